This design comes from an exercise in tuning for small area, a short achievable clock period and few clock cycles per item on the open sky130 flow, not from production work.
Where RTL was checked, it was by simulation tests only, not by an equivalence proof against the original.
Order is by start time. A run may have started before the one above it ended, and the first run may already hold edits.
Not every run is shown, and edits may drop behaviour that the tests do not exercise.
Function not checked in runs 5 to 7: the RTL went through the layout flow alone.
Power is estimated from default activity; no workload was simulated.

$ cat flow/config.mk
export PLATFORM = sky130hd
export DESIGN_NAME = space_to_depth_address_gen_core
export DESIGN_NICKNAME = space_to_depth_address_gen_core
export VERILOG_FILES = /design/flow/design.v
export SDC_FILE = /design/flow/constraint.sdc
export NUM_CORES = 4
export LEC_CHECK = 0
export CAP_MARGIN = 20
export CORE_MARGIN = 2
export CORE_UTILIZATION = 40
export SLEW_MARGIN = 20
$ cat flow/constraint.sdc
create_clock -name core_clock -period 10.0 [get_ports {clk_i}]
set_input_delay 2.0000 -clock core_clock [delete_from_list [all_inputs] [get_ports {clk_i}]]
set_output_delay 2.0000 -clock core_clock [all_outputs]
set_load 0.01 [all_outputs]
$ cat flow/design.v
package s2d_pkg;
  localparam int unsigned NUM_REGS       = 5;
  localparam int unsigned REG_IDX_BITS   = 3;
  localparam int unsigned APB_ADDR_BITS  = 5;
  localparam int unsigned APB_DATA_BITS  = 32;
  localparam logic [REG_IDX_BITS-1:0] REG_BATCH    = 3'd0;
  localparam logic [REG_IDX_BITS-1:0] REG_HEIGHT   = 3'd1;
  localparam logic [REG_IDX_BITS-1:0] REG_WIDTH    = 3'd2;
  localparam logic [REG_IDX_BITS-1:0] REG_CHANNELS = 3'd3;
  localparam logic [REG_IDX_BITS-1:0] REG_BLOCK    = 3'd4;
  localparam int unsigned BATCH_REG_BITS = 7;
  localparam int unsigned DIM_REG_BITS   = 13;
  localparam int unsigned BLOCK_REG_BITS = 5;
  localparam int unsigned MAX_BATCH      = 64;
  localparam int unsigned MAX_BLOCK      = 16;
  localparam int unsigned BATCH_IDX_BITS = 6;
  localparam int unsigned REM_BITS       = 4;
  localparam int unsigned SQ_BITS        = 9;
  localparam int unsigned RBASE_BITS     = 8;
  typedef struct packed {
    logic busy;
    logic clear;
  } cfg_stat_t;
endpackage
module s2d_cfg #(
  parameter int unsigned DIM_BITS = 12
) (
  input  logic                                 clk_i,
  input  logic                                 rst_ni,
  input  logic                                 psel,
  input  logic                                 penable,
  input  logic                                 pwrite,
  input  logic [s2d_pkg::APB_ADDR_BITS-1:0]    paddr,
  input  logic [s2d_pkg::APB_DATA_BITS-1:0]    pwdata,
  output logic [s2d_pkg::APB_DATA_BITS-1:0]    prdata,
  output logic                                 pready,
  output s2d_pkg::cfg_stat_t                   stat_o,
  output logic [s2d_pkg::BATCH_REG_BITS-1:0]   nb_o,
  output logic [DIM_BITS:0]                    hh_o,
  output logic [DIM_BITS:0]                    ww_o,
  output logic [DIM_BITS:0]                    cc_o,
  output logic [s2d_pkg::BLOCK_REG_BITS-1:0]   s_o,
  output logic [s2d_pkg::SQ_BITS-1:0]          ss_o,
  output logic [DIM_BITS:0]                    oh_o,
  output logic [DIM_BITS:0]                    ow_o,
  output logic [DIM_BITS+8:0]                  oc_o
);
  localparam int unsigned DW      = DIM_BITS + 1;
  localparam int unsigned OCW     = DW + 8;
  localparam int unsigned CW      = $clog2(DW);
  localparam int unsigned DIM_MAX = 1 << DIM_BITS;
  typedef enum logic [4:0] {
    CFG_IDLE   = 5'b00001,
    CFG_LOAD   = 5'b00010,
    CFG_SQUARE = 5'b00100,
    CFG_DIV_H  = 5'b01000,
    CFG_DIV_W  = 5'b10000
  } cfg_state_e;
  function automatic logic [DW-1:0] clamp_dim(input logic [s2d_pkg::DIM_REG_BITS-1:0] v);
    logic [DW-1:0] r;
    if (v == '0) begin
      r = DW'(1);
    end else if (32'(v) > 32'(DIM_MAX)) begin
      r = DW'(DIM_MAX);
    end else begin
      r = DW'(v);
    end
    clamp_dim = r;
  endfunction
  logic [s2d_pkg::BATCH_REG_BITS-1:0] batch_q;
  logic [s2d_pkg::DIM_REG_BITS-1:0]   height_q, width_q, chan_q;
  logic [s2d_pkg::BLOCK_REG_BITS-1:0] block_q;
  logic [s2d_pkg::REG_IDX_BITS-1:0]   idx;
  logic                      wr_en, hit;
  cfg_state_e                state_q;
  logic [s2d_pkg::BATCH_REG_BITS-1:0] nb_q, nb_eff;
  logic [DW-1:0]             hh_q, ww_q, cc_q, oh_q, ow_q;
  logic [s2d_pkg::BLOCK_REG_BITS-1:0] s_q, s_eff;
  logic [s2d_pkg::SQ_BITS-1:0]        ss_q;
  logic [OCW-1:0]            oc_q;
  logic [DW-1:0]             dvd_q, dvd_d;
  logic [s2d_pkg::REM_BITS-1:0]       rem_q, rem_d;
  logic [CW-1:0]             cnt_q;
  logic [s2d_pkg::REM_BITS:0]         trial;
  logic                      take, div_done;
  assign idx    = paddr[s2d_pkg::APB_ADDR_BITS-1:2];
  assign wr_en  = psel && penable && pwrite;
  assign hit    = idx < s2d_pkg::REG_IDX_BITS'(s2d_pkg::NUM_REGS);
  assign pready = 1'b1;
  always_ff @(posedge clk_i or negedge rst_ni) begin
    if (!rst_ni) begin
      batch_q  <= s2d_pkg::BATCH_REG_BITS'(1);
      height_q <= s2d_pkg::DIM_REG_BITS'(1);
      width_q  <= s2d_pkg::DIM_REG_BITS'(1);
      chan_q   <= s2d_pkg::DIM_REG_BITS'(1);
      block_q  <= s2d_pkg::BLOCK_REG_BITS'(1);
    end else if (wr_en) begin
      unique case (idx)
        s2d_pkg::REG_BATCH:    batch_q  <= pwdata[s2d_pkg::BATCH_REG_BITS-1:0];
        s2d_pkg::REG_HEIGHT:   height_q <= pwdata[s2d_pkg::DIM_REG_BITS-1:0];
        s2d_pkg::REG_WIDTH:    width_q  <= pwdata[s2d_pkg::DIM_REG_BITS-1:0];
        s2d_pkg::REG_CHANNELS: chan_q   <= pwdata[s2d_pkg::DIM_REG_BITS-1:0];
        s2d_pkg::REG_BLOCK:    block_q  <= pwdata[s2d_pkg::BLOCK_REG_BITS-1:0];
        default: ;
      endcase
    end
  end
  always_comb begin
    unique case (idx)
      s2d_pkg::REG_BATCH:    prdata = s2d_pkg::APB_DATA_BITS'(batch_q);
      s2d_pkg::REG_HEIGHT:   prdata = s2d_pkg::APB_DATA_BITS'(height_q);
      s2d_pkg::REG_WIDTH:    prdata = s2d_pkg::APB_DATA_BITS'(width_q);
      s2d_pkg::REG_CHANNELS: prdata = s2d_pkg::APB_DATA_BITS'(chan_q);
      s2d_pkg::REG_BLOCK:    prdata = s2d_pkg::APB_DATA_BITS'(block_q);
      default:      prdata = '0;
    endcase
  end
  always_comb begin
    if (batch_q == '0) begin
      nb_eff = s2d_pkg::BATCH_REG_BITS'(1);
    end else if (batch_q > s2d_pkg::BATCH_REG_BITS'(s2d_pkg::MAX_BATCH)) begin
      nb_eff = s2d_pkg::BATCH_REG_BITS'(s2d_pkg::MAX_BATCH);
    end else begin
      nb_eff = batch_q;
    end
    if (block_q == '0) begin
      s_eff = s2d_pkg::BLOCK_REG_BITS'(1);
    end else if (block_q > s2d_pkg::BLOCK_REG_BITS'(s2d_pkg::MAX_BLOCK)) begin
      s_eff = s2d_pkg::BLOCK_REG_BITS'(s2d_pkg::MAX_BLOCK);
    end else begin
      s_eff = block_q;
    end
  end
  assign trial    = {rem_q, dvd_q[DW-1]};
  assign take     = trial >= (s2d_pkg::REM_BITS+1)'(s_q);
  assign rem_d    = take ? s2d_pkg::REM_BITS'(trial - (s2d_pkg::REM_BITS+1)'(s_q)) : s2d_pkg::REM_BITS'(trial);
  assign dvd_d    = {dvd_q[DW-2:0], take};
  assign div_done = cnt_q == CW'(DW - 1);
  always_ff @(posedge clk_i or negedge rst_ni) begin
    if (!rst_ni) begin
      state_q <= CFG_IDLE;
      nb_q    <= s2d_pkg::BATCH_REG_BITS'(1);
      hh_q    <= DW'(1);
      ww_q    <= DW'(1);
      cc_q    <= DW'(1);
      s_q     <= s2d_pkg::BLOCK_REG_BITS'(1);
      ss_q    <= s2d_pkg::SQ_BITS'(1);
      oc_q    <= OCW'(1);
      oh_q    <= DW'(1);
      ow_q    <= DW'(1);
      dvd_q   <= '0;
      rem_q   <= '0;
      cnt_q   <= '0;
    end else if (wr_en && hit) begin
      state_q <= CFG_LOAD;
    end else begin
      unique case (state_q)
        CFG_IDLE: ;
        CFG_LOAD: begin
          nb_q    <= nb_eff;
          hh_q    <= clamp_dim(height_q);
          ww_q    <= clamp_dim(width_q);
          cc_q    <= clamp_dim(chan_q);
          s_q     <= s_eff;
          ss_q    <= s2d_pkg::SQ_BITS'(s_eff) * s2d_pkg::SQ_BITS'(s_eff);
          dvd_q   <= clamp_dim(height_q);
          rem_q   <= '0;
          cnt_q   <= '0;
          state_q <= CFG_SQUARE;
        end
        CFG_SQUARE: begin
          oc_q    <= OCW'(cc_q) * OCW'(ss_q);
          state_q <= CFG_DIV_H;
        end
        CFG_DIV_H: begin
          if (div_done) begin
            oh_q    <= dvd_d;
            dvd_q   <= ww_q;
            rem_q   <= '0;
            cnt_q   <= '0;
            state_q <= CFG_DIV_W;
          end else begin
            rem_q <= rem_d;
            cnt_q <= cnt_q + CW'(1);
            dvd_q <= dvd_d;
          end
        end
        CFG_DIV_W: begin
          if (div_done) begin
            ow_q    <= dvd_d;
            state_q <= CFG_IDLE;
          end else begin
            rem_q <= rem_d;
            cnt_q <= cnt_q + CW'(1);
            dvd_q <= dvd_d;
          end
        end
        default: state_q <= CFG_IDLE;
      endcase
    end
  end
  assign stat_o.busy  = state_q != CFG_IDLE;
  assign stat_o.clear = wr_en && hit;
  assign nb_o = nb_q;
  assign hh_o = hh_q;
  assign ww_o = ww_q;
  assign cc_o = cc_q;
  assign s_o  = s_q;
  assign ss_o = ss_q;
  assign oh_o = oh_q;
  assign ow_o = ow_q;
  assign oc_o = oc_q;
endmodule
module s2d_front #(
  parameter int unsigned DATA_BITS = 32,
  parameter int unsigned DIM_BITS  = 12
) (
  input  logic                                 clk_i,
  input  logic                                 rst_ni,
  input  s2d_pkg::cfg_stat_t                   stat_i,
  input  logic                                 push_i,
  input  logic [DATA_BITS-1:0]                 value_i,
  input  logic [s2d_pkg::BATCH_REG_BITS-1:0]   nb_i,
  input  logic [DIM_BITS:0]                    hh_i,
  input  logic [DIM_BITS:0]                    ww_i,
  input  logic [DIM_BITS:0]                    cc_i,
  input  logic [s2d_pkg::BLOCK_REG_BITS-1:0]   s_i,
  input  logic [s2d_pkg::SQ_BITS-1:0]          ss_i,
  output logic [DATA_BITS+s2d_pkg::BATCH_IDX_BITS+3*DIM_BITS+10:0] desc_o
);
  localparam int unsigned DW  = DIM_BITS + 1;
  localparam int unsigned EW  = DW + 1;
  localparam int unsigned OCW = DW + 8;
  localparam int unsigned CBW = DIM_BITS + 8;
  logic [s2d_pkg::BATCH_IDX_BITS-1:0] bat_q;
  logic [DIM_BITS-1:0]       row_q, col_q, chn_q, rblk_q, cblk_q;
  logic [s2d_pkg::REM_BITS-1:0]       rrem_q, crem_q;
  logic [CBW-1:0]            cbase_q;
  logic [s2d_pkg::RBASE_BITS-1:0]     rbase_q;
  logic last_c, last_w, last_h, last_n, last;
  logic rwrap, cwrap, in_blk;
  logic [OCW-1:0] choff;
  assign last_c = (DW'(chn_q) + DW'(1)) >= cc_i;
  assign last_w = (DW'(col_q) + DW'(1)) >= ww_i;
  assign last_h = (DW'(row_q) + DW'(1)) >= hh_i;
  assign last_n = (s2d_pkg::BATCH_REG_BITS'(bat_q) + s2d_pkg::BATCH_REG_BITS'(1)) >= nb_i;
  assign last   = last_c && last_w && last_h && last_n;
  assign rwrap = (s2d_pkg::BLOCK_REG_BITS'(rrem_q) + s2d_pkg::BLOCK_REG_BITS'(1)) >= s_i;
  assign cwrap = (s2d_pkg::BLOCK_REG_BITS'(crem_q) + s2d_pkg::BLOCK_REG_BITS'(1)) >= s_i;
  assign in_blk = (EW'(row_q) - EW'(rrem_q) + EW'(s_i) <= EW'(hh_i)) &&
                  (EW'(col_q) - EW'(crem_q) + EW'(s_i) <= EW'(ww_i));
  assign choff = OCW'(cbase_q) + OCW'(rbase_q) + OCW'(crem_q);
  assign desc_o = {value_i, bat_q, rblk_q, cblk_q, choff, in_blk, last};
  always_ff @(posedge clk_i or negedge rst_ni) begin
    if (!rst_ni) begin
      bat_q   <= '0;
      row_q   <= '0;
      col_q   <= '0;
      chn_q   <= '0;
      rrem_q  <= '0;
      crem_q  <= '0;
      rblk_q  <= '0;
      cblk_q  <= '0;
      cbase_q <= '0;
      rbase_q <= '0;
    end else if (stat_i.clear) begin
      bat_q   <= '0;
      row_q   <= '0;
      col_q   <= '0;
      chn_q   <= '0;
      rrem_q  <= '0;
      crem_q  <= '0;
      rblk_q  <= '0;
      cblk_q  <= '0;
      cbase_q <= '0;
      rbase_q <= '0;
    end else if (push_i) begin
      if (!last_c) begin
        chn_q   <= chn_q + DIM_BITS'(1);
        cbase_q <= cbase_q + CBW'(ss_i);
      end else begin
        chn_q   <= '0;
        cbase_q <= '0;
        if (!last_w) begin
          col_q <= col_q + DIM_BITS'(1);
          if (cwrap) begin
            crem_q <= '0;
            cblk_q <= cblk_q + DIM_BITS'(1);
          end else begin
            crem_q <= crem_q + s2d_pkg::REM_BITS'(1);
          end
        end else begin
          col_q  <= '0;
          crem_q <= '0;
          cblk_q <= '0;
          if (!last_h) begin
            row_q <= row_q + DIM_BITS'(1);
            if (rwrap) begin
              rrem_q  <= '0;
              rblk_q  <= rblk_q + DIM_BITS'(1);
              rbase_q <= '0;
            end else begin
              rrem_q  <= rrem_q + s2d_pkg::REM_BITS'(1);
              rbase_q <= rbase_q + s2d_pkg::RBASE_BITS'(s_i);
            end
          end else begin
            row_q   <= '0;
            rrem_q  <= '0;
            rblk_q  <= '0;
            rbase_q <= '0;
            bat_q   <= last_n ? '0 : bat_q + s2d_pkg::BATCH_IDX_BITS'(1);
          end
        end
      end
    end
  end
endmodule
module s2d_fifo #(
  parameter int unsigned WIDTH = 8
) (
  input  logic             clk_i,
  input  logic             rst_ni,
  input  logic             push_i,
  input  logic [WIDTH-1:0] data_i,
  input  logic             pop_i,
  output logic [WIDTH-1:0] data_o,
  output logic             full_o,
  output logic             empty_o
);
  localparam int unsigned DEPTH = 2;
  localparam int unsigned PW    = $clog2(DEPTH);
  localparam int unsigned CW    = $clog2(DEPTH + 1);
  logic [WIDTH-1:0] mem_q [DEPTH];
  logic [PW-1:0]    wr_ptr_q, rd_ptr_q;
  logic [CW-1:0]    cnt_q;
  assign full_o  = cnt_q == CW'(DEPTH);
  assign empty_o = cnt_q == '0;
  assign data_o  = mem_q[rd_ptr_q];
  always_ff @(posedge clk_i) begin
    if (push_i) begin
      mem_q[wr_ptr_q] <= data_i;
    end
  end
  always_ff @(posedge clk_i or negedge rst_ni) begin
    if (!rst_ni) begin
      wr_ptr_q <= '0;
      rd_ptr_q <= '0;
      cnt_q    <= '0;
    end else begin
      if (push_i) begin
        wr_ptr_q <= wr_ptr_q + PW'(1);
      end
      if (pop_i) begin
        rd_ptr_q <= rd_ptr_q + PW'(1);
      end
      case ({push_i, pop_i})
        2'b10:   cnt_q <= cnt_q + CW'(1);
        2'b01:   cnt_q <= cnt_q - CW'(1);
        default: ;
      endcase
    end
  end
endmodule
module s2d_back #(
  parameter int unsigned DATA_BITS = 32,
  parameter int unsigned DIM_BITS  = 12,
  parameter int unsigned ADDR_BITS = 24
) (
  input  logic                   clk_i,
  input  logic                   rst_ni,
  input  logic [DATA_BITS+s2d_pkg::BATCH_IDX_BITS+3*DIM_BITS+10:0] desc_i,
  input  logic                   empty_i,
  output logic                   pop_o,
  input  logic [DIM_BITS:0]      oh_i,
  input  logic [DIM_BITS:0]      ow_i,
  input  logic [DIM_BITS+8:0]    oc_i,
  output logic                   out_valid_o,
  input  logic                   out_ready_i,
  output logic [DATA_BITS-1:0]   out_value_o,
  output logic [ADDR_BITS-1:0]   out_address_o,
  output logic                   in_range_o,
  output logic                   last_element_o
);
  localparam int unsigned DW  = DIM_BITS + 1;
  localparam int unsigned OCW = DW + 8;
  localparam int unsigned PW  = ADDR_BITS + OCW;
  typedef enum logic [3:0] {
    B_IDLE = 4'b0001,
    B_ROW  = 4'b0010,
    B_COL  = 4'b0100,
    B_CHAN = 4'b1000
  } back_state_e;
  logic [DATA_BITS-1:0]      d_value;
  logic [s2d_pkg::BATCH_IDX_BITS-1:0] d_bat;
  logic [DIM_BITS-1:0]       d_rblk, d_cblk;
  logic [OCW-1:0]            d_choff;
  logic                      d_inside, d_last;
  back_state_e               st_q;
  logic [DATA_BITS-1:0]      h_value_q;
  logic [s2d_pkg::BATCH_IDX_BITS-1:0] h_bat_q;
  logic [DIM_BITS-1:0]       h_rblk_q, h_cblk_q;
  logic [OCW-1:0]            h_choff_q;
  logic                      h_inside_q, h_last_q;
  logic [ADDR_BITS-1:0]      acc_q;
  logic [ADDR_BITS-1:0]      mul_a, mul_add, mul_res;
  logic [OCW-1:0]            mul_b;
  logic [PW-1:0]             prod;
  logic                      fire, load;
  logic                      out_valid_q, out_range_q, out_last_q;
  logic [DATA_BITS-1:0]      out_value_q;
  logic [ADDR_BITS-1:0]      out_addr_q;
  assign {d_value, d_bat, d_rblk, d_cblk, d_choff, d_inside, d_last} = desc_i;
  assign fire  = (st_q == B_CHAN) && (!out_valid_q || out_ready_i);
  assign load  = ((st_q == B_IDLE) || fire) && !empty_i;
  assign pop_o = load;
  always_comb begin
    unique case (st_q)
      B_ROW: begin
        mul_a   = ADDR_BITS'(h_bat_q);
        mul_b   = OCW'(oh_i);
        mul_add = ADDR_BITS'(h_rblk_q);
      end
      B_COL: begin
        mul_a   = acc_q;
        mul_b   = OCW'(ow_i);
        mul_add = ADDR_BITS'(h_cblk_q);
      end
      B_CHAN: begin
        mul_a   = acc_q;
        mul_b   = oc_i;
        mul_add = ADDR_BITS'(h_choff_q);
      end
      default: begin
        mul_a   = '0;
        mul_b   = '0;
        mul_add = '0;
      end
    endcase
  end
  assign prod    = PW'(mul_a) * PW'(mul_b);
  assign mul_res = prod[ADDR_BITS-1:0] + mul_add;
  always_ff @(posedge clk_i or negedge rst_ni) begin
    if (!rst_ni) begin
      st_q <= B_IDLE;
    end else begin
      unique case (st_q)
        B_IDLE: if (load) begin
          st_q <= B_ROW;
        end
        B_ROW:  st_q <= B_COL;
        B_COL:  st_q <= B_CHAN;
        B_CHAN: if (fire) begin
          st_q <= load ? B_ROW : B_IDLE;
        end
        default: st_q <= B_IDLE;
      endcase
    end
  end
  always_ff @(posedge clk_i) begin
    if (load) begin
      h_value_q  <= d_value;
      h_bat_q    <= d_bat;
      h_rblk_q   <= d_rblk;
      h_cblk_q   <= d_cblk;
      h_choff_q  <= d_choff;
      h_inside_q <= d_inside;
      h_last_q   <= d_last;
    end
    if (st_q == B_ROW || st_q == B_COL) begin
      acc_q <= mul_res;
    end
    if (fire) begin
      out_value_q <= h_value_q;
      out_addr_q  <= h_inside_q ? mul_res : '0;
      out_range_q <= h_inside_q;
      out_last_q  <= h_last_q;
    end
  end
  always_ff @(posedge clk_i or negedge rst_ni) begin
    if (!rst_ni) begin
      out_valid_q <= 1'b0;
    end else if (fire) begin
      out_valid_q <= 1'b1;
    end else if (out_ready_i) begin
      out_valid_q <= 1'b0;
    end
  end
  assign out_valid_o    = out_valid_q;
  assign out_value_o    = out_value_q;
  assign out_address_o  = out_addr_q;
  assign in_range_o     = out_range_q;
  assign last_element_o = out_last_q;
endmodule
module space_to_depth_address_gen_core #(
  parameter int unsigned DATA_BITS = 32,
  parameter int unsigned DIM_BITS  = 12,
  parameter int unsigned ADDR_BITS = 24
) (
  input  logic                              clk_i,
  input  logic                              rst_ni,
  input  logic                              psel,
  input  logic                              penable,
  input  logic                              pwrite,
  input  logic [s2d_pkg::APB_ADDR_BITS-1:0] paddr,
  input  logic [s2d_pkg::APB_DATA_BITS-1:0] pwdata,
  output logic [s2d_pkg::APB_DATA_BITS-1:0] prdata,
  output logic                              pready,
  input  logic                              in_valid_i,
  output logic                              in_ready_o,
  input  logic [DATA_BITS-1:0]              element_value_i,
  output logic                              out_valid_o,
  input  logic                              out_ready_i,
  output logic [DATA_BITS-1:0]              out_value_o,
  output logic [ADDR_BITS-1:0]              out_address_o,
  output logic                              in_range_o,
  output logic                              last_element_o
);
  localparam int unsigned DESC_W = DATA_BITS + s2d_pkg::BATCH_IDX_BITS + 3 * DIM_BITS + 11;
  s2d_pkg::cfg_stat_t                 stat;
  logic [s2d_pkg::BATCH_REG_BITS-1:0] nb;
  logic [DIM_BITS:0]         hh, ww, cc, oh, ow;
  logic [s2d_pkg::BLOCK_REG_BITS-1:0] s;
  logic [s2d_pkg::SQ_BITS-1:0]        ss;
  logic [DIM_BITS+8:0]       oc;
  logic [DESC_W-1:0]         desc_in, desc_out;
  logic                      push, pop, full, empty;
  assign in_ready_o = !stat.busy && !full;
  assign push       = in_valid_i && in_ready_o;
  s2d_cfg #(
    .DIM_BITS (DIM_BITS)
  ) u_cfg (
    .clk_i   (clk_i),
    .rst_ni  (rst_ni),
    .psel    (psel),
    .penable (penable),
    .pwrite  (pwrite),
    .paddr   (paddr),
    .pwdata  (pwdata),
    .prdata  (prdata),
    .pready  (pready),
    .stat_o  (stat),
    .nb_o    (nb),
    .hh_o    (hh),
    .ww_o    (ww),
    .cc_o    (cc),
    .s_o     (s),
    .ss_o    (ss),
    .oh_o    (oh),
    .ow_o    (ow),
    .oc_o    (oc)
  );
  s2d_front #(
    .DATA_BITS (DATA_BITS),
    .DIM_BITS  (DIM_BITS)
  ) u_front (
    .clk_i   (clk_i),
    .rst_ni  (rst_ni),
    .stat_i  (stat),
    .push_i  (push),
    .value_i (element_value_i),
    .nb_i    (nb),
    .hh_i    (hh),
    .ww_i    (ww),
    .cc_i    (cc),
    .s_i     (s),
    .ss_i    (ss),
    .desc_o  (desc_in)
  );
  s2d_fifo #(
    .WIDTH (DESC_W)
  ) u_fifo (
    .clk_i   (clk_i),
    .rst_ni  (rst_ni),
    .push_i  (push),
    .data_i  (desc_in),
    .pop_i   (pop),
    .data_o  (desc_out),
    .full_o  (full),
    .empty_o (empty)
  );
  s2d_back #(
    .DATA_BITS (DATA_BITS),
    .DIM_BITS  (DIM_BITS),
    .ADDR_BITS (ADDR_BITS)
  ) u_back (
    .clk_i          (clk_i),
    .rst_ni         (rst_ni),
    .desc_i         (desc_out),
    .empty_i        (empty),
    .pop_o          (pop),
    .oh_i           (oh),
    .ow_i           (ow),
    .oc_i           (oc),
    .out_valid_o    (out_valid_o),
    .out_ready_i    (out_ready_i),
    .out_value_o    (out_value_o),
    .out_address_o  (out_address_o),
    .in_range_o     (in_range_o),
    .last_element_o (last_element_o)
  );
endmodule
$ cat flow/run.sh
#!/bin/bash
# synth_recipe.tcl (not shown) runs the flow's synth.tcl, then flattens the netlist and writes it again
# the make line also repeats each setting of config.mk as NAME=value (left out here)
make -C /OpenROAD-flow-scripts/flow DESIGN_CONFIG=/design/flow/config.mk WORK_HOME=/design/flow/orfs CLKGATE_MAP_FILE= SYNTH_SCRIPT=/design/flow/synth_recipe.tcl finish
==> results of run 1 <==
==> cells in the final DEF (no fill, tap or decap), types with 14 or more instances in the layout <==
cell and instances:
and3_1 35, dfstp_2 15, nor2_1 237, conb_1 24, clkdlybuf4s50_1 126, nor4_1 28, nor3_1 34, fa_1 310
a21o_1 61, edfxtp_1 337, and2_1 108, nand2b_1 31, o31ai_1 30, a22oi_1 31, xnor2_1 128, a222oi_1 36
buf_4 50, nand2_1 381, mux2_2 178, nand3b_1 18, a22o_1 39, a21oi_1 99, clkbuf_1 16, nand4_1 15
o21ai_0 179, ha_1 279, or2_2 14, xor2_1 57, nor2b_1 25, inv_1 494, o21bai_1 14, nand3_1 116
dfrtp_1 277, clkbuf_16 74
==> critical path: stages, from the launching register on <==
cell and delay [ps]:
dfrtp_1 540, nor4b_4 840, buf_4 500, a22oi_1 190, and2_1 390, nor2_1 210, fa_1 460, fa_1 540
ha_1 240, fa_1 530, inv_1 50, fa_1 470, inv_1 50, fa_1 530, inv_1 60, fa_1 520
inv_1 40, ha_1 340, nand2_1 100, o21ai_0 390, nand3_1 150, or3_1 430, a31o_2 250, o21ai_0 230
xnor2_1 130, and2_1 170
==> layout make-up <==
cell class | count | area share
multi-input combinational | 2679 | 0.476
tap | 1403 | 0.0366
clock buffer | 99 | 0.0424
clock inverter | 33 | 0.00732
antenna | 2 | 0.000104
sequential | 630 | 0.364
inverter | 495 | 0.0387
timing repair buffer | 179 | 0.0349
==> logic make-up (layout without fill, tap and decap cells) <==
group / count (synthesis) / in the layout
buffers and inverters: 683 / 806
AOI/OAI and AO/OA: 596 / 596
xor gates and xnor gates: 187 / 187
adders and majority gates: 591 / 591
muxes: 190 / 190
other: 2 / 26
DFF: 630 / 630
and+or+nand+nor: 1091 / 1091
==> report_power, final <==
| part | switching, mW | leakage (nW) | total (mW) | internal (mW) |
|---|---|---|---|---|
| Clock | 1.11 | 1.17 | 2.68 | 1.57 |
| Combinational | 1.61 | 13.2 | 2.76 | 1.15 |
| Sequential | 0.463 | 6.92 | 3.95 | 3.48 |
| Total | 3.18 | 21.3 | 9.39 | 6.20 |
==> per-layer routing <==
metal	up-vias	part of all wire	track usage	wire, um
li1	13677	-	-	-
met1	14510	0.45	0.267	48000
met2	756	0.46	0.316	49000
met3	165	0.060	0.0389	6420
met4	0	0.030	0.0599	3210
met5	-	0	0	0
==> final timing paths <==
kind                                          to  slack (ps)  cells after the start
min reg2reg                u_back.out_value_q[5]         410                      0
max reg2reg                u_back.out_addr_q[23]        1410                     25
max in group asynchronous          u_cfg.oc_q[8]        7320                      2
max                        u_back.out_addr_q[23]        1410                     25
min                        u_back.out_value_q[5]         410                      0
min in group asynchronous       u_front.row_q[8]        1280                      1
==> per-stage QoR <==
stage          instances  utilization  total power, mW
6_report            5520        0.450             9.39
5_1_grt             5519        0.450             9.99
4_1_cts             5517        0.450             9.49
3_5_place_dp        5385        0.428             6.77
3_3_place_gp        5384        0.428             6.71
2_1_floorplan       3992            -             5.90
==> flip-flops by register name (all words and copies together), names as in the netlist, 13 cells and up <==
register and flops:
u_back.out_addr_q 24, u_cfg.width_q 13, u_cfg.cc_q 13, u_cfg.height_q 13, u_fifo.mem_q 170, u_back.h_value_q 32, u_cfg.ww_q 13, u_back.out_value_q 32
u_cfg.hh_q 13, u_cfg.ow_q 13, u_cfg.oc_q 21, u_front.cbase_q 20, u_back.acc_q 24, u_cfg.oh_q 13, u_cfg.dvd_q 13, u_cfg.chan_q 13
u_back.h_choff_q 21
==> run notes, run 1 <==
* Result of the run: timing/DRC/antenna clean
* CTS Buf Count at 73
* Avg Inst Size Synth at 10.8 um^2
* Row count at 120
* Die ar. at 110000 um^2
* Gr usage total at 0.196
* Top cell type's share of synthesized area at 0.236
* Hold WC Path Type: flop to flop
* Clk pin slew, worst setup/hold paths at 60 ps
* H-tree depth at 3
* Die Y at 331 um
* Die Wd at 331 um
* CTS tree: built
* Post-synthesis mux area share at 0.0502
* Maxcap violations at 0
* Yosys reg bits at 630
* Endpoints failing setup at 0
* Leading area contributor after synthesis: edfxtp_1
* Multi-input logic area at 22900 um^2
* Worst setup path startpoint: u_back.st_q[2]
* Worst Path Max Fanout at 43
* Critical Path Sink Type: flop
* Static Leak at 21.3 nW
* Register area at 17500 um^2
* Average wire per standard cell at 19.3 um
* Kind of critical path: flop to flop
* Cells after synthesis at 3970
* Crit Reg-Reg Startpoint: u_back.st_q[2]
* Top cells by area, synth: edfxtp_1 (24%), dfrtp_1 (16%), fa_1 (14%)
* Slew Limit Fails at 0
* EDFF count, synth at 337
* Count of different cell masters after synthesis at 78
* Rel. slew slack at 0.269
* DRC at 0
* Commonest cells post-synth: inv_1 (494), nand2_1 (381), edfxtp_1 (337)
* Core area at 107000 um^2
* Post-DP HPWL at 79600 um
* Setup WS pre-CTS at 1440 ps
* Ys Warns at 4
* Fin. Hold Viols at 0
* Clock skew at 36.9 ps
* Via density at 5.27
* WHS at 414 ps
* Via count at 29108
* Setup TNS at 0 ps
* Top-count cell post-synth: inv_1
* Pin count of the biggest net entering global routing at 164
* Slew @ Worst Pin at 1090 ps
* TritonCTS sink count at 630
* Compound-Gate Fraction of Synth Area at 0.0928
* WP data arrival at 9000 ps
* Minimum clock period at 8590 ps
* Initial drt markers at 1869
* Hold_sp: u_back.h_value_q[5]
* GRT Residual Overflow at 0
* Final instance area at 48000 um^2
* PwrDens at 195 nW/um^2
* Startpoint class of the critical path: flop
* Fmax at 116 MHz
* Setup bufs post-CTS at 0
* Routability congestion estimate at 0.909
* Fin worst setup slack at 1410 ps
* IO Port Bufs at 127
* Required @ worst endpoint at 10400 ps
* Clk Latency, worst-skew pair at 660 ps
* Max VDD drop at 0.184 mV
* Fillers at 10011
* Longest Clk Path Bufs at 3
* CTS Root Buffer Type: clkbuf_16
* Simple-gate share of the synthesized area at 0.121
* Post-DP Area at 45600 um^2
* Vias in the first global route at 29365
* Top_reg_cell synth: edfxtp_1
* Adder-Cell Fraction of Synth Area at 0.227
* # IOs at 169
* Layout area overhead at 12.1%
* First-pass GRT wire length at 169000 um
* Tcrit/Tclk final at 0.859
* Largest family of logic cells by synthesized area: adder cells
* Initial Util at 0.402
* Fraction of layout cells with a size suffix above 1 at 0.0953
* Drt total wl at 107000 um
* Hold-fix buffer count after cts at 0
* RSZ-0062 raised after global routing: no
* Share of the yosys chip area belonging to registers at 0.408
* TritonRoute pass-1 iters at 7
* XOR/XNOR share of the synthesized area at 0.0389
* DRT antenna net count at 0
* Fraction of registers with async set/reset at 0.465
* Nets at 4723
* Synth Cell Area at 42800 um^2
* Initial antenna violation count at 2
* Quantity of gates resized following cts at 0
Testbench counts, summed over its fixed seeds: cycles 161,308, items 52,758.
==> inputs of run 2 (changes only) <==
==> flow/design.v (replaced) <==
module space_to_depth_address_gen_core #(
  parameter int unsigned DATA_BITS = 32,
  parameter int unsigned DIM_BITS  = 12,
  parameter int unsigned ADDR_BITS = 24
) (
  input  logic                   clk_i,
  input  logic                   rst_ni,
  input  logic                   psel,
  input  logic                   penable,
  input  logic                   pwrite,
  input  logic [4:0]             paddr,
  input  logic [31:0]            pwdata,
  output logic [31:0]            prdata,
  output logic                   pready,
  input  logic                   in_valid_i,
  output logic                   in_ready_o,
  input  logic [DATA_BITS-1:0]   element_value_i,
  output logic                   out_valid_o,
  input  logic                   out_ready_i,
  output logic [DATA_BITS-1:0]   out_value_o,
  output logic [ADDR_BITS-1:0]   out_address_o,
  output logic                   in_range_o,
  output logic                   last_element_o
);
  localparam int unsigned DW = DIM_BITS + 1;
  localparam int unsigned AW = ADDR_BITS;
  logic [6:0]    batch_q;
  logic [DW-1:0] height_q, width_q, chan_q;
  logic [4:0]    block_q;
  logic [2:0]    idx;
  logic          wr_en, hit;
  logic [DW-1:0] rd_d, rd_q;
  assign idx    = paddr[4:2];
  assign wr_en  = psel && penable && pwrite;
  assign hit    = idx < 3'd5;
  assign pready = 1'b1;
  always_ff @(posedge clk_i or negedge rst_ni) begin
    if (!rst_ni) begin
      batch_q  <= 7'd1;
      height_q <= DW'(1);
      width_q  <= DW'(1);
      chan_q   <= DW'(1);
      block_q  <= 5'd1;
    end else if (wr_en) begin
      case (idx)
        3'd0: batch_q  <= pwdata[6:0];
        3'd1: height_q <= pwdata[DW-1:0];
        3'd2: width_q  <= pwdata[DW-1:0];
        3'd3: chan_q   <= pwdata[DW-1:0];
        3'd4: block_q  <= pwdata[4:0];
        default: ;
      endcase
    end
  end
  always_comb begin
    case (idx)
      3'd0:    rd_d = DW'(batch_q);
      3'd1:    rd_d = height_q;
      3'd2:    rd_d = width_q;
      3'd3:    rd_d = chan_q;
      3'd4:    rd_d = DW'(block_q);
      default: rd_d = '0;
    endcase
  end
  always_ff @(posedge clk_i) begin
    rd_q <= rd_d;
  end
  assign prdata = 32'(rd_q);
  function automatic logic [DW-1:0] clamp_dim(input logic [DW-1:0] v);
    clamp_dim = v[DW-1] ? {1'b1, {(DW-1){1'b0}}} : ((v == '0) ? DW'(1) : v);
  endfunction
  logic [6:0]    n_eff;
  logic [DW-1:0] h_eff, w_eff, c_eff;
  logic [4:0]    s_eff;
  assign n_eff = batch_q[6] ? 7'd64 : ((batch_q == '0) ? 7'd1 : batch_q);
  assign s_eff = block_q[4] ? 5'd16 : ((block_q == '0) ? 5'd1 : block_q);
  assign h_eff = clamp_dim(height_q);
  assign w_eff = clamp_dim(width_q);
  assign c_eff = clamp_dim(chan_q);
  logic [8:0] ss_q, k2_q, ss_d;
  assign ss_d = 9'(s_eff) * 9'(s_eff);
  always_ff @(posedge clk_i) begin
    ss_q <= ss_d;
    k2_q <= ss_d - 9'(s_eff);
  end
  logic                 o_valid_q, s_valid_q, o_free, o_load;
  logic [DATA_BITS-1:0] s_val_q, o_val_q;
  assign in_ready_o = !s_valid_q;
  assign o_free     = !o_valid_q || out_ready_i;
  assign o_load     = o_free && (s_valid_q || in_valid_i);
  always_ff @(posedge clk_i or negedge rst_ni) begin
    if (!rst_ni) begin
      o_valid_q <= 1'b0;
      s_valid_q <= 1'b0;
    end else begin
      o_valid_q <= o_load || (o_valid_q && !out_ready_i);
      s_valid_q <= (s_valid_q || in_valid_i) && !o_free;
    end
  end
  always_ff @(posedge clk_i) begin
    if (!s_valid_q) s_val_q <= element_value_i;
    if (o_load)     o_val_q <= s_valid_q ? s_val_q : element_value_i;
  end
  logic          fresh_q;
  logic [DW-1:0] cl_q, wl_q, hl_q;
  logic [6:0]    nl_q;
  logic [4:0]    cr_q, rr_q;
  logic          lc_q, lw_q, lh_q, ln_q, cw_q, rw_q, colok_q, rowok_q;
  logic          inr_q, last_q;
  logic [AW-1:0] a_q, q_q, r_q;
  logic          zero, inc_c, inc_w;
  logic [AW-1:0] a_add, q_add, r_add, x_row;
  logic [AW-1:0] a_opd, q_opd;
  logic          a_cin, q_cin;
  assign zero  = fresh_q || (lc_q && lw_q && lh_q && ln_q);
  assign inc_c = !lc_q;
  assign inc_w = lc_q && !lw_q;
  assign a_opd = inc_c ? AW'(ss_q) : (inc_w ? AW'(k2_q) : '0);
  assign a_cin = !inc_c;
  assign q_opd = inc_w ? AW'(cr_q) : ~(AW'(k2_q));
  assign q_cin = !inc_w;
  assign a_add = a_q + a_opd + AW'(a_cin);
  assign q_add = q_q + q_opd + AW'(q_cin);
  assign r_add = r_q + AW'(s_eff);
  assign x_row = rw_q ? (cw_q ? a_add : q_add) : (rowok_q ? r_add : r_q);
  always_ff @(posedge clk_i or negedge rst_ni) begin
    if (!rst_ni) begin
      fresh_q <= 1'b1;
    end else if (wr_en && hit) begin
      fresh_q <= 1'b1;
    end else if (o_load) begin
      fresh_q <= 1'b0;
    end
  end
  logic          lc_d, lw_d, lh_d, ln_d, colok_d, rowok_d;
  always_comb begin
    lc_d    = lc_q;
    lw_d    = lw_q;
    lh_d    = lh_q;
    ln_d    = ln_q;
    colok_d = colok_q;
    rowok_d = rowok_q;
    if (zero) begin
      lc_d    = c_eff == DW'(1);
      lw_d    = w_eff == DW'(1);
      lh_d    = h_eff == DW'(1);
      ln_d    = n_eff == 7'd1;
      colok_d = w_eff >= DW'(s_eff);
      rowok_d = h_eff >= DW'(s_eff);
    end else if (!lc_q) begin
      lc_d = cl_q == DW'(2);
    end else begin
      lc_d = c_eff == DW'(1);
      if (!lw_q) begin
        lw_d = wl_q == DW'(2);
        if (cw_q) colok_d = wl_q > DW'(s_eff);
      end else begin
        lw_d    = w_eff == DW'(1);
        colok_d = w_eff >= DW'(s_eff);
        if (!lh_q) begin
          lh_d = hl_q == DW'(2);
          if (rw_q) rowok_d = hl_q > DW'(s_eff);
        end else begin
          lh_d    = h_eff == DW'(1);
          rowok_d = h_eff >= DW'(s_eff);
          ln_d    = nl_q == 7'd2;
        end
      end
    end
  end
  always_ff @(posedge clk_i) begin
    if (o_load) begin
      lc_q    <= lc_d;
      lw_q    <= lw_d;
      lh_q    <= lh_d;
      ln_q    <= ln_d;
      colok_q <= colok_d;
      rowok_q <= rowok_d;
      inr_q   <= colok_d && rowok_d;
      last_q  <= lc_d && lw_d && lh_d && ln_d;
      if (zero) begin
        cl_q <= c_eff;
        wl_q <= w_eff;
        hl_q <= h_eff;
        nl_q <= n_eff;
        cr_q <= 5'd1;
        rr_q <= 5'd1;
        cw_q <= s_eff == 5'd1;
        rw_q <= s_eff == 5'd1;
        a_q  <= '0;
        q_q  <= '0;
        r_q  <= '0;
      end else if (!lc_q) begin
        cl_q <= cl_q - DW'(1);
        a_q  <= a_add;
      end else begin
        cl_q <= c_eff;
        if (!lw_q) begin
          wl_q <= wl_q - DW'(1);
          if (cw_q) begin
            cr_q <= 5'd1;
            cw_q <= s_eff == 5'd1;
            a_q  <= a_add;
            q_q  <= a_add;
          end else begin
            cr_q <= cr_q + 5'd1;
            cw_q <= (cr_q + 5'd1) == s_eff;
            a_q  <= q_add;
          end
        end else begin
          wl_q <= w_eff;
          cr_q <= 5'd1;
          cw_q <= s_eff == 5'd1;
          a_q  <= x_row;
          q_q  <= x_row;
          r_q  <= x_row;
          if (!lh_q) begin
            hl_q <= hl_q - DW'(1);
            if (rw_q) begin
              rr_q <= 5'd1;
              rw_q <= s_eff == 5'd1;
            end else begin
              rr_q <= rr_q + 5'd1;
              rw_q <= (rr_q + 5'd1) == s_eff;
            end
          end else begin
            hl_q <= h_eff;
            rr_q <= 5'd1;
            rw_q <= s_eff == 5'd1;
            nl_q <= nl_q - 7'd1;
          end
        end
      end
    end
  end
  assign out_valid_o    = o_valid_q;
  assign out_value_o    = o_val_q;
  assign out_address_o  = inr_q ? a_q : '0;
  assign in_range_o     = inr_q;
  assign last_element_o = last_q;
endmodule
==> run 2 against run 1 <==
Compared with the run above:
- synthesized cell count is 60% lower
- first-iteration DRC count down 40%
- clock power decreased by 55%
- critical path depth shrank 10
- area after synthesis down 61%
- utilization increased by 2.5 points
- setup slack improved by 2700 ps
- clock skew fell by 17 ps
- combinational power is 48% lower
==> run notes, run 2 <==
* Result of the run: timing/DRC/antenna clean (unchanged)
* Layout area overhead at 17.4% (was 12.1%)
* Row count at 74 (was 120)
* Critical path buffers and inverters at 3 (was 5)
* GRT Residual Overflow at 0 (unchanged)
* Placed Instances at 2209 (was 5385)
* Vias in the first global route at 12842 (was 29365)
* Clk Latency, worst-skew pair at 530 ps (was 660 ps)
* Via count at 12798 (was 29108)
* Fraction of layout cells with a size suffix above 1 at 0.116 (was 0.0953)
* TritonRoute pass-1 iters at 5 (was 7)
* Initial antenna violation count at 0 (was 2)
* Critical Path, Cell by Cell: inv_1 > nor2_1 > clkinv_1 > fa_1 > inv_1 > fa_1 > nor2b_1 > o2111ai_1 > a21oi_1 > o21a_1 > or2_4 > o41ai_4 > a2bb2oi_2 > o211ai_2 > o21ai_1
* Quantity of gates resized following cts at 0 (unchanged)
* IO Port Bufs at 127 (unchanged)
* Combinational Power Share at 0.335 (was 0.294)
* WP data arrival at 6290 ps (was 9000 ps)
* Top_reg_cell synth: edfxtp_1 (unchanged)
* CTS tree: built (unchanged)
* Top cell type's share of synthesized area at 0.309 (was 0.236)
* Pin count of the biggest net entering global routing at 55 (was 164)
* Clock skew at 20.0 ps (was 36.9 ps)
* Slew @ Worst Pin at 967 ps (was 1090 ps)
* Initial Util at 0.405 (was 0.402)
* Top cells by area, synth: edfxtp_1 (31%), dfxtp_1 (7.4%), dfrtp_1 (7.3%) (was edfxtp_1 (24%), dfrtp_1 (16%), fa_1 (14%))
* Delay-heaviest family, CP: compound AO/OA/AOI/OAI gates (was adder cells)
* Top-count cell post-synth: edfxtp_1 (was inv_1)
* # IOs at 169 (unchanged)
* First-pass GRT wire length at 72200 um (was 169000 um)
* Core area at 40800 um^2 (was 107000 um^2)
* CTS Root Buffer Type: clkbuf_16 (unchanged)
* Hold-fix buffer count after cts at 0 (unchanged)
* Maxcap violations at 0 (unchanged)
* Via density at 5.64 (was 5.27)
* Share of the yosys chip area belonging to registers at 0.464 (was 0.408)
* Clk pin slew, worst setup/hold paths at 60 ps (about the same)
* Die ar. at 43000 um^2 (was 110000 um^2)
* Required @ worst endpoint at 10360 ps (was 10400 ps)
* Clk network pwr share at 0.280 (was 0.285)
* Gr usage total at 0.211 (was 0.196)
* Longest Clk Path Bufs at 3 (unchanged)
* Count of different cell masters after synthesis at 83 (was 78)
* Largest regs: o_val_q: 32 flops, s_val_q: 32 flops (was u_fifo.mem_q: 170 flops, u_back.h_value_q: 32 flops, u_back.out_value_q: 32 flops)
* Commonest cells post-synth: edfxtp_1 (170), nor2_1 (133), nand2_1 (109) (was inv_1 (494), nand2_1 (381), edfxtp_1 (337))
* Register share of total power at 0.385 (was 0.420)
* H-tree depth at 2 (was 3)
* Static Leak at 7.42 nW (was 21.3 nW)
* Initial drt markers at 1123 (was 1869)
* Hold WC Path Type: flop to flop (unchanged)
* Fin. Hold Viols at 0 (unchanged)
* EDFF count, synth at 170 (was 337)
* DRT antenna net count at 0 (unchanged)
* RSZ-0062 raised after global routing: no (unchanged)
* Rel. slew slack at 0.354 (was 0.269)
* Fraction of registers with async set/reset at 0.189 (was 0.465)
* Endpoints failing setup at 0 (unchanged)
* Startpoint class of the critical path: flop (unchanged)
* Register area at 7680 um^2 (was 17500 um^2)
* Minimum clock period at 5930 ps (was 8590 ps)
* Worst Path Max Fanout at 24 (was 43)
* Slew Limit Fails at 0 (unchanged)
* Fillers at 3776 (was 10011)
* Slowest library cell on the worst path: edfxtp_1 (was nor4b_4)
* Critical Path Sink Type: flop (unchanged)
* Net Sw Frac at 0.345 (was 0.339)
* Commonest non-fill, non-tap cell in the layout: edfxtp_1 (was inv_1)
* Worst path max stage delay at 850 ps (was 840 ps)
* Average wire per standard cell at 20.4 um (was 19.3 um)
* Setup bufs post-CTS at 0 (unchanged)
* Post-DP Area at 18300 um^2 (was 45600 um^2)
* CTS Buf Count at 34 (was 73)
* Avg Inst Size Synth at 10.4 um^2 (was 10.8 um^2)
* Die Wd at 207 um (was 331 um)
* Ys Warns at 1 (was 4)
* Diode count at 0 (was 2)
* Most frequent cells in the layout: edfxtp_1 (170), nor2_1 (132), clkdlybuf4s50_1 (126) (was inv_1 (494), nand2_1 (381), edfxtp_1 (337))
* Die Y at 207 um (was 331 um)
* Leading area contributor after synthesis: edfxtp_1 (unchanged)
* Setup TNS at 0 ps (unchanged)
* Psw at 1.48 mW (was 3.18 mW)
* Kind of critical path: flop to flop (unchanged)
* Routability congestion estimate at 0.882 (was 0.909)
* Post-DP HPWL at 33300 um (was 79600 um)
* PwrDens at 220 nW/um^2 (was 195 nW/um^2)
* Layout Cells excl Fill at 2271 (was 5520)
* Fmax at 169 MHz (was 116 MHz)
* Max VDD drop at 0.139 mV (was 0.184 mV)
* Cells after synthesis at 1593 (was 3970)
* Multi-input logic area at 8400 um^2 (was 22900 um^2)
* Drt total wl at 46400 um (was 107000 um)
* Int Pwr at 2.80 mW (was 6.20 mW)
* Yosys reg bits at 285 (was 630)
* Tcrit/Tclk final at 0.593 (was 0.859)
* Final instance area at 19400 um^2 (was 48000 um^2)
* TritonCTS sink count at 285 (was 630)
* DRC at 0 (unchanged)
* Synth Cell Area at 16500 um^2 (was 42800 um^2)
* Nets at 1876 (was 4723)
[run 2: cell count changes in the layout (fill, tap and decap cells not counted), moves of 55 or more]
cell and delta:
inv_1 -449, fa_1 -302, nand2_1 -272, dfrtp_1 -229, ha_1 -200, edfxtp_1 -167, nor2_1 -105, o21ai_0 -93
mux2_2 -85, nand3_1 -75, and2_1 -69, dfxtp_1 +61, xnor2_1 -55
[run 2: kinds of logic after synthesis]
family | count (synthesis) | synth area share
flip-flops | 285 | 0.464
AO/OA/AOI/OAI | 356 | 0.142
buffers and inverters | 134 | 0.0350
AND/OR/NAND/NOR | 507 | 0.153
other | 2 | 0.000454
multiplexers | 104 | 0.0715
XOR/XNOR | 118 | 0.0633
adder cells (fa/ha/maj) | 87 | 0.0694
[run 2: metrics by stage]
stage / utilization / power, mW / worst slack (ps) / hold WS (ps)
2_1_floorplan: - / 2.62 / 4230 / 446
3_3_place_gp: 0.449 / 3.05 / 3130 / 451
3_5_place_dp: 0.449 / 3.07 / 4150 / 459
4_1_cts: 0.476 / 4.28 / 4100 / 471
5_1_grt: 0.476 / 4.50 / 3770 / 483
6_report: 0.476 / 4.27 / 4070 / 468
[run 2: routing by layer]
metal | routed length (um) | global-route usage
met1 | 20100 | 0.278
met2 | 21800 | 0.349
met4 | 1300 | 0.0724
met5 | 0 | 0
met3 | 3220 | 0.0393
[run 2: power groups by stage]
stage          Clock, mW  Combinational, mW  Sequential, mW
2_1_floorplan          0               1.01            1.60
3_3_place_gp           0               1.39            1.66
3_5_place_dp           0               1.41            1.67
4_1_cts             1.22               1.42            1.64
5_1_grt             1.26               1.57            1.66
6_report            1.20               1.43            1.64
[run 2: path summary, 6_finish.rpt]
path	startpoint	end	slack, ps	cells after the start
worst max-delay path	lc_q	a_q[20]	4070	15
worst min-delay path	s_val_q[26]	s_val_q[26]	470	1
max in group asynchronous	rst_ni	o_valid_q	7930	2
min in group asynchronous	rst_ni	chan_q[8]	1610	2
worst max register to register	lc_q	a_q[20]	4070	15
worst min register to register	s_val_q[26]	s_val_q[26]	470	1
[run 2: worst reg2reg max path, stage by stage (launching register included)]
cell and delay (ps):
edfxtp_1 850, inv_1 520, nor2_1 360, clkinv_1 780, fa_1 770, inv_1 90
fa_1 220, nor2b_1 80, o2111ai_1 320, a21oi_1 210, o21a_1 260, or2_4 300
o41ai_4 460, a2bb2oi_2 210, o211ai_2 160, o21ai_1 170
[run 2: layout make-up]
class / count / area share
inverters: 50 / 0.00972
well taps: 532 / 0.0343
repair buffers: 146 / 0.0725
flip-flops and latches: 285 / 0.396
multi-input cells: 1196 / 0.432
clock inverters: 10 / 0.00374
clock buffers: 52 / 0.0520
Testbench counts for the RTL of run 2, summed over its fixed seeds: cycles 53,572, items 52,758.
==> inputs of run 3 (changes only) <==
--- a/flow/config.mk
+++ b/flow/config.mk
@@ -5,7 +5,9 @@
 export SDC_FILE = /design/flow/constraint.sdc
 export NUM_CORES = 4
 export LEC_CHECK = 0
+export ABC_CLOCK_PERIOD_IN_PS = 3000
 export CAP_MARGIN = 20
 export CORE_MARGIN = 2
 export CORE_UTILIZATION = 40
+export SETUP_SLACK_MARGIN = 5
 export SLEW_MARGIN = 20
==> run 3 against run 2 <==
Compared with the run above:
- setup slack improved by 1400 ps
- sequential share of layout area rose by 0.064 points
- die area unchanged
- via count decreased by 0.91%
- clock power hardly changed
- global-route usage is 0.36 points lower
- largest cell class unchanged
- highest routed layer unchanged
==> run notes, run 3 <==
* DRC at 0 (unchanged)
* WP data arrival at 4870 ps (was 6290 ps)
* DRT antenna net count at 0 (unchanged)
* Longest Clk Path Bufs at 3 (unchanged)
* Fin worst setup slack at 5470 ps (was 4070 ps)
* Setup TNS at 0 ps (unchanged)
* Startpoint class of the critical path: flop (unchanged)
* EDFF count, synth at 170 (unchanged)
* Maxcap violations at 0 (unchanged)
* Layout Cells excl Fill at 2267 (was 2271)
* Layout area overhead at 17.2% (was 17.4%)
* Minimum clock period at 4530 ps (was 5930 ps)
* Routability congestion estimate at 0.857 (was 0.882)
* Placed Instances at 2207 (was 2209)
* Count of different cell masters after synthesis at 83 (unchanged)
* Slowest library cell on the worst path: o41ai_2 (was edfxtp_1)
* Worst Path Max Fanout at 32 (was 24)
* Critical Path, Cell by Cell: buf_4 > nor2_4 > clkinv_4 > nor2_1 > a21oi_1 > ha_1 > a21o_1 > a31oi_2 > a21oi_2 > o41ai_2 > o21ai_1 > a211oi_2 > xnor3_1 > a31o_1 > o221ai_2 (was inv_1 > nor2_1 > clkinv_1 > fa_1 > inv_1 > fa_1 > nor2b_1 > o2111ai_1 > a21oi_1 > o21a_1 > or2_4 > o41ai_4 > a2bb2oi_2 > o211ai_2 > o21ai_1)
* Rel. slew slack at 0.291 (was 0.354)
* Multi-input logic area at 8410 um^2 (was 8400 um^2)
* # IOs at 169 (unchanged)
* Largest regs: o_val_q: 32 flops, s_val_q: 32 flops (unchanged)
* Avg Inst Size Synth at 10.4 um^2 (unchanged)
* Via count at 12682 (was 12798)
* Clk Latency, worst-skew pair at 520 ps (was 530 ps)
* Die ar. at 43000 um^2 (unchanged)
* Clock skew at 16.2 ps (was 20.0 ps)
* Yosys reg bits at 285 (unchanged)
* Top-count cell post-synth: edfxtp_1 (unchanged)
* H-tree depth at 2 (unchanged)
* CTS Buf Count at 34 (unchanged)
* Critical path buffers and inverters at 2 (was 3)
* Fin. Hold Viols at 0 (unchanged)
* First-pass GRT wire length at 70900 um (was 72200 um)
* Initial drt markers at 944 (was 1123)
* Psw at 1.45 mW (was 1.48 mW)
* Max VDD drop at 0.133 mV (was 0.139 mV)
* Fraction of registers with async set/reset at 0.189 (unchanged)
* Die Y at 207 um (unchanged)
* IO Port Bufs at 127 (unchanged)
* Top_reg_cell synth: edfxtp_1 (unchanged)
* Commonest cells post-synth: edfxtp_1 (170), nor2_1 (133), nand2_1 (109) (unchanged)
* Share of the yosys chip area belonging to registers at 0.464 (unchanged)
* Fmax at 221 MHz (was 169 MHz)
* Kind of critical path: flop to flop (unchanged)
* Static Leak at 7.40 nW (was 7.42 nW)
* Cells after synthesis at 1593 (unchanged)
* Critical Path Sink Type: flop (unchanged)
* Required @ worst endpoint at 10350 ps (was 10360 ps)
* Fraction of layout cells with a size suffix above 1 at 0.114 (was 0.116)
* Endpoints failing setup at 0 (unchanged)
* Pin count of the biggest net entering global routing at 55 (unchanged)
* Commonest non-fill, non-tap cell in the layout: edfxtp_1 (unchanged)
* PwrDens at 218 nW/um^2 (was 220 nW/um^2)
* Average wire per standard cell at 20.1 um (was 20.4 um)
* Die Wd at 207 um (unchanged)
* Initial antenna violation count at 0 (unchanged)
* Most frequent cells in the layout: edfxtp_1 (170), nor2_1 (131), clkdlybuf4s50_1 (126) (was edfxtp_1 (170), nor2_1 (132), clkdlybuf4s50_1 (126))
* Synth Cell Area at 16500 um^2 (unchanged)
* Net Sw Frac at 0.343 (was 0.345)
* Vias in the first global route at 12585 (was 12842)
* TritonRoute pass-1 iters at 8 (was 5)
* TritonCTS sink count at 285 (unchanged)
* RSZ-0062 raised after global routing: no (unchanged)
* Nets at 1876 (unchanged)
* Register area at 7680 um^2 (unchanged)
* Initial Util at 0.405 (unchanged)
* Gr usage total at 0.207 (was 0.211)
* Tcrit/Tclk final at 0.453 (was 0.593)
* Diode count at 0 (unchanged)
* Setup WS pre-CTS at 3790 ps (was 4150 ps)
* Drt total wl at 45500 um (was 46400 um)
* Top cell type's share of synthesized area at 0.309 (unchanged)
* Worst path max stage delay at 470 ps (was 850 ps)
* Delay-heaviest family, CP: compound AO/OA/AOI/OAI gates (unchanged)
* Slew @ Worst Pin at 1060 ps (was 967 ps)
* Combinational Power Share at 0.337 (was 0.335)
* Ys Warns at 1 (unchanged)
* CTS Root Buffer Type: clkbuf_16 (unchanged)
* Via density at 5.59 (was 5.64)
* Top cells by area, synth: edfxtp_1 (31%), dfxtp_1 (7.4%), dfrtp_1 (7.3%) (unchanged)
* Row count at 74 (unchanged)
* CTS tree: built (unchanged)
* Fillers at 3801 (was 3776)
* Leading area contributor after synthesis: edfxtp_1 (unchanged)
* Clk pin slew, worst setup/hold paths at 60 ps (about the same)
* Clk network pwr share at 0.276 (was 0.280)
* Register share of total power at 0.387 (was 0.385)
* GRT Residual Overflow at 0 (unchanged)
* Slew Limit Fails at 0 (unchanged)
* Post-DP HPWL at 32500 um (was 33300 um)
* Result of the run: timing/DRC/antenna clean (unchanged)
* Core area at 40800 um^2 (unchanged)
* R2R setup slack at 5470 ps (was 4070 ps)
* Int Pwr at 2.78 mW (was 2.80 mW)
* Hold WC Path Type: flop to flop (unchanged)
## run 3: stage by stage
stage          utilization  cell area (um^2)  power, mW  hold slack, ps
4_1_cts              0.475             19400       4.26             473
2_1_floorplan            -             16600       2.62             446
6_report             0.475             19400       4.24             469
5_1_grt              0.475             19400       4.47             482
3_5_place_dp         0.449             18300       3.07             459
3_3_place_gp         0.449             18300       3.05             451
## run 3: kinds of logic after synthesis
kind of cell	after synthesis	share of synthesized area
AOI/OAI and AO/OA	356	0.142
xor gates and xnor gates	118	0.0633
buffers and inverters	134	0.0350
other	2	0.000454
and+or+nand+nor	507	0.153
adders and majority gates	87	0.0694
DFF	285	0.464
muxes	104	0.0715
## run 3: final timing paths
kind / from / end / depth (start not counted)
max: lw_q / a_q[23] / 15
min: s_val_q[27] / s_val_q[27] / 1
max reg2reg: lw_q / a_q[23] / 15
min reg2reg: s_val_q[27] / s_val_q[27] / 1
max in group asynchronous: rst_ni / height_q[6] / 2
min in group asynchronous: rst_ni / batch_q[4] / 2
## run 3: area by class of cell
cell class / instances / area share
Clock buffer: 53 / 0.0517
Clock inverter: 5 / 0.00161
Inverter: 50 / 0.0102
Multi-Input combinational cell: 1196 / 0.433
Sequential cell: 285 / 0.396
Tap cell: 532 / 0.0343
Timing Repair Buffer: 146 / 0.0726
## run 3: timing repair
item / CTS / global route
endpoints found under the setup margin: 68 / 0
endpoints found under the hold margin: 0 / 0
hold buffers: 0 / 0
gates resized for setup: 4 / 0
setup buffers: 2 / 0
## run 3: power by group through the flow
stage	Clock, mW	Sequential [mW]	Combinational, mW
6_report	1.17	1.64	1.43
5_1_grt	1.24	1.66	1.58
4_1_cts	1.19	1.64	1.43
3_5_place_dp	0	1.66	1.41
3_3_place_gp	0	1.66	1.39
2_1_floorplan	0	1.60	1.01
## run 3: routing by layer
layer	GRT usage	up-vias	wire (um)
met5	0	-	0
met4	0.0635	0	1150
met3	0.0384	77	2830
met2	0.340	400	21300
met1	0.279	6163	20200
li1	-	6042	-
==> inputs of run 4 (changes only) <==
==> flow/flow/run.sh (new file) <==
#!/bin/bash
# Standard layout, with timing repair aimed at a larger setup margin.
# Synthesis is the standard synthesis, unchanged.
set -euo pipefail
MARGIN=7
bash standard.sh synth > synth.log 2>&1
sed 's/"\${@:-finish}"/SETUP_SLACK_MARGIN='"$MARGIN"' "${@:-finish}"/' standard.sh > layout.sh
grep -q "SETUP_SLACK_MARGIN=$MARGIN" layout.sh
bash layout.sh > layout.log 2>&1
==> flow/standard.sh (new file) <==
#!/bin/bash
# synth_recipe.tcl (not shown) runs the flow's synth.tcl, then flattens the netlist and writes it again
# the make line also repeats each setting of config.mk as NAME=value (left out here)
make -C /OpenROAD-flow-scripts/flow DESIGN_CONFIG=/design/flow/config.mk WORK_HOME=/design/flow/orfs CLKGATE_MAP_FILE= SYNTH_SCRIPT=/design/flow/synth_recipe.tcl "${@:-finish}"
--- a/flow/config.mk
+++ b/flow/config.mk
@@ -9,5 +9,4 @@
 export CAP_MARGIN = 20
 export CORE_MARGIN = 2
 export CORE_UTILIZATION = 40
-export SETUP_SLACK_MARGIN = 5
 export SLEW_MARGIN = 20
removed: flow/run.sh
==> run 4 against run 3 <==
Compared with the run above:
- critical endpoint is now a_q[14]
- critical path type unchanged
- clock skew grew 0.61 ps
- area after synthesis unchanged
- critical path depth increased by 3
- still clean on timing, DRC and antenna
- largest power group is now combinational logic
- setup slack better by 850 ps
- flip-flop and latch count is the same
- die area unchanged
==> run notes, run 4 <==
* Crit path to: a_q[14] (was a_q[23])
* Initial Util at 0.405 (unchanged)
* Combinational Power Share at 0.410 (was 0.337)
* Post-DP HPWL at 32500 um (about the same)
* Fin. Hold Viols at 0 (unchanged)
* H-tree depth at 2 (unchanged)
* GRT Residual Overflow at 0 (unchanged)
* Endpoints failing setup at 0 (unchanged)
* Startpoint class of the critical path: flop (unchanged)
* Commonest cells post-synth: edfxtp_1 (170), nor2_1 (133), nand2_1 (109) (unchanged)
* Count of different cell masters after synthesis at 83 (unchanged)
* Avg Inst Size Synth at 10.4 um^2 (unchanged)
* Delay-heaviest family, CP: compound AO/OA/AOI/OAI gates (unchanged)
* Die Wd at 207 um (unchanged)
* Yosys reg bits at 285 (unchanged)
* Routability congestion estimate at 0.856 (was 0.857)
* Int Pwr at 3.24 mW (was 2.78 mW)
* TritonRoute pass-1 iters at 6 (was 8)
* Fraction of registers with async set/reset at 0.189 (unchanged)
* Max VDD drop at 0.139 mV (was 0.133 mV)
* Critical Path, Cell by Cell: buf_12 > nor2_4 > buf_12 > clkinv_16 > fa_2 > inv_2 > fa_2 > nor2b_2 > o2111ai_2 > a21oi_4 > buf_6 > o41ai_4 > buf_4 > o211ai_1 > nand3b_1 > buf_4 > o21ai_2 > a22o_1 (was buf_4 > nor2_4 > clkinv_4 > nor2_1 > a21oi_1 > ha_1 > a21o_1 > a31oi_2 > a21oi_2 > o41ai_2 > o21ai_1 > a211oi_2 > xnor3_1 > a31o_1 > o221ai_2)
* CTS Buf Count at 35 (was 34)
* Worst Reg-to-Reg Cells at 18 (was 15)
* Maxcap violations at 0 (unchanged)
* Core area at 40800 um^2 (unchanged)
* Slew @ Worst Pin at 1050 ps (was 1060 ps)
* Top cells by area, synth: edfxtp_1 (31%), dfxtp_1 (7.4%), dfrtp_1 (7.3%) (unchanged)
* Static Leak at 8.83 nW (was 7.40 nW)
* PwrDens at 222 nW/um^2 (was 218 nW/um^2)
* Net Sw Frac at 0.348 (was 0.343)
* DRC at 0 (unchanged)
* Slowest library cell on the worst path: edfxtp_1 (was o41ai_2)
* Cell count along the critical path at 18 (was 15)
* Top_reg_cell synth: edfxtp_1 (unchanged)
* Fraction of layout cells with a size suffix above 1 at 0.333 (was 0.114)
* Hold-fix buffer count after cts at 0 (unchanged)
* Grt peak-use layer: met2 (unchanged)
* Required @ worst endpoint at 10260 ps (was 10350 ps)
* Vias in the first global route at 13393 (was 12585)
* Longest Clk Path Bufs at 3 (unchanged)
* Die ar. at 43000 um^2 (unchanged)
* EDFF count, synth at 170 (unchanged)
* Setup TNS at 0 ps (unchanged)
* Kind of critical path: flop to flop (unchanged)
* CTS Root Buffer Type: clkbuf_16 (unchanged)
* GR met1 Demand/Resource at 0.309 (was 0.279)
* CTS tree: built (unchanged)
* Reg2reg end: a_q[14] (was a_q[23])
* Minimum clock period at 3670 ps (was 4530 ps)
* Leading area contributor after synthesis: edfxtp_1 (unchanged)
* Critical path buffers and inverters at 7 (was 2)
* Commonest non-fill, non-tap cell in the layout: edfxtp_1 (unchanged)
* Worst Path Max Fanout at 5 (was 32)
* Diode count at 0 (unchanged)
* GR Util met2 at 0.365 (was 0.340)
* Via density at 5.62 (was 5.59)
* Fillers at 3515 (was 3801)
* Fmax at 272 MHz (was 221 MHz)
* Worst setup path startpoint: lw_q (unchanged)
* Share of the yosys chip area belonging to registers at 0.464 (unchanged)
* Hold WC Path Type: flop to flop (unchanged)
* Crit Reg-Reg Startpoint: lw_q (unchanged)
* Clk network pwr share at 0.259 (was 0.276)
* Die Y at 207 um (unchanged)
* Nets at 2024 (was 1876)
* Top cell type's share of synthesized area at 0.309 (unchanged)
* Critical Path Sink Type: flop (unchanged)
* Worst path max stage delay at 440 ps (was 470 ps)
* Layout area overhead at 35.5% (was 17.2%)
* Drt total wl at 50300 um (was 45500 um)
* Psw at 1.73 mW (was 1.45 mW)
* Clk pin slew, worst setup/hold paths at 60 ps (about the same)
* RSZ-0062 raised after global routing: yes (was no)
* Row count at 74 (unchanged)
* IO Port Bufs at 127 (unchanged)
* WP data arrival at 3940 ps (was 4870 ps)
* Largest regs: o_val_q: 32 flops, s_val_q: 32 flops (unchanged)
* Ys Warns at 1 (unchanged)
* Via count at 13596 (was 12682)
* Clk Latency, worst-skew pair at 520 ps (about the same)
* Clock skew at 16.8 ps (was 16.2 ps)
* R2R setup slack at 6330 ps (was 5470 ps)
* Synth Cell Area at 16500 um^2 (unchanged)
* Fin util at 0.549 (was 0.475)
* Multi-input logic area at 9770 um^2 (was 8410 um^2)
* Met3 Usage GRT at 0.0348 (was 0.0384)
* Pin count of the biggest net entering global routing at 55 (unchanged)
* First-pass GRT wire length at 76900 um (was 70900 um)
* Cells after synthesis at 1593 (unchanged)
* Register area at 7700 um^2 (was 7680 um^2)
* Most frequent cells in the layout: edfxtp_1 (170), nor2_1 (123), buf_4 (109) (was edfxtp_1 (170), nor2_1 (131), clkdlybuf4s50_1 (126))
* Gr usage total at 0.226 (was 0.207)
* Initial drt markers at 1010 (was 944)
* Initial antenna violation count at 0 (unchanged)
* Slew Limit Fails at 0 (unchanged)
* # IOs at 169 (unchanged)
* Register share of total power at 0.331 (was 0.387)
* Rel. slew slack at 0.299 (was 0.291)
* DRT antenna net count at 0 (unchanged)
* TritonCTS sink count at 285 (unchanged)
* Tcrit/Tclk final at 0.367 (was 0.453)
* Average wire per standard cell at 20.8 um (was 20.1 um)
* Result of the run: timing/DRC/antenna clean (unchanged)
* Top-count cell post-synth: edfxtp_1 (unchanged)
-- run 4: kinds of logic after synthesis --
| kind of cell | synth area share |
|---|---|
| AO/OA/AOI/OAI | 0.142 |
| XOR/XNOR | 0.0633 |
| adder cells (fa/ha/maj) | 0.0694 |
| buffers and inverters | 0.0350 |
| flip-flops | 0.464 |
| multiplexers | 0.0715 |
| other | 0.000454 |
| AND/OR/NAND/NOR | 0.153 |
-- run 4: worst min path at each step --
| stage | start | end | slack, ps | cells after the start |
|---|---|---|---|---|
| final | s_val_q[18] | s_val_q[18] | 470 | 1 |
| after global routing | s_val_q[14] | s_val_q[14] | 480 | 1 |
| after CTS | s_val_q[18] | s_val_q[18] | 470 | 1 |
| after detailed placement | s_val_q[18] | s_val_q[18] | 460 | 1 |
| after global placement | s_val_q[1] | s_val_q[1] | 450 | 1 |
| after floorplan | s_val_q[23] | s_val_q[23] | 450 | 1 |
-- run 4: through the flow --
stage          std cells  instance area [um^2]  hold slack [ps]  power, mW  setup slack (ps)
6_report            2419                 22400              469       4.97              6330
5_1_grt             2419                 22400              482       5.20              6220
4_1_cts             2389                 21600              472       4.77              6340
3_5_place_dp        2209                 18800              458       3.15              5460
3_3_place_gp        2209                 18800              451       3.13              5490
2_1_floorplan       1615                 17200              446       2.69              6180
-- run 4: area by class of cell --
cell class / count / area share
Timing Repair Buffer: 290 / 0.126
Timing Repair inverter: 3 / 0.00145
Multi-Input combinational cell: 1196 / 0.436
Tap cell: 532 / 0.0297
Inverter: 50 / 0.0119
Clock buffer: 50 / 0.0471
Clock inverter: 13 / 0.00547
Sequential cell: 285 / 0.343
-- run 4: power by group through the flow --
stage / clock (mW) / combinational, mW / sequential [mW]
after floorplan: 0 / 1.08 / 1.61
after global placement: 0 / 1.47 / 1.66
after detailed placement: 0 / 1.49 / 1.67
after CTS: 1.31 / 1.82 / 1.64
after global routing: 1.36 / 2.18 / 1.66
final: 1.29 / 2.04 / 1.64
-- run 4: layer usage --
layer  share of wire  routed length, um  vias to the layer above
li1                -                  -                     6359
met1            0.43              21700                     6602
met2            0.46              23300                      519
met3           0.072               3600                      116
met4           0.034               1710                        0
met5               0                  0                        -
-- run 4: repair_timing --
action | CTS | global route
setup buffers | 104 | 30
gates resized for setup | 491 | 122
pin swaps | 85 | 58
endpoints found under the hold margin | 0 | 0
gates cloned | 13 | 0
setup endpoints to repair | 362 | 211
==> inputs of run 5 (changes only) <==
==> flow/design.v (replaced) <==
module space_to_depth_address_gen_core #(
  parameter int unsigned DATA_BITS = 32,
  parameter int unsigned DIM_BITS  = 12,
  parameter int unsigned ADDR_BITS = 24
) (
  input  logic                   clk_i,
  input  logic                   rst_ni,
  input  logic                   psel,
  input  logic                   penable,
  input  logic                   pwrite,
  input  logic [4:0]             paddr,
  input  logic [31:0]            pwdata,
  output logic [31:0]            prdata,
  output logic                   pready,
  input  logic                   in_valid_i,
  output logic                   in_ready_o,
  input  logic [DATA_BITS-1:0]   element_value_i,
  output logic                   out_valid_o,
  input  logic                   out_ready_i,
  output logic [DATA_BITS-1:0]   out_value_o,
  output logic [ADDR_BITS-1:0]   out_address_o,
  output logic                   in_range_o,
  output logic                   last_element_o
);
  localparam int unsigned DW = DIM_BITS + 1;
  localparam int unsigned AW = ADDR_BITS;
  logic [6:0]    batch_q;
  logic [DW-1:0] height_q, width_q, chan_q;
  logic [4:0]    block_q;
  logic [2:0]    idx;
  logic          wr_en, hit;
  logic [DW-1:0] rd_d, rd_q;
  assign idx    = paddr[4:2];
  assign wr_en  = psel && penable && pwrite;
  assign hit    = idx < 3'd5;
  assign pready = 1'b1;
  always_ff @(posedge clk_i or negedge rst_ni) begin
    if (!rst_ni) begin
      batch_q  <= 7'd1;
      height_q <= DW'(1);
      width_q  <= DW'(1);
      chan_q   <= DW'(1);
      block_q  <= 5'd1;
    end else if (wr_en) begin
      case (idx)
        3'd0: batch_q  <= pwdata[6:0];
        3'd1: height_q <= pwdata[DW-1:0];
        3'd2: width_q  <= pwdata[DW-1:0];
        3'd3: chan_q   <= pwdata[DW-1:0];
        3'd4: block_q  <= pwdata[4:0];
        default: ;
      endcase
    end
  end
  always_comb begin
    case (idx)
      3'd0:    rd_d = DW'(batch_q);
      3'd1:    rd_d = height_q;
      3'd2:    rd_d = width_q;
      3'd3:    rd_d = chan_q;
      3'd4:    rd_d = DW'(block_q);
      default: rd_d = '0;
    endcase
  end
  always_ff @(posedge clk_i) begin
    rd_q <= rd_d;
  end
  assign prdata = 32'(rd_q);
  function automatic logic [DW-1:0] clamp_dim(input logic [DW-1:0] v);
    clamp_dim = v[DW-1] ? {1'b1, {(DW-1){1'b0}}} : ((v == '0) ? DW'(1) : v);
  endfunction
  logic [6:0]    n_eff;
  logic [DW-1:0] h_eff, w_eff, c_eff;
  logic [4:0]    s_eff;
  assign n_eff = batch_q[6] ? 7'd64 : ((batch_q == '0) ? 7'd1 : batch_q);
  assign s_eff = block_q[4] ? 5'd16 : ((block_q == '0) ? 5'd1 : block_q);
  assign h_eff = clamp_dim(height_q);
  assign w_eff = clamp_dim(width_q);
  assign c_eff = clamp_dim(chan_q);
  logic [8:0] ss_q, k1_q, ss_d;
  logic [9:0] mk2_q;
  assign ss_d = 9'(s_eff) * 9'(s_eff);
  always_ff @(posedge clk_i) begin
    ss_q  <= ss_d;
    k1_q  <= ss_d - 9'(s_eff) + 9'd1;
    mk2_q <= 10'(s_eff) - 10'(ss_d);
  end
  logic                 o_valid_q, s_valid_q, o_free, o_load;
  logic [DATA_BITS-1:0] s_val_q, o_val_q;
  assign in_ready_o = !s_valid_q;
  assign o_free     = !o_valid_q || out_ready_i;
  assign o_load     = o_free && (s_valid_q || in_valid_i);
  always_ff @(posedge clk_i or negedge rst_ni) begin
    if (!rst_ni) begin
      o_valid_q <= 1'b0;
      s_valid_q <= 1'b0;
    end else begin
      o_valid_q <= o_load || (o_valid_q && !out_ready_i);
      s_valid_q <= (s_valid_q || in_valid_i) && !o_free;
    end
  end
  always_ff @(posedge clk_i) begin
    if (!s_valid_q) s_val_q <= element_value_i;
    if (o_load)     o_val_q <= s_valid_q ? s_val_q : element_value_i;
  end
  logic          z_q;
  logic [DW-1:0] cl_q, wl_q, hl_q;
  logic [6:0]    nl_q;
  logic [4:0]    cr_q, rr_q;
  logic          lc_q, lw_q, lh_q, ln_q, cw_q, rw_q, colok_q, rowok_q;
  logic          mc_q, mp_q, mb_q, mr_q, sa_q, sq_q, sr_q, sh_q;
  logic          inr_q, last_q;
  logic [AW-1:0] a_q, q_q, r_q;
  logic [AW-1:0] a_add, q_add, r_add, a_nxt;
  logic [8:0]    a_opd;
  logic [9:0]    q_opd;
  assign a_opd = mc_q ? ss_q : (mb_q ? k1_q : 9'd1);
  assign q_opd = mp_q ? 10'(cr_q) : mk2_q;
  assign a_add = a_q + AW'(a_opd);
  assign q_add = q_q + {{(AW-10){q_opd[9]}}, q_opd};
  assign r_add = r_q + AW'(s_eff);
  assign a_nxt = ({AW{sa_q && !z_q}} & a_add) | ({AW{sq_q && !z_q}} & q_add) |
                 ({AW{sr_q && !z_q}} & r_add) | ({AW{sh_q && !z_q}} & r_q);
  logic lc_d, lw_d, lh_d, ln_d, cw_d, rw_d, colok_d, rowok_d;
  logic [4:0] cr_d, rr_d;
  logic step_w, step_h, step_n;
  assign step_w = !z_q && lc_q;                    
  assign step_h = !z_q && lc_q && lw_q;            
  assign step_n = !z_q && lc_q && lw_q && lh_q;    
  always_comb begin
    lc_d    = lc_q;
    lw_d    = lw_q;
    lh_d    = lh_q;
    ln_d    = ln_q;
    cw_d    = cw_q;
    rw_d    = rw_q;
    cr_d    = cr_q;
    rr_d    = rr_q;
    colok_d = colok_q;
    rowok_d = rowok_q;
    if (z_q || lc_q) lc_d = c_eff == DW'(1);
    else             lc_d = cl_q == DW'(2);
    if (z_q || step_h) begin
      lw_d    = w_eff == DW'(1);
      cr_d    = 5'd1;
      cw_d    = s_eff == 5'd1;
      colok_d = w_eff >= DW'(s_eff);
    end else if (step_w) begin
      lw_d = wl_q == DW'(2);
      if (cw_q) begin
        cr_d    = 5'd1;
        cw_d    = s_eff == 5'd1;
        colok_d = wl_q > DW'(s_eff);
      end else begin
        cr_d = cr_q + 5'd1;
        cw_d = (cr_q + 5'd1) == s_eff;
      end
    end
    if (z_q || step_n) begin
      lh_d    = h_eff == DW'(1);
      rr_d    = 5'd1;
      rw_d    = s_eff == 5'd1;
      rowok_d = h_eff >= DW'(s_eff);
    end else if (step_h) begin
      lh_d = hl_q == DW'(2);
      if (rw_q) begin
        rr_d    = 5'd1;
        rw_d    = s_eff == 5'd1;
        rowok_d = hl_q > DW'(s_eff);
      end else begin
        rr_d = rr_q + 5'd1;
        rw_d = (rr_q + 5'd1) == s_eff;
      end
    end
    if (z_q)         ln_d = n_eff == 7'd1;
    else if (step_n) ln_d = nl_q == 7'd2;
  end
  logic last_d, mr_d;
  assign last_d = lc_d && lw_d && lh_d && ln_d;
  assign mr_d   = lc_d && lw_d && !(lh_d && ln_d);
  always_ff @(posedge clk_i or negedge rst_ni) begin
    if (!rst_ni) begin
      z_q <= 1'b1;
    end else if (wr_en && hit) begin
      z_q <= 1'b1;
    end else if (o_load) begin
      z_q <= last_d;
    end
  end
  always_ff @(posedge clk_i) begin
    if (o_load) begin
      mc_q <= !lc_d;
      mp_q <= lc_d && !lw_d && !cw_d;
      mb_q <= lc_d && !lw_d && cw_d;
      mr_q <= mr_d;
      sa_q <= !lc_d || (lc_d && !lw_d && cw_d) || (mr_d && rw_d && cw_d);
      sq_q <= (lc_d && !lw_d && !cw_d) || (mr_d && rw_d && !cw_d);
      sr_q <= mr_d && !rw_d && rowok_d;
      sh_q <= mr_d && !rw_d && !rowok_d;
    end
  end
  always_ff @(posedge clk_i) begin
    if (o_load) begin
      lc_q    <= lc_d;
      lw_q    <= lw_d;
      lh_q    <= lh_d;
      ln_q    <= ln_d;
      cw_q    <= cw_d;
      rw_q    <= rw_d;
      cr_q    <= cr_d;
      rr_q    <= rr_d;
      colok_q <= colok_d;
      rowok_q <= rowok_d;
      inr_q   <= colok_d && rowok_d;
      last_q  <= last_d;
      cl_q    <= (z_q || lc_q) ? c_eff : cl_q - DW'(1);
      if (z_q || step_h)  wl_q <= w_eff;
      else if (step_w)    wl_q <= wl_q - DW'(1);
      if (z_q || step_n)  hl_q <= h_eff;
      else if (step_h)    hl_q <= hl_q - DW'(1);
      if (z_q)            nl_q <= n_eff;
      else if (step_n)    nl_q <= nl_q - 7'd1;
      a_q <= a_nxt;
      if (z_q || mb_q || mr_q) q_q <= a_nxt;
      if (z_q || mr_q)         r_q <= a_nxt;
    end
  end
  assign out_valid_o    = o_valid_q;
  assign out_value_o    = o_val_q;
  assign out_address_o  = inr_q ? a_q : '0;
  assign in_range_o     = inr_q;
  assign last_element_o = last_q;
endmodule
==> flow/run.sh (new file) <==
#!/bin/bash
# synth_recipe.tcl (not shown) runs the flow's synth.tcl, then flattens the netlist and writes it again
# the make line also repeats each setting of config.mk as NAME=value (left out here)
make -C /OpenROAD-flow-scripts/flow DESIGN_CONFIG=/design/flow/config.mk WORK_HOME=/design/flow/orfs CLKGATE_MAP_FILE= SYNTH_SCRIPT=/design/flow/synth_recipe.tcl finish
--- a/flow/config.mk
+++ b/flow/config.mk
@@ -9,4 +9,5 @@
 export CAP_MARGIN = 20
 export CORE_MARGIN = 2
 export CORE_UTILIZATION = 40
+export SETUP_SLACK_MARGIN = 5
 export SLEW_MARGIN = 20
removed: flow/flow/run.sh
removed: flow/standard.sh
==> run 5 against run 4 <==
Compared with the run above:
- critical path depth down 1
- synthesized cell count down 4.3%
- sequential power up 9%
- largest cell class is now sequential cells
- largest power group is now registers
==> run notes, run 5 <==
* Diode count at 0 (unchanged)
* Maxcap violations at 0 (unchanged)
* Endpoints failing setup at 0 (unchanged)
* Yosys reg bits at 301 (was 285)
* Largest regs: o_val_q: 32 flops, s_val_q: 32 flops (unchanged)
* Rel. slew slack at 0.177 (was 0.299)
* Commonest cells post-synth: edfxtp_1 (178), nand2_1 (104), nor2_1 (93) (was edfxtp_1 (170), nor2_1 (133), nand2_1 (109))
* Initial Util at 0.405 (about the same)
* EDFF count, synth at 178 (was 170)
* Critical Path, Cell by Cell: inv_8 > nand2_4 > inv_2 > nand2_1 > fa_1 > fa_1 > fa_1 > inv_1 > ha_1 > nor2b_1 > a221o_1 > a211oi_4 > ha_1 > a21oi_2 > o22ai_1 > a21oi_1 > xor2_1 (was buf_12 > nor2_4 > buf_12 > clkinv_16 > fa_2 > inv_2 > fa_2 > nor2b_2 > o2111ai_2 > a21oi_4 > buf_6 > o41ai_4 > buf_4 > o211ai_1 > nand3b_1 > buf_4 > o21ai_2 > a22o_1)
* Tcrit/Tclk final at 0.475 (was 0.367)
* Critical path buffers and inverters at 3 (was 7)
* Most frequent cells in the layout: edfxtp_1 (178), clkdlybuf4s50_1 (126), nand2_1 (103) (was edfxtp_1 (170), nor2_1 (123), buf_4 (109))
* Slew Limit Fails at 0 (unchanged)
* Top_reg_cell synth: edfxtp_1 (unchanged)
* Initial drt markers at 776 (was 1010)
* Max VDD drop at 0.170 mV (was 0.139 mV)
* Clk pin slew, worst setup/hold paths at 60 ps (about the same)
* DRC at 0 (unchanged)
* Top cell type's share of synthesized area at 0.323 (was 0.309)
* Slew @ Worst Pin at 1230 ps (was 1050 ps)
* Average wire per standard cell at 19.4 um (was 20.8 um)
* Kind of critical path: flop to flop (unchanged)
* Setup TNS at 0 ps (unchanged)
* Count of different cell masters after synthesis at 88 (was 83)
* Fin util at 0.478 (was 0.549)
* Leading area contributor after synthesis: edfxtp_1 (unchanged)
* Crit path top cell by count: fa_1
* Hold-fix buffer count after cts at 0 (unchanged)
* DRT antenna net count at 0 (unchanged)
* Post-DP HPWL at 30500 um (was 32500 um)
* Hold WC Path Type: flop to flop (unchanged)
* Result of the run: timing/DRC/antenna clean (unchanged)
* Crit Reg-Reg Startpoint: block_q[4] (was lw_q)
* Hold_sp: s_val_q[31] (was s_val_q[18])
* Layout area overhead at 18.0% (was 35.5%)
* Multi-input logic area at 8000 um^2 (was 9770 um^2)
* Routability congestion estimate at 0.889 (was 0.856)
* Fmax at 211 MHz (was 272 MHz)
* Gr usage total at 0.198 (was 0.226)
* IO Port Bufs at 127 (unchanged)
* Die Y at 207 um (about the same)
* Slowest library cell on the worst path: fa_1 (was edfxtp_1)
* Fin. Hold Viols at 0 (unchanged)
* Ys Warns at 1 (unchanged)
* Worst Path Max Fanout at 12 (was 5)
* Required @ worst endpoint at 10470 ps (was 10260 ps)
* Met3 WL at 2410 um (was 3600 um)
* Cell count along the critical path at 17 (was 18)
* CTS Root Buffer Type: clkbuf_16 (unchanged)
* R2R setup slack at 5250 ps (was 6330 ps)
* Minimum clock period at 4750 ps (was 3670 ps)
* GRT Residual Overflow at 0 (unchanged)
* Synth Cell Area at 16600 um^2 (was 16500 um^2)
* Cells after synthesis at 1524 (was 1593)
* Clock skew at 29.5 ps (was 16.8 ps)
* Routed wl met2 at 20500 um (was 23300 um)
* Worst path max stage delay at 540 ps (was 440 ps)
* Top-count cell post-synth: edfxtp_1 (unchanged)
* TritonRoute pass-1 iters at 5 (was 6)
* Startpoint class of the critical path: flop (unchanged)
* Delay-heaviest family, CP: adder cells (was compound AO/OA/AOI/OAI gates)
* PwrDens at 238 nW/um^2 (was 222 nW/um^2)
* Avg Inst Size Synth at 10.9 um^2 (was 10.4 um^2)
* Die ar. at 43000 um^2 (about the same)
* Via count at 12375 (was 13596)
* Share of the yosys chip area belonging to registers at 0.489 (was 0.464)
* Via density at 5.60 (was 5.62)
* Worst Reg-to-Reg Cells at 17 (was 18)
* Register area at 8090 um^2 (was 7700 um^2)
* Vias in the first global route at 12391 (was 13393)
* WP data arrival at 5220 ps (was 3940 ps)
* Uppermost layer routed: met4 (unchanged)
* Core area at 40800 um^2 (unchanged)
* Fillers at 3736 (was 3515)
* TritonCTS sink count at 301 (was 285)
* Fraction of layout cells with a size suffix above 1 at 0.115 (was 0.333)
* WL met1 at 18500 um (was 21700 um)
* Crit path to: k1_q[8] (was a_q[14])
* Drt total wl at 42800 um (was 50300 um)
* Nets at 1821 (was 2024)
* Worst setup path startpoint: block_q[4] (was lw_q)
* Die Wd at 207 um (about the same)
* Longest Clk Path Bufs at 3 (unchanged)
* Total power at 4.64 mW (was 4.97 mW)
* Static Leak at 7.34 nW (was 8.83 nW)
* Pin count of the biggest net entering global routing at 73 (was 55)
* Clk Latency, worst-skew pair at 570 ps (was 520 ps)
* Fraction of registers with async set/reset at 0.179 (was 0.189)
* RSZ-0062 raised after global routing: no (was yes)
* CTS Buf Count at 36 (was 35)
* Commonest non-fill, non-tap cell in the layout: edfxtp_1 (unchanged)
* WHS at 469 ps (about the same)
* Initial antenna violation count at 0 (unchanged)
* Row count at 74 (unchanged)
* Critical Path Sink Type: flop (unchanged)
* # IOs at 169 (unchanged)
* Reg2reg end: k1_q[8] (was a_q[14])
* Top cells by area, synth: edfxtp_1 (32%), dfxtp_1 (8.3%), dfrtp_1 (7.3%) (was edfxtp_1 (31%), dfxtp_1 (7.4%), dfrtp_1 (7.3%))
* CTS tree: built (unchanged)
* H-tree depth at 2 (unchanged)
* First-pass GRT wire length at 68000 um (was 76900 um)
## run 5: layout make-up
class                   instances  area share
flip-flops and latches        301       0.414
well taps                     532      0.0341
inverters                      51      0.0104
multi-input cells            1110       0.410
clock inverters                 8     0.00474
clock buffers                  57      0.0539
repair buffers                149      0.0733
## run 5: worst min-delay path by stage
stage / endpoint / slack, ps / depth (start not counted)
after detailed placement: s_val_q[31] / 460 / 1
after global routing: s_val_q[27] / 490 / 1
after global placement: s_val_q[31] / 450 / 1
after CTS: s_val_q[31] / 470 / 1
final: s_val_q[31] / 470 / 1
after floorplan: s_val_q[10] / 450 / 1
## run 5: kinds of logic after synthesis
logic type / share of synthesized area
AOI/OAI and AO/OA: 0.127
xor gates and xnor gates: 0.0522
buffers and inverters: 0.0350
DFF: 0.489
adders and majority gates: 0.0767
and+or+nand+nor: 0.147
other: 0.000454
muxes: 0.0731
## run 5: worst reg2reg max path, cell delays in order, from the launching register on
cell	delay, ps
dfrtp_2	480
inv_8	150
nand2_4	140
inv_2	130
nand2_1	120
fa_1	530
fa_1	450
fa_1	540
inv_1	40
ha_1	350
nor2b_1	210
a221o_1	390
a211oi_4	190
ha_1	310
a21oi_2	180
o22ai_1	100
a21oi_1	190
xor2_1	150
## run 5: what timing repair did
item | 4_1_cts | 5_1_grt
setup buffers | 5 | 0
setup endpoints to repair | 11 | 2
gates resized for setup | 7 | 5
pin swaps | 1 | 0
## run 5: power by group
part           internal [mW]  total (mW)  switching, mW
sequential              1.61        1.79          0.183
combinational          0.678        1.56          0.883
clock                  0.757        1.29          0.533
## run 5: per-layer routing
| layer | global-route usage | vias up |
|---|---|---|
| li1 | - | 5830 |
| met1 | 0.255 | 6068 |
| met2 | 0.331 | 387 |
| met3 | 0.0342 | 90 |
| met4 | 0.0739 | 0 |
| met5 | 0 | - |
## run 5: through the flow
| step | cell area (um^2) | setup WS (ps) | cells |
|---|---|---|---|
| global placement | 18300 | 4180 | 2138 |
| detailed placement | 18300 | 4090 | 2138 |
| CTS | 19500 | 5070 | 2208 |
| global route | 19500 | 5010 | 2208 |
| floorplan | 16600 | 5010 | 1545 |
| finish | 19500 | 5250 | 2208 |
==> inputs of run 6 (changes only) <==
--- a/flow/design.v
+++ b/flow/design.v
@@ -77,13 +77,18 @@
   assign h_eff = clamp_dim(height_q);
   assign w_eff = clamp_dim(width_q);
   assign c_eff = clamp_dim(chan_q);
-  logic [8:0] ss_q, k1_q, ss_d;
+  localparam logic [32*9-1:0] SS_TAB = {
+    9'd256, 9'd256, 9'd256, 9'd256, 9'd256, 9'd256, 9'd256, 9'd256, 9'd256, 9'd256, 9'd256, 9'd256, 9'd256, 9'd256, 9'd256, 9'd256, 9'd225, 9'd196, 9'd169, 9'd144, 9'd121, 9'd100, 9'd81, 9'd64, 9'd49, 9'd36, 9'd25, 9'd16, 9'd9, 9'd4, 9'd1, 9'd1};
+  localparam logic [32*9-1:0] K1_TAB = {
+    9'd241, 9'd241, 9'd241, 9'd241, 9'd241, 9'd241, 9'd241, 9'd241, 9'd241, 9'd241, 9'd241, 9'd241, 9'd241, 9'd241, 9'd241, 9'd241, 9'd211, 9'd183, 9'd157, 9'd133, 9'd111, 9'd91, 9'd73, 9'd57, 9'd43, 9'd31, 9'd21, 9'd13, 9'd7, 9'd3, 9'd1, 9'd1};
+  localparam logic [32*10-1:0] MK2_TAB = {
+    10'd784, 10'd784, 10'd784, 10'd784, 10'd784, 10'd784, 10'd784, 10'd784, 10'd784, 10'd784, 10'd784, 10'd784, 10'd784, 10'd784, 10'd784, 10'd784, 10'd814, 10'd842, 10'd868, 10'd892, 10'd914, 10'd934, 10'd952, 10'd968, 10'd982, 10'd994, 10'd1004, 10'd1012, 10'd1018, 10'd1022, 10'd0, 10'd0};
+  logic [8:0] ss_q, k1_q;
   logic [9:0] mk2_q;
-  assign ss_d = 9'(s_eff) * 9'(s_eff);
-  always_ff @(posedge clk_i) begin
-    ss_q  <= ss_d;
-    k1_q  <= ss_d - 9'(s_eff) + 9'd1;
-    mk2_q <= 10'(s_eff) - 10'(ss_d);
+  always_ff @(posedge clk_i) begin
+    ss_q  <= SS_TAB[9*block_q +: 9];
+    k1_q  <= K1_TAB[9*block_q +: 9];
+    mk2_q <= MK2_TAB[10*block_q +: 10];
   end
   logic                 o_valid_q, s_valid_q, o_free, o_load;
   logic [DATA_BITS-1:0] s_val_q, o_val_q;
@@ -220,14 +225,14 @@
       else if (step_h)    hl_q <= hl_q - DW'(1);
       if (z_q)            nl_q <= n_eff;
       else if (step_n)    nl_q <= nl_q - 7'd1;
-      a_q <= a_nxt;
+      a_q <= (colok_d && rowok_d) ? a_nxt : '0;
       if (z_q || mb_q || mr_q) q_q <= a_nxt;
       if (z_q || mr_q)         r_q <= a_nxt;
     end
   end
   assign out_valid_o    = o_valid_q;
   assign out_value_o    = o_val_q;
-  assign out_address_o  = inr_q ? a_q : '0;
+  assign out_address_o  = a_q;
   assign in_range_o     = inr_q;
   assign last_element_o = last_q;
 endmodule
==> flow/flow/run.sh (new file) <==
#!/bin/bash
# Own layout flow: the standard synthesis (standard.sh synth, unchanged),
# then the standard ORFS layout steps with two extra knobs:
#  - port buffers of a small plain buffer cell instead of the resizer's pick
#  - timing repair aimed at a larger setup margin
# Each step's output goes to its own log in this folder; ORFS's per-stage
# logs are under orfs/logs/.
set -euo pipefail
MARGIN=${MARGIN:-7}
PORTBUF=${PORTBUF:-sky130_fd_sc_hd__buf_2}
[[ -f flow/params.sh ]] && source flow/params.sh
bash standard.sh synth > synth.log 2>&1
sed 's/"\${@:-finish}"/SETUP_SLACK_MARGIN='"$MARGIN"' BUFFER_PORTS_ARGS="-buffer_cell '"$PORTBUF"'" "${@:-finish}"/' standard.sh > layout.sh
grep -q "SETUP_SLACK_MARGIN=$MARGIN" layout.sh
bash layout.sh > layout.log 2>&1
==> flow/flow/params.sh (new file) <==
MARGIN=7
==> flow/standard.sh (new file) <==
#!/bin/bash
# synth_recipe.tcl (not shown) runs the flow's synth.tcl, then flattens the netlist and writes it again
# the make line also repeats each setting of config.mk as NAME=value (left out here)
make -C /OpenROAD-flow-scripts/flow DESIGN_CONFIG=/design/flow/config.mk WORK_HOME=/design/flow/orfs CLKGATE_MAP_FILE= SYNTH_SCRIPT=/design/flow/synth_recipe.tcl "${@:-finish}"
--- a/flow/config.mk
+++ b/flow/config.mk
@@ -9,5 +9,4 @@
 export CAP_MARGIN = 20
 export CORE_MARGIN = 2
 export CORE_UTILIZATION = 40
-export SETUP_SLACK_MARGIN = 5
 export SLEW_MARGIN = 20
removed: flow/run.sh
==> run 6 against run 5 <==
Compared with the run above:
- global-route usage up 1.7 points
- cell area up 7.3%
- highest routed layer unchanged
- clock power up 4%
- critical path depth down 1
- flip-flop and latch count down 2
- non-clock buffer count up 110
- sequential power down 3%
- still clean on timing, DRC and antenna
- fmax up 42%
- synthesized cell count down 1.8%
- register-to-register slack better by 1400 ps
- die area down 1.4%
- critical path type unchanged
- first-iteration DRC count up 13%
==> run notes, run 6 <==
* Result of the run: timing/DRC/antenna clean (unchanged)
* Longest Clk Path Bufs at 3 (unchanged)
* First-pass GRT wire length at 70400 um (was 68000 um)
* Top cells by area, synth: edfxtp_1 (33%), dfxtp_1 (8.2%), dfrtp_1 (7.4%) (was edfxtp_1 (32%), dfxtp_1 (8.3%), dfrtp_1 (7.3%))
* Commonest cells post-synth: edfxtp_1 (178), nand2_1 (113), nor2_1 (97) (was edfxtp_1 (178), nand2_1 (104), nor2_1 (93))
* Row count at 73 (was 74)
* WP data arrival at 3640 ps (was 5220 ps)
* RSZ-0062 raised after global routing: yes (was no)
* Routability congestion estimate at 0.851 (was 0.889)
* Synth Cell Area at 16300 um^2 (was 16600 um^2)
* Routed wl met2 at 22300 um (was 20500 um)
* Kind of critical path: flop to flop (unchanged)
* Top-count cell post-synth: edfxtp_1 (unchanged)
* Clk Latency, worst-skew pair at 550 ps (was 570 ps)
* Fin util at 0.524 (was 0.478)
* Pin count of the biggest net entering global routing at 55 (was 73)
* WHS at 469 ps (about the same)
* EDFF count, synth at 178 (unchanged)
* PwrDens at 230 nW/um^2 (was 238 nW/um^2)
* Drt total wl at 46600 um (was 42800 um)
* CTS tree: built (unchanged)
* Diode count at 0 (unchanged)
* GRT Residual Overflow at 0 (unchanged)
* TritonRoute pass-1 iters at 5 (unchanged)
* H-tree depth at 2 (unchanged)
* Adder-Cell Fraction of Synth Area at 0.0604 (was 0.0767)
* Commonest non-fill, non-tap cell in the layout: edfxtp_1 (unchanged)
* Slew Limit Fails at 0 (unchanged)
* Die Wd at 206 um (was 207 um)
* Via count at 12894 (was 12375)
* Share of the yosys chip area belonging to registers at 0.493 (was 0.489)
* Slew @ Worst Pin at 974 ps (was 1230 ps)
* WL met1 at 20200 um (was 18500 um)
* Static Leak at 8.21 nW (was 7.34 nW)
* DRT antenna net count at 0 (unchanged)
* Gr usage total at 0.215 (was 0.198)
* CTS Buf Count at 36 (unchanged)
* Required @ worst endpoint at 10300 ps (was 10470 ps)
* Tcrit/Tclk final at 0.334 (was 0.475)
* Minimum clock period at 3340 ps (was 4750 ps)
* Setup WS pre-CTS at 5000 ps (was 4090 ps)
* Maxcap violations at 0 (unchanged)
* Final instance area at 21000 um^2 (was 19500 um^2)
* Hold WC Path Type: flop to flop (unchanged)
* Hold-fix buffer count after cts at 0 (unchanged)
* Count of different cell masters after synthesis at 92 (was 88)
* Top_reg_cell synth: edfxtp_1 (unchanged)
* Post-synthesis mux area share at 0.0784 (was 0.0731)
* Compound-Gate Fraction of Synth Area at 0.138 (was 0.127)
* Ys Warns at 1 (unchanged)
* Post-DP HPWL at 29500 um (was 30500 um)
* Die Y at 206 um (was 207 um)
* Layout area overhead at 28.5% (was 18.0%)
* Clk pin slew, worst setup/hold paths at 60 ps (about the same)
* Via density at 5.64 (was 5.60)
* Initial antenna violation count at 0 (unchanged)
* Top cell type's share of synthesized area at 0.328 (was 0.323)
* Leading area contributor after synthesis: edfxtp_1 (unchanged)
* Rel. slew slack at 0.350 (was 0.177)
* Die ar. at 42400 um^2 (was 43000 um^2)
* Fin. Hold Viols at 0 (unchanged)
* XOR/XNOR share of the synthesized area at 0.0446 (was 0.0522)
* Nets at 1888 (was 1821)
* IO Port Bufs at 127 (unchanged)
* Layout Cells excl Fill at 2288 (was 2208)
* Max VDD drop at 0.171 mV (was 0.170 mV)
* Largest family of logic cells by synthesized area: simple AND/OR/NAND/NOR gates (unchanged)
* Placed Instances at 2097 (was 2138)
* CTS Root Buffer Type: clkbuf_16 (unchanged)
* Largest regs: o_val_q: 32 flops, s_val_q: 32 flops (unchanged)
* Initial Util at 0.408 (was 0.405)
* Startpoint class of the critical path: flop (unchanged)
* Average wire per standard cell at 20.4 um (was 19.4 um)
* Avg Inst Size Synth at 10.9 um^2 (about the same)
* Most frequent cells in the layout: edfxtp_1 (178), buf_2 (118), nand2_1 (108) (was edfxtp_1 (178), clkdlybuf4s50_1 (126), nand2_1 (103))
* Cells after synthesis at 1496 (was 1524)
* Fmax at 300 MHz (was 211 MHz)
* Total power at 4.82 mW (was 4.64 mW)
* Fraction of registers with async set/reset at 0.181 (was 0.179)
* Core area at 40000 um^2 (was 40800 um^2)
* Worst Path Max Fanout at 4 (was 12)
* TritonCTS sink count at 299 (was 301)
* Setup TNS at 0 ps (unchanged)
* Yosys reg bits at 299 (was 301)
* Simple-gate share of the synthesized area at 0.148 (was 0.147)
* Critical Path Sink Type: flop (unchanged)
* Fillers at 3540 (was 3736)
* Met3 WL at 2740 um (was 2410 um)
* DRC at 0 (unchanged)
* # IOs at 169 (unchanged)
* Uppermost layer routed: met4 (unchanged)
* Endpoints failing setup at 0 (unchanged)
* Fin worst setup slack at 6660 ps (was 5250 ps)
* Clock skew at 14.7 ps (was 29.5 ps)
* Fraction of layout cells with a size suffix above 1 at 0.336 (was 0.115)
* Vias in the first global route at 12582 (was 12391)
* Initial drt markers at 874 (was 776)
* Post-DP Area at 17700 um^2 (was 18300 um^2)
run 6: cell families after synthesis:
family / after synthesis
AOI/OAI and AO/OA: 339
xor gates and xnor gates: 83
adders and majority gates: 77
buffers and inverters: 127
DFF: 299
muxes: 110
other: 2
and+or+nand+nor: 459
run 6: critical path, stage by stage (launching register included):
cell and delay, ps:
dfstp_2 560, inv_4 40, ha_4 150, nor3b_4 160
o21ai_4 170, inv_4 80, buf_12 130, ha_4 150
buf_4 130, buf_6 110, a211oi_4 220, o21bai_2 110
a21o_4 240, and4_1 190, a211o_1 220, a221o_1 280
nor3b_1 140
run 6: layout make-up:
type / instances / area, um^2 / area share
Clock buffer: 55 / 1060 / 0.0507
Clock inverter: 11 / 140 / 0.00669
Inverter: 45 / 194 / 0.00925
Multi-Input combinational cell: 1091 / 8760 / 0.418
Sequential cell: 299 / 8070 / 0.385
Tap cell: 525 / 657 / 0.0313
Timing Repair Buffer: 259 / 2060 / 0.0981
Timing Repair inverter: 3 / 22.5 / 0.00107
run 6: repair_timing:
action,4_1_cts,5_1_grt
setup buffers,71,41
pin swaps,52,45
resized for setup,94,87
gates cloned,8,5
setup endpoints to repair,286,206
run 6: power breakdown:
part / switching [mW] / total [mW] / internal, mW
registers: 0.167 / 1.74 / 1.57
logic: 0.924 / 1.74 / 0.812
clock network: 0.530 / 1.34 / 0.814
total: 1.62 / 4.82 / 3.20
run 6: path summary, 6_finish.rpt:
check                      slack (ps)          to  depth (start not counted)  startpoint
setup / recovery                 6660     a_q[15]                         16  block_q[0]
hold / removal                    470  s_val_q[6]                          1  s_val_q[6]
setup reg to reg                 6660     a_q[15]                         16  block_q[0]
hold reg to reg                   470  s_val_q[6]                          1  s_val_q[6]
max in group asynchronous        7880  block_q[3]                          2      rst_ni
min in group asynchronous        1560   s_valid_q                          2      rst_ni
run 6: routing by layer:
layer	vias to the layer above	track usage
met5	-	0
met2	420	0.355
li1	6033	-
met4	0	0.0719
met3	100	0.0347
met1	6341	0.287
==> inputs of run 7 (changes only) <==
==> flow/flow/params.sh (replaced) <==
MARGIN=5
==> run 7 against run 6 <==
Compared with the run above:
- flip-flop and latch count unchanged
- setup slack got worse by 1200 ps
- total power decreased by 12%
- cell count decreased by 5.2%
- clock power decreased by 6%
- combinational power decreased by 28%
- global-route usage decreased by 1.8 points
- register-to-register slack got worse by 1200 ps
- sequential share of layout area increased by 4.9 points
- cell area decreased by 12%
- count of clock-buffer cells in the layout decreased by 6
- routed wire length decreased by 11%
- highest routed layer is now met5
==> run notes, run 7 <==
* Register share of total power at 0.409 (was 0.361)
* Ys Warns at 1 (unchanged)
* Leading area contributor after synthesis: edfxtp_1 (unchanged)
* Pin count of the biggest net entering global routing at 55 (unchanged)
* H-tree depth at 2 (unchanged)
* Avg Inst Size Synth at 10.9 um^2 (unchanged)
* Hold_sp: s_val_q[10] (was s_val_q[6])
* Net Sw Frac at 0.335 (was 0.336)
* Post-DP Area at 17400 um^2 (was 17700 um^2)
* Gr usage total at 0.197 (was 0.215)
* Clk Latency, worst-skew pair at 550 ps (about the same)
* Hold path depth at 1 (unchanged)
* Top cell type's share of synthesized area at 0.328 (unchanged)
* WP data arrival at 4850 ps (was 3640 ps)
* Quantity of gates resized following cts at 0 (was 94)
* Row count at 73 (unchanged)
* Layout area overhead at 13.5% (was 28.5%)
* Initial Util at 0.408 (unchanged)
* Synth Cell Area at 16300 um^2 (unchanged)
* Combinational Power Share at 0.294 (was 0.360)
* Top-count cell post-synth: edfxtp_1 (unchanged)
* TritonRoute pass-1 iters at 5 (unchanged)
* Nets at 1768 (was 1888)
* Static Leak at 7.23 nW (was 8.21 nW)
* Hold-fix buffer count after cts at 0 (unchanged)
* XOR/XNOR share of the synthesized area at 0.0446 (unchanged)
* Final instance area at 18500 um^2 (was 21000 um^2)
* CTS Buf Count at 36 (unchanged)
* DRC at 0 (unchanged)
* Hold WC Path Type: flop to flop (unchanged)
* Setup WS pre-CTS at 5480 ps (was 5000 ps)
* Critical Path Sink Type: flop (unchanged)
* First-pass GRT wire length at 65500 um (was 70400 um)
* WHS at 470 ps (was 469 ps)
* Drt total wl at 41500 um (was 46600 um)
* Vias in the first global route at 11908 (was 12582)
* TritonCTS sink count at 299 (unchanged)
* Clk pin slew, worst setup/hold paths at 60 ps (about the same)
* Via density at 5.57 (was 5.64)
* Max VDD drop at 0.152 mV (was 0.171 mV)
* Tcrit/Tclk final at 0.459 (was 0.334)
* Average wire per standard cell at 19.1 um (was 20.4 um)
* Adder-Cell Fraction of Synth Area at 0.0604 (unchanged)
* Fillers at 3764 (was 3540)
* Count of different cell masters after synthesis at 92 (unchanged)
* Kind of critical path: flop to flop (unchanged)
* CTS Root Buffer Type: clkbuf_16 (unchanged)
* RSZ-0062 raised after global routing: no (was yes)
* Initial drt markers at 809 (was 874)
* Setup bufs post-CTS at 0 (was 71)
* # IOs at 169 (unchanged)
* Die ar. at 42400 um^2 (unchanged)
* Maxcap violations at 0 (unchanged)
* Routability congestion estimate at 0.891 (was 0.851)
* Clock skew at 15.5 ps (was 14.7 ps)
* Rel. slew slack at 0.365 (was 0.350)
* Worst Path Max Fanout at 12 (was 4)
* Min-Delay Endpoint: s_val_q[10] (was s_val_q[6])
* Multi-input logic area at 7740 um^2 (was 8760 um^2)
* Int Pwr at 2.83 mW (was 3.20 mW)
* Clk network pwr share at 0.297 (was 0.279)
* Share of the yosys chip area belonging to registers at 0.493 (unchanged)
* Result of the run: timing/DRC/antenna clean (unchanged)
* Via count at 12077 (was 12894)
* Largest family of logic cells by synthesized area: simple AND/OR/NAND/NOR gates (unchanged)
* Diode count at 0 (unchanged)
* Slew @ Worst Pin at 953 ps (was 974 ps)
* Yosys reg bits at 299 (unchanged)
* Cells after synthesis at 1496 (unchanged)
* GRT Residual Overflow at 0 (unchanged)
* Slew Limit Fails at 0 (unchanged)
* Fraction of registers with async set/reset at 0.181 (unchanged)
* Commonest non-fill, non-tap cell in the layout: edfxtp_1 (unchanged)
* Startpoint class of the critical path: flop (unchanged)
* Longest Clk Path Bufs at 3 (unchanged)
* Simple-gate share of the synthesized area at 0.148 (unchanged)
* Minimum clock period at 4590 ps (was 3340 ps)
* Worst Reg-to-Reg Cells at 14 (was 16)
* Fraction of layout cells with a size suffix above 1 at 0.206 (was 0.336)
* IO Port Bufs at 127 (unchanged)
* Compound-Gate Fraction of Synth Area at 0.138 (unchanged)
* Fmax at 218 MHz (was 300 MHz)
* EDFF count, synth at 178 (unchanged)
* Commonest cells post-synth: edfxtp_1 (178), nand2_1 (113), nor2_1 (97) (unchanged)
* Crit Reg-Reg Startpoint: block_q[1] (was block_q[0])
* Most frequent cells in the layout: edfxtp_1 (178), buf_2 (127), nand2_1 (113) (was edfxtp_1 (178), buf_2 (118), nand2_1 (108))
* Fin worst setup slack at 5410 ps (was 6660 ps)
* Fin. Hold Viols at 0 (unchanged)
* Psw at 1.43 mW (was 1.62 mW)
* Initial antenna violation count at 1 (was 0)
* Die Y at 206 um (unchanged)
* Reg2reg end: q_q[8] (was a_q[15])
* R2R setup slack at 5410 ps (was 6660 ps)
* Top cells by area, synth: edfxtp_1 (33%), dfxtp_1 (8.2%), dfrtp_1 (7.4%) (unchanged)
* Endpoints failing setup at 0 (unchanged)
* Core area at 40000 um^2 (unchanged)
* Register area at 8050 um^2 (was 8070 um^2)
* Top_reg_cell synth: edfxtp_1 (unchanged)
* DRT antenna net count at 0 (unchanged)
* Post-synthesis mux area share at 0.0784 (unchanged)
* Setup TNS at 0 ps (unchanged)
* Die Wd at 206 um (unchanged)
* Post-DP HPWL at 29400 um (was 29500 um)
* PwrDens at 230 nW/um^2 (about the same)
* CTS tree: built (unchanged)
* Largest regs: o_val_q: 32 flops, s_val_q: 32 flops (unchanged)
* Required @ worst endpoint at 10270 ps (was 10300 ps)
[run 7: cell counts after synthesis]
Identical to the previous run, type by type.
[run 7: metrics by stage]
step | instances | utilization | power (mW)
5_1_grt | 2168 | 0.463 | 4.50
3_3_place_gp | 2101 | 0.434 | 2.98
3_5_place_dp | 2102 | 0.435 | 3.01
4_1_cts | 2168 | 0.463 | 4.29
2_1_floorplan | 1514 | - | 2.64
6_report | 2168 | 0.463 | 4.25
[run 7: critical path, stage by stage, from the launching register on]
cell and delay (ps):
dfrtp_1 570, inv_2 230, ha_1 250, nor3b_2 300, o21ai_1 190, inv_1 370, ha_1 280, inv_1 70
fa_1 400, nor2b_1 240, o31ai_1 140, a21boi_1 470, o21ai_0 140, a221oi_1 480, nand2_1 160
[run 7: metal layers]
metal,up-vias,track usage,share of wire
met2,313,0.317,0.47
met1,5903,0.266,0.46
met3,76,0.0391,0.049
met5,-,0,0.00031
met4,2,0.0663,0.027
li1,5783,-,-
[run 7: kinds of logic (layout without fill, tap and decap cells)]
logic type / count (synthesis) / count (layout)
compound gates: 339 / 339
xor+xnor: 83 / 83
fa+ha+maj: 77 / 77
buf+inv: 127 / 256
flops: 299 / 299
mux: 110 / 110
other cells: 2 / 20
simple gates: 459 / 459
[run 7: cell type report]
cell class / count / area share
inverter: 45 / 0.00932
multi-input combinational: 1088 / 0.418
clock buffer: 49 / 0.0550
tap: 525 / 0.0355
clock inverter: 17 / 0.00615
timing repair buffer: 145 / 0.0423
sequential: 299 / 0.434
[run 7: power groups by stage]
stage                     sequential [mW]  clock [mW]  combinational (mW)
after detailed placement             1.76           0                1.24
after CTS                            1.74        1.29                1.25
after floorplan                      1.71           0               0.931
after global placement               1.76           0                1.22
after global routing                 1.77        1.34                1.40
final                                1.74        1.26                1.25
[run 7: worst max path at each step]
stage | startpoint | endpoint | slack, ps | cells after the start
after floorplan | in_valid_i | q_q[0] | 5170 | 3
after global placement | out_ready_i | q_q[11] | 5020 | 8
after detailed placement | block_q[0] | a_q[17] | 5480 | 14
after CTS | block_q[0] | a_q[17] | 5460 | 14
after global routing | block_q[1] | a_q[19] | 5080 | 14
final | block_q[1] | q_q[8] | 5410 | 14
==> inputs of run 8 (changes only) <==
--- a/flow/design.v
+++ b/flow/design.v
@@ -83,12 +83,14 @@
     9'd241, 9'd241, 9'd241, 9'd241, 9'd241, 9'd241, 9'd241, 9'd241, 9'd241, 9'd241, 9'd241, 9'd241, 9'd241, 9'd241, 9'd241, 9'd241, 9'd211, 9'd183, 9'd157, 9'd133, 9'd111, 9'd91, 9'd73, 9'd57, 9'd43, 9'd31, 9'd21, 9'd13, 9'd7, 9'd3, 9'd1, 9'd1};
   localparam logic [32*10-1:0] MK2_TAB = {
     10'd784, 10'd784, 10'd784, 10'd784, 10'd784, 10'd784, 10'd784, 10'd784, 10'd784, 10'd784, 10'd784, 10'd784, 10'd784, 10'd784, 10'd784, 10'd784, 10'd814, 10'd842, 10'd868, 10'd892, 10'd914, 10'd934, 10'd952, 10'd968, 10'd982, 10'd994, 10'd1004, 10'd1012, 10'd1018, 10'd1022, 10'd0, 10'd0};
-  logic [8:0] ss_q, k1_q;
-  logic [9:0] mk2_q;
-  always_ff @(posedge clk_i) begin
-    ss_q  <= SS_TAB[9*block_q +: 9];
-    k1_q  <= K1_TAB[9*block_q +: 9];
-    mk2_q <= MK2_TAB[10*block_q +: 10];
+  logic [8:0] ss_t, k1_t;
+  logic [9:0] mk2_t;
+  assign ss_t  = SS_TAB[9*block_q +: 9];
+  assign k1_t  = K1_TAB[9*block_q +: 9];
+  assign mk2_t = MK2_TAB[10*block_q +: 10];
+  logic [4:0] s_q;
+  always_ff @(posedge clk_i) begin
+    s_q <= s_eff;
   end
   logic                 o_valid_q, s_valid_q, o_free, o_load;
   logic [DATA_BITS-1:0] s_val_q, o_val_q;
@@ -113,17 +115,15 @@
   logic [6:0]    nl_q;
   logic [4:0]    cr_q, rr_q;
   logic          lc_q, lw_q, lh_q, ln_q, cw_q, rw_q, colok_q, rowok_q;
-  logic          mc_q, mp_q, mb_q, mr_q, sa_q, sq_q, sr_q, sh_q;
+  logic          mb_q, mr_q, sa_q, sq_q, sr_q, sh_q;
   logic          inr_q, last_q;
   logic [AW-1:0] a_q, q_q, r_q;
   logic [AW-1:0] a_add, q_add, r_add, a_nxt;
-  logic [8:0]    a_opd;
-  logic [9:0]    q_opd;
-  assign a_opd = mc_q ? ss_q : (mb_q ? k1_q : 9'd1);
-  assign q_opd = mp_q ? 10'(cr_q) : mk2_q;
-  assign a_add = a_q + AW'(a_opd);
-  assign q_add = q_q + {{(AW-10){q_opd[9]}}, q_opd};
-  assign r_add = r_q + AW'(s_eff);
+  logic [8:0]    a_opd_q;
+  logic [9:0]    q_opd_q;
+  assign a_add = a_q + AW'(a_opd_q);
+  assign q_add = q_q + {{(AW-10){q_opd_q[9]}}, q_opd_q};
+  assign r_add = r_q + AW'(s_q);
   assign a_nxt = ({AW{sa_q && !z_q}} & a_add) | ({AW{sq_q && !z_q}} & q_add) |
                  ({AW{sr_q && !z_q}} & r_add) | ({AW{sh_q && !z_q}} & r_q);
   logic lc_d, lw_d, lh_d, ln_d, cw_d, rw_d, colok_d, rowok_d;
@@ -194,8 +194,8 @@
   end
   always_ff @(posedge clk_i) begin
     if (o_load) begin
-      mc_q <= !lc_d;
-      mp_q <= lc_d && !lw_d && !cw_d;
+      a_opd_q <= !lc_d ? ss_t : ((lc_d && !lw_d && cw_d) ? k1_t : 9'd1);
+      q_opd_q <= (lc_d && !lw_d && !cw_d) ? 10'(cr_d) : mk2_t;
       mb_q <= lc_d && !lw_d && cw_d;
       mr_q <= mr_d;
       sa_q <= !lc_d || (lc_d && !lw_d && cw_d) || (mr_d && rw_d && cw_d);
==> flow/flow/params.sh (replaced) <==
MARGIN=7
--- a/flow/config.mk
+++ b/flow/config.mk
@@ -9,4 +9,6 @@
 export CAP_MARGIN = 20
 export CORE_MARGIN = 2
 export CORE_UTILIZATION = 40
+export CTS_BUF_LIST = sky130_fd_sc_hd__clkbuf_8
+export CTS_CLUSTER_SIZE = 30
 export SLEW_MARGIN = 20
==> run 8 against run 7 <==
Compared with the run above:
- still clean on timing, DRC and antenna
- non-clock buffer count rose by 82
- register-to-register slack gained 1400 ps
- utilization rose by 4.1 points
- sequential power hardly changed
- fmax is 39% higher
- count of clock-buffer cells in the layout up 14
- die area rose by 1.3%
- routed wire length grew 12%
- combinational power rose by 26%
==> run notes, run 8 <==
* Combinational Power Share at 0.352 (was 0.294)
* Total power at 4.46 mW (was 4.25 mW)
* Int Pwr at 2.90 mW (was 2.83 mW)
* Ys Warns at 1 (unchanged)
* Worst Reg-to-Reg Cells at 18 (was 14)
* Tcrit/Tclk final at 0.329 (was 0.459)
* Post-DP HPWL at 31000 um (was 29400 um)
* Slew Limit Fails at 0 (unchanged)
* Psw at 1.57 mW (was 1.43 mW)
* Leading area contributor after synthesis: edfxtp_1 (unchanged)
* Count of different cell masters after synthesis at 89 (was 92)
* Slew @ Worst Pin at 1010 ps (was 953 ps)
* Pin count of the biggest net entering global routing at 55 (unchanged)
* Commonest non-fill, non-tap cell in the layout: edfxtp_1 (unchanged)
* GRT Residual Overflow at 0 (unchanged)
* Hold_sp: s_val_q[13] (was s_val_q[10])
* H-tree depth at 2 (unchanged)
* DRT antenna net count at 0 (unchanged)
* CTS tree: built (unchanged)
* First-pass GRT wire length at 71400 um (was 65500 um)
* Drt total wl at 46600 um (was 41500 um)
* Fraction of registers with async set/reset at 0.181 (about the same)
* Hold WC Path Type: flop to flop (unchanged)
* Top-count cell post-synth: edfxtp_1 (unchanged)
* R2R setup slack at 6780 ps (was 5410 ps)
* Top cells by area, synth: edfxtp_1 (35%), dfrtp_1 (7.3%), dfxtp_1 (6.1%) (was edfxtp_1 (33%), dfxtp_1 (8.2%), dfrtp_1 (7.4%))
* Reg2reg end: a_q[8] (was q_q[8])
* Static Leak at 8.06 nW (was 7.23 nW)
* Longest Clk Path Bufs at 3 (unchanged)
* CTS Root Buffer Type: clkbuf_8 (was clkbuf_16)
* Critical Path Sink Type: primary output (was flop)
* Crit Reg-Reg Startpoint: block_q[0] (was block_q[1])
* Share of the yosys chip area belonging to registers at 0.495 (was 0.493)
* Cells after synthesis at 1541 (was 1496)
* Layout area overhead at 24.5% (was 13.5%)
* Slowest library cell on the worst path: dfrtp_1 (unchanged)
* TritonCTS sink count at 298 (was 299)
* Via density at 5.61 (was 5.57)
* Most frequent cells in the layout: edfxtp_1 (194), buf_2 (117), nand2_1 (103) (was edfxtp_1 (178), buf_2 (127), nand2_1 (113))
* Gr usage total at 0.209 (was 0.197)
* Fin util at 0.504 (was 0.463)
* Post-DP Area at 17900 um^2 (was 17400 um^2)
* EDFF count, synth at 194 (was 178)
* Fin. Hold Viols at 0 (unchanged)
* Result of the run: timing/DRC/antenna clean (unchanged)
* TritonRoute pass-1 iters at 6 (was 5)
* Rel. slew slack at 0.322 (was 0.365)
* DRC at 0 (unchanged)
* Worst Path Max Fanout at 2 (was 12)
* Vias in the first global route at 12925 (was 11908)
* Setup TNS at 0 ps (unchanged)
* Minimum clock period at 3290 ps (was 4590 ps)
* Register share of total power at 0.390 (was 0.409)
* RSZ-0062 raised after global routing: yes (was no)
* Via count at 13116 (was 12077)
* IO Port Bufs at 127 (unchanged)
* Startpoint class of the critical path: flop (unchanged)
* Die Y at 207 um (was 206 um)
* Clk Latency, worst-skew pair at 640 ps (was 550 ps)
* Top cell type's share of synthesized area at 0.352 (was 0.328)
* Nets at 1911 (was 1768)
* CTS Buf Count at 51 (was 36)
* Max VDD drop at 0.160 mV (was 0.152 mV)
* Die ar. at 43000 um^2 (was 42400 um^2)
* Final instance area at 20600 um^2 (was 18500 um^2)
* Clk network pwr share at 0.258 (was 0.297)
* Initial Util at 0.405 (was 0.408)
* PwrDens at 217 nW/um^2 (was 230 nW/um^2)
* Avg Inst Size Synth at 10.7 um^2 (was 10.9 um^2)
* Register area at 8210 um^2 (was 8050 um^2)
* Net Sw Frac at 0.351 (was 0.335)
* Fraction of layout cells with a size suffix above 1 at 0.302 (was 0.206)
* Die Wd at 207 um (was 206 um)
* Diode count at 0 (unchanged)
* Maxcap violations at 0 (unchanged)
* Commonest cells post-synth: edfxtp_1 (194), nor2_1 (107), nand2_1 (105) (was edfxtp_1 (178), nand2_1 (113), nor2_1 (97))
* Initial antenna violation count at 0 (was 1)
* Yosys reg bits at 298 (was 299)
* Clock skew at 23.4 ps (was 15.5 ps)
* Row count at 74 (was 73)
* Hold path depth at 1 (unchanged)
* WHS at 470 ps (about the same)
* Fmax at 304 MHz (was 218 MHz)
* Required @ worst endpoint at 8000 ps (was 10270 ps)
* WP data arrival at 1290 ps (was 4850 ps)
* Clk pin slew, worst setup/hold paths at 70 ps (was 60 ps)
* # IOs at 169 (unchanged)
* Multi-input logic area at 8720 um^2 (was 7740 um^2)
* Average wire per standard cell at 19.9 um (was 19.1 um)
* Critical Path, Cell by Cell: buf_12 > clkinv_4 > buf_6 (was inv_2 > ha_1 > nor3b_2 > o21ai_1 > inv_1 > ha_1 > inv_1 > fa_1 > nor2b_1 > o31ai_1 > a21boi_1 > o21ai_0 > a221oi_1 > nand2_1)
* Hold-fix buffer count after cts at 0 (unchanged)
* Endpoints failing setup at 0 (unchanged)
* Synth Cell Area at 16500 um^2 (was 16300 um^2)
* Largest regs: o_val_q: 32 flops, s_val_q: 32 flops (unchanged)
* Kind of critical path: flop to primary output (was flop to flop)
* Min-Delay Endpoint: s_val_q[13] (was s_val_q[10])
* Top_reg_cell synth: edfxtp_1 (unchanged)
* Core area at 40800 um^2 (was 40000 um^2)
* Initial drt markers at 1033 (was 809)
* Routability congestion estimate at 0.886 (was 0.891)
* Fillers at 3702 (was 3764)
* Worst path max stage delay at 410 ps (was 570 ps)
==> run 8: final cells by class <==
class | instances | area share
repair buffers | 227 | 0.0805
repair inverters | 3 | 0.00109
well taps | 532 | 0.0323
inverters | 56 | 0.0115
clock buffers | 63 | 0.0421
flip-flops and latches | 298 | 0.399
multi-input cells | 1126 | 0.424
clock inverters | 33 | 0.0101
==> run 8: worst max-delay path: cells and delay by family (launching register included) <==
family,cells,cell delay (ps)
DFF,1,410
buffers and inverters,3,250
==> run 8: per-layer routing <==
layer	vias to the layer above	global-route usage	share of wire
met2	453	0.341	0.47
li1	6207	-	-
met3	113	0.0351	0.057
met4	0	0.0850	0.036
met5	-	0	0
met1	6343	0.276	0.43
==> run 8: worst max path at each step <==
stage / from / endpoint
floorplan: out_ready_i / q_q[0]
global placement: in_valid_i / q_q[19]
detailed placement: in_valid_i / q_q[21]
CTS: s_valid_q / in_ready_o
global route: s_valid_q / in_ready_o
finish: s_valid_q / in_ready_o
==> run 8: power by group through the flow <==
stage	Clock, mW	Sequential (mW)	Combinational [mW]
after global routing	1.23	1.76	1.71
after floorplan	0	1.70	0.908
final	1.15	1.74	1.57
after detailed placement	0	1.77	1.21
after global placement	0	1.76	1.19
after CTS	1.18	1.73	1.42
==> run 8: logic make-up after synthesis <==
group	after synthesis	synth area share
adder cells (fa/ha/maj)	74	0.0570
other	2	0.000454
buffers and inverters	137	0.0381
flip-flops	298	0.495
AND/OR/NAND/NOR	482	0.153
multiplexers	104	0.0729
AO/OA/AOI/OAI	372	0.145
XOR/XNOR	72	0.0390
==> run 8: repair_timing <==
action                                  4_1_cts  5_1_grt
gates resized for setup                      89       95
cloned                                        6        3
endpoints found under the setup margin      310      188
pin swaps                                    15       36
setup buffers                                55       28
==> run 8: stage by stage <==
step | instances | setup WS (ps)
6_report | 2338 | 6710
5_1_grt | 2338 | 6640
4_1_cts | 2307 | 6660
3_5_place_dp | 2150 | 4800
3_3_place_gp | 2150 | 4870
2_1_floorplan | 1559 | 5380
Testbench counts for the RTL of run 8, summed over its fixed seeds: cycles 53,572, items 52,758.
==> inputs of run 9 (changes only) <==
--- a/flow/config.mk
+++ b/flow/config.mk
@@ -9,6 +9,4 @@
 export CAP_MARGIN = 20
 export CORE_MARGIN = 2
 export CORE_UTILIZATION = 40
-export CTS_BUF_LIST = sky130_fd_sc_hd__clkbuf_8
-export CTS_CLUSTER_SIZE = 30
 export SLEW_MARGIN = 20
==> run 9 against run 8 <==
Compared with the run above:
- routed wire length is 0.53% higher
- synthesized cell count did not move
- worst hold slack about the same
- utilization rose by 0.21 points
- global-route usage grew 0.10 points
- critical endpoint unchanged
- clock power increased by 8%
- die area is the same
- setup slack improved by 120 ps
- total power is 2.1% higher
- register-to-register slack better by 80 ps
==> run notes, run 9 <==
* Maxcap violations at 0 (unchanged)
* Die ar. at 43000 um^2 (unchanged)
* Pin count of the biggest net entering global routing at 55 (unchanged)
* Net Sw Frac at 0.339 (was 0.351)
* Clk Latency, worst-skew pair at 520 ps (was 640 ps)
* Cells after synthesis at 1541 (unchanged)
* Average wire per standard cell at 20.3 um (was 19.9 um)
* GRT Residual Overflow at 0 (unchanged)
* Via density at 5.65 (was 5.61)
* Ys Warns at 1 (unchanged)
* Kind of critical path: flop to primary output (unchanged)
* Max VDD drop at 0.153 mV (was 0.160 mV)
* Layout area overhead at 25.0% (was 24.5%)
* RSZ-0062 raised after global routing: yes (unchanged)
* Die Wd at 207 um (unchanged)
* DRT antenna net count at 0 (unchanged)
* Post-DP HPWL at 31000 um (unchanged)
* Commonest cells post-synth: edfxtp_1 (194), nor2_1 (107), nand2_1 (105) (unchanged)
* Required @ worst endpoint at 8000 ps (about the same)
* Worst path max stage delay at 410 ps (about the same)
* TritonCTS sink count at 298 (unchanged)
* Clk network pwr share at 0.272 (was 0.258)
* Slew @ Worst Pin at 1050 ps (was 1010 ps)
* DRC at 0 (unchanged)
* Int Pwr at 3.01 mW (was 2.90 mW)
* Fraction of registers with async set/reset at 0.181 (unchanged)
* IO Port Bufs at 127 (unchanged)
* # IOs at 169 (unchanged)
* CTS tree: built (unchanged)
* Count of different cell masters after synthesis at 89 (unchanged)
* Longest Clk Path Bufs at 3 (unchanged)
* Fraction of layout cells with a size suffix above 1 at 0.290 (was 0.302)
* Fin util at 0.506 (was 0.504)
* Delay-heaviest family, CP: flip-flops (unchanged)
* Top_reg_cell synth: edfxtp_1 (unchanged)
* CTS Buf Count at 34 (was 51)
* CTS Root Buffer Type: clkbuf_16 (was clkbuf_8)
* Avg Inst Size Synth at 10.7 um^2 (unchanged)
* Die Y at 207 um (unchanged)
* Vias in the first global route at 12731 (was 12925)
* Diode count at 0 (unchanged)
* Largest regs: o_val_q: 32 flops, s_val_q: 32 flops (unchanged)
* Commonest non-fill, non-tap cell in the layout: edfxtp_1 (unchanged)
* Core area at 40800 um^2 (unchanged)
* Setup TNS at 0 ps (unchanged)
* Combinational Power Share at 0.346 (was 0.352)
* Share of the yosys chip area belonging to registers at 0.495 (unchanged)
* WP data arrival at 1170 ps (was 1290 ps)
* Initial Util at 0.405 (unchanged)
* Top-count cell post-synth: edfxtp_1 (unchanged)
* PwrDens at 220 nW/um^2 (was 217 nW/um^2)
* Most frequent cells in the layout: edfxtp_1 (194), buf_2 (123), nand2_1 (102) (was edfxtp_1 (194), buf_2 (117), nand2_1 (103))
* Startpoint class of the critical path: flop (unchanged)
* Initial drt markers at 1235 (was 1033)
* TritonRoute pass-1 iters at 6 (unchanged)
* Via count at 13032 (was 13116)
* Leading area contributor after synthesis: edfxtp_1 (unchanged)
* Initial antenna violation count at 0 (unchanged)
* Drt total wl at 46800 um (was 46600 um)
* Hold-fix buffer count after cts at 0 (unchanged)
* Fin. Hold Viols at 0 (unchanged)
* First-pass GRT wire length at 72000 um (was 71400 um)
* EDFF count, synth at 194 (unchanged)
* Tcrit/Tclk final at 0.317 (was 0.329)
* Yosys reg bits at 298 (unchanged)
* Nets at 1898 (was 1911)
* Clk pin slew, worst setup/hold paths at 60 ps (was 70 ps)
* Hold WC Path Type: flop to flop (unchanged)
* Critical Path, Cell by Cell: buf_12 > clkinv_4 > buf_6 (unchanged)
* Rel. slew slack at 0.297 (was 0.322)
* Slowest library cell on the worst path: dfrtp_1 (unchanged)
* Critical path buffers and inverters at 3 (unchanged)
* Slew Limit Fails at 0 (unchanged)
* Synth Cell Area at 16500 um^2 (unchanged)
* Gr usage total at 0.210 (was 0.209)
* Worst Path Max Fanout at 2 (unchanged)
* Routability congestion estimate at 0.886 (unchanged)
* Result of the run: timing/DRC/antenna clean (unchanged)
* Endpoints failing setup at 0 (unchanged)
* Register share of total power at 0.381 (was 0.390)
* Static Leak at 8.05 nW (was 8.06 nW)
* Top cells by area, synth: edfxtp_1 (35%), dfrtp_1 (7.3%), dfxtp_1 (6.1%) (unchanged)
* Total power at 4.55 mW (was 4.46 mW)
* Psw at 1.54 mW (was 1.57 mW)
* Top cell type's share of synthesized area at 0.352 (unchanged)
* H-tree depth at 2 (unchanged)
* Critical Path Sink Type: primary output (unchanged)
* Clock skew at 14.5 ps (was 23.4 ps)
* Fmax at 315 MHz (was 304 MHz)
* Row count at 74 (unchanged)
* Minimum clock period at 3170 ps (was 3290 ps)
-- run 9: cell types whose count changed in the layout (fill, tap and decap cells not counted), sizes merged --
cell,previous run,this run
clkinv,16,12
clkbuf,64,50
bufbuf,1,2
inv,68,51
clkinvlp,6,7
a21o,24,26
-- run 9: final timing paths --
| check | start | endpoint | slack [ps] | cells past startpoint |
|---|---|---|---|---|
| setup / recovery | s_valid_q | in_ready_o | 6830 | 3 |
| hold / removal | s_val_q[0] | s_val_q[0] | 470 | 1 |
| setup reg to reg | block_q[0] | a_q[15] | 6860 | 15 |
| max in group asynchronous | rst_ni | block_q[4] | 7860 | 2 |
| min in group asynchronous | rst_ni | o_valid_q | 1620 | 2 |
| hold reg to reg | s_val_q[0] | s_val_q[0] | 470 | 1 |
-- run 9: metrics by stage --
step / std cells / area, um^2 / hold slack [ps] / setup slack, ps
CTS: 2278 / 20000 / 472 / 6810
global placement: 2150 / 17900 / 451 / 4870
floorplan: 1559 / 17000 / 368 / 5380
finish: 2307 / 20700 / 469 / 6830
detailed placement: 2150 / 17900 / 458 / 4800
global route: 2307 / 20700 / 481 / 6760
-- run 9: per-layer routing --
layer  global-route usage  wire (um)  vias to the layer above
met2                0.352      22600                      430
li1                     -          -                     6167
met5                    0          0                        -
met4               0.0655       1400                        0
met1                0.283      20500                     6347
met3               0.0256       2350                       88
-- run 9: worst reg2reg max path, delay by kind of cell (launching register included) --
kind,cells,cell delay [ps]
AOI/OAI and AO/OA,5,550
adders and majority gates,2,450
buffers and inverters,4,490
DFF,1,590
and+or+nand+nor,4,780
-- run 9: cells by family (layout without fill, tap and decap cells) --
group,count (synthesis),in the layout,synth area share
AOI/OAI and AO/OA,372,375,0.145
other,2,20,0.000454
muxes,104,104,0.0729
buffers and inverters,137,349,0.0381
and+or+nand+nor,482,483,0.153
adders and majority gates,74,74,0.0570
xor gates and xnor gates,72,72,0.0390
DFF,298,298,0.495
-- run 9: final cells by class --
type                       instances  area (um^2)
tap                              532          666
timing repair inverter             3         22.5
timing repair buffer             229         1690
multi-input combinational       1128         8760
clock inverter                    13          113
fill                            3657        20200
clock buffer                      48          987
inverter                          56          236
sequential                       298         8200
-- run 9: power by group through the flow --
| stage | Clock [mW] | Sequential, mW | Combinational [mW] |
|---|---|---|---|
| after floorplan | 0 | 1.70 | 0.908 |
| after global placement | 0 | 1.76 | 1.19 |
| after detailed placement | 0 | 1.77 | 1.21 |
| after CTS | 1.26 | 1.73 | 1.44 |
| after global routing | 1.31 | 1.76 | 1.72 |
| final | 1.24 | 1.74 | 1.58 |
-- run 9: timing repair --
action                                  CTS  global route
gates resized for setup                  95            79
cloned                                   10             3
setup buffers                            57            26
endpoints found under the setup margin  305           175
pin swaps                                18            35
==> inputs of run 10 (changes only) <==
--- a/flow/design.v
+++ b/flow/design.v
@@ -34,24 +34,34 @@
   assign wr_en  = psel && penable && pwrite;
   assign hit    = idx < 3'd5;
   assign pready = 1'b1;
+  logic [5:0]      batch_hi;
+  logic [DW-2:0]   height_hi, width_hi, chan_hi;
+  logic [3:0]      block_hi;
+  logic [4:0]      b0n_q;
   always_ff @(posedge clk_i or negedge rst_ni) begin
     if (!rst_ni) begin
-      batch_q  <= 7'd1;
-      height_q <= DW'(1);
-      width_q  <= DW'(1);
-      chan_q   <= DW'(1);
-      block_q  <= 5'd1;
+      batch_hi  <= '0;
+      height_hi <= '0;
+      width_hi  <= '0;
+      chan_hi   <= '0;
+      block_hi  <= '0;
+      b0n_q     <= '0;
     end else if (wr_en) begin
       case (idx)
-        3'd0: batch_q  <= pwdata[6:0];
-        3'd1: height_q <= pwdata[DW-1:0];
-        3'd2: width_q  <= pwdata[DW-1:0];
-        3'd3: chan_q   <= pwdata[DW-1:0];
-        3'd4: block_q  <= pwdata[4:0];
+        3'd0: {batch_hi,  b0n_q[0]} <= {pwdata[6:1],    !pwdata[0]};
+        3'd1: {height_hi, b0n_q[1]} <= {pwdata[DW-1:1], !pwdata[0]};
+        3'd2: {width_hi,  b0n_q[2]} <= {pwdata[DW-1:1], !pwdata[0]};
+        3'd3: {chan_hi,   b0n_q[3]} <= {pwdata[DW-1:1], !pwdata[0]};
+        3'd4: {block_hi,  b0n_q[4]} <= {pwdata[4:1],    !pwdata[0]};
         default: ;
       endcase
     end
   end
+  assign batch_q  = {batch_hi,  !b0n_q[0]};
+  assign height_q = {height_hi, !b0n_q[1]};
+  assign width_q  = {width_hi,  !b0n_q[2]};
+  assign chan_q   = {chan_hi,   !b0n_q[3]};
+  assign block_q  = {block_hi,  !b0n_q[4]};
   always_comb begin
     case (idx)
       3'd0:    rd_d = DW'(batch_q);
@@ -81,29 +91,24 @@
     9'd256, 9'd256, 9'd256, 9'd256, 9'd256, 9'd256, 9'd256, 9'd256, 9'd256, 9'd256, 9'd256, 9'd256, 9'd256, 9'd256, 9'd256, 9'd256, 9'd225, 9'd196, 9'd169, 9'd144, 9'd121, 9'd100, 9'd81, 9'd64, 9'd49, 9'd36, 9'd25, 9'd16, 9'd9, 9'd4, 9'd1, 9'd1};
   localparam logic [32*9-1:0] K1_TAB = {
     9'd241, 9'd241, 9'd241, 9'd241, 9'd241, 9'd241, 9'd241, 9'd241, 9'd241, 9'd241, 9'd241, 9'd241, 9'd241, 9'd241, 9'd241, 9'd241, 9'd211, 9'd183, 9'd157, 9'd133, 9'd111, 9'd91, 9'd73, 9'd57, 9'd43, 9'd31, 9'd21, 9'd13, 9'd7, 9'd3, 9'd1, 9'd1};
-  localparam logic [32*10-1:0] MK2_TAB = {
-    10'd784, 10'd784, 10'd784, 10'd784, 10'd784, 10'd784, 10'd784, 10'd784, 10'd784, 10'd784, 10'd784, 10'd784, 10'd784, 10'd784, 10'd784, 10'd784, 10'd814, 10'd842, 10'd868, 10'd892, 10'd914, 10'd934, 10'd952, 10'd968, 10'd982, 10'd994, 10'd1004, 10'd1012, 10'd1018, 10'd1022, 10'd0, 10'd0};
   logic [8:0] ss_t, k1_t;
-  logic [9:0] mk2_t;
   assign ss_t  = SS_TAB[9*block_q +: 9];
   assign k1_t  = K1_TAB[9*block_q +: 9];
-  assign mk2_t = MK2_TAB[10*block_q +: 10];
-  logic [4:0] s_q;
-  always_ff @(posedge clk_i) begin
-    s_q <= s_eff;
-  end
-  logic                 o_valid_q, s_valid_q, o_free, o_load;
+  logic                 o_valid_q, s_valid_q, rdy_q, s_valid_d, o_free, o_load;
   logic [DATA_BITS-1:0] s_val_q, o_val_q;
-  assign in_ready_o = !s_valid_q;
+  assign in_ready_o = rdy_q;
   assign o_free     = !o_valid_q || out_ready_i;
-  assign o_load     = o_free && (s_valid_q || in_valid_i);
+  assign o_load     = o_free && (s_valid_q || (in_valid_i && rdy_q));
+  assign s_valid_d  = (s_valid_q || (in_valid_i && rdy_q)) && !o_free;
   always_ff @(posedge clk_i or negedge rst_ni) begin
     if (!rst_ni) begin
       o_valid_q <= 1'b0;
       s_valid_q <= 1'b0;
+      rdy_q     <= 1'b0;
     end else begin
       o_valid_q <= o_load || (o_valid_q && !out_ready_i);
-      s_valid_q <= (s_valid_q || in_valid_i) && !o_free;
+      s_valid_q <= s_valid_d;
+      rdy_q     <= !s_valid_d && !(wr_en && hit);
     end
   end
   always_ff @(posedge clk_i) begin
@@ -115,23 +120,41 @@
   logic [6:0]    nl_q;
   logic [4:0]    cr_q, rr_q;
   logic          lc_q, lw_q, lh_q, ln_q, cw_q, rw_q, colok_q, rowok_q;
-  logic          mb_q, mr_q, sa_q, sq_q, sr_q, sh_q;
+  logic          mb_q, mr_q, sa_q, sq_q, sr_q;
   logic          inr_q, last_q;
   logic [AW-1:0] a_q, q_q, r_q;
   logic [AW-1:0] a_add, q_add, r_add, a_nxt;
   logic [8:0]    a_opd_q;
-  logic [9:0]    q_opd_q;
+  logic          mp_q;
+  logic [4:0]    r_opd_q;
   assign a_add = a_q + AW'(a_opd_q);
-  assign q_add = q_q + {{(AW-10){q_opd_q[9]}}, q_opd_q};
-  assign r_add = r_q + AW'(s_q);
+  assign q_add = q_q + AW'(mp_q ? cr_q : 5'd0);
+  assign r_add = r_q + AW'(r_opd_q);
   assign a_nxt = ({AW{sa_q && !z_q}} & a_add) | ({AW{sq_q && !z_q}} & q_add) |
-                 ({AW{sr_q && !z_q}} & r_add) | ({AW{sh_q && !z_q}} & r_q);
+                 ({AW{sr_q && !z_q}} & r_add);
   logic lc_d, lw_d, lh_d, ln_d, cw_d, rw_d, colok_d, rowok_d;
   logic [4:0] cr_d, rr_d;
   logic step_w, step_h, step_n;
   assign step_w = !z_q && lc_q;                    
   assign step_h = !z_q && lc_q && lw_q;            
   assign step_n = !z_q && lc_q && lw_q && lh_q;    
+  logic c1_q, w1_q, h1_q, n1_q, s1_q, wge_q, hge_q, wgt_q;
+  always_ff @(posedge clk_i) begin
+    c1_q  <= c_eff == DW'(1);
+    w1_q  <= w_eff == DW'(1);
+    h1_q  <= h_eff == DW'(1);
+    n1_q  <= n_eff == 7'd1;
+    s1_q  <= s_eff == 5'd1;
+    wge_q <= w_eff >= DW'(s_eff);
+    hge_q <= h_eff >= DW'(s_eff);
+    wgt_q <= w_eff > DW'(s_eff);
+  end
+  logic nbok_d;
+  always_comb begin
+    if (z_q || step_h)  nbok_d = wgt_q;
+    else if (step_w)    nbok_d = wl_q > DW'(s_eff) + DW'(1);
+    else                nbok_d = wl_q > DW'(s_eff);
+  end
   always_comb begin
     lc_d    = lc_q;
     lw_d    = lw_q;
@@ -143,18 +166,18 @@
     rr_d    = rr_q;
     colok_d = colok_q;
     rowok_d = rowok_q;
-    if (z_q || lc_q) lc_d = c_eff == DW'(1);
+    if (z_q || lc_q) lc_d = c1_q;
     else             lc_d = cl_q == DW'(2);
     if (z_q || step_h) begin
-      lw_d    = w_eff == DW'(1);
+      lw_d    = w1_q;
       cr_d    = 5'd1;
-      cw_d    = s_eff == 5'd1;
-      colok_d = w_eff >= DW'(s_eff);
+      cw_d    = s1_q;
+      colok_d = wge_q;
     end else if (step_w) begin
       lw_d = wl_q == DW'(2);
       if (cw_q) begin
         cr_d    = 5'd1;
-        cw_d    = s_eff == 5'd1;
+        cw_d    = s1_q;
         colok_d = wl_q > DW'(s_eff);
       end else begin
         cr_d = cr_q + 5'd1;
@@ -162,22 +185,22 @@
       end
     end
     if (z_q || step_n) begin
-      lh_d    = h_eff == DW'(1);
+      lh_d    = h1_q;
       rr_d    = 5'd1;
-      rw_d    = s_eff == 5'd1;
-      rowok_d = h_eff >= DW'(s_eff);
+      rw_d    = s1_q;
+      rowok_d = hge_q;
     end else if (step_h) begin
       lh_d = hl_q == DW'(2);
       if (rw_q) begin
         rr_d    = 5'd1;
-        rw_d    = s_eff == 5'd1;
+        rw_d    = s1_q;
         rowok_d = hl_q > DW'(s_eff);
       end else begin
         rr_d = rr_q + 5'd1;
         rw_d = (rr_q + 5'd1) == s_eff;
       end
     end
-    if (z_q)         ln_d = n_eff == 7'd1;
+    if (z_q)         ln_d = n1_q;
     else if (step_n) ln_d = nl_q == 7'd2;
   end
   logic last_d, mr_d;
@@ -194,14 +217,14 @@
   end
   always_ff @(posedge clk_i) begin
     if (o_load) begin
-      a_opd_q <= !lc_d ? ss_t : ((lc_d && !lw_d && cw_d) ? k1_t : 9'd1);
-      q_opd_q <= (lc_d && !lw_d && !cw_d) ? 10'(cr_d) : mk2_t;
+      a_opd_q <= !lc_d ? ss_t : ((lc_d && !lw_d && cw_d && nbok_d) ? k1_t : 9'd1);
+      mp_q    <= lc_d && !lw_d && !cw_d;
       mb_q <= lc_d && !lw_d && cw_d;
       mr_q <= mr_d;
       sa_q <= !lc_d || (lc_d && !lw_d && cw_d) || (mr_d && rw_d && cw_d);
       sq_q <= (lc_d && !lw_d && !cw_d) || (mr_d && rw_d && !cw_d);
-      sr_q <= mr_d && !rw_d && rowok_d;
-      sh_q <= mr_d && !rw_d && !rowok_d;
+      sr_q    <= mr_d && !rw_d;
+      r_opd_q <= rowok_d ? s_eff : 5'd0;
     end
   end
   always_ff @(posedge clk_i) begin
==> flow/flow/run.sh (replaced) <==
#!/bin/bash
# Own layout flow: the standard synthesis (standard.sh synth, unchanged),
# then the standard ORFS layout steps with these changes:
#  - port buffers placed by flow/ports.tcl: a small buffer on each input and
#    a faster one on each output (instead of the resizer's single pick)
#  - timing repair aimed at a larger setup margin
# Each step's output goes to its own log in this folder; ORFS's per-stage
# logs are under orfs/logs/.
set -euo pipefail
MARGIN=${MARGIN:-6.8}
[[ -f flow/params.sh ]] && source flow/params.sh
bash standard.sh synth > synth.log 2>&1
PORTS="$PWD/flow/ports.tcl"
sed 's#"\${@:-finish}"#SETUP_SLACK_MARGIN='"$MARGIN"' DONT_BUFFER_PORTS=1 PRE_GLOBAL_PLACE_TCL='"$PORTS"' "${@:-finish}"#' standard.sh > layout.sh
grep -q "SETUP_SLACK_MARGIN=$MARGIN" layout.sh
bash layout.sh > layout.log 2>&1
==> flow/flow/params.sh (replaced) <==
MARGIN=6.8
==> flow/flow/ports.tcl (new file) <==
# Port buffers (run before global placement, in place of ORFS's buffer_ports)
puts "Perform port buffering (flow/ports.tcl)..."
buffer_ports -inputs -buffer_cell sky130_fd_sc_hd__buf_1
buffer_ports -outputs -buffer_cell sky130_fd_sc_hd__buf_4
--- a/flow/config.mk
+++ b/flow/config.mk
@@ -5,8 +5,9 @@
 export SDC_FILE = /design/flow/constraint.sdc
 export NUM_CORES = 4
 export LEC_CHECK = 0
-export ABC_CLOCK_PERIOD_IN_PS = 3000
 export CAP_MARGIN = 20
 export CORE_MARGIN = 2
-export CORE_UTILIZATION = 40
+export CORE_UTILIZATION = 55
+export CTS_CLUSTER_DIAMETER = 80
+export CTS_CLUSTER_SIZE = 30
 export SLEW_MARGIN = 20
==> run 10 against run 9 <==
Compared with the run above:
- utilization rose by 9.9 points
- routed wire length is 21% lower
- non-clock buffer count decreased by 197
- sequential share of layout area grew 8.9 points
- setup slack worse by 200 ps
- count of clock-buffer cells in the layout shrank 31
- clock skew rose by 9.2 ps
- flip-flop and latch count is the same
- global-route usage up 4.0 points
- largest cell class is now sequential cells
==> run notes, run 10 <==
* CTS Root Buffer Type: clkbuf_16 (unchanged)
* Share of the yosys chip area belonging to registers at 0.527 (was 0.495)
* Compound-Gate Fraction of Synth Area at 0.104 (was 0.145)
* Min-Delay Endpoint: s_val_q[6] (was s_val_q[0])
* Hold path depth at 1 (unchanged)
* Synth Cell Area at 15500 um^2 (was 16500 um^2)
* Hold_sp: s_val_q[6] (was s_val_q[0])
* RSZ-0062 raised after global routing: yes (unchanged)
* H-tree depth at 1 (was 2)
* WP data arrival at 3740 ps (was 1170 ps)
* XOR/XNOR share of the synthesized area at 0.0578 (was 0.0390)
* Cells after synthesis at 1372 (was 1541)
* Top cell type's share of synthesized area at 0.369 (was 0.352)
* Slew Limit Fails at 0 (unchanged)
* Slew @ Worst Pin at 984 ps (was 1050 ps)
* CTS tree: built (unchanged)
* Largest regs: o_val_q: 32 flops, s_val_q: 32 flops (unchanged)
* # IOs at 169 (unchanged)
* Commonest cells post-synth: edfxtp_1 (190), nand2_1 (97), nor2_1 (88) (was edfxtp_1 (194), nor2_1 (107), nand2_1 (105))
* Post-DP HPWL at 25900 um (was 31000 um)
* Crit Reg-Reg Startpoint: block_hi[0] (was block_q[0])
* Adder-Cell Fraction of Synth Area at 0.0549 (was 0.0570)
* Worst Path Max Fanout at 6 (was 2)
* Fin worst setup slack at 6630 ps (was 6830 ps)
* Via count at 10576 (was 13032)
* Fraction of layout cells with a size suffix above 1 at 0.155 (was 0.290)
* Row count at 61 (was 74)
* Average wire per standard cell at 21.2 um (was 20.3 um)
* Slowest library cell on the worst path: or4b_4 (was dfrtp_1)
* Result of the run: timing/DRC/antenna clean (unchanged)
* Leading area contributor after synthesis: edfxtp_1 (unchanged)
* First-pass GRT wire length at 56900 um (was 72000 um)
* Gr usage total at 0.249 (was 0.210)
* Setup TNS at 0 ps (unchanged)
* Initial antenna violation count at 0 (unchanged)
* Worst Reg-to-Reg Cells at 15 (unchanged)
* Max VDD drop at 0.161 mV (was 0.153 mV)
* EDFF count, synth at 190 (was 194)
* Multi-input logic area at 7150 um^2 (was 8760 um^2)
* Die Y at 172 um (was 207 um)
* Drt total wl at 37200 um (was 46800 um)
* Initial Util at 0.558 (was 0.405)
* Nets at 1508 (was 1898)
* Tcrit/Tclk final at 0.337 (was 0.317)
* Commonest non-fill, non-tap cell in the layout: edfxtp_1 (unchanged)
* Largest family of logic cells by synthesized area: simple AND/OR/NAND/NOR gates (unchanged)
* TritonRoute pass-1 iters at 5 (was 6)
* PwrDens at 221 nW/um^2 (was 220 nW/um^2)
* TritonCTS sink count at 298 (unchanged)
* Critical Path, Cell by Cell: inv_4 > ha_4 > or3b_4 > a21o_4 > inv_6 > and3_4 > xnor2_2 > ha_1 > and3_4 > buf_4 > nand4_1 > a21oi_2 > or4b_4 > buf_12 > o21ai_4 (was buf_12 > clkinv_4 > buf_6)
* R2R setup slack at 6630 ps (was 6860 ps)
* Crit path top cell by count: and3_4
* Core area at 27700 um^2 (was 40800 um^2)
* Top cells by area, synth: edfxtp_1 (37%), dfrtp_1 (8.7%), dfxtp_1 (6.9%) (was edfxtp_1 (35%), dfrtp_1 (7.3%), dfxtp_1 (6.1%))
* Required @ worst endpoint at 10360 ps (was 8000 ps)
* Clock skew at 23.7 ps (was 14.5 ps)
* IO Port Bufs at 126 (was 127)
* Die Wd at 172 um (was 207 um)
* Yosys reg bits at 298 (unchanged)
* Minimum clock period at 3370 ps (was 3170 ps)
* Layout area overhead at 8.52% (was 25.0%)
* DRC at 0 (unchanged)
* Routability congestion estimate at 0.834 (was 0.886)
* GRT Residual Overflow at 0 (unchanged)
* Longest Clk Path Bufs at 3 (unchanged)
* Fin. Hold Viols at 0 (unchanged)
* Fmax at 297 MHz (was 315 MHz)
* Static Leak at 6.20 nW (was 8.05 nW)
* CTS Buf Count at 15 (was 34)
* Fraction of registers with async set/reset at 0.185 (was 0.181)
* Worst path max stage delay at 560 ps (was 410 ps)
* Setup WS pre-CTS at 5770 ps (was 4800 ps)
* Fillers at 2342 (was 3657)
* Simple-gate share of the synthesized area at 0.148 (was 0.153)
* Top_reg_cell synth: edfxtp_1 (unchanged)
* Clk Latency, worst-skew pair at 520 ps (about the same)
* Count of different cell masters after synthesis at 72 (was 89)
* Hold WC Path Type: flop to flop (unchanged)
* DRT antenna net count at 0 (unchanged)
* Reg2reg end: a_opd_q[6] (was a_q[15])
* Top-count cell post-synth: edfxtp_1 (unchanged)
* Startpoint class of the critical path: flop (unchanged)
* Endpoints failing setup at 0 (unchanged)
* Vias in the first global route at 9917 (was 12731)
* Initial drt markers at 724 (was 1235)
* Critical Path Sink Type: flop (was primary output)
* Die ar. at 29500 um^2 (was 43000 um^2)
* Avg Inst Size Synth at 11.3 um^2 (was 10.7 um^2)
* Post-synthesis mux area share at 0.0751 (was 0.0729)
* Register area at 8160 um^2 (was 8200 um^2)
* Diode count at 0 (unchanged)
* Rel. slew slack at 0.338 (was 0.297)
* Kind of critical path: flop to flop (was flop to primary output)
* Maxcap violations at 0 (unchanged)
* Hold-fix buffer count after cts at 0 (unchanged)
* Via density at 6.03 (was 5.65)
* Clk pin slew, worst setup/hold paths at 110 ps (was 60 ps)
* Pin count of the biggest net entering global routing at 65 (was 55)
* Ys Warns at 1 (unchanged)
* Most frequent cells in the layout: edfxtp_1 (190), nand2_1 (96), nor2_1 (85) (was edfxtp_1 (194), buf_2 (123), nand2_1 (102))
run 10: changes by cell type after synthesis, moves of 9 or more:
cell and change:
o21ai_0 -35, mux2i_1 -9, nor2_1 -19, xor2_1 +24, a31oi_1 -14, inv_1 -12, a22oi_1 +12, a21oi_1 -33
run 10: cell type report:
cell class                      count  share of cell area
Clock buffer                       17              0.0228
Timing Repair inverter              1            0.000447
Inverter                           43              0.0103
Multi-Input combinational cell    975               0.426
Sequential cell                   298               0.486
Timing Repair Buffer               32              0.0196
Clock inverter                      9             0.00634
Tap cell                          378              0.0282
run 10: worst max-delay path by stage:
stage / depth (start not counted) / to / startpoint
2_1_floorplan: 4 / q_q[0] / in_valid_i
3_3_place_gp: 4 / cl_q[4] / in_valid_i
3_5_place_dp: 4 / cl_q[5] / in_valid_i
4_1_cts: 15 / a_opd_q[2] / block_hi[0]
5_1_grt: 15 / a_opd_q[2] / block_hi[0]
6_report: 15 / a_opd_q[6] / block_hi[0]
run 10: per-layer routing:
layer | track usage | vias to the layer above | wire length [um]
met5 | 0 | - | 0
met2 | 0.383 | 343 | 16600
met4 | 0.0409 | 0 | 401
met1 | 0.376 | 5200 | 17400
li1 | - | 5003 | -
met3 | 0.0453 | 30 | 2740
run 10: worst max-delay path, delay by kind of cell (launching register included):
family	cells	cell delay, ps
adder cells (fa/ha/maj)	2	380
flip-flops	1	450
buffers and inverters	4	450
XOR/XNOR	1	110
AND/OR/NAND/NOR	5	1400
AO/OA/AOI/OAI	3	420
run 10: cell families after synthesis:
kind of cell / after synthesis
flops: 298
xor+xnor: 102
fa+ha+maj: 66
buf+inv: 118
mux: 98
compound gates: 248
other cells: 2
simple gates: 440
run 10: timing repair:
action / 4_1_cts / 5_1_grt
setup buffers: 11 / 5
gates cloned: 2 / 2
resized for setup: 33 / 26
hold endpoints to repair: 0 / 0
endpoints found under the setup margin: 138 / 125
pin swaps: 13 / 9
run 10: report_power, final:
group,switching [mW],internal (mW)
sequential,0.235,1.61
clock,0.414,0.321
combinational,0.646,0.477
run 10: metrics by stage:
stage	util	power, mW	area (um^2)	cells	hold WS [ps]
final	0.606	3.71	16800	1753	482
after global routing	0.606	3.91	16800	1753	497
after floorplan	-	2.56	15700	1391	446
after global placement	0.572	2.84	15800	1707	452
after detailed placement	0.572	2.86	15800	1707	459
after CTS	0.597	3.65	16500	1746	486
Testbench counts for the RTL of run 10, summed over its fixed seeds: cycles 53,646, items 52,758.
==> inputs of run 11 (changes only) <==
--- a/flow/config.mk
+++ b/flow/config.mk
@@ -8,6 +8,4 @@
 export CAP_MARGIN = 20
 export CORE_MARGIN = 2
 export CORE_UTILIZATION = 55
-export CTS_CLUSTER_DIAMETER = 80
-export CTS_CLUSTER_SIZE = 30
 export SLEW_MARGIN = 20
==> run 11 against run 10 <==
Compared with the run above:
- cell count increased by 2.1%
- worst hold slack lost 10 ps
- total power increased by 12%
- critical endpoint is now a_opd_q[2]
- clock power increased by 59%
- clock skew decreased by 2.5 ps
- still clean on timing, DRC and antenna
- sequential power hardly changed
- register-to-register slack better by 80 ps
- die area unchanged
- critical path depth did not move
- fmax rose by 2.5%
- largest cell class unchanged
- non-clock buffer count is the same
==> run notes, run 11 <==
* Result of the run: timing/DRC/antenna clean (unchanged)
* Initial antenna violation count at 0 (unchanged)
* Clock skew at 21.2 ps (was 23.7 ps)
* Post-DP HPWL at 25900 um (unchanged)
* Hold WC Path Type: flop to flop (unchanged)
* Setup TNS at 0 ps (unchanged)
* Kind of critical path: flop to flop (unchanged)
* Minimum clock period at 3290 ps (was 3370 ps)
* Fraction of registers with async set/reset at 0.185 (unchanged)
* Startpoint class of the critical path: flop (unchanged)
* Pin count of the biggest net entering global routing at 65 (unchanged)
* Post-DP Area at 15800 um^2 (unchanged)
* IO Port Bufs at 126 (unchanged)
* Fin util at 0.625 (was 0.606)
* Layout Cells excl Fill at 1789 (was 1753)
* CTS Root Buffer Type: clkbuf_16 (unchanged)
* Tcrit/Tclk final at 0.329 (was 0.337)
* # IOs at 169 (unchanged)
* Via density at 6.03 (about the same)
* Final instance area at 17300 um^2 (was 16800 um^2)
* Yosys reg bits at 298 (unchanged)
* Max VDD drop at 0.170 mV (was 0.161 mV)
* Fraction of layout cells with a size suffix above 1 at 0.170 (was 0.155)
* Slew Limit Fails at 0 (unchanged)
* EDFF count, synth at 190 (unchanged)
* Placed Instances at 1707 (unchanged)
* Most frequent cells in the layout: edfxtp_1 (190), nand2_1 (96), nor2_1 (85) (unchanged)
* DRT antenna net count at 0 (unchanged)
* Slowest library cell on the worst path: or4b_4 (unchanged)
* Critical Path, Cell by Cell: inv_4 > ha_4 > or3b_4 > a21o_4 > inv_6 > and3_4 > xnor2_2 > ha_1 > and3_4 > o21ai_2 > nand3_1 > a21o_1 > a21oi_2 > or4b_4 > o32ai_2 (was inv_4 > ha_4 > or3b_4 > a21o_4 > inv_6 > and3_4 > xnor2_2 > ha_1 > and3_4 > buf_4 > nand4_1 > a21oi_2 > or4b_4 > buf_12 > o21ai_4)
* Core area at 27700 um^2 (unchanged)
* Die ar. at 29500 um^2 (unchanged)
* Worst path max stage delay at 570 ps (was 560 ps)
* Commonest non-fill, non-tap cell in the layout: edfxtp_1 (unchanged)
* Critical Path Sink Type: flop (unchanged)
* TritonCTS sink count at 298 (unchanged)
* DRC at 0 (unchanged)
* Fmax at 304 MHz (was 297 MHz)
* Clk Latency, worst-skew pair at 520 ps (about the same)
* Worst Path Max Fanout at 7 (was 6)
* Top-count cell post-synth: edfxtp_1 (unchanged)
* Rel. slew slack at 0.346 (was 0.338)
* WP data arrival at 3640 ps (was 3740 ps)
* Largest regs: o_val_q: 32 flops, s_val_q: 32 flops (unchanged)
* RSZ-0062 raised after global routing: yes (unchanged)
* Longest Clk Path Bufs at 3 (unchanged)
* Routability congestion estimate at 0.834 (unchanged)
* Ys Warns at 1 (unchanged)
* Maxcap violations at 0 (unchanged)
* Avg Inst Size Synth at 11.3 um^2 (unchanged)
* Fin. Hold Viols at 0 (unchanged)
* Average wire per standard cell at 21.0 um (was 21.2 um)
* Gr usage total at 0.254 (was 0.249)
* Leading area contributor after synthesis: edfxtp_1 (unchanged)
* Clk pin slew, worst setup/hold paths at 60 ps (was 110 ps)
* Commonest cells post-synth: edfxtp_1 (190), nand2_1 (97), nor2_1 (88) (unchanged)
* Die Y at 172 um (unchanged)
* Share of the yosys chip area belonging to registers at 0.527 (unchanged)
* Required @ worst endpoint at 10350 ps (was 10360 ps)
* Layout area overhead at 12.0% (was 8.52%)
* PwrDens at 239 nW/um^2 (was 221 nW/um^2)
* Diode count at 0 (unchanged)
* Top cells by area, synth: edfxtp_1 (37%), dfrtp_1 (8.7%), dfxtp_1 (6.9%) (unchanged)
* GRT Residual Overflow at 0 (unchanged)
* Endpoints failing setup at 0 (unchanged)
* Drt total wl at 37600 um (was 37200 um)
* Nets at 1527 (was 1508)
* Initial drt markers at 780 (was 724)
* Cells after synthesis at 1372 (unchanged)
* Critical path buffers and inverters at 2 (was 4)
* CTS Buf Count at 34 (was 15)
* First-pass GRT wire length at 57700 um (was 56900 um)
* Top cell type's share of synthesized area at 0.369 (unchanged)
* Crit path top cell by count: and3_4 (unchanged)
* TritonRoute pass-1 iters at 6 (was 5)
* Vias in the first global route at 10224 (was 9917)
* CTS tree: built (unchanged)
* Top_reg_cell synth: edfxtp_1 (unchanged)
* Row count at 61 (unchanged)
* Slew @ Worst Pin at 972 ps (was 984 ps)
* Synth Cell Area at 15500 um^2 (unchanged)
* Count of different cell masters after synthesis at 72 (unchanged)
* Via count at 10794 (was 10576)
* Delay-heaviest family, CP: simple AND/OR/NAND/NOR gates (unchanged)
* Initial Util at 0.558 (unchanged)
* Static Leak at 6.46 nW (was 6.20 nW)
* H-tree depth at 2 (was 1)
* Die Wd at 172 um (unchanged)
[run 11: cell counts after synthesis]
Identical to the previous run, type by type.
[run 11: power by group]
part	internal (mW)	switching, mW	leakage [nW]
sequential	1.62	0.236	2.93
clock	0.665	0.502	0.510
combinational	0.471	0.642	3.01
[run 11: layout make-up]
cell class                      count  area (um^2)
Clock buffer                       47          940
Clock inverter                     15          106
Fill cell                        2291        10400
Inverter                           43          173
Multi-Input combinational cell    975         7150
Sequential cell                   298         8160
Tap cell                          378          473
Timing Repair Buffer               32          304
Timing Repair inverter              1         7.51
[run 11: worst paths after layout]
check                           slack, ps  cells after the start          end   startpoint
worst max-delay path                 6710                     15   a_opd_q[2]  block_hi[0]
worst min-delay path                  470                      1  s_val_q[15]  s_val_q[15]
worst max register to register       6710                     15   a_opd_q[2]  block_hi[0]
worst min register to register        470                      1  s_val_q[15]  s_val_q[15]
max in group asynchronous            8620                      0          z_q       rst_ni
min in group asynchronous            1180                      0  batch_hi[2]       rst_ni
[run 11: layer usage]
metal / vias up / GRT usage / part of all wire
met5: - / 0 / 0
met4: 0 / 0.0590 / 0.015
met3: 47 / 0.0541 / 0.079
met2: 380 / 0.385 / 0.45
met1: 5313 / 0.375 / 0.46
li1: 5054 / - / -
[run 11: metrics by stage]
step	total power [mW]	setup slack, ps	hold WS [ps]
3_5_place_dp	2.86	5770	459
5_1_grt	4.34	6590	483
3_3_place_gp	2.84	5820	452
6_report	4.14	6710	471
2_1_floorplan	2.56	5510	446
4_1_cts	4.08	6670	473
[run 11: logic make-up (layout without fill, tap and decap cells)]
kind of cell	after synthesis	after routing	share of synthesized area
multiplexers	98	98	0.0751
XOR/XNOR	102	102	0.0578
other	2	21	0.000486
AND/OR/NAND/NOR	440	440	0.148
flip-flops	298	298	0.527
AO/OA/AOI/OAI	248	248	0.104
buffers and inverters	118	138	0.0337
adder cells (fa/ha/maj)	66	66	0.0549
[run 11: timing repair]
item	4_1_cts	5_1_grt
setup buffers	13	3
endpoints found under the setup margin	136	74
endpoints found under the hold margin	0	0
gates cloned	2	2
gates resized for setup	30	28
pin swaps	13	5
hold buffers	0	0
==> inputs of run 12 (changes only) <==
--- a/flow/flow/run.sh
+++ b/flow/flow/run.sh
@@ -11,6 +11,6 @@
 [[ -f flow/params.sh ]] && source flow/params.sh
 bash standard.sh synth > synth.log 2>&1
 PORTS="$PWD/flow/ports.tcl"
-sed 's#"\${@:-finish}"#SETUP_SLACK_MARGIN='"$MARGIN"' DONT_BUFFER_PORTS=1 PRE_GLOBAL_PLACE_TCL='"$PORTS"' "${@:-finish}"#' standard.sh > layout.sh
+sed 's#"\${@:-finish}"#SETUP_SLACK_MARGIN='"$MARGIN"' DONT_BUFFER_PORTS=1 PRE_RESIZE_TCL='"$PORTS"' "${@:-finish}"#' standard.sh > layout.sh
 grep -q "SETUP_SLACK_MARGIN=$MARGIN" layout.sh
 bash layout.sh > layout.log 2>&1
==> flow/flow/ports.tcl (replaced) <==
# Port buffers, placed before the resizer step (after global placement, whose
# timing-driven mode removes buffers), in place of ORFS's buffer_ports
puts "Perform port buffering (flow/ports.tcl)..."
buffer_ports -inputs -buffer_cell sky130_fd_sc_hd__buf_1
buffer_ports -outputs -buffer_cell sky130_fd_sc_hd__buf_4
--- a/flow/config.mk
+++ b/flow/config.mk
@@ -8,4 +8,6 @@
 export CAP_MARGIN = 20
 export CORE_MARGIN = 2
 export CORE_UTILIZATION = 55
+export CTS_CLUSTER_DIAMETER = 80
+export CTS_CLUSTER_SIZE = 25
 export SLEW_MARGIN = 20
==> run 12 against run 11 <==
Compared with the run above:
- area after synthesis unchanged
- setup slack worse by 50 ps
- combinational power rose by 13%
- clock skew grew 1.4 ps
- fmax fell by 1.5%
- global-route usage up 0.18 points
- highest routed layer unchanged
==> run notes, run 12 <==
* Static Leak at 6.73 nW (was 6.46 nW)
* H-tree depth at 1 (was 2)
* CTS Buf Count at 16 (was 34)
* WL met1 at 17800 um (was 17300 um)
* Most frequent cells in the layout: edfxtp_1 (190), buf_4 (110), nand2_1 (96) (was edfxtp_1 (190), nand2_1 (96), nor2_1 (85))
* Top-count cell post-synth: edfxtp_1 (unchanged)
* Drt total wl at 37700 um (was 37600 um)
* Setup WS pre-CTS at 5590 ps (was 5770 ps)
* Hold-fix buffer count after cts at 0 (unchanged)
* Pin count of the biggest net entering global routing at 65 (unchanged)
* Result of the run: timing/DRC/antenna clean (unchanged)
* Crit path top cell by count: and3_4 (unchanged)
* Leading area contributor after synthesis: edfxtp_1 (unchanged)
* Delay-heaviest family, CP: simple AND/OR/NAND/NOR gates (unchanged)
* Slew @ Worst Pin at 938 ps (was 972 ps)
* Layout area overhead at 14.5% (was 12.0%)
* Commonest cells post-synth: edfxtp_1 (190), nand2_1 (97), nor2_1 (88) (unchanged)
* Max VDD drop at 0.178 mV (was 0.170 mV)
* Fmax at 299 MHz (was 304 MHz)
* Worst Path Max Fanout at 18 (was 7)
* CTS Root Buffer Type: clkbuf_16 (unchanged)
* Met3 WL at 2410 um (was 2970 um)
* Routed wl met2 at 17000 um (was 16800 um)
* Tcrit/Tclk final at 0.334 (was 0.329)
* Slowest library cell on the worst path: dfrtp_2 (was or4b_4)
* Top cells by area, synth: edfxtp_1 (37%), dfrtp_1 (8.7%), dfxtp_1 (6.9%) (unchanged)
* Setup TNS at 0 ps (unchanged)
* Endpoints failing setup at 0 (unchanged)
* Critical Path, Cell by Cell: or3b_4 > a21o_4 > inv_6 > and3_4 > xnor2_2 > ha_1 > and3_4 > o21ai_2 > nand3_1 > a21o_1 > a21oi_2 > or4b_4 > buf_6 > o21ai_4 (was inv_4 > ha_4 > or3b_4 > a21o_4 > inv_6 > and3_4 > xnor2_2 > ha_1 > and3_4 > o21ai_2 > nand3_1 > a21o_1 > a21oi_2 > or4b_4 > o32ai_2)
* Row count at 61 (unchanged)
* CTS tree: built (unchanged)
* Count of different cell masters after synthesis at 72 (unchanged)
* Die ar. at 29500 um^2 (unchanged)
* RSZ-0062 raised after global routing: yes (unchanged)
* Startpoint class of the critical path: flop (unchanged)
* Via count at 11067 (was 10794)
* Largest regs: o_val_q: 32 flops, s_val_q: 32 flops (unchanged)
* Clock skew at 22.6 ps (was 21.2 ps)
* PwrDens at 214 nW/um^2 (was 239 nW/um^2)
* Clk Latency, worst-skew pair at 510 ps (was 520 ps)
* Die Y at 172 um (unchanged)
* # IOs at 169 (unchanged)
* Hold WC Path Type: flop to flop (unchanged)
* Initial drt markers at 797 (was 780)
* Commonest non-fill, non-tap cell in the layout: edfxtp_1 (unchanged)
* Critical Path Sink Type: flop (unchanged)
* WP data arrival at 3700 ps (was 3640 ps)
* Minimum clock period at 3340 ps (was 3290 ps)
* Avg Inst Size Synth at 11.3 um^2 (unchanged)
* Kind of critical path: flop to flop (unchanged)
* Diode count at 0 (unchanged)
* Longest Clk Path Bufs at 3 (unchanged)
* TritonRoute pass-1 iters at 5 (was 6)
* DRC at 0 (unchanged)
* Fillers at 2249 (was 2291)
* GRT Residual Overflow at 0 (unchanged)
* Post-DP HPWL at 26500 um (was 25900 um)
* Fin. Hold Viols at 0 (unchanged)
* Fraction of registers with async set/reset at 0.185 (unchanged)
* Via density at 5.83 (was 6.03)
* Average wire per standard cell at 19.9 um (was 21.0 um)
* IO Port Bufs at 0 (was 126)
* Ys Warns at 1 (unchanged)
* Fin worst setup slack at 6660 ps (was 6710 ps)
* Worst path max stage delay at 570 ps (about the same)
* Share of the yosys chip area belonging to registers at 0.527 (unchanged)
* Core area at 27700 um^2 (unchanged)
* Yosys reg bits at 298 (unchanged)
* Top cell type's share of synthesized area at 0.369 (unchanged)
* Critical path buffers and inverters at 2 (unchanged)
* Routability congestion estimate at 0.836 (was 0.834)
* Required @ worst endpoint at 10360 ps (was 10350 ps)
* Gr usage total at 0.256 (was 0.254)
* Uppermost layer routed: met4 (unchanged)
* Die Wd at 172 um (unchanged)
* Initial Util at 0.558 (unchanged)
* Rel. slew slack at 0.369 (was 0.346)
* TritonCTS sink count at 298 (unchanged)
* Vias in the first global route at 10690 (was 10224)
* Slew Limit Fails at 0 (unchanged)
* Maxcap violations at 0 (unchanged)
* Synth Cell Area at 15500 um^2 (unchanged)
* First-pass GRT wire length at 58500 um (was 57700 um)
* Fraction of layout cells with a size suffix above 1 at 0.202 (was 0.170)
* Top_reg_cell synth: edfxtp_1 (unchanged)
* EDFF count, synth at 190 (unchanged)
* Initial antenna violation count at 0 (unchanged)
* Cells after synthesis at 1372 (unchanged)
* Clk pin slew, worst setup/hold paths at 110 ps (was 60 ps)
* Nets at 1653 (was 1527)
* DRT antenna net count at 0 (unchanged)
## run 12: final timing paths
kind	startpoint	end	slack (ps)	cells after the start
min in group asynchronous	rst_ni	batch_hi[2]	1490	1
worst max-delay path	block_hi[2]	a_opd_q[6]	6660	14
max in group asynchronous	rst_ni	width_hi[10]	7930	2
worst max register to register	block_hi[2]	a_opd_q[6]	6660	14
worst min-delay path	s_val_q[24]	s_val_q[24]	480	1
worst min register to register	s_val_q[24]	s_val_q[24]	480	1
## run 12: power by group
part / switching [mW] / internal (mW) / total, mW
Sequential: 0.201 / 1.61 / 1.81
Combinational: 0.706 / 0.545 / 1.25
Clock: 0.399 / 0.323 / 0.722
## run 12: cell type report
cell class | count | area [um^2] | share of cell area
Sequential cell | 298 | 8160 | 0.461
Multi-Input combinational cell | 975 | 7150 | 0.404
Timing Repair Buffer | 176 | 1260 | 0.0714
Tap cell | 378 | 473 | 0.0267
Clock buffer | 23 | 449 | 0.0254
Inverter | 43 | 173 | 0.00975
Clock inverter | 5 | 33.8 | 0.00191
Timing Repair inverter | 1 | 7.51 | 0.000424
## run 12: metrics by stage
stage / std cells / total power, mW / hold slack, ps / util / cell area [um^2]
floorplan: 1391 / 2.56 / 446 / - / 15700
global placement: 1707 / 2.84 / 452 / 0.572 / 15800
detailed placement: 1835 / 2.95 / 458 / 0.600 / 16600
CTS: 1883 / 3.72 / 479 / 0.628 / 17400
global route: 1899 / 3.99 / 495 / 0.639 / 17700
finish: 1899 / 3.79 / 477 / 0.639 / 17700
## run 12: timing repair
action | 4_1_cts | 5_1_grt
gates cloned | 2 | 2
gates resized for setup | 41 | 30
setup endpoints to repair | 214 | 64
setup buffers | 18 | 14
pin swaps | 12 | 13
## run 12: per-layer routing
metal	vias up	global-route usage
li1	5284	-
met2	344	0.396
met4	0	0.0416
met3	36	0.0382
met1	5403	0.389
met5	-	0
## run 12: cell families (layout without fill, tap and decap cells)
logic type | after synthesis | after routing | share of synthesized area
flip-flops | 298 | 298 | 0.527
AO/OA/AOI/OAI | 248 | 248 | 0.104
other | 2 | 21 | 0.000486
adder cells (fa/ha/maj) | 66 | 66 | 0.0549
multiplexers | 98 | 98 | 0.0751
buffers and inverters | 118 | 248 | 0.0337
AND/OR/NAND/NOR | 440 | 440 | 0.148
XOR/XNOR | 102 | 102 | 0.0578
==> inputs of run 13 (changes only) <==
--- a/flow/config.mk
+++ b/flow/config.mk
@@ -8,6 +8,4 @@
 export CAP_MARGIN = 20
 export CORE_MARGIN = 2
 export CORE_UTILIZATION = 55
-export CTS_CLUSTER_DIAMETER = 80
-export CTS_CLUSTER_SIZE = 25
 export SLEW_MARGIN = 20
==> run 13 against run 12 <==
Compared with the run above:
- routed wire length rose by 1.4%
- clock power rose by about 70%
- register-to-register slack barely moved
- fmax fell by 0.22%
- flip-flop and latch count did not move
- critical path depth rose by 2
- cell count rose by 1.5%
- critical path type unchanged
- largest cell class unchanged
- highest routed layer unchanged
==> run notes, run 13 <==
* Tcrit/Tclk final at 0.335 (was 0.334)
* Initial drt markers at 785 (was 797)
* Min-Delay Endpoint: s_val_q[24] (unchanged)
* EDFF count, synth at 190 (unchanged)
* Simple-gate share of the synthesized area at 0.148 (unchanged)
* Crit Reg-Reg Startpoint: block_hi[0] (was block_hi[2])
* Fraction of layout cells with a size suffix above 1 at 0.216 (was 0.202)
* First-pass GRT wire length at 59200 um (was 58500 um)
* Slew Limit Fails at 0 (unchanged)
* Via density at 5.86 (was 5.83)
* Gr usage total at 0.260 (was 0.256)
* Most frequent cells in the layout: edfxtp_1 (190), buf_4 (106), nand2_1 (96) (was edfxtp_1 (190), buf_4 (110), nand2_1 (96))
* H-tree depth at 2 (was 1)
* CTS Root Buffer Type: clkbuf_16 (unchanged)
* Post-DP Area at 16600 um^2 (unchanged)
* Multi-input logic area at 7220 um^2 (was 7150 um^2)
* Top_reg_cell synth: edfxtp_1 (unchanged)
* Slew @ Worst Pin at 954 ps (was 938 ps)
* Cells after synthesis at 1372 (unchanged)
* Via count at 11284 (was 11067)
* Die ar. at 29500 um^2 (unchanged)
* Fin. Hold Viols at 0 (unchanged)
* Longest Clk Path Bufs at 3 (unchanged)
* XOR/XNOR share of the synthesized area at 0.0578 (unchanged)
* Clock skew at 13.8 ps (was 22.6 ps)
* Average wire per standard cell at 19.9 um (about the same)
* Commonest cells post-synth: edfxtp_1 (190), nand2_1 (97), nor2_1 (88) (unchanged)
* Total power at 4.33 mW (was 3.79 mW)
* Post-DP HPWL at 26500 um (unchanged)
* DRT antenna net count at 0 (unchanged)
* DRC at 0 (unchanged)
* Post-synthesis mux area share at 0.0751 (unchanged)
* Hold-fix buffer count after cts at 0 (unchanged)
* Critical Path Sink Type: flop (unchanged)
* Clk Latency, worst-skew pair at 520 ps (was 510 ps)
* Required @ worst endpoint at 10360 ps (about the same)
* Hold WC Path Type: flop to flop (unchanged)
* Kind of critical path: flop to flop (unchanged)
* Avg Inst Size Synth at 11.3 um^2 (unchanged)
* Die Y at 172 um (unchanged)
* Die Wd at 172 um (unchanged)
* Yosys reg bits at 298 (unchanged)
* Pin count of the biggest net entering global routing at 65 (unchanged)
* Fmax at 299 MHz (about the same)
* TritonRoute pass-1 iters at 5 (unchanged)
* WHS at 468 ps (was 477 ps)
* Max VDD drop at 0.183 mV (was 0.178 mV)
* IO Port Bufs at 0 (unchanged)
* Endpoints failing setup at 0 (unchanged)
* Fin util at 0.662 (was 0.639)
* Ys Warns at 1 (unchanged)
* Diode count at 0 (unchanged)
* Setup TNS at 0 ps (unchanged)
* Layout Cells excl Fill at 1927 (was 1899)
* # IOs at 169 (unchanged)
* Top-count cell post-synth: edfxtp_1 (unchanged)
* Fraction of registers with async set/reset at 0.185 (unchanged)
* Core area at 27700 um^2 (unchanged)
* Fin worst setup slack at 6650 ps (was 6660 ps)
* RSZ-0062 raised after global routing: yes (unchanged)
* Minimum clock period at 3350 ps (was 3340 ps)
* Largest family of logic cells by synthesized area: simple AND/OR/NAND/NOR gates (unchanged)
* Top cell type's share of synthesized area at 0.369 (unchanged)
* Placed Instances at 1835 (unchanged)
* PwrDens at 236 nW/um^2 (was 214 nW/um^2)
* Routability congestion estimate at 0.836 (unchanged)
* Register area at 8150 um^2 (was 8160 um^2)
* Result of the run: timing/DRC/antenna clean (unchanged)
* Nets at 1665 (was 1653)
* Leading area contributor after synthesis: edfxtp_1 (unchanged)
* Count of different cell masters after synthesis at 72 (unchanged)
* Layout area overhead at 18.6% (was 14.5%)
* Startpoint class of the critical path: flop (unchanged)
* Initial antenna violation count at 0 (unchanged)
* R2R setup slack at 6650 ps (was 6660 ps)
* Setup WS pre-CTS at 5590 ps (unchanged)
* Share of the yosys chip area belonging to registers at 0.527 (unchanged)
* Final instance area at 18300 um^2 (was 17700 um^2)
* Fillers at 2188 (was 2249)
* Drt total wl at 38300 um (was 37700 um)
* Top cells by area, synth: edfxtp_1 (37%), dfrtp_1 (8.7%), dfxtp_1 (6.9%) (unchanged)
* Static Leak at 7.00 nW (was 6.73 nW)
* Synth Cell Area at 15500 um^2 (unchanged)
* Reg2reg end: a_opd_q[6] (unchanged)
* Clk pin slew, worst setup/hold paths at 60 ps (was 110 ps)
* Vias in the first global route at 10827 (was 10690)
* Row count at 61 (unchanged)
* TritonCTS sink count at 298 (unchanged)
* Hold_sp: s_val_q[24] (unchanged)
* Worst Path Max Fanout at 7 (was 18)
* Compound-Gate Fraction of Synth Area at 0.104 (unchanged)
* Rel. slew slack at 0.363 (was 0.369)
* Commonest non-fill, non-tap cell in the layout: edfxtp_1 (unchanged)
* GRT Residual Overflow at 0 (unchanged)
* Largest regs: o_val_q: 32 flops, s_val_q: 32 flops (unchanged)
* Hold path depth at 1 (unchanged)
* WP data arrival at 3700 ps (about the same)
* CTS Buf Count at 34 (was 16)
* Worst Reg-to-Reg Cells at 16 (was 14)
* Initial Util at 0.558 (unchanged)
* Maxcap violations at 0 (unchanged)
* Adder-Cell Fraction of Synth Area at 0.0549 (unchanged)
* CTS tree: built (unchanged)
-- run 13: changes by cell type in the layout (fill, tap and decap cells not counted), moves of 4 or more --
cell | previous run | this run
a21oi_1 | 43 | 38
a31oi_1 | 12 | 8
a31oi_4 | 0 | 4
buf_4 | 110 | 106
clkbuf_1 | 5 | 11
clkbuf_16 | 19 | 37
clkbuf_8 | 0 | 5
-- run 13: timing repair --
action	in CTS	in global routing
pin swaps	12	10
endpoints found under the setup margin	212	65
gates resized for setup	38	44
setup buffers	19	7
gates cloned	1	3
-- run 13: kinds of logic after synthesis --
logic type               after synthesis
AO/OA/AOI/OAI                        248
XOR/XNOR                             102
adder cells (fa/ha/maj)               66
buffers and inverters                118
flip-flops                           298
multiplexers                          98
other                                  2
AND/OR/NAND/NOR                      440
-- run 13: layer usage --
layer  global-route usage  routed length, um  vias up
met5                    0                  0        -
li1                     -                  -     5325
met1                0.391              17800     5525
met2                0.401              17500      391
met4               0.0586                534        0
met3               0.0364               2520       43
-- run 13: worst max path at each step --
stage                     start         end  slack (ps)
global placement     in_valid_i     cl_q[5]        5820
global route        block_hi[0]  a_opd_q[6]        6560
detailed placement   in_valid_i     cl_q[3]        5590
floorplan            in_valid_i      q_q[0]        5510
finish              block_hi[0]  a_opd_q[6]        6650
CTS                 block_hi[0]  a_opd_q[2]        6610
-- run 13: layout make-up --
type / count / area share
Clock buffer: 51 / 0.0538
Clock inverter: 11 / 0.00669
Inverter: 43 / 0.00942
Multi-Input combinational cell: 975 / 0.394
Sequential cell: 298 / 0.445
Tap cell: 378 / 0.0258
Timing Repair Buffer: 170 / 0.0652
Timing Repair inverter: 1 / 0.000409
-- run 13: where the power goes --
group / switching (mW) / internal, mW / total [mW]
clock network: 0.490 / 0.738 / 1.23
registers: 0.205 / 1.62 / 1.82
logic: 0.723 / 0.554 / 1.28
-- run 13: worst max-delay path, stage by stage (launching register included) --
cell     delay [ps]
dfrtp_2         430
inv_4            70
ha_4            120
or3b_4          370
a21o_4          240
inv_6            80
and3_4          190
xnor2_2          70
ha_1            290
and3_4          190
o21ai_2          50
nand3_1          80
a21o_1          130
a21oi_2          50
or4b_4          550
buf_6           150
o21ai_4         130
==> inputs of run 14 (changes only) <==
==> flow/flow/run.sh (replaced) <==
#!/bin/bash
# Own layout flow: the standard synthesis (standard.sh synth, unchanged),
# then the standard ORFS layout steps with two extra knobs:
#  - port buffers of a small plain buffer cell instead of the resizer's pick
#  - timing repair aimed at a larger setup margin
# Each step's output goes to its own log in this folder; ORFS's per-stage
# logs are under orfs/logs/.
set -euo pipefail
MARGIN=${MARGIN:-7}
PORTBUF=${PORTBUF:-sky130_fd_sc_hd__buf_2}
[[ -f flow/params.sh ]] && source flow/params.sh
bash standard.sh synth > synth.log 2>&1
sed 's/"\${@:-finish}"/SETUP_SLACK_MARGIN='"$MARGIN"' BUFFER_PORTS_ARGS="-buffer_cell '"$PORTBUF"'" "${@:-finish}"/' standard.sh > layout.sh
grep -q "SETUP_SLACK_MARGIN=$MARGIN" layout.sh
bash layout.sh > layout.log 2>&1
--- a/flow/config.mk
+++ b/flow/config.mk
@@ -8,4 +8,6 @@
 export CAP_MARGIN = 20
 export CORE_MARGIN = 2
 export CORE_UTILIZATION = 55
+export CTS_CLUSTER_DIAMETER = 80
+export CTS_CLUSTER_SIZE = 25
 export SLEW_MARGIN = 20
removed: flow/flow/ports.tcl
==> run 14 against run 13 <==
Compared with the run above:
- still clean on timing, DRC and antenna
- global-route usage shrank 0.22 points
- critical path depth decreased by 3
- routed wire length is 0.62% higher
- die area is the same
- first-iteration DRC count grew 19%
- clock skew up 5.5 ps
- setup slack worse by 9.1 ps
- sequential power hardly changed
- largest cell class unchanged
- highest routed layer is now met5
==> run notes, run 14 <==
* Via density at 5.88 (was 5.86)
* TritonRoute pass-1 iters at 5 (unchanged)
* Fraction of registers with async set/reset at 0.185 (unchanged)
* DRT antenna net count at 0 (unchanged)
* CTS Buf Count at 17 (was 34)
* Nets at 1643 (was 1665)
* Static Leak at 6.75 nW (was 7.00 nW)
* Ys Warns at 1 (unchanged)
* Initial drt markers at 934 (was 785)
* Cells after synthesis at 1372 (unchanged)
* Cell count along the critical path at 13 (was 16)
* Slowest library cell on the worst path: dfrtp_2 (was or4b_4)
* Critical Path, Cell by Cell: or3b_4 > a21o_4 > inv_6 > and3_4 > xnor2_2 > ha_1 > and3_4 > o21ai_2 > nand3_2 > a21o_1 > a21oi_2 > or4b_4 > o32ai_2 (was inv_4 > ha_4 > or3b_4 > a21o_4 > inv_6 > and3_4 > xnor2_2 > ha_1 > and3_4 > o21ai_2 > nand3_1 > a21o_1 > a21oi_2 > or4b_4 > buf_6 > o21ai_4)
* Max VDD drop at 0.153 mV (was 0.183 mV)
* Commonest cells post-synth: edfxtp_1 (190), nand2_1 (97), nor2_1 (88) (unchanged)
* Fin. Hold Viols at 0 (unchanged)
* Synth Cell Area at 15500 um^2 (unchanged)
* Gr usage total at 0.258 (was 0.260)
* Fmax at 298 MHz (was 299 MHz)
* Delay-heaviest family, CP: simple AND/OR/NAND/NOR gates (unchanged)
* Layout Cells excl Fill at 1890 (was 1927)
* Fin util at 0.629 (was 0.662)
* IO Port Bufs at 127 (was 0)
* Leading area contributor after synthesis: edfxtp_1 (unchanged)
* Drt total wl at 38500 um (was 38300 um)
* Critical path buffers and inverters at 1 (was 3)
* Maxcap violations at 0 (unchanged)
* CTS Root Buffer Type: clkbuf_16 (unchanged)
* Initial antenna violation count at 1 (was 0)
* EDFF count, synth at 190 (unchanged)
* Top cells by area, synth: edfxtp_1 (37%), dfrtp_1 (8.7%), dfxtp_1 (6.9%) (unchanged)
* Top cell type's share of synthesized area at 0.369 (unchanged)
* Endpoints failing setup at 0 (unchanged)
* Clk pin slew, worst setup/hold paths at 100 ps (was 60 ps)
* Row count at 61 (unchanged)
* Via count at 11117 (was 11284)
* Result of the run: timing/DRC/antenna clean (unchanged)
* DRC at 0 (unchanged)
* Most frequent cells in the layout: edfxtp_1 (190), buf_2 (126), nand2_1 (96) (was edfxtp_1 (190), buf_4 (106), nand2_1 (96))
* Post-DP HPWL at 26300 um (was 26500 um)
* GRT Residual Overflow at 0 (unchanged)
* Largest regs: o_val_q: 32 flops, s_val_q: 32 flops (unchanged)
* First-pass GRT wire length at 58800 um (was 59200 um)
* Kind of critical path: flop to flop (unchanged)
* Hold-fix buffer count after cts at 0 (unchanged)
* Layout area overhead at 12.8% (was 18.6%)
* Longest Clk Path Bufs at 3 (unchanged)
* Initial Util at 0.558 (unchanged)
* Vias in the first global route at 10575 (was 10827)
* Share of the yosys chip area belonging to registers at 0.527 (unchanged)
* Crit path top cell by count: and3_4 (unchanged)
* Top_reg_cell synth: edfxtp_1 (unchanged)
* Worst path max stage delay at 570 ps (was 550 ps)
* PwrDens at 217 nW/um^2 (was 236 nW/um^2)
* Hold path depth at 1 (unchanged)
* Yosys reg bits at 298 (unchanged)
* Top-count cell post-synth: edfxtp_1 (unchanged)
* Routability congestion estimate at 0.870 (was 0.836)
* Worst Path Max Fanout at 18 (was 7)
* Total power at 3.79 mW (was 4.33 mW)
* Count of different cell masters after synthesis at 72 (unchanged)
* Core area at 27700 um^2 (unchanged)
* Die Wd at 172 um (unchanged)
* Avg Inst Size Synth at 11.3 um^2 (unchanged)
* # IOs at 169 (unchanged)
* Slew Limit Fails at 0 (unchanged)
* Setup TNS at 0 ps (unchanged)
* H-tree depth at 1 (was 2)
* CTS tree: built (unchanged)
* WP data arrival at 3700 ps (about the same)
* Placed Instances at 1835 (unchanged)
* Die ar. at 29500 um^2 (unchanged)
* Startpoint class of the critical path: flop (unchanged)
* Pin count of the biggest net entering global routing at 75 (was 65)
* Hold WC Path Type: flop to flop (unchanged)
* Commonest non-fill, non-tap cell in the layout: edfxtp_1 (unchanged)
* Average wire per standard cell at 20.4 um (was 19.9 um)
* Rel. slew slack at 0.378 (was 0.363)
* Worst Reg-to-Reg Cells at 13 (was 16)
* Fraction of layout cells with a size suffix above 1 at 0.226 (was 0.216)
* Minimum clock period at 3360 ps (was 3350 ps)
* Required @ worst endpoint at 10340 ps (was 10360 ps)
* Tcrit/Tclk final at 0.336 (was 0.335)
* Die Y at 172 um (unchanged)
* RSZ-0062 raised after global routing: yes (unchanged)
* Clk Latency, worst-skew pair at 520 ps (about the same)
* TritonCTS sink count at 298 (unchanged)
* Clock skew at 19.3 ps (was 13.8 ps)
* Critical Path Sink Type: flop (unchanged)
* Slew @ Worst Pin at 924 ps (was 954 ps)
[run 14: path summary, 6_finish.rpt]
| check | from | slack, ps | end |
|---|---|---|---|
| hold reg to reg | s_val_q[20] | 480 | s_val_q[20] |
| max in group asynchronous | rst_ni | 7860 | block_hi[1] |
| hold / removal | s_val_q[20] | 480 | s_val_q[20] |
| setup / recovery | block_hi[2] | 6640 | a_opd_q[2] |
| setup reg to reg | block_hi[2] | 6640 | a_opd_q[2] |
| min in group asynchronous | rst_ni | 1600 | batch_hi[2] |
[run 14: worst register-to-register path: cells and delay by family (launching register included)]
family,cells,cell delay [ps]
buf+inv,1,80
fa+ha+maj,1,310
xor+xnor,1,80
compound gates,5,680
simple gates,5,1450
flops,1,570
[run 14: stage by stage]
| step | hold slack [ps] | setup slack (ps) | area [um^2] |
|---|---|---|---|
| 4_1_cts | 481 | 6670 | 17300 |
| 5_1_grt | 492 | 6570 | 17400 |
| 6_report | 478 | 6640 | 17400 |
| 3_5_place_dp | 456 | 5070 | 16500 |
| 3_3_place_gp | 451 | 5070 | 16500 |
| 2_1_floorplan | 446 | 5510 | 15700 |
[run 14: what timing repair did]
item                       CTS  global route
gates cloned                 3             2
setup endpoints to repair  159            57
gates resized for setup     37            18
pin swaps                   12             4
setup buffers               16             4
[run 14: routing by layer]
metal | vias to the layer above | global-route usage | routed length, um
met2 | 323 | 0.398 | 17300
met5 | - | 0 | 11
met1 | 5480 | 0.386 | 18400
met4 | 2 | 0.0508 | 600
li1 | 5269 | - | -
met3 | 43 | 0.0414 | 2150
[run 14: area by class of cell]
class | count | area [um^2]
clock inverter | 6 | 63.8
clock buffer | 23 | 458
timing repair buffer | 164 | 992
antenna | 1 | 2.50
sequential | 298 | 8150
fill | 2334 | 10300
tap | 378 | 473
timing repair inverter | 1 | 5.00
multi-input combinational | 976 | 7120
inverter | 43 | 173
[run 14: cell families after synthesis]
| kind of cell | after synthesis | synth area share |
|---|---|---|
| muxes | 98 | 0.0751 |
| DFF | 298 | 0.527 |
| adders and majority gates | 66 | 0.0549 |
| and+or+nand+nor | 440 | 0.148 |
| AOI/OAI and AO/OA | 248 | 0.104 |
| xor gates and xnor gates | 102 | 0.0578 |
| buffers and inverters | 118 | 0.0337 |
| other | 2 | 0.000486 |
[run 14: where the power goes]
part           internal [mW]  leakage, nW  switching (mW)
sequential              1.61         2.93           0.204
combinational          0.508         3.57           0.697
clock                  0.337        0.254           0.428
==> inputs of run 15 (changes only) <==
==> flow/flow/run.sh (replaced) <==
#!/bin/bash
# Own layout flow: the standard synthesis (standard.sh synth, unchanged),
# then the standard ORFS layout steps with these changes:
#  - port buffers placed by flow/ports.tcl: a small buffer on each input and
#    a faster one on each output (instead of the resizer's single pick)
#  - timing repair aimed at a larger setup margin
# Each step's output goes to its own log in this folder; ORFS's per-stage
# logs are under orfs/logs/.
set -euo pipefail
MARGIN=${MARGIN:-6.8}
[[ -f flow/params.sh ]] && source flow/params.sh
bash standard.sh synth > synth.log 2>&1
PORTS="$PWD/flow/ports.tcl"
sed 's#"\${@:-finish}"#SETUP_SLACK_MARGIN='"$MARGIN"' DONT_BUFFER_PORTS=1 PRE_RESIZE_TCL='"$PORTS"' "${@:-finish}"#' standard.sh > layout.sh
grep -q "SETUP_SLACK_MARGIN=$MARGIN" layout.sh
bash layout.sh > layout.log 2>&1
==> flow/flow/ports.tcl (new file) <==
# Port buffers, placed before the resizer step (after global placement, whose
# timing-driven mode removes buffers), in place of ORFS's buffer_ports
puts "Perform port buffering (flow/ports.tcl)..."
buffer_ports -inputs -buffer_cell sky130_fd_sc_hd__buf_1
buffer_ports -outputs -buffer_cell sky130_fd_sc_hd__buf_2
==> run 15 against run 14 <==
Compared with the run above:
- still clean on timing, DRC and antenna
- synthesized cell count is the same
- routed wire length shrank 2.1%
- total power shrank 0.55%
- critical path type unchanged
- critical endpoint is now a_opd_q[6]
- largest cell class unchanged
- largest power group unchanged
==> run notes, run 15 <==
* Core area at 27700 um^2 (unchanged)
* Share of the yosys chip area belonging to registers at 0.527 (unchanged)
* Fraction of layout cells with a size suffix above 1 at 0.198 (was 0.226)
* Total power at 3.77 mW (was 3.79 mW)
* Hold WC Path Type: flop to flop (unchanged)
* H-tree depth at 1 (unchanged)
* Nets at 1646 (was 1643)
* Clk Latency, worst-skew pair at 520 ps (about the same)
* Ys Warns at 1 (unchanged)
* Fillers at 2283 (was 2334)
* Clock skew at 24.6 ps (was 19.3 ps)
* Die Y at 172 um (unchanged)
* Placed Instances at 1835 (unchanged)
* Die ar. at 29500 um^2 (unchanged)
* Post-DP Area at 16400 um^2 (was 16500 um^2)
* WHS at 478 ps (about the same)
* Top-count cell post-synth: edfxtp_1 (unchanged)
* GRT Residual Overflow at 0 (unchanged)
* Most frequent cells in the layout: edfxtp_1 (190), nand2_1 (96), nor2_1 (84), mux2_2 (84), buf_2 (74) (was edfxtp_1 (190), buf_2 (126), nand2_1 (96))
* Clk network pwr share at 0.197 (was 0.202)
* DRC at 0 (unchanged)
* Net Sw Frac at 0.348 (was 0.351)
* Initial antenna violation count at 0 (was 1)
* Synth Cell Area at 15500 um^2 (unchanged)
* Clk pin slew, worst setup/hold paths at 100 ps (about the same)
* CTS tree: built (unchanged)
* Avg Inst Size Synth at 11.3 um^2 (unchanged)
* Fin. Hold Viols at 0 (unchanged)
* Startpoint class of the critical path: flop (unchanged)
* Vias in the first global route at 10534 (was 10575)
* Commonest non-fill, non-tap cell in the layout: edfxtp_1 (unchanged)
* Fin util at 0.630 (was 0.629)
* Rel. slew slack at 0.300 (was 0.378)
* Register area at 8160 um^2 (was 8150 um^2)
* Final instance area at 17500 um^2 (was 17400 um^2)
* Setup TNS at 0 ps (unchanged)
* Top cell type's share of synthesized area at 0.369 (unchanged)
* Commonest cells post-synth: edfxtp_1 (190), nand2_1 (97), nor2_1 (88) (unchanged)
* Via count at 11141 (was 11117)
* PwrDens at 216 nW/um^2 (was 217 nW/um^2)
* Fraction of registers with async set/reset at 0.185 (unchanged)
* Leading area contributor after synthesis: edfxtp_1 (unchanged)
* Critical Path Sink Type: flop (unchanged)
* Gr usage total at 0.253 (was 0.258)
* Int Pwr at 2.45 mW (was 2.46 mW)
* Average wire per standard cell at 19.9 um (was 20.4 um)
* Die Wd at 172 um (unchanged)
* Via density at 5.89 (was 5.88)
* TritonCTS sink count at 298 (unchanged)
* Required @ worst endpoint at 10370 ps (was 10340 ps)
* Psw at 1.31 mW (was 1.33 mW)
* Routability congestion estimate at 0.836 (was 0.870)
* Slew Limit Fails at 0 (unchanged)
* Endpoints failing setup at 0 (unchanged)
* Minimum clock period at 3340 ps (was 3360 ps)
* CTS Buf Count at 16 (was 17)
* DRT antenna net count at 0 (unchanged)
* Setup WS pre-CTS at 5640 ps (was 5070 ps)
* First-pass GRT wire length at 57900 um (was 58800 um)
* Kind of critical path: flop to flop (unchanged)
* Yosys reg bits at 298 (unchanged)
* Row count at 61 (unchanged)
* Register share of total power at 0.481 (was 0.480)
* # IOs at 169 (unchanged)
* Static Leak at 6.63 nW (was 6.75 nW)
* Largest regs: o_val_q: 32 flops, s_val_q: 32 flops (unchanged)
* Fmax at 299 MHz (was 298 MHz)
* Drt total wl at 37700 um (was 38500 um)
* Pin count of the biggest net entering global routing at 65 (was 75)
* Combinational Power Share at 0.321 (was 0.318)
* Maxcap violations at 0 (unchanged)
* Top cells by area, synth: edfxtp_1 (37%), dfrtp_1 (8.7%), dfxtp_1 (6.9%) (unchanged)
* WP data arrival at 3710 ps (was 3700 ps)
* Count of different cell masters after synthesis at 72 (unchanged)
* Worst Path Max Fanout at 18 (unchanged)
* Post-DP HPWL at 26400 um (was 26300 um)
* EDFF count, synth at 190 (unchanged)
* Hold-fix buffer count after cts at 0 (unchanged)
* Layout Cells excl Fill at 1892 (was 1890)
* RSZ-0062 raised after global routing: yes (unchanged)
* Result of the run: timing/DRC/antenna clean (unchanged)
* TritonRoute pass-1 iters at 5 (unchanged)
* Multi-input logic area at 7160 um^2 (was 7120 um^2)
* Diode count at 0 (was 1)
* Initial drt markers at 795 (was 934)
* Cells after synthesis at 1372 (unchanged)
* Initial Util at 0.558 (unchanged)
* Layout area overhead at 12.9% (was 12.8%)
* Top_reg_cell synth: edfxtp_1 (unchanged)
* Max VDD drop at 0.160 mV (was 0.153 mV)
* IO Port Bufs at 0 (was 127)
* Longest Clk Path Bufs at 3 (unchanged)
* Fin worst setup slack at 6660 ps (was 6640 ps)
* CTS Root Buffer Type: clkbuf_16 (unchanged)
* Slew @ Worst Pin at 1020 ps (was 924 ps)
* Tcrit/Tclk final at 0.334 (was 0.336)
run 15: cell counts after synthesis:
No cell type changed its count.
run 15: per-layer routing:
metal / up-vias / global-route usage / wire length, um
met2: 353 / 0.387 / 16900
met3: 52 / 0.0311 / 2270
li1: 5280 / - / -
met1: 5456 / 0.390 / 17800
met4: 0 / 0.0483 / 687
met5: - / 0 / 0
run 15: repair_timing:
action | 4_1_cts | 5_1_grt
cloned | 1 | 2
endpoints found under the setup margin | 219 | 71
setup buffers | 18 | 8
resized for setup | 39 | 29
pin swaps | 12 | 10
run 15: layout make-up:
cell class	instances	share of cell area
sequential	298	0.467
multi-input combinational	975	0.410
timing repair buffer	169	0.0562
tap	378	0.0271
clock buffer	24	0.0270
inverter	43	0.00989
clock inverter	4	0.00165
timing repair inverter	1	0.000430
run 15: power by group through the flow:
stage,registers (mW),logic (mW),clock network [mW]
final,1.81,1.21,0.743
after global routing,1.84,1.33,0.792
after CTS,1.81,1.14,0.755
after detailed placement,1.85,1.07,0
after global placement,1.88,0.964,0
after floorplan,1.78,0.780,0
run 15: worst max-delay path, cell delays in order (launching register included):
cell and delay, ps:
dfrtp_2 570, or3b_1 420, a21o_4 230, inv_6 80, and3_4 200, xnor2_2 70
ha_1 300, and3_4 190, o21ai_2 50, nand3_1 70, a21o_1 120, a21oi_2 50
or4b_4 550, buf_6 150, o21ai_4 130
run 15: worst paths after layout:
path | to | slack, ps | startpoint | depth (start not counted)
hold reg to reg | s_val_q[14] | 480 | s_val_q[14] | 1
min in group asynchronous | batch_hi[2] | 1480 | rst_ni | 1
hold / removal | s_val_q[14] | 480 | s_val_q[14] | 1
setup / recovery | a_opd_q[6] | 6660 | block_hi[2] | 14
max in group asynchronous | chan_hi[9] | 7910 | rst_ni | 2
setup reg to reg | a_opd_q[6] | 6660 | block_hi[2] | 14
run 15: cell families after synthesis:
| kind of cell | share of synthesized area |
|---|---|
| and+or+nand+nor | 0.148 |
| DFF | 0.527 |
| AOI/OAI and AO/OA | 0.104 |
| buffers and inverters | 0.0337 |
| xor gates and xnor gates | 0.0578 |
| muxes | 0.0751 |
| adders and majority gates | 0.0549 |
| other | 0.000486 |
==> inputs of run 16 (changes only) <==
--- a/flow/flow/run.sh
+++ b/flow/flow/run.sh
@@ -1,8 +1,9 @@
 #!/bin/bash
 # Own layout flow: the standard synthesis (standard.sh synth, unchanged),
 # then the standard ORFS layout steps with these changes:
-#  - port buffers placed by flow/ports.tcl: a small buffer on each input and
-#    a faster one on each output (instead of the resizer's single pick)
+#  - port buffers placed by flow/ports.tcl, just before the resizer step: a
+#    buf_1 on each input and a buf_2 on each output (instead of the resizer's
+#    single pick, placed before global placement)
 #  - timing repair aimed at a larger setup margin
 # Each step's output goes to its own log in this folder; ORFS's per-stage
 # logs are under orfs/logs/.
==> run 16 against run 15 <==
Compared with the run above:
- first-iteration DRC count stayed put
- sequential share of layout area stayed put
- register-to-register slack hardly changed
- utilization stayed put
- still clean
- critical path type unchanged
- highest routed layer unchanged
- total power stayed put
- count of clock-buffer cells in the layout stayed put
==> run notes, run 16 <==
* Critical Path, Cell by Cell: or3b_1 > a21o_4 > inv_6 > and3_4 > xnor2_2 > ha_1 > and3_4 > o21ai_2 > nand3_1 > a21o_1 > a21oi_2 > or4b_4 > buf_6 > o21ai_4 (unchanged)
* Setup TNS at 0 ps (unchanged)
* Top-count cell post-synth: edfxtp_1 (unchanged)
* Rel. slew slack at 0.300 (unchanged)
* Commonest cells post-synth: edfxtp_1 (190), nand2_1 (97), nor2_1 (88) (unchanged)
* Top_reg_cell synth: edfxtp_1 (unchanged)
* Top cells by area, synth: edfxtp_1 (37%), dfrtp_1 (8.7%), dfxtp_1 (6.9%) (unchanged)
* CTS tree: built (unchanged)
* Minimum clock period at 3340 ps (unchanged)
* Longest Clk Path Bufs at 3 (unchanged)
* Endpoints failing setup at 0 (unchanged)
* Hold WC Path Type: flop to flop (unchanged)
* Worst Path Max Fanout at 18 (unchanged)
* Startpoint class of the critical path: flop (unchanged)
* WP data arrival at 3710 ps (about the same)
* TritonCTS sink count at 298 (unchanged)
* Fin util at 0.630 (unchanged)
* Fin. Hold Viols at 0 (unchanged)
* DRT antenna net count at 0 (unchanged)
* Post-DP HPWL at 26400 um (unchanged)
* Largest family of logic cells by synthesized area: simple AND/OR/NAND/NOR gates (unchanged)
* Slowest library cell on the worst path: dfrtp_2 (unchanged)
* Row count at 61 (unchanged)
* Initial drt markers at 795 (unchanged)
* IO Port Bufs at 0 (unchanged)
* Critical Path Sink Type: flop (unchanged)
* Gr usage total at 0.253 (unchanged)
* Die Wd at 172 um (unchanged)
* Slew Limit Fails at 0 (unchanged)
* Static Leak at 6.63 nW (unchanged)
* XOR/XNOR share of the synthesized area at 0.0578 (unchanged)
* Largest regs: o_val_q: 32 flops, s_val_q: 32 flops (unchanged)
* Nets at 1646 (unchanged)
* Core area at 27700 um^2 (unchanged)
* Max VDD drop at 0.160 mV (unchanged)
* Cells after synthesis at 1372 (unchanged)
* Drt total wl at 37700 um (unchanged)
* Commonest non-fill, non-tap cell in the layout: edfxtp_1 (unchanged)
* Share of the yosys chip area belonging to registers at 0.527 (unchanged)
* Layout area overhead at 12.9% (unchanged)
* Initial Util at 0.558 (unchanged)
* DRC at 0 (unchanged)
* Via count at 11141 (unchanged)
* Fmax at 299 MHz (unchanged)
* GRT Residual Overflow at 0 (unchanged)
* Required @ worst endpoint at 10370 ps (about the same)
* Routability congestion estimate at 0.836 (unchanged)
* Initial antenna violation count at 0 (unchanged)
* RSZ-0062 raised after global routing: yes (unchanged)
* Via density at 5.89 (unchanged)
* Leading area contributor after synthesis: edfxtp_1 (unchanged)
* Crit path top cell by count: and3_4 (unchanged)
* Clk Latency, worst-skew pair at 520 ps (about the same)
* Tcrit/Tclk final at 0.334 (unchanged)
* Count of different cell masters after synthesis at 72 (unchanged)
* Placed Instances at 1835 (unchanged)
* H-tree depth at 1 (unchanged)
* Yosys reg bits at 298 (unchanged)
* Layout Cells excl Fill at 1892 (unchanged)
* Top cell type's share of synthesized area at 0.369 (unchanged)
* Slew @ Worst Pin at 1020 ps (unchanged)
* Worst path max stage delay at 570 ps (about the same)
* Hold-fix buffer count after cts at 0 (unchanged)
* Synth Cell Area at 15500 um^2 (unchanged)
* Result of the run: timing/DRC/antenna clean (unchanged)
* Vias in the first global route at 10534 (unchanged)
* CTS Root Buffer Type: clkbuf_16 (unchanged)
* Most frequent cells in the layout: edfxtp_1 (190), nand2_1 (96), nor2_1 (84), mux2_2 (84), buf_2 (74) (unchanged)
* Average wire per standard cell at 19.9 um (unchanged)
* Die Y at 172 um (unchanged)
* First-pass GRT wire length at 57900 um (unchanged)
* Post-synthesis mux area share at 0.0751 (unchanged)
* # IOs at 169 (unchanged)
* Maxcap violations at 0 (unchanged)
* Compound-Gate Fraction of Synth Area at 0.104 (unchanged)
* Clk pin slew, worst setup/hold paths at 100 ps (about the same)
* Fraction of registers with async set/reset at 0.185 (unchanged)
* Simple-gate share of the synthesized area at 0.148 (unchanged)
* Fraction of layout cells with a size suffix above 1 at 0.198 (unchanged)
* Diode count at 0 (unchanged)
* Clock skew at 24.6 ps (unchanged)
* CTS Buf Count at 16 (unchanged)
* Ys Warns at 1 (unchanged)
* Die ar. at 29500 um^2 (unchanged)
* Avg Inst Size Synth at 11.3 um^2 (unchanged)
* PwrDens at 216 nW/um^2 (unchanged)
* TritonRoute pass-1 iters at 5 (unchanged)
* EDFF count, synth at 190 (unchanged)
* Kind of critical path: flop to flop (unchanged)
* Adder-Cell Fraction of Synth Area at 0.0549 (unchanged)
* Pin count of the biggest net entering global routing at 65 (unchanged)
run 16: report_power, final:
group	internal [mW]	total, mW	switching, mW
sequential	1.61	1.81	0.200
clock	0.336	0.743	0.407
combinational	0.504	1.21	0.705
total	2.45	3.77	1.31
run 16: metal layers:
metal | share of wire | track usage | vias up
li1 | - | - | 5280
met4 | 0.018 | 0.0483 | 0
met5 | 0 | 0 | -
met1 | 0.47 | 0.390 | 5456
met3 | 0.060 | 0.0311 | 52
met2 | 0.45 | 0.387 | 353
run 16: kinds of logic (layout without fill, tap and decap cells):
logic type | after synthesis | in the layout
DFF | 298 | 298
other | 2 | 21
adders and majority gates | 66 | 66
AOI/OAI and AO/OA | 248 | 248
and+or+nand+nor | 440 | 440
buffers and inverters | 118 | 241
muxes | 98 | 98
xor gates and xnor gates | 102 | 102
run 16: per-stage QoR:
step / setup slack (ps) / hold WS (ps) / cell area [um^2] / power [mW]
floorplan: 5510 / 446 / 15700 / 2.56
global placement: 5820 / 452 / 15800 / 2.84
detailed placement: 5640 / 458 / 16400 / 2.92
CTS: 6610 / 480 / 17200 / 3.71
global route: 6600 / 492 / 17500 / 3.97
finish: 6660 / 478 / 17500 / 3.77
run 16: worst max-delay path: cells and delay by family, from the launching register on:
family | cells | cell delay [ps]
AO/OA/AOI/OAI | 5 | 580
XOR/XNOR | 1 | 70
adder cells (fa/ha/maj) | 1 | 300
buffers and inverters | 2 | 230
flip-flops | 1 | 570
AND/OR/NAND/NOR | 5 | 1430
run 16: repair_timing:
| item | in CTS | in global routing |
|---|---|---|
| hold endpoints to repair | 0 | 0 |
| resized for setup | 39 | 29 |
| setup buffers | 18 | 8 |
| pin swaps | 12 | 10 |
| endpoints found under the setup margin | 219 | 71 |
| cloned | 1 | 2 |
run 16: cell type report:
class / instances / area, um^2
inverters: 43 / 173
flip-flops and latches: 298 / 8160
clock buffers: 24 / 472
multi-input cells: 975 / 7160
well taps: 378 / 473
fillers: 2283 / 10300
clock inverters: 4 / 28.8
repair buffers: 169 / 981
repair inverters: 1 / 7.51
run 16: final timing paths:
path                                   from          end  slack [ps]  depth (start not counted)
worst max-delay path            block_hi[2]   a_opd_q[6]        6660                         14
min in group asynchronous            rst_ni  batch_hi[2]        1480                          1
worst max register to register  block_hi[2]   a_opd_q[6]        6660                         14
max in group asynchronous            rst_ni   chan_hi[9]        7910                          2
worst min register to register  s_val_q[14]  s_val_q[14]         480                          1
worst min-delay path            s_val_q[14]  s_val_q[14]         480                          1
==> inputs of run 17 (changes only) <==
==> flow/flow/params.sh (replaced) <==
MARGIN=6.7
--- a/flow/config.mk
+++ b/flow/config.mk
@@ -7,7 +7,7 @@
 export LEC_CHECK = 0
 export CAP_MARGIN = 20
 export CORE_MARGIN = 2
-export CORE_UTILIZATION = 55
+export CORE_UTILIZATION = 65
 export CTS_CLUSTER_DIAMETER = 80
 export CTS_CLUSTER_SIZE = 25
 export SLEW_MARGIN = 20
==> run 17 against run 16 <==
Compared with the run above:
- count of clock-buffer cells in the layout down 1
- setup slack gained 15 ps
- combinational power decreased by 5%
- die area shrank 15%
- sequential share of layout area rose by 0.56 points
- worst hold slack improved by 1.0 ps
- first-iteration DRC count increased by 51%
- global-route usage increased by 4.9 points
- total power fell by 0.55%
- sequential power barely moved
- highest routed layer unchanged
- still clean on timing, DRC and antenna
- clock skew down 10 ps
- via count increased by 1.1%
==> run notes, run 17 <==
* Routability congestion estimate at 0.882 (was 0.836)
* Critical Path Sink Type: flop (unchanged)
* Minimum clock period at 3320 ps (was 3340 ps)
* Clk Latency, worst-skew pair at 520 ps (about the same)
* Critical path buffers and inverters at 2 (unchanged)
* Clock skew at 14.5 ps (was 24.6 ps)
* Fillers at 1644 (was 2283)
* Required @ worst endpoint at 10350 ps (was 10370 ps)
* Top_reg_cell synth: edfxtp_1 (unchanged)
* First-pass GRT wire length at 58100 um (was 57900 um)
* Int Pwr at 2.43 mW (was 2.45 mW)
* Setup TNS at 0 ps (unchanged)
* Most frequent cells in the layout: edfxtp_1 (190), nand2_1 (96), nor2_1 (85) (was edfxtp_1 (190), nand2_1 (96), nor2_1 (84), mux2_2 (84), buf_2 (74))
* Min-Delay Endpoint: s_val_q[17] (was s_val_q[14])
* Commonest cells post-synth: edfxtp_1 (190), nand2_1 (97), nor2_1 (88) (unchanged)
* Maxcap violations at 0 (unchanged)
* Setup WS pre-CTS at 5700 ps (was 5640 ps)
* Clk pin slew, worst setup/hold paths at 90 ps (was 100 ps)
* Slew Limit Fails at 0 (unchanged)
* Worst setup path startpoint: block_hi[0] (was block_hi[2])
* Crit Reg-Reg Startpoint: block_hi[0] (was block_hi[2])
* Leading area contributor after synthesis: edfxtp_1 (unchanged)
* TritonCTS sink count at 298 (unchanged)
* Combinational Power Share at 0.308 (was 0.321)
* R2R setup slack at 6680 ps (was 6660 ps)
* Fin util at 0.737 (was 0.630)
* CTS Buf Count at 17 (was 16)
* Fraction of registers with async set/reset at 0.185 (unchanged)
* WP data arrival at 3670 ps (was 3710 ps)
* Longest Clk Path Bufs at 3 (unchanged)
* RSZ-0062 raised after global routing: yes (unchanged)
* WHS at 479 ps (was 478 ps)
* IO Port Bufs at 0 (unchanged)
* Drt total wl at 38000 um (was 37700 um)
* Endpoints failing setup at 0 (unchanged)
* Hold-fix buffer count after cts at 0 (unchanged)
* Fin worst setup slack at 6680 ps (was 6660 ps)
* Die Wd at 158 um (was 172 um)
* Gr usage total at 0.302 (was 0.253)
* Initial antenna violation count at 0 (unchanged)
* Max VDD drop at 0.172 mV (was 0.160 mV)
* # IOs at 169 (unchanged)
* Tcrit/Tclk final at 0.332 (was 0.334)
* H-tree depth at 1 (unchanged)
* Static Leak at 6.58 nW (was 6.63 nW)
* Count of different cell masters after synthesis at 72 (unchanged)
* Synth Cell Area at 15500 um^2 (unchanged)
* Share of the yosys chip area belonging to registers at 0.527 (unchanged)
* Result of the run: timing/DRC/antenna clean (unchanged)
* Yosys reg bits at 298 (unchanged)
* Slew @ Worst Pin at 949 ps (was 1020 ps)
* Pin count of the biggest net entering global routing at 54 (was 65)
* Startpoint class of the critical path: flop (unchanged)
* Reg2reg end: a_opd_q[2] (was a_opd_q[6])
* Layout area overhead at 11.5% (was 12.9%)
* DRC at 0 (unchanged)
* Via density at 6.18 (was 5.89)
* Register share of total power at 0.490 (was 0.481)
* Nets at 1635 (was 1646)
* Worst Reg-to-Reg Cells at 15 (was 14)
* Delay-heaviest family, CP: simple AND/OR/NAND/NOR gates (unchanged)
* Row count at 56 (was 61)
* Core area at 23400 um^2 (was 27700 um^2)
* Top cell type's share of synthesized area at 0.369 (unchanged)
* Top cells by area, synth: edfxtp_1 (37%), dfrtp_1 (8.7%), dfxtp_1 (6.9%) (unchanged)
* Clk network pwr share at 0.202 (was 0.197)
* Ys Warns at 1 (unchanged)
* Psw at 1.31 mW (about the same)
* Average wire per standard cell at 20.8 um (was 19.9 um)
* EDFF count, synth at 190 (unchanged)
* Fin. Hold Viols at 0 (unchanged)
* Fraction of layout cells with a size suffix above 1 at 0.187 (was 0.198)
* Die ar. at 25000 um^2 (was 29500 um^2)
* Diode count at 0 (unchanged)
* Net Sw Frac at 0.351 (was 0.348)
* Cells after synthesis at 1372 (unchanged)
* Largest regs: o_val_q: 32 flops, s_val_q: 32 flops (unchanged)
* GRT Residual Overflow at 0 (unchanged)
* Hold WC Path Type: flop to flop (unchanged)
* Die Y at 158 um (was 172 um)
* Kind of critical path: flop to flop (unchanged)
* Critical Path, Cell by Cell: inv_4 > ha_4 > or3b_4 > a21o_4 > inv_6 > ha_4 > a31oi_1 > ha_1 > and3_4 > o21ai_2 > nand3_1 > a21o_1 > a21oi_2 > or4b_4 > o32ai_2 (was or3b_1 > a21o_4 > inv_6 > and3_4 > xnor2_2 > ha_1 > and3_4 > o21ai_2 > nand3_1 > a21o_1 > a21oi_2 > or4b_4 > buf_6 > o21ai_4)
* Via count at 11269 (was 11141)
* Hold_sp: s_val_q[17] (was s_val_q[14])
* Worst Path Max Fanout at 7 (was 18)
* TritonRoute pass-1 iters at 6 (was 5)
* Worst path max stage delay at 560 ps (was 570 ps)
* Avg Inst Size Synth at 11.3 um^2 (unchanged)
* PwrDens at 217 nW/um^2 (was 216 nW/um^2)
* Initial Util at 0.661 (was 0.558)
* Initial drt markers at 1203 (was 795)
* Total power at 3.74 mW (was 3.77 mW)
* DRT antenna net count at 0 (unchanged)
* Vias in the first global route at 10599 (was 10534)
* Commonest non-fill, non-tap cell in the layout: edfxtp_1 (unchanged)
* Rel. slew slack at 0.366 (was 0.300)
* Post-DP HPWL at 26100 um (was 26400 um)
* Hold path depth at 1 (unchanged)
* Fmax at 301 MHz (was 299 MHz)
* Top-count cell post-synth: edfxtp_1 (unchanged)
* CTS Root Buffer Type: clkbuf_16 (unchanged)
* Crit path top cell by count: ha_4 (was and3_4)
* Slowest library cell on the worst path: or4b_4 (was dfrtp_2)
* CTS tree: built (unchanged)
[run 17: cell counts after synthesis]
Identical to the previous run, type by type.
[run 17: worst max path at each step]
stage / endpoint / depth (start not counted)
after floorplan: q_q[0] / 4
after global placement: q_q[11] / 4
after detailed placement: chan_hi[7] / 3
after CTS: a_opd_q[2] / 15
after global routing: a_opd_q[2] / 15
final: a_opd_q[2] / 15
[run 17: through the flow]
step / cell area [um^2] / std cells
3_3_place_gp: 15700 / 1647
2_1_floorplan: 15600 / 1391
5_1_grt: 17200 / 1823
6_report: 17200 / 1823
4_1_cts: 17100 / 1818
3_5_place_dp: 16400 / 1776
[run 17: power groups by stage]
stage,Sequential [mW],Combinational [mW],Clock (mW)
after global placement,1.88,0.940,0
after detailed placement,1.85,1.06,0
final,1.84,1.15,0.756
after floorplan,1.78,0.779,0
after CTS,1.83,1.11,0.766
after global routing,1.86,1.27,0.807
[run 17: final cells by class]
cell class | instances | area [um^2] | area share
clock inverters | 7 | 70.1 | 0.00406
well taps | 319 | 399 | 0.0231
inverters | 43 | 176 | 0.0102
repair buffers | 156 | 891 | 0.0517
flip-flops and latches | 298 | 8160 | 0.473
multi-input cells | 977 | 7100 | 0.411
clock buffers | 23 | 458 | 0.0266
[run 17: timing repair]
item | in CTS | in global routing
gates cloned | 1 | 2
gates resized for setup | 35 | 19
pin swaps | 9 | 15
setup buffers | 11 | 3
setup endpoints to repair | 107 | 92
[run 17: routing by layer]
layer,global-route usage,vias up,wire [um]
met5,0,-,0
met4,0.0480,0,439
met3,0.0504,33,3520
met2,0.477,507,17500
met1,0.451,5465,16600
li1,-,5264,-
[run 17: cell families after synthesis]
group | synth area share
flops | 0.527
compound gates | 0.104
fa+ha+maj | 0.0549
mux | 0.0751
simple gates | 0.148
buf+inv | 0.0337
xor+xnor | 0.0578
other cells | 0.000486
==> inputs of run 18 (changes only) <==
==> flow/flow/params.sh (replaced) <==
MARGIN=6.6
--- a/flow/config.mk
+++ b/flow/config.mk
@@ -7,7 +7,7 @@
 export LEC_CHECK = 0
 export CAP_MARGIN = 20
 export CORE_MARGIN = 2
-export CORE_UTILIZATION = 65
+export CORE_UTILIZATION = 70
 export CTS_CLUSTER_DIAMETER = 80
 export CTS_CLUSTER_SIZE = 25
 export SLEW_MARGIN = 20
==> run 18 against run 17 <==
Compared with the run above:
- total power shrank 1.7%
- critical path depth is the same
- global-route usage grew 0.79 points
- clock skew grew 1.7 ps
- critical path type unchanged
- sequential power is essentially flat
- critical endpoint unchanged
- utilization grew 4.8 points
- combinational power is essentially flat
- first-iteration DRC count shrank 15%
- still clean
- highest routed layer unchanged
- non-clock buffer count shrank 4
- setup slack lost 80 ps
==> run notes, run 18 <==
* Result of the run: timing/DRC/antenna clean (unchanged)
* Required @ worst endpoint at 10340 ps (was 10350 ps)
* Initial drt markers at 1020 (was 1203)
* Most frequent cells in the layout: edfxtp_1 (190), nand2_1 (96), nor2_1 (85) (unchanged)
* Diode count at 0 (unchanged)
* Post-synthesis mux area share at 0.0751 (unchanged)
* Slew Limit Fails at 0 (unchanged)
* DRC at 0 (unchanged)
* Tcrit/Tclk final at 0.340 (was 0.332)
* Setup TNS at 0 ps (unchanged)
* Nets at 1630 (was 1635)
* Top cells by area, synth: edfxtp_1 (37%), dfrtp_1 (8.7%), dfxtp_1 (6.9%) (unchanged)
* TritonCTS sink count at 298 (unchanged)
* Via density at 6.35 (was 6.18)
* Avg Inst Size Synth at 11.3 um^2 (unchanged)
* Initial Util at 0.711 (was 0.661)
* # IOs at 169 (unchanged)
* Drt total wl at 36500 um (was 38000 um)
* DRT antenna net count at 0 (unchanged)
* Leading area contributor after synthesis: edfxtp_1 (unchanged)
* Top-count cell post-synth: edfxtp_1 (unchanged)
* Commonest non-fill, non-tap cell in the layout: edfxtp_1 (unchanged)
* H-tree depth at 1 (unchanged)
* Via count at 11285 (was 11269)
* Maxcap violations at 0 (unchanged)
* Layout area overhead at 10.4% (was 11.5%)
* CTS tree: built (unchanged)
* Row count at 54 (was 56)
* Vias in the first global route at 10837 (was 10599)
* Compound-Gate Fraction of Synth Area at 0.104 (unchanged)
* Worst Path Max Fanout at 7 (unchanged)
* Die ar. at 23300 um^2 (was 25000 um^2)
* Yosys reg bits at 298 (unchanged)
* Adder-Cell Fraction of Synth Area at 0.0549 (unchanged)
* Routability congestion estimate at 0.944 (was 0.882)
* First-pass GRT wire length at 57600 um (was 58100 um)
* Fraction of layout cells with a size suffix above 1 at 0.183 (was 0.187)
* Fin util at 0.785 (was 0.737)
* Total power at 3.68 mW (was 3.74 mW)
* Gr usage total at 0.310 (was 0.302)
* Clk Latency, worst-skew pair at 490 ps (was 520 ps)
* PwrDens at 216 nW/um^2 (was 217 nW/um^2)
* Fmax at 294 MHz (was 301 MHz)
* TritonRoute pass-1 iters at 5 (was 6)
* Startpoint class of the critical path: flop (unchanged)
* Worst Reg-to-Reg Cells at 15 (unchanged)
* Average wire per standard cell at 20.6 um (was 20.8 um)
* IO Port Bufs at 0 (unchanged)
* Count of different cell masters after synthesis at 72 (unchanged)
* XOR/XNOR share of the synthesized area at 0.0578 (unchanged)
* Rel. slew slack at 0.307 (was 0.366)
* Ys Warns at 1 (unchanged)
* CTS Buf Count at 16 (was 17)
* GRT Residual Overflow at 0 (unchanged)
* CTS Root Buffer Type: clkbuf_16 (unchanged)
* Fillers at 1400 (was 1644)
* Share of the yosys chip area belonging to registers at 0.527 (unchanged)
* Static Leak at 6.51 nW (was 6.58 nW)
* Simple-gate share of the synthesized area at 0.148 (unchanged)
* Hold WC Path Type: flop to flop (unchanged)
* Synth Cell Area at 15500 um^2 (unchanged)
* Max VDD drop at 0.173 mV (was 0.172 mV)
* Largest family of logic cells by synthesized area: simple AND/OR/NAND/NOR gates (unchanged)
* Core area at 21800 um^2 (was 23400 um^2)
* RSZ-0062 raised after global routing: yes (unchanged)
* Clock skew at 16.2 ps (was 14.5 ps)
* Die Y at 153 um (was 158 um)
* WP data arrival at 3740 ps (was 3670 ps)
* Slew @ Worst Pin at 1030 ps (was 949 ps)
* Post-DP HPWL at 25600 um (was 26100 um)
* Commonest cells post-synth: edfxtp_1 (190), nand2_1 (97), nor2_1 (88) (unchanged)
* Initial antenna violation count at 0 (unchanged)
* Clk pin slew, worst setup/hold paths at 100 ps (was 90 ps)
* Die Wd at 153 um (was 158 um)
* Minimum clock period at 3400 ps (was 3320 ps)
* Longest Clk Path Bufs at 3 (unchanged)
* Kind of critical path: flop to flop (unchanged)
* Fraction of registers with async set/reset at 0.185 (unchanged)
* Critical Path Sink Type: flop (unchanged)
* Fin. Hold Viols at 0 (unchanged)
* Pin count of the biggest net entering global routing at 55 (was 54)
* Cells after synthesis at 1372 (unchanged)
* Top cell type's share of synthesized area at 0.369 (unchanged)
* EDFF count, synth at 190 (unchanged)
* Endpoints failing setup at 0 (unchanged)
* Top_reg_cell synth: edfxtp_1 (unchanged)
* Largest regs: o_val_q: 32 flops, s_val_q: 32 flops (unchanged)
* Hold path depth at 1 (unchanged)
run 18: cells by family after synthesis:
| kind of cell | count (synthesis) |
|---|---|
| AO/OA/AOI/OAI | 248 |
| XOR/XNOR | 102 |
| adder cells (fa/ha/maj) | 66 |
| buffers and inverters | 118 |
| flip-flops | 298 |
| multiplexers | 98 |
| other | 2 |
| AND/OR/NAND/NOR | 440 |
run 18: cell type report:
class                           count  area [um^2]  area share
Inverter                           43          179      0.0105
Clock buffer                       25          455      0.0267
Multi-Input combinational cell    975         7080       0.415
Clock inverter                      3         32.5     0.00191
Timing Repair inverter              2         12.5    0.000733
Tap cell                          280          350      0.0205
Timing Repair Buffer              152          810      0.0474
Sequential cell                   298         8150       0.478
run 18: worst max-delay path, stage by stage (launching register included):
cell     delay (ps)
dfrtp_2         450
inv_4            70
ha_4            120
or3b_4          370
a21o_4          260
inv_8            70
and3_4          190
xnor2_2          70
ha_1            310
and3_4          190
o21ai_2          50
nand3_1          70
a21o_1          140
a21oi_2          60
or4b_4          590
o32ai_2         220
run 18: power breakdown:
part	total [mW]	internal [mW]	switching, mW	leakage, nW
sequential	1.82	1.61	0.210	2.93
clock	0.714	0.326	0.388	0.238
combinational	1.15	0.471	0.675	3.35
run 18: repair_timing:
item	CTS	global route
hold buffers	0	0
cloned	1	2
setup buffers	10	3
pin swaps	6	11
endpoints found under the setup margin	203	171
gates resized for setup	33	26
run 18: worst paths after layout:
path                              from           end  slack (ps)
max                        block_hi[0]    a_opd_q[2]        6600
min                        s_val_q[19]   s_val_q[19]         480
max reg2reg                block_hi[0]    a_opd_q[2]        6600
min reg2reg                s_val_q[19]   s_val_q[19]         480
max in group asynchronous       rst_ni  height_hi[8]        8030
min in group asynchronous       rst_ni   width_hi[4]        1350
run 18: per-stage QoR:
step	hold slack [ps]	worst slack, ps	cells	area [um^2]
after global placement	451	5660	1605	15700
after CTS	481	6460	1773	17000
after floorplan	446	5510	1391	15600
after global routing	494	6540	1778	17100
after detailed placement	460	5480	1734	16300
final	479	6600	1778	17100
run 18: layer usage:
layer  wire, um  vias to the layer above  share of wire  global-route usage
li1           -                     5238              -                   -
met1      15500                     5474           0.42               0.455
met2      17200                      521           0.47               0.496
met3       3300                       52          0.090              0.0509
met4        588                        0          0.016              0.0635
met5          0                        -              0                   0
==> inputs of run 19 (changes only) <==
--- a/flow/design.v
+++ b/flow/design.v
@@ -139,6 +139,7 @@
   assign step_h = !z_q && lc_q && lw_q;            
   assign step_n = !z_q && lc_q && lw_q && lh_q;    
   logic c1_q, w1_q, h1_q, n1_q, s1_q, wge_q, hge_q, wgt_q;
+  logic [5:0] sp1_q;    
   always_ff @(posedge clk_i) begin
     c1_q  <= c_eff == DW'(1);
     w1_q  <= w_eff == DW'(1);
@@ -148,11 +149,12 @@
     wge_q <= w_eff >= DW'(s_eff);
     hge_q <= h_eff >= DW'(s_eff);
     wgt_q <= w_eff > DW'(s_eff);
+    sp1_q <= 6'(s_eff) + 6'd1;
   end
   logic nbok_d;
   always_comb begin
     if (z_q || step_h)  nbok_d = wgt_q;
-    else if (step_w)    nbok_d = wl_q > DW'(s_eff) + DW'(1);
+    else if (step_w)    nbok_d = wl_q > DW'(sp1_q);
     else                nbok_d = wl_q > DW'(s_eff);
   end
   always_comb begin
==> flow/flow/params.sh (replaced) <==
MARGIN=6.8
--- a/flow/config.mk
+++ b/flow/config.mk
@@ -7,7 +7,7 @@
 export LEC_CHECK = 0
 export CAP_MARGIN = 20
 export CORE_MARGIN = 2
-export CORE_UTILIZATION = 70
+export CORE_UTILIZATION = 65
 export CTS_CLUSTER_DIAMETER = 80
 export CTS_CLUSTER_SIZE = 25
 export SLEW_MARGIN = 20
==> run 19 against run 18 <==
Compared with the run above:
- largest power group unchanged
- largest cell class unchanged
- combinational power fell by 4%
- register-to-register slack improved by 300 ps
- global-route usage fell by 2.0 points
- clock skew fell by 2.2 ps
- fmax rose by 7.5%
==> run notes, run 19 <==
* Final instance area at 17200 um^2 (was 17100 um^2)
* Nets at 1630 (unchanged)
* TritonRoute pass-1 iters at 8 (was 5)
* Via density at 6.04 (was 6.35)
* Placed Instances at 1773 (was 1734)
* PwrDens at 213 nW/um^2 (was 216 nW/um^2)
* H-tree depth at 1 (unchanged)
* Commonest non-fill, non-tap cell in the layout: edfxtp_1 (unchanged)
* DRC at 0 (unchanged)
* Longest Clk Path Bufs at 3 (unchanged)
* Layout area overhead at 10.7% (was 10.4%)
* Clock skew at 14.0 ps (was 16.2 ps)
* Fraction of registers with async set/reset at 0.181 (was 0.185)
* Share of the yosys chip area belonging to registers at 0.532 (was 0.527)
* CTS Root Buffer Type: clkbuf_16 (unchanged)
* Synth Cell Area at 15500 um^2 (about the same)
* Minimum clock period at 3170 ps (was 3400 ps)
* Layout Cells excl Fill at 1820 (was 1778)
* Core area at 23500 um^2 (was 21800 um^2)
* Max VDD drop at 0.152 mV (was 0.173 mV)
* GRT Residual Overflow at 0 (unchanged)
* Endpoints failing setup at 0 (unchanged)
* Hold-fix buffer count after cts at 0 (unchanged)
* CTS Buf Count at 16 (unchanged)
* Fmax at 316 MHz (was 294 MHz)
* Top_reg_cell synth: edfxtp_1 (unchanged)
* Required @ worst endpoint at 10400 ps (was 10340 ps)
* Ys Warns at 1 (unchanged)
* Total power at 3.67 mW (was 3.68 mW)
* Fraction of layout cells with a size suffix above 1 at 0.179 (was 0.183)
* Average wire per standard cell at 20.1 um (was 20.6 um)
* Fin worst setup slack at 6830 ps (was 6600 ps)
* Clk Latency, worst-skew pair at 510 ps (was 490 ps)
* R2R setup slack at 6900 ps (was 6600 ps)
* Avg Inst Size Synth at 11.3 um^2 (about the same)
* Top cells by area, synth: edfxtp_1 (37%), dfrtp_1 (8.7%), dfxtp_1 (7.6%) (was edfxtp_1 (37%), dfrtp_1 (8.7%), dfxtp_1 (6.9%))
* CTS tree: built (unchanged)
* Vias in the first global route at 10477 (was 10837)
* Slew @ Worst Pin at 962 ps (was 1030 ps)
* Setup WS pre-CTS at 5020 ps (was 5480 ps)
* Static Leak at 6.46 nW (was 6.51 nW)
* Delay-heaviest family, CP: buffers and inverters (was simple AND/OR/NAND/NOR gates)
* Worst setup path startpoint: paddr[3] (was block_hi[0])
* Fin. Hold Viols at 0 (unchanged)
* # IOs at 169 (unchanged)
* RSZ-0062 raised after global routing: no (was yes)
* Worst path max stage delay at 450 ps (was 590 ps)
* Diode count at 0 (unchanged)
* TritonCTS sink count at 304 (was 298)
* Slew Limit Fails at 0 (unchanged)
* WP data arrival at 3560 ps (was 3740 ps)
* Startpoint class of the critical path: input pin (was flop)
* Met3 WL at 2180 um (was 3300 um)
* DRT antenna net count at 0 (unchanged)
* Hold WC Path Type: flop to flop (unchanged)
* Post-DP HPWL at 25500 um (was 25600 um)
* IO Port Bufs at 0 (unchanged)
* Via count at 10988 (was 11285)
* Crit Reg-Reg Startpoint: cl_q[0] (was block_hi[0])
* Initial drt markers at 892 (was 1020)
* WL met1 at 16000 um (was 15500 um)
* Largest regs: o_val_q: 32 flops, s_val_q: 32 flops (unchanged)
* Result of the run: timing/DRC/antenna clean (unchanged)
* Count of different cell masters after synthesis at 80 (was 72)
* Cells after synthesis at 1368 (was 1372)
* Initial Util at 0.661 (was 0.711)
* Uppermost layer routed: met4 (unchanged)
* Rel. slew slack at 0.354 (was 0.307)
* Commonest cells post-synth: edfxtp_1 (190), nand2_1 (101), nor2_1 (98) (was edfxtp_1 (190), nand2_1 (97), nor2_1 (88))
* Maxcap violations at 0 (unchanged)
* Top-count cell post-synth: edfxtp_1 (unchanged)
* Most frequent cells in the layout: edfxtp_1 (190), nand2_1 (99), nor2_1 (94) (was edfxtp_1 (190), nand2_1 (96), nor2_1 (85))
* Initial antenna violation count at 0 (unchanged)
* Top cell type's share of synthesized area at 0.367 (was 0.369)
* Critical Path, Cell by Cell: clkdlybuf4s15_2 > nor2_4 > inv_1 > nor3_4 > buf_12 > mux2_2 (was inv_4 > ha_4 > or3b_4 > a21o_4 > inv_8 > and3_4 > xnor2_2 > ha_1 > and3_4 > o21ai_2 > nand3_1 > a21o_1 > a21oi_2 > or4b_4 > o32ai_2)
* Routability congestion estimate at 0.898 (was 0.944)
* Post-DP Area at 16400 um^2 (was 16300 um^2)
* Die ar. at 25100 um^2 (was 23300 um^2)
* Critical path buffers and inverters at 3 (was 2)
* Crit path to: batch_hi[0] (was a_opd_q[2])
* First-pass GRT wire length at 55900 um (was 57600 um)
* Kind of critical path: input pin to flop (was flop to flop)
* Worst Reg-to-Reg Cells at 9 (was 15)
* Worst Path Max Fanout at 23 (was 7)
* Tcrit/Tclk final at 0.317 (was 0.340)
* Drt total wl at 36600 um (was 36500 um)
* Leading area contributor after synthesis: edfxtp_1 (unchanged)
* Cell count along the critical path at 6 (was 15)
* Slowest library cell on the worst path: clkdlybuf4s15_2 (was or4b_4)
* WHS at 480 ps (was 479 ps)
* Fin util at 0.733 (was 0.785)
* Critical Path Sink Type: flop (unchanged)
* Die Y at 159 um (was 153 um)
* Pin count of the biggest net entering global routing at 54 (was 55)
* Yosys reg bits at 304 (was 298)
* EDFF count, synth at 190 (unchanged)
* Gr usage total at 0.290 (was 0.310)
* Row count at 56 (was 54)
* Reg2reg end: a_opd_q[3] (was a_opd_q[2])
* Clk pin slew, worst setup/hold paths at 90 ps (was 100 ps)
* Setup TNS at 0 ps (unchanged)
* Routed wl met2 at 17500 um (was 17200 um)
* Die Wd at 159 um (was 153 um)
==> run 19: changes by cell type after synthesis, sizes merged, moves of 5 or more <==
cell	delta
nor2b	+13
nor2	+11
nor4b	-5
clkbuf	-6
xnor2	+14
dfxtp	+6
inv	-8
a21o	-6
a21oi	-5
nor4	-7
nand3	-6
and2	-5
==> run 19: repair_timing <==
action,in CTS,in global routing
endpoints found under the setup margin,215,101
gates resized for setup,27,14
setup buffers,8,8
hold endpoints to repair,0,0
pin swaps,3,2
gates cloned,3,1
==> run 19: cell type report <==
cell class	count	area, um^2
sequential	304	8270
multi-input combinational	980	7040
fill	1728	6280
timing repair buffer	153	853
clock buffer	24	453
tap	319	399
inverter	35	141
clock inverter	3	22.5
timing repair inverter	2	12.5
==> run 19: worst min-delay path by stage <==
stage	startpoint	cells after the start	slack [ps]	end
after floorplan	s_val_q[10]	1	450	s_val_q[10]
after global placement	s_val_q[15]	1	450	s_val_q[15]
after global routing	s_val_q[24]	1	500	s_val_q[24]
after detailed placement	s_val_q[17]	1	460	s_val_q[17]
final	s_val_q[25]	1	480	s_val_q[25]
after CTS	s_val_q[17]	1	480	s_val_q[17]
==> run 19: layer usage <==
metal  track usage  up-vias
li1              -     5222
met1         0.411     5319
met2         0.478      381
met3        0.0318       66
met4        0.0807        0
met5             0        -
==> run 19: kinds of logic after synthesis <==
logic type	Yosys count	share of synthesized area
AO/OA/AOI/OAI	245	0.104
XOR/XNOR	115	0.0649
adder cells (fa/ha/maj)	63	0.0521
buffers and inverters	105	0.0305
flip-flops	304	0.532
multiplexers	95	0.0707
other	2	0.000484
AND/OR/NAND/NOR	439	0.145
==> run 19: where the power goes <==
group	switching [mW]	leakage (nW)	internal (mW)
combinational	0.648	3.24	0.457
clock	0.396	0.234	0.322
sequential	0.209	2.98	1.64
Testbench counts for the RTL of run 19, summed over its fixed seeds: cycles 53,646, items 52,758.
==> inputs of run 20 (changes only) <==
--- a/flow/config.mk
+++ b/flow/config.mk
@@ -7,7 +7,7 @@
 export LEC_CHECK = 0
 export CAP_MARGIN = 20
 export CORE_MARGIN = 2
-export CORE_UTILIZATION = 65
+export CORE_UTILIZATION = 55
 export CTS_CLUSTER_DIAMETER = 80
 export CTS_CLUSTER_SIZE = 25
 export SLEW_MARGIN = 20
==> run 20 against run 19 <==
Compared with the run above:
- via count is 1.5% lower
- non-clock buffer count is 2 higher
- worst hold slack worse by 2.1 ps
- cell area is 0.49% higher
- routed wire length is 1.5% higher
- clock power is 5.7% higher
- utilization is 11 points lower
- still clean
- sequential power hardly changed
- total power is 0.61% higher
- first-iteration DRC count is 15% lower
==> run notes, run 20 <==
* DRT antenna net count at 0 (unchanged)
* Clk Latency, worst-skew pair at 510 ps (about the same)
* First-pass GRT wire length at 57900 um (was 55900 um)
* Tcrit/Tclk final at 0.316 (was 0.317)
* Startpoint class of the critical path: input pin (unchanged)
* CTS tree: built (unchanged)
* Initial antenna violation count at 0 (unchanged)
* DRC at 0 (unchanged)
* H-tree depth at 1 (unchanged)
* Setup TNS at 0 ps (unchanged)
* Via density at 5.75 (was 6.04)
* Layout area overhead at 11.3% (was 10.7%)
* Via count at 10819 (was 10988)
* Slowest library cell on the worst path: clkdlybuf4s15_2 (unchanged)
* Commonest cells post-synth: edfxtp_1 (190), nand2_1 (101), nor2_1 (98) (unchanged)
* Worst Path Max Fanout at 23 (unchanged)
* Static Leak at 6.47 nW (was 6.46 nW)
* Ys Warns at 1 (unchanged)
* Maxcap violations at 0 (unchanged)
* Average wire per standard cell at 19.7 um (was 20.1 um)
* TritonCTS sink count at 304 (unchanged)
* Gr usage total at 0.254 (was 0.290)
* Slew @ Worst Pin at 930 ps (was 962 ps)
* Rel. slew slack at 0.375 (was 0.354)
* Top cells by area, synth: edfxtp_1 (37%), dfrtp_1 (8.7%), dfxtp_1 (7.6%) (unchanged)
* EDFF count, synth at 190 (unchanged)
* Core area at 27800 um^2 (was 23500 um^2)
* Routability congestion estimate at 0.846 (was 0.898)
* Longest Clk Path Bufs at 3 (unchanged)
* Drt total wl at 37100 um (was 36600 um)
* Die Wd at 172 um (was 159 um)
* Fraction of layout cells with a size suffix above 1 at 0.180 (was 0.179)
* Hold WC Path Type: flop to flop (unchanged)
* Nets at 1631 (was 1630)
* Avg Inst Size Synth at 11.3 um^2 (unchanged)
* Critical Path Sink Type: flop (unchanged)
* Hold-fix buffer count after cts at 0 (unchanged)
* IO Port Bufs at 0 (unchanged)
* Initial drt markers at 759 (was 892)
* Required @ worst endpoint at 10410 ps (was 10400 ps)
* Largest regs: o_val_q: 32 flops, s_val_q: 32 flops (unchanged)
* Endpoints failing setup at 0 (unchanged)
* Initial Util at 0.559 (was 0.661)
* TritonRoute pass-1 iters at 5 (was 8)
* Post-DP HPWL at 26100 um (was 25500 um)
* Fmax at 317 MHz (was 316 MHz)
* Die Y at 172 um (was 159 um)
* Diode count at 0 (unchanged)
* # IOs at 169 (unchanged)
* Row count at 61 (was 56)
* WP data arrival at 3570 ps (was 3560 ps)
* Top-count cell post-synth: edfxtp_1 (unchanged)
* CTS Root Buffer Type: clkbuf_16 (unchanged)
* PwrDens at 214 nW/um^2 (was 213 nW/um^2)
* Cells after synthesis at 1368 (unchanged)
* Fin util at 0.622 (was 0.733)
* Clk pin slew, worst setup/hold paths at 90 ps (about the same)
* Fraction of registers with async set/reset at 0.181 (unchanged)
* Clock skew at 17.2 ps (was 14.0 ps)
* CTS Buf Count at 17 (was 16)
* Result of the run: timing/DRC/antenna clean (unchanged)
* Most frequent cells in the layout: edfxtp_1 (190), nand2_1 (100), nor2_1 (95) (was edfxtp_1 (190), nand2_1 (99), nor2_1 (94))
* Count of different cell masters after synthesis at 80 (unchanged)
* Pin count of the biggest net entering global routing at 52 (was 54)
* Kind of critical path: input pin to flop (unchanged)
* Fillers at 2341 (was 1728)
* Synth Cell Area at 15500 um^2 (unchanged)
* Top cell type's share of synthesized area at 0.367 (unchanged)
* Leading area contributor after synthesis: edfxtp_1 (unchanged)
* RSZ-0062 raised after global routing: yes (was no)
* Worst path max stage delay at 450 ps (about the same)
* Die ar. at 29600 um^2 (was 25100 um^2)
* Commonest non-fill, non-tap cell in the layout: edfxtp_1 (unchanged)
* Yosys reg bits at 304 (unchanged)
* GRT Residual Overflow at 0 (unchanged)
* Share of the yosys chip area belonging to registers at 0.532 (unchanged)
* Vias in the first global route at 10470 (was 10477)
* Max VDD drop at 0.161 mV (was 0.152 mV)
* Slew Limit Fails at 0 (unchanged)
* Minimum clock period at 3160 ps (was 3170 ps)
* Fin. Hold Viols at 0 (unchanged)
* Top_reg_cell synth: edfxtp_1 (unchanged)
* Critical Path, Cell by Cell: clkdlybuf4s15_2 > nor2_4 > inv_1 > nor3_4 > buf_12 > mux2_2 (unchanged)
run 20: cells by family after synthesis:
family                     synth area share
DFF                                   0.532
buffers and inverters                0.0305
adders and majority gates            0.0521
xor gates and xnor gates             0.0649
AOI/OAI and AO/OA                     0.104
other                              0.000484
and+or+nand+nor                       0.145
muxes                                0.0707
run 20: where the power goes:
part | switching, mW | internal, mW
Combinational | 0.639 | 0.451
Clock | 0.423 | 0.337
Sequential | 0.205 | 1.64
Total | 1.27 | 2.42
run 20: repair_timing:
action                     4_1_cts  5_1_grt
setup endpoints to repair      118       65
pin swaps                        4        9
gates cloned                     2        0
resized for setup               25       10
setup buffers                    9        7
run 20: area by class of cell:
cell class | instances | area, um^2 | area share
clock buffer | 23 | 458 | 0.0265
clock inverter | 7 | 63.8 | 0.00369
inverter | 35 | 141 | 0.00818
multi-input combinational | 980 | 7020 | 0.406
sequential | 304 | 8270 | 0.479
tap | 378 | 473 | 0.0274
timing repair buffer | 155 | 852 | 0.0493
run 20: worst paths after layout:
path / slack [ps] / from / depth (start not counted) / end
max: 6840 / paddr[3] / 6 / batch_hi[5]
min: 480 / s_val_q[17] / 1 / s_val_q[17]
max reg2reg: 6910 / block_hi[0] / 12 / a_opd_q[2]
min reg2reg: 480 / s_val_q[17] / 1 / s_val_q[17]
max in group asynchronous: 8060 / rst_ni / 3 / block_hi[3]
min in group asynchronous: 1310 / rst_ni / 1 / s_valid_q
run 20: metrics by stage:
stage	cell area, um^2	total power [mW]	hold slack, ps	std cells	worst slack (ps)
3_5_place_dp	16500	2.91	459	1834	5640
5_1_grt	17300	3.91	497	1882	6770
2_1_floorplan	15700	2.56	446	1387	5510
6_report	17300	3.69	478	1882	6840
3_3_place_gp	15900	2.83	451	1705	5780
4_1_cts	17200	3.69	481	1875	6810
run 20: layer usage:
layer  vias up  part of all wire  wire (um)  global-route usage
met5         -                 0          0                   0
met4         0             0.016        589              0.0490
met3        36             0.051       1880              0.0320
met1      5285              0.46      17000               0.367
li1       5217                 -          -                   -
met2       281              0.48      17600               0.417
run 20: worst max-delay path, delay by kind of cell:
| family | cells | cell delay, ps |
|---|---|---|
| and+or+nand+nor | 2 | 500 |
| muxes | 1 | 330 |
| buffers and inverters | 3 | 730 |
==> inputs of run 21 (changes only) <==
==> flow/flow/params.sh (replaced) <==
MARGIN=6.6
==> run 21 against run 20 <==
Compared with the run above:
- still clean
- cell area fell by 0.52%
- utilization shrank 0.32 points
- setup slack worse by 200 ps
- sequential power is essentially flat
- largest cell class unchanged
==> run notes, run 21 <==
* Result of the run: timing/DRC/antenna clean (unchanged)
* H-tree depth at 1 (unchanged)
* Count of different cell masters after synthesis at 80 (unchanged)
* Pin count of the biggest net entering global routing at 61 (was 52)
* RSZ-0062 raised after global routing: yes (unchanged)
* Net Sw Frac at 0.344 (was 0.343)
* Initial Util at 0.559 (unchanged)
* Worst Reg-to-Reg Cells at 12 (unchanged)
* Slew Limit Fails at 0 (unchanged)
* Fmax at 297 MHz (was 317 MHz)
* Minimum clock period at 3360 ps (was 3160 ps)
* Clock skew at 23.9 ps (was 17.2 ps)
* Worst Path Max Fanout at 23 (unchanged)
* Clk pin slew, worst setup/hold paths at 90 ps (about the same)
* Top_reg_cell synth: edfxtp_1 (unchanged)
* Via count at 10773 (was 10819)
* Hold path depth at 1 (unchanged)
* Die Y at 172 um (unchanged)
* Register share of total power at 0.495 (was 0.499)
* Longest Clk Path Bufs at 3 (unchanged)
* CTS Buf Count at 18 (was 17)
* Average wire per standard cell at 19.7 um (about the same)
* WHS at 477 ps (was 478 ps)
* Startpoint class of the critical path: input pin (unchanged)
* Core area at 27800 um^2 (unchanged)
* Die Wd at 172 um (unchanged)
* Leading area contributor after synthesis: edfxtp_1 (unchanged)
* First-pass GRT wire length at 56700 um (was 57900 um)
* Largest regs: o_val_q: 32 flops, s_val_q: 32 flops (unchanged)
* Top cell type's share of synthesized area at 0.367 (unchanged)
* Setup TNS at 0 ps (unchanged)
* Critical path buffers and inverters at 1 (was 3)
* R2R setup slack at 6780 ps (was 6910 ps)
* WP data arrival at 3760 ps (was 3570 ps)
* Via density at 5.75 (about the same)
* Diode count at 0 (unchanged)
* Most frequent cells in the layout: edfxtp_1 (190), nand2_1 (100), nor2_1 (94) (was edfxtp_1 (190), nand2_1 (100), nor2_1 (95))
* Nets at 1622 (was 1631)
* Static Leak at 6.43 nW (was 6.47 nW)
* Ys Warns at 1 (unchanged)
* Reg2reg end: a_q[10] (was a_opd_q[2])
* CTS Root Buffer Type: clkbuf_16 (unchanged)
* Kind of critical path: input pin to flop (unchanged)
* Row count at 61 (unchanged)
* Fin. Hold Viols at 0 (unchanged)
* TritonCTS sink count at 304 (unchanged)
* Routability congestion estimate at 0.853 (was 0.846)
* Required @ worst endpoint at 10400 ps (was 10410 ps)
* Delay-heaviest family, CP: simple AND/OR/NAND/NOR gates (was buffers and inverters)
* Max VDD drop at 0.156 mV (was 0.161 mV)
* Commonest cells post-synth: edfxtp_1 (190), nand2_1 (101), nor2_1 (98) (unchanged)
* Drt total wl at 37000 um (was 37100 um)
* Post-DP HPWL at 26000 um (was 26100 um)
* Crit path to: height_hi[0] (was batch_hi[5])
* # IOs at 169 (unchanged)
* Share of the yosys chip area belonging to registers at 0.532 (unchanged)
* Worst setup path startpoint: paddr[2] (was paddr[3])
* IO Port Bufs at 0 (unchanged)
* Initial antenna violation count at 0 (unchanged)
* Layout area overhead at 10.7% (was 11.3%)
* TritonRoute pass-1 iters at 5 (unchanged)
* GRT Residual Overflow at 0 (unchanged)
* DRT antenna net count at 0 (unchanged)
* Avg Inst Size Synth at 11.3 um^2 (unchanged)
* Top cells by area, synth: edfxtp_1 (37%), dfrtp_1 (8.7%), dfxtp_1 (7.6%) (unchanged)
* CTS tree: built (unchanged)
* DRC at 0 (unchanged)
* Worst path max stage delay at 470 ps (was 450 ps)
* Crit Reg-Reg Startpoint: block_hi[0] (unchanged)
* Fraction of registers with async set/reset at 0.181 (unchanged)
* Clk Latency, worst-skew pair at 520 ps (was 510 ps)
* Top-count cell post-synth: edfxtp_1 (unchanged)
* EDFF count, synth at 190 (unchanged)
* Vias in the first global route at 10310 (was 10470)
* Gr usage total at 0.249 (was 0.254)
* PwrDens at 217 nW/um^2 (was 214 nW/um^2)
* Clk network pwr share at 0.219 (was 0.206)
* Yosys reg bits at 304 (unchanged)
* Psw at 1.29 mW (was 1.27 mW)
* Synth Cell Area at 15500 um^2 (unchanged)
* Cell count along the critical path at 4 (was 6)
* Hold-fix buffer count after cts at 0 (unchanged)
* Fraction of layout cells with a size suffix above 1 at 0.172 (was 0.180)
* Slew @ Worst Pin at 940 ps (was 930 ps)
* Die ar. at 29600 um^2 (unchanged)
* Hold WC Path Type: flop to flop (unchanged)
* Commonest non-fill, non-tap cell in the layout: edfxtp_1 (unchanged)
* Initial drt markers at 787 (was 759)
* Cells after synthesis at 1368 (unchanged)
* Rel. slew slack at 0.369 (was 0.375)
* Slowest library cell on the worst path: and2_2 (was clkdlybuf4s15_2)
* Tcrit/Tclk final at 0.336 (was 0.316)
* Endpoints failing setup at 0 (unchanged)
* Critical Path, Cell by Cell: buf_2 > nor2b_2 > and2_2 > mux2_2 (was clkdlybuf4s15_2 > nor2_4 > inv_1 > nor3_4 > buf_12 > mux2_2)
* Maxcap violations at 0 (unchanged)
* Combinational Power Share at 0.286 (was 0.295)
* Int Pwr at 2.45 mW (was 2.42 mW)
* Critical Path Sink Type: flop (unchanged)
## run 21: cell counts after synthesis
No cell type changed its count.
## run 21: cells by family (layout without fill, tap and decap cells)
kind of cell	Yosys count	after routing	share of synthesized area
compound gates	245	245	0.104
xor+xnor	115	115	0.0649
fa+ha+maj	63	63	0.0521
buf+inv	105	213	0.0305
flops	304	304	0.532
mux	95	95	0.0707
other cells	2	21	0.000484
simple gates	439	440	0.145
## run 21: layer usage
layer | global-route usage | routed length (um)
met5 | 0 | 0
met4 | 0.0574 | 784
met3 | 0.0327 | 1690
met2 | 0.404 | 17200
met1 | 0.357 | 17300
## run 21: cell type report
class / instances / area, um^2
clock buffers: 25 / 508
flip-flops and latches: 304 / 8270
multi-input cells: 979 / 6970
clock inverters: 7 / 85.1
repair inverters: 2 / 12.5
inverters: 35 / 141
fillers: 2315 / 10600
well taps: 378 / 473
repair buffers: 144 / 726
## run 21: power by group through the flow
stage                     clock [mW]  sequential, mW  combinational, mW
after detailed placement           0            1.88               1.03
after floorplan                    0            1.81              0.759
after global routing           0.881            1.88               1.20
after CTS                      0.842            1.85               1.06
after global placement             0            1.91              0.927
final                          0.818            1.85               1.07
## run 21: worst min-delay path by stage
stage | from | end | slack [ps]
after floorplan | s_val_q[10] | s_val_q[10] | 450
after global placement | s_val_q[20] | s_val_q[20] | 450
after detailed placement | s_val_q[9] | s_val_q[9] | 460
after CTS | s_val_q[19] | s_val_q[19] | 480
after global routing | s_val_q[16] | s_val_q[16] | 490
final | s_val_q[19] | s_val_q[19] | 480
## run 21: repair_timing
action,in CTS,in global routing
gates resized for setup,15,14
endpoints found under the hold margin,0,0
setup endpoints to repair,160,99
pin swaps,2,1
cloned,2,1
setup buffers,3,3
## run 21: worst register-to-register path: cells and delay by family, from the launching register on
family / cells / cell delay [ps]
AO/OA/AOI/OAI: 3 / 780
adder cells (fa/ha/maj): 2 / 340
buffers and inverters: 3 / 540
flip-flops: 1 / 470
AND/OR/NAND/NOR: 4 / 820
## run 21: metrics by stage
step | util | area (um^2) | instances | setup slack [ps] | power [mW]
final | 0.619 | 17200 | 1874 | 6640 | 3.74
after global routing | 0.619 | 17200 | 1874 | 6600 | 3.96
after CTS | 0.616 | 17100 | 1870 | 6590 | 3.75
after detailed placement | 0.592 | 16400 | 1833 | 5640 | 2.91
after global placement | 0.570 | 15800 | 1705 | 5760 | 2.83
after floorplan | - | 15600 | 1387 | 5510 | 2.56
==> inputs of run 22 (changes only) <==
==> flow/flow/params.sh (replaced) <==
MARGIN=6.9
==> run 22 against run 21 <==
Compared with the run above:
- worst hold slack better by 1.6 ps
- setup slack gained 230 ps
- still clean on timing, DRC and antenna
- sequential power about the same
- clock power down 3.7%
==> run notes, run 22 <==
* Top-count cell post-synth: edfxtp_1 (unchanged)
* Critical Path Sink Type: primary output (was flop)
* Initial drt markers at 860 (was 787)
* Commonest cells post-synth: edfxtp_1 (190), nand2_1 (101), nor2_1 (98) (unchanged)
* Avg Inst Size Synth at 11.3 um^2 (unchanged)
* H-tree depth at 1 (unchanged)
* Drt total wl at 37700 um (was 37000 um)
* Top cell type's share of synthesized area at 0.367 (unchanged)
* Delay-heaviest family, CP: flip-flops (was simple AND/OR/NAND/NOR gates)
* DRC at 0 (unchanged)
* PwrDens at 214 nW/um^2 (was 217 nW/um^2)
* Static Leak at 6.67 nW (was 6.43 nW)
* Fin. Hold Viols at 0 (unchanged)
* Net Sw Frac at 0.341 (was 0.344)
* Fin util at 0.635 (was 0.619)
* Register share of total power at 0.485 (was 0.495)
* Kind of critical path: flop to primary output (was input pin to flop)
* WP data arrival at 1130 ps (was 3760 ps)
* Clock skew at 28.7 ps (was 23.9 ps)
* Row count at 61 (unchanged)
* Fraction of registers with async set/reset at 0.181 (unchanged)
* Clk pin slew, worst setup/hold paths at 90 ps (about the same)
* Minimum clock period at 3130 ps (was 3360 ps)
* Worst path max stage delay at 450 ps (was 470 ps)
* EDFF count, synth at 190 (unchanged)
* Share of the yosys chip area belonging to registers at 0.532 (unchanged)
* IO Port Bufs at 0 (unchanged)
* CTS tree: built (unchanged)
* Slowest library cell on the worst path: edfxtp_1 (was and2_2)
* Fmax at 319 MHz (was 297 MHz)
* Fraction of layout cells with a size suffix above 1 at 0.201 (was 0.172)
* Hold WC Path Type: flop to flop (unchanged)
* Pin count of the biggest net entering global routing at 56 (was 61)
* Leading area contributor after synthesis: edfxtp_1 (unchanged)
* Worst Path Max Fanout at 3 (was 23)
* Die Wd at 172 um (unchanged)
* Psw at 1.29 mW (about the same)
* Via density at 5.74 (was 5.75)
* Initial antenna violation count at 0 (unchanged)
* Longest Clk Path Bufs at 3 (unchanged)
* Via count at 11009 (was 10773)
* Critical Path, Cell by Cell: buf_2 (was buf_2 > nor2b_2 > and2_2 > mux2_2)
* Int Pwr at 2.49 mW (was 2.45 mW)
* Maxcap violations at 0 (unchanged)
* Nets at 1666 (was 1622)
* Startpoint class of the critical path: flop (was input pin)
* Routability congestion estimate at 0.837 (was 0.853)
* TritonCTS sink count at 304 (unchanged)
* Layout area overhead at 13.7% (was 10.7%)
* Commonest non-fill, non-tap cell in the layout: edfxtp_1 (unchanged)
* GRT Residual Overflow at 0 (unchanged)
* Die Y at 172 um (unchanged)
* Clk network pwr share at 0.208 (was 0.219)
* Result of the run: timing/DRC/antenna clean (unchanged)
* Rel. slew slack at 0.408 (was 0.369)
* # IOs at 169 (unchanged)
* Placed Instances at 1835 (was 1833)
* Count of different cell masters after synthesis at 80 (unchanged)
* TritonRoute pass-1 iters at 5 (unchanged)
* Die ar. at 29600 um^2 (unchanged)
* CTS Root Buffer Type: clkbuf_16 (unchanged)
* Top_reg_cell synth: edfxtp_1 (unchanged)
* Endpoints failing setup at 0 (unchanged)
* Post-DP HPWL at 26000 um (about the same)
* Yosys reg bits at 304 (unchanged)
* Largest regs: o_val_q: 32 flops, s_val_q: 32 flops (unchanged)
* Most frequent cells in the layout: edfxtp_1 (190), nand2_1 (99), nor2_1 (94) (was edfxtp_1 (190), nand2_1 (100), nor2_1 (94))
* Setup TNS at 0 ps (unchanged)
* Combinational Power Share at 0.306 (was 0.286)
* Ys Warns at 1 (unchanged)
* Slew @ Worst Pin at 881 ps (was 940 ps)
* Top cells by area, synth: edfxtp_1 (37%), dfrtp_1 (8.7%), dfxtp_1 (7.6%) (unchanged)
* Synth Cell Area at 15500 um^2 (unchanged)
* Vias in the first global route at 10338 (was 10310)
* Clk Latency, worst-skew pair at 520 ps (about the same)
* Core area at 27800 um^2 (unchanged)
* RSZ-0062 raised after global routing: yes (unchanged)
* Tcrit/Tclk final at 0.313 (was 0.336)
* Critical path buffers and inverters at 1 (unchanged)
* Required @ worst endpoint at 8000 ps (was 10400 ps)
* CTS Buf Count at 17 (was 18)
* Slew Limit Fails at 0 (unchanged)
* Layout Cells excl Fill at 1917 (was 1874)
* Gr usage total at 0.255 (was 0.249)
* Hold-fix buffer count after cts at 0 (unchanged)
* Average wire per standard cell at 19.7 um (about the same)
* Max VDD drop at 0.160 mV (was 0.156 mV)
* Diode count at 0 (unchanged)
* First-pass GRT wire length at 57700 um (was 56700 um)
* Initial Util at 0.559 (unchanged)
* DRT antenna net count at 0 (unchanged)
* Cells after synthesis at 1368 (unchanged)
==> run 22: cell types whose count changed in the layout (fill, tap and decap cells not counted), moves of 2 or more <==
cell and change:
clkbuf_8 -2, buf_6 +5, buf_4 +40, buf_12 +4, inv_1 -2, clkbuf_1 +2, buf_2 -2
==> run 22: layer usage <==
metal  global-route usage  routed length [um]
met1                0.361               16900
met2                0.420               18100
met3               0.0378                2040
met4               0.0537                 625
met5                    0                   0
==> run 22: power by group through the flow <==
stage          Clock (mW)  Combinational, mW  Sequential, mW
6_report            0.788               1.16            1.83
5_1_grt             0.852               1.29            1.86
4_1_cts             0.804               1.13            1.83
3_5_place_dp            0               1.04            1.87
3_3_place_gp            0              0.933            1.90
2_1_floorplan           0              0.760            1.81
==> run 22: final cells by class <==
| class | instances | area, um^2 |
|---|---|---|
| inverter | 35 | 145 |
| timing repair inverter | 2 | 12.5 |
| timing repair buffer | 188 | 1120 |
| tap | 378 | 473 |
| sequential | 304 | 8270 |
| multi-input combinational | 980 | 7070 |
| clock inverter | 4 | 57.6 |
| clock buffer | 26 | 502 |
| fill | 2320 | 10100 |
==> run 22: logic make-up after synthesis <==
family          share of synthesized area
compound gates                      0.104
buf+inv                            0.0305
simple gates                        0.145
fa+ha+maj                          0.0521
other cells                      0.000484
mux                                0.0707
flops                               0.532
xor+xnor                           0.0649
==> run 22: path summary, 6_finish.rpt <==
kind	startpoint	to	slack [ps]	depth (start not counted)
worst max-delay path	a_q[11]	out_address_o[11]	6870	1
worst min-delay path	s_val_q[12]	s_val_q[12]	480	1
worst max register to register	cl_q[0]	a_opd_q[2]	6990	9
worst min register to register	s_val_q[12]	s_val_q[12]	480	1
max in group asynchronous	rst_ni	width_hi[11]	8050	3
min in group asynchronous	rst_ni	s_valid_q	1310	1
==> run 22: stage by stage <==
stage | setup slack [ps] | power, mW | cell area (um^2) | hold WS (ps)
finish | 6870 | 3.78 | 17700 | 478
global route | 6830 | 4.00 | 17700 | 493
CTS | 6790 | 3.77 | 17400 | 480
detailed placement | 5010 | 2.91 | 16500 | 458
global placement | 5200 | 2.84 | 15900 | 451
floorplan | 5510 | 2.57 | 15700 | 446
==> run 22: timing repair <==
action,4_1_cts,5_1_grt
gates resized for setup,31,18
cloned,4,0
pin swaps,5,3
endpoints found under the hold margin,0,0
setup buffers,31,17
endpoints found under the setup margin,241,106
==> inputs of run 23 (changes only) <==
==> flow/flow/params.sh (replaced) <==
MARGIN=6.8
--- a/flow/config.mk
+++ b/flow/config.mk
@@ -5,9 +5,9 @@
 export SDC_FILE = /design/flow/constraint.sdc
 export NUM_CORES = 4
 export LEC_CHECK = 0
-export CAP_MARGIN = 20
+export CAP_MARGIN = 10
 export CORE_MARGIN = 2
 export CORE_UTILIZATION = 55
 export CTS_CLUSTER_DIAMETER = 80
 export CTS_CLUSTER_SIZE = 25
-export SLEW_MARGIN = 20
+export SLEW_MARGIN = 10
==> run 23 against run 22 <==
Compared with the run above:
- sequential power is essentially flat
- synthesized cell count unchanged
- non-clock buffer count fell by 33
- global-route usage decreased by 0.065 points
- still clean on timing, DRC and antenna
==> run notes, run 23 <==
* Result of the run: timing/DRC/antenna clean (unchanged)
* Required @ worst endpoint at 10410 ps (was 8000 ps)
* Cells after synthesis at 1368 (unchanged)
* DRC at 0 (unchanged)
* Placed Instances at 1834 (was 1835)
* Post-DP HPWL at 26100 um (was 26000 um)
* Slew Limit Fails at 0 (unchanged)
* Commonest non-fill, non-tap cell in the layout: edfxtp_1 (unchanged)
* H-tree depth at 1 (unchanged)
* Routability congestion estimate at 0.846 (was 0.837)
* Final instance area at 17300 um^2 (was 17700 um^2)
* Max VDD drop at 0.161 mV (was 0.160 mV)
* Slowest library cell on the worst path: clkdlybuf4s15_2 (was edfxtp_1)
* Most frequent cells in the layout: edfxtp_1 (190), nand2_1 (100), nor2_1 (95) (was edfxtp_1 (190), nand2_1 (99), nor2_1 (94))
* Delay-heaviest family, CP: buffers and inverters (was flip-flops)
* Minimum clock period at 3160 ps (was 3130 ps)
* Kind of critical path: input pin to flop (was flop to primary output)
* Die ar. at 29600 um^2 (unchanged)
* Maxcap violations at 0 (unchanged)
* Initial drt markers at 759 (was 860)
* Gr usage total at 0.254 (was 0.255)
* Nets at 1631 (was 1666)
* Initial Util at 0.559 (unchanged)
* Fraction of layout cells with a size suffix above 1 at 0.180 (was 0.201)
* Layout area overhead at 11.3% (was 13.7%)
* CTS tree: built (unchanged)
* Setup TNS at 0 ps (unchanged)
* EDFF count, synth at 190 (unchanged)
* Fmax at 317 MHz (was 319 MHz)
* Die Y at 172 um (unchanged)
* Top_reg_cell synth: edfxtp_1 (unchanged)
* Rel. slew slack at 0.375 (was 0.408)
* Critical path buffers and inverters at 3 (was 1)
* Longest Clk Path Bufs at 3 (unchanged)
* PwrDens at 214 nW/um^2 (about the same)
* Top-count cell post-synth: edfxtp_1 (unchanged)
* Layout Cells excl Fill at 1882 (was 1917)
* Row count at 61 (unchanged)
* Compound-Gate Fraction of Synth Area at 0.104 (unchanged)
* Worst Path Max Fanout at 23 (was 3)
* Post-DP Area at 16500 um^2 (about the same)
* Clock skew at 17.2 ps (was 28.7 ps)
* Simple-gate share of the synthesized area at 0.145 (unchanged)
* Post-synthesis mux area share at 0.0707 (unchanged)
* Average wire per standard cell at 19.7 um (about the same)
* Static Leak at 6.47 nW (was 6.67 nW)
* Core area at 27800 um^2 (unchanged)
* Tcrit/Tclk final at 0.316 (was 0.313)
* First-pass GRT wire length at 57900 um (was 57700 um)
* Synth Cell Area at 15500 um^2 (unchanged)
* Critical Path Sink Type: flop (was primary output)
* WP data arrival at 3570 ps (was 1130 ps)
* Worst path max stage delay at 450 ps (about the same)
* Slew @ Worst Pin at 930 ps (was 881 ps)
* Avg Inst Size Synth at 11.3 um^2 (unchanged)
* IO Port Bufs at 0 (unchanged)
* WHS at 478 ps (about the same)
* Clk Latency, worst-skew pair at 510 ps (was 520 ps)
* Startpoint class of the critical path: input pin (was flop)
* Largest regs: o_val_q: 32 flops, s_val_q: 32 flops (unchanged)
* Initial antenna violation count at 0 (unchanged)
* TritonCTS sink count at 304 (unchanged)
* CTS Buf Count at 17 (unchanged)
* Top cell type's share of synthesized area at 0.367 (unchanged)
* GRT Residual Overflow at 0 (unchanged)
* TritonRoute pass-1 iters at 5 (unchanged)
* Via count at 10819 (was 11009)
* Yosys reg bits at 304 (unchanged)
* Clk pin slew, worst setup/hold paths at 90 ps (about the same)
* Adder-Cell Fraction of Synth Area at 0.0521 (unchanged)
* Leading area contributor after synthesis: edfxtp_1 (unchanged)
* # IOs at 169 (unchanged)
* Top cells by area, synth: edfxtp_1 (37%), dfrtp_1 (8.7%), dfxtp_1 (7.6%) (unchanged)
* Diode count at 0 (unchanged)
* Fraction of registers with async set/reset at 0.181 (unchanged)
* CTS Root Buffer Type: clkbuf_16 (unchanged)
* RSZ-0062 raised after global routing: yes (unchanged)
* Fillers at 2341 (was 2320)
* Total power at 3.69 mW (was 3.78 mW)
* Commonest cells post-synth: edfxtp_1 (190), nand2_1 (101), nor2_1 (98) (unchanged)
* Ys Warns at 1 (unchanged)
* Largest family of logic cells by synthesized area: simple AND/OR/NAND/NOR gates (unchanged)
* Hold WC Path Type: flop to flop (unchanged)
* Endpoints failing setup at 0 (unchanged)
* DRT antenna net count at 0 (unchanged)
* Via density at 5.75 (was 5.74)
* Drt total wl at 37100 um (was 37700 um)
* Die Wd at 172 um (unchanged)
* Share of the yosys chip area belonging to registers at 0.532 (unchanged)
* Critical Path, Cell by Cell: clkdlybuf4s15_2 > nor2_4 > inv_1 > nor3_4 > buf_12 > mux2_2 (was buf_2)
* Fin. Hold Viols at 0 (unchanged)
* Vias in the first global route at 10470 (was 10338)
* Count of different cell masters after synthesis at 80 (unchanged)
* XOR/XNOR share of the synthesized area at 0.0649 (unchanged)
* Pin count of the biggest net entering global routing at 52 (was 56)
## run 23: cell counts after synthesis
Identical to the previous run, type by type.
## run 23: cell type report
cell class | count | area [um^2] | area share
multi-input combinational | 980 | 7020 | 0.406
tap | 378 | 473 | 0.0274
inverter | 35 | 141 | 0.00818
sequential | 304 | 8270 | 0.479
clock inverter | 7 | 63.8 | 0.00369
clock buffer | 23 | 458 | 0.0265
timing repair buffer | 155 | 852 | 0.0493
## run 23: power breakdown
group	leakage [nW]	internal [mW]	total [mW]	switching [mW]
clock network	0.255	0.337	0.759	0.423
registers	2.98	1.64	1.84	0.205
logic	3.24	0.451	1.09	0.639
total	6.47	2.42	3.69	1.27
## run 23: layer usage
layer,routed length (um),global-route usage
met1,17000,0.367
met2,17600,0.417
met3,1880,0.0320
met4,589,0.0490
met5,0,0
## run 23: what timing repair did
action,4_1_cts,5_1_grt
pin swaps,4,9
resized for setup,25,10
hold buffers,0,0
hold endpoints to repair,0,0
setup buffers,9,7
endpoints found under the setup margin,118,65
gates cloned,2,0
## run 23: cells by family after synthesis
family,after synthesis
simple gates,439
mux,95
other cells,2
buf+inv,105
flops,304
compound gates,245
fa+ha+maj,63
xor+xnor,115
## run 23: worst paths after layout
kind                             start           to  slack [ps]  cells past startpoint
setup reg to reg           block_hi[0]   a_opd_q[2]        6910                     12
max in group asynchronous       rst_ni  block_hi[3]        8060                      3
hold / removal             s_val_q[17]  s_val_q[17]         480                      1
min in group asynchronous       rst_ni    s_valid_q        1310                      1
setup / recovery              paddr[3]  batch_hi[5]        6840                      6
hold reg to reg            s_val_q[17]  s_val_q[17]         480                      1
## run 23: worst reg2reg max path, stage by stage, from the launching register on
cell and delay [ps]:
dfrtp_2 430, inv_2 80, ha_1 210, or3b_1 200
a21o_1 220, clkinvlp_4 200, ha_1 260, a311o_1 280
o311ai_1 100, o311ai_2 220, o2111ai_2 280, nand3_4 160
o32ai_2 270
## run 23: per-stage QoR
stage,worst slack (ps),utilization
final,6840,0.622
after global routing,6770,0.622
after CTS,6810,0.618
after detailed placement,5640,0.593
after global placement,5780,0.571
after floorplan,5510,-
==> inputs of run 24 (changes only) <==
--- a/flow/config.mk
+++ b/flow/config.mk
@@ -5,9 +5,10 @@
 export SDC_FILE = /design/flow/constraint.sdc
 export NUM_CORES = 4
 export LEC_CHECK = 0
-export CAP_MARGIN = 10
+export CAP_MARGIN = 20
 export CORE_MARGIN = 2
 export CORE_UTILIZATION = 55
 export CTS_CLUSTER_DIAMETER = 80
 export CTS_CLUSTER_SIZE = 25
-export SLEW_MARGIN = 10
+export PLACE_DENSITY = 0.75
+export SLEW_MARGIN = 20
==> run 24 against run 23 <==
Compared with the run above:
- still clean on timing, DRC and antenna
- combinational power hardly changed
- area after synthesis is the same
- flip-flop and latch count did not move
- utilization about the same
- first-iteration DRC count grew 38%
- critical path depth decreased by 5
- synthesized cell count unchanged
- die area did not move
- critical path type is now flop to primary output
- critical endpoint is now out_address_o[12]
==> run notes, run 24 <==
* Result of the run: timing/DRC/antenna clean (unchanged)
* Diode count at 0 (unchanged)
* Layout area overhead at 11.3% (about the same)
* TritonCTS sink count at 304 (unchanged)
* Via count at 11034 (was 10819)
* Ys Warns at 1 (unchanged)
* Adder-Cell Fraction of Synth Area at 0.0521 (unchanged)
* Top cells by area, synth: edfxtp_1 (37%), dfrtp_1 (8.7%), dfxtp_1 (7.6%) (unchanged)
* Worst Path Max Fanout at 6 (was 23)
* CTS Buf Count at 17 (unchanged)
* Critical Path, Cell by Cell: buf_2 (was clkdlybuf4s15_2 > nor2_4 > inv_1 > nor3_4 > buf_12 > mux2_2)
* Fin worst setup slack at 6820 ps (was 6840 ps)
* Static Leak at 6.46 nW (was 6.47 nW)
* Vias in the first global route at 10719 (was 10470)
* Slew Limit Fails at 0 (unchanged)
* Top-count cell post-synth: edfxtp_1 (unchanged)
* Average wire per standard cell at 19.5 um (was 19.7 um)
* Avg Inst Size Synth at 11.3 um^2 (unchanged)
* Fraction of layout cells with a size suffix above 1 at 0.176 (was 0.180)
* Row count at 61 (unchanged)
* Initial Util at 0.559 (unchanged)
* Register area at 8270 um^2 (unchanged)
* Initial drt markers at 1048 (was 759)
* Yosys reg bits at 304 (unchanged)
* Slowest library cell on the worst path: edfxtp_1 (was clkdlybuf4s15_2)
* CTS tree: built (unchanged)
* Initial antenna violation count at 0 (unchanged)
* Max VDD drop at 0.192 mV (was 0.161 mV)
* H-tree depth at 1 (unchanged)
* Top_reg_cell synth: edfxtp_1 (unchanged)
* Synth Cell Area at 15500 um^2 (unchanged)
* Simple-gate share of the synthesized area at 0.145 (unchanged)
* Rel. slew slack at 0.323 (was 0.375)
* Die ar. at 29600 um^2 (unchanged)
* Die Wd at 172 um (unchanged)
* Psw at 1.27 mW (about the same)
* Clock skew at 26.8 ps (was 17.2 ps)
* Share of the yosys chip area belonging to registers at 0.532 (unchanged)
* IO Port Bufs at 0 (unchanged)
* Drt total wl at 36600 um (was 37100 um)
* Die Y at 172 um (unchanged)
* Post-DP HPWL at 25500 um (was 26100 um)
* Via density at 5.89 (was 5.75)
* Clk Latency, worst-skew pair at 530 ps (was 510 ps)
* Minimum clock period at 3180 ps (was 3160 ps)
* Critical path buffers and inverters at 1 (was 3)
* DRC at 0 (unchanged)
* Clk pin slew, worst setup/hold paths at 90 ps (about the same)
* Setup TNS at 0 ps (unchanged)
* Combinational Power Share at 0.294 (was 0.295)
* Commonest cells post-synth: edfxtp_1 (190), nand2_1 (101), nor2_1 (98) (unchanged)
* Largest regs: o_val_q: 32 flops, s_val_q: 32 flops (unchanged)
* Nets at 1623 (was 1631)
* Pin count of the biggest net entering global routing at 53 (was 52)
* Startpoint class of the critical path: flop (was input pin)
* Compound-Gate Fraction of Synth Area at 0.104 (unchanged)
* Required @ worst endpoint at 8000 ps (was 10410 ps)
* Slew @ Worst Pin at 1010 ps (was 930 ps)
* Maxcap violations at 0 (unchanged)
* TritonRoute pass-1 iters at 5 (unchanged)
* WP data arrival at 1180 ps (was 3570 ps)
* EDFF count, synth at 190 (unchanged)
* Critical Path Sink Type: primary output (was flop)
* Hold WC Path Type: flop to flop (unchanged)
* Endpoints failing setup at 0 (unchanged)
* Clk network pwr share at 0.211 (was 0.206)
* CTS Root Buffer Type: clkbuf_16 (unchanged)
* Count of different cell masters after synthesis at 80 (unchanged)
* Routability congestion estimate at 0.907 (was 0.846)
* RSZ-0062 raised after global routing: yes (unchanged)
* Fraction of registers with async set/reset at 0.181 (unchanged)
* Commonest non-fill, non-tap cell in the layout: edfxtp_1 (unchanged)
* Largest family of logic cells by synthesized area: simple AND/OR/NAND/NOR gates (unchanged)
* Int Pwr at 2.45 mW (was 2.42 mW)
* Delay-heaviest family, CP: flip-flops (was buffers and inverters)
* GRT Residual Overflow at 0 (unchanged)
* Cells after synthesis at 1368 (unchanged)
* Setup WS pre-CTS at 5730 ps (was 5640 ps)
* Core area at 27800 um^2 (unchanged)
* Fillers at 2214 (was 2341)
* # IOs at 169 (unchanged)
* DRT antenna net count at 0 (unchanged)
* Hold-fix buffer count after cts at 0 (unchanged)
* Kind of critical path: flop to primary output (was input pin to flop)
* Register share of total power at 0.495 (was 0.499)
* Net Sw Frac at 0.342 (was 0.343)
* First-pass GRT wire length at 56800 um (was 57900 um)
* Leading area contributor after synthesis: edfxtp_1 (unchanged)
* Top cell type's share of synthesized area at 0.367 (unchanged)
* Multi-input logic area at 7040 um^2 (was 7020 um^2)
* Worst path max stage delay at 490 ps (was 450 ps)
* Fmax at 314 MHz (was 317 MHz)
* Most frequent cells in the layout: edfxtp_1 (190), nand2_1 (99), nor2_1 (95) (was edfxtp_1 (190), nand2_1 (100), nor2_1 (95))
* XOR/XNOR share of the synthesized area at 0.0649 (unchanged)
* PwrDens at 216 nW/um^2 (was 214 nW/um^2)
* Post-synthesis mux area share at 0.0707 (unchanged)
* Fin. Hold Viols at 0 (unchanged)
* Gr usage total at 0.246 (was 0.254)
* Longest Clk Path Bufs at 3 (unchanged)
* Tcrit/Tclk final at 0.318 (was 0.316)
run 24: cell counts after synthesis:
No cell type changed its count.
run 24: path summary, 6_finish.rpt:
| kind | start | to | slack, ps | cells past startpoint |
|---|---|---|---|---|
| min in group asynchronous | rst_ni | s_valid_q | 1290 | 1 |
| setup / recovery | a_q[12] | out_address_o[12] | 6820 | 1 |
| hold reg to reg | s_val_q[11] | s_val_q[11] | 480 | 1 |
| max in group asynchronous | rst_ni | block_hi[1] | 8110 | 3 |
| hold / removal | s_val_q[11] | s_val_q[11] | 480 | 1 |
| setup reg to reg | b0n_q[4] | a_q[21] | 6930 | 11 |
run 24: power by group through the flow:
stage | Clock (mW) | Sequential (mW) | Combinational (mW)
floorplan | 0 | 1.81 | 0.759
CTS | 0.805 | 1.84 | 1.08
global route | 0.840 | 1.87 | 1.22
finish | 0.788 | 1.84 | 1.10
global placement | 0 | 1.90 | 0.905
detailed placement | 0 | 1.87 | 1.03
run 24: logic make-up after synthesis:
family,Yosys count
buffers and inverters,105
AO/OA/AOI/OAI,245
other,2
adder cells (fa/ha/maj),63
XOR/XNOR,115
AND/OR/NAND/NOR,439
flip-flops,304
multiplexers,95
run 24: stage by stage:
stage / power, mW / cells / cell area [um^2] / hold WS [ps] / util
after floorplan: 2.56 / 1387 / 15700 / 446 / -
after global placement: 2.80 / 1703 / 15800 / 451 / 0.570
after detailed placement: 2.90 / 1832 / 16500 / 458 / 0.592
after CTS: 3.72 / 1871 / 17200 / 481 / 0.618
after global routing: 3.93 / 1874 / 17300 / 498 / 0.622
final: 3.73 / 1874 / 17300 / 478 / 0.622
run 24: what timing repair did:
action | CTS | global route
resized for setup | 28 | 16
pin swaps | 3 | 3
gates cloned | 1 | 1
setup endpoints to repair | 164 | 120
setup buffers | 8 | 2
run 24: layout make-up:
type / instances / area share
clock buffers: 25 / 0.0281
clock inverters: 5 / 0.00434
inverters: 35 / 0.00818
multi-input cells: 980 / 0.407
flip-flops and latches: 304 / 0.479
well taps: 378 / 0.0274
repair buffers: 147 / 0.0460
run 24: layer usage:
metal	track usage	up-vias	part of all wire	wire [um]
met1	0.327	5410	0.42	15300
met4	0.0822	0	0.029	1080
met2	0.417	362	0.49	18100
met5	0	-	0	0
li1	-	5193	-	-
met3	0.0369	69	0.057	2090

afterwards: timing with drivers on the ports:
In the flow no input, the clock included, has a driving cell. The finished layouts below were timed again as built, in two steps.
Step 1 assumes that a clkbuf_16 drives the clock port and a buf_2 every other input.
Step 2, shift: input delay + t, output delay - t, t = (earliest + latest rising clock arrival at the registers) / 2. This alone moves slack from input paths to output paths.
a / b / c = no drivers / after step 1 / after step 2; a / b = the first two.
| run | t (ns) | slack for setup (ns) | worst hold slack (ns) |
|---|---|---|---|
| run 1 | 0.710 | 1.406 / 1.406 / 1.406 | 0.414 / 0.414 / 0.414 |
| run 2 | 0.575 | 4.069 / 4.069 / 4.069 | 0.468 / 0.468 / 0.468 |
| run 3 | 0.564 | 5.473 / 5.473 / 4.928 | 0.469 / 0.469 / 0.469 |
| run 4 | 0.562 | 6.327 / 6.327 / 6.327 | 0.469 / 0.469 / 0.469 |
| run 5 | 0.603 | 5.251 / 5.251 / 5.251 | 0.469 / 0.469 / 0.469 |
| run 6 | 0.597 | 6.661 / 6.661 / 6.430 | 0.469 / 0.469 / 0.469 |
| run 7 | 0.590 | 5.415 / 5.415 / 5.415 | 0.470 / 0.470 / 0.470 |
| run 8 | 0.673 | 6.709 / 6.661 / 6.396 | 0.470 / 0.470 / 0.470 |
| run 9 | 0.559 | 6.827 / 6.775 / 6.516 | 0.469 / 0.469 / 0.469 |
| run 10 | 0.557 | 6.628 / 6.628 / 6.130 | 0.482 / 0.482 / 0.482 |
| run 11 | 0.560 | 6.710 / 6.666 / 6.105 | 0.471 / 0.471 / 0.471 |
| run 12 | 0.551 | 6.660 / 6.660 / 6.352 | 0.477 / 0.477 / 0.477 |
| run 13 | 0.561 | 6.653 / 6.653 / 6.349 | 0.468 / 0.468 / 0.468 |
| run 14 | 0.559 | 6.644 / 6.644 / 6.376 | 0.478 / 0.478 / 0.478 |
| run 15 | 0.555 | 6.660 / 6.660 / 6.323 | 0.478 / 0.478 / 0.478 |
| run 16 | 0.555 | 6.660 / 6.660 / 6.323 | 0.478 / 0.478 / 0.478 |
| run 17 | 0.556 | 6.675 / 6.675 / 6.250 | 0.479 / 0.479 / 0.479 |
| run 18 | 0.538 | 6.595 / 6.595 / 6.169 | 0.479 / 0.479 / 0.479 |
| run 19 | 0.550 | 6.833 / 6.794 / 6.305 | 0.480 / 0.480 / 0.480 |
| run 20 | 0.554 | 6.841 / 6.802 / 6.310 | 0.478 / 0.478 / 0.478 |
| run 21 | 0.558 | 6.638 / 6.658 / 6.100 | 0.477 / 0.477 / 0.477 |
| run 22 | 0.563 | 6.870 / 6.817 / 6.441 | 0.478 / 0.478 / 0.478 |
| run 23 | 0.554 | 6.841 / 6.802 / 6.310 | 0.478 / 0.478 / 0.478 |
| run 24 | 0.562 | 6.816 / 6.765 / 6.336 | 0.478 / 0.478 / 0.478 |
After both steps every run listed still meets setup and hold. The setup slack of run 11, which loses most, moves by -0.044 ns with the drivers and by -0.605 ns with both steps.
